This design comes from an exercise in tuning for small area, a short achievable clock period and few clock cycles per item on the open sky130 flow, not from production work. Where RTL was checked, it was by simulation tests only, not by an equivalence proof against the original. Runs are listed by start time; runs that overlapped did not see each other's results, and the first one shown may already differ from the original design. The series may have gaps, and a smaller design here may also do less where the tests do not look. For runs 3, 13, 22 and 24, only the layout was checked, not whether the RTL still works. Power and IR drop assume default switching activity.

File: flow/design.v
package dct_pkg;
    typedef logic signed [15:0] coef_t;
    typedef logic signed [15:0] sample_t;
    typedef logic signed [31:0] acc_t;
    localparam int PROD_SHIFT = 8;   
    function automatic coef_t dct_coef(input logic [2:0] k, input logic [2:0] j);
        case ({k, j})
            6'o00: dct_coef = 16'sd1448;
            6'o01: dct_coef = 16'sd2008;
            6'o02: dct_coef = 16'sd1892;
            6'o03: dct_coef = 16'sd1702;
            6'o04: dct_coef = 16'sd1448;
            6'o05: dct_coef = 16'sd1137;
            6'o06: dct_coef = 16'sd783;
            6'o07: dct_coef = 16'sd399;
            6'o10: dct_coef = 16'sd1448;
            6'o11: dct_coef = 16'sd1702;
            6'o12: dct_coef = 16'sd783;
            6'o13: dct_coef = -16'sd399;
            6'o14: dct_coef = -16'sd1448;
            6'o15: dct_coef = -16'sd2008;
            6'o16: dct_coef = -16'sd1892;
            6'o17: dct_coef = -16'sd1137;
            6'o20: dct_coef = 16'sd1448;
            6'o21: dct_coef = 16'sd1137;
            6'o22: dct_coef = -16'sd783;
            6'o23: dct_coef = -16'sd2008;
            6'o24: dct_coef = -16'sd1448;
            6'o25: dct_coef = 16'sd399;
            6'o26: dct_coef = 16'sd1892;
            6'o27: dct_coef = 16'sd1702;
            6'o30: dct_coef = 16'sd1448;
            6'o31: dct_coef = 16'sd399;
            6'o32: dct_coef = -16'sd1892;
            6'o33: dct_coef = -16'sd1137;
            6'o34: dct_coef = 16'sd1448;
            6'o35: dct_coef = 16'sd1702;
            6'o36: dct_coef = -16'sd783;
            6'o37: dct_coef = -16'sd2008;
            6'o40: dct_coef = 16'sd1448;
            6'o41: dct_coef = -16'sd399;
            6'o42: dct_coef = -16'sd1892;
            6'o43: dct_coef = 16'sd1137;
            6'o44: dct_coef = 16'sd1448;
            6'o45: dct_coef = -16'sd1702;
            6'o46: dct_coef = -16'sd783;
            6'o47: dct_coef = 16'sd2008;
            6'o50: dct_coef = 16'sd1448;
            6'o51: dct_coef = -16'sd1137;
            6'o52: dct_coef = -16'sd783;
            6'o53: dct_coef = 16'sd2008;
            6'o54: dct_coef = -16'sd1448;
            6'o55: dct_coef = -16'sd399;
            6'o56: dct_coef = 16'sd1892;
            6'o57: dct_coef = -16'sd1702;
            6'o60: dct_coef = 16'sd1448;
            6'o61: dct_coef = -16'sd1702;
            6'o62: dct_coef = 16'sd783;
            6'o63: dct_coef = 16'sd399;
            6'o64: dct_coef = -16'sd1448;
            6'o65: dct_coef = 16'sd2008;
            6'o66: dct_coef = -16'sd1892;
            6'o67: dct_coef = 16'sd1137;
            6'o70: dct_coef = 16'sd1448;
            6'o71: dct_coef = -16'sd2008;
            6'o72: dct_coef = 16'sd1892;
            6'o73: dct_coef = -16'sd1702;
            6'o74: dct_coef = 16'sd1448;
            6'o75: dct_coef = -16'sd1137;
            6'o76: dct_coef = 16'sd783;
            6'o77: dct_coef = -16'sd399;
            default: dct_coef = '0;
        endcase
    endfunction
    typedef enum logic [1:0] {
        XF_IDLE,
        XF_WAIT_BANK,    
        XF_MAC,
        XF_EMIT
    } xform_state_e;
    typedef enum logic [1:0] {
        FE_IDLE,
        FE_WAIT_BANK,    
        FE_READ,
        FE_DRAIN         
    } fetch_state_e;
endpackage
package sram_map_pkg;
    typedef logic [17:0] sram_addr_t;
    typedef logic [15:0] sram_data_t;
    localparam int BLOCK_DIM = 8;
    localparam int BLOCK_SIZE = 64;
    localparam int SRAM_READ_LATENCY = 2;    
    typedef logic [6:0] buf_addr_t;   
    function automatic sram_addr_t pixel_addr(input logic [31:0] width,
                                              input sram_addr_t prow,
                                              input sram_addr_t pcol);
        sram_addr_t addr;
        addr = pcol;
        for (int b = 0; b < 18; b++) begin
            if (width[b])
                addr = addr + (prow << b);
        end
        pixel_addr = addr;
    endfunction
endpackage
`timescale 1ns/1ps
module sram_arbiter (
    input  logic       CLOCK,
    input  logic       Resetn,
    input  logic       rd_req,
    input  sram_map_pkg::sram_addr_t rd_addr,
    input  logic       wr_req,
    input  sram_map_pkg::sram_addr_t wr_addr,
    input  sram_map_pkg::sram_data_t wr_data,
    output logic       rd_gnt,
    output sram_map_pkg::sram_addr_t sram_address,
    output sram_map_pkg::sram_data_t sram_write_data,
    output logic       sram_we_n
);
    assign rd_gnt = rd_req && !wr_req;
    always_ff @(posedge CLOCK or negedge Resetn) begin
        if (!Resetn) begin
            sram_address <= '0;
            sram_we_n <= 1'b1;
        end else begin
            sram_we_n <= !wr_req;    
            if (wr_req)
                sram_address <= wr_addr;
            else if (rd_req)
                sram_address <= rd_addr;
        end
    end
    always_ff @(posedge CLOCK) begin
        if (wr_req)
            sram_write_data <= wr_data;
    end
endmodule
`timescale 1ns/1ps
module block_fetch #(
    parameter int BLOCK_COLS = 40,
    parameter int BLOCK_ROWS = 30
) (
    input  logic       CLOCK,
    input  logic       Resetn,
    input  logic       start,
    input  logic       rd_gnt,
    input  sram_map_pkg::sram_data_t sram_read_data,
    input  logic [1:0] bank_full,
    output logic       rd_req,
    output sram_map_pkg::sram_addr_t rd_addr,
    output logic       buf_we,
    output sram_map_pkg::buf_addr_t  buf_waddr,
    output sram_map_pkg::sram_data_t buf_wdata,
    output logic       fill_done,
    output logic       fill_bank
);
    localparam int WIDTH = BLOCK_COLS * sram_map_pkg::BLOCK_DIM;
    localparam int COL_W = $clog2(BLOCK_COLS + 1);
    localparam int ROW_W = $clog2(BLOCK_ROWS + 1);
    dct_pkg::fetch_state_e state;
    logic [COL_W-1:0] blk_col;
    logic [ROW_W-1:0] blk_row;
    logic [5:0] m;           
    logic bank;
    logic [sram_map_pkg::SRAM_READ_LATENCY:0] vld_pipe;    
    sram_map_pkg::buf_addr_t tag_pipe [sram_map_pkg::SRAM_READ_LATENCY+1];
    assign rd_req = (state == dct_pkg::FE_READ);
    assign rd_addr = sram_map_pkg::pixel_addr(WIDTH, sram_map_pkg::sram_addr_t'({blk_row, m[5:3]}),
                                sram_map_pkg::sram_addr_t'({blk_col, m[2:0]}));
    assign buf_we = vld_pipe[sram_map_pkg::SRAM_READ_LATENCY];
    assign buf_waddr = tag_pipe[sram_map_pkg::SRAM_READ_LATENCY];
    assign buf_wdata = sram_read_data;
    assign fill_done = buf_we && (buf_waddr[5:0] == 6'(sram_map_pkg::BLOCK_SIZE - 1));
    assign fill_bank = buf_waddr[6];
    always_ff @(posedge CLOCK or negedge Resetn) begin
        if (!Resetn) begin
            state <= dct_pkg::FE_IDLE;
            blk_col <= '0;
            blk_row <= '0;
            m <= '0;
            bank <= 1'b0;
            vld_pipe <= '0;
        end else begin
            vld_pipe <= {vld_pipe[sram_map_pkg::SRAM_READ_LATENCY-1:0], rd_gnt};
            case (state)
                dct_pkg::FE_IDLE: begin
                    if (start) begin
                        blk_col <= '0;
                        blk_row <= '0;
                        m <= '0;
                        bank <= 1'b0;
                        state <= dct_pkg::FE_WAIT_BANK;
                    end
                end
                dct_pkg::FE_WAIT_BANK: begin
                    if (!bank_full[bank])
                        state <= dct_pkg::FE_READ;
                end
                dct_pkg::FE_READ: begin
                    if (rd_gnt) begin
                        m <= m + 6'd1;
                        if (m == 6'(sram_map_pkg::BLOCK_SIZE - 1)) begin   
                            bank <= !bank;
                            state <= dct_pkg::FE_DRAIN;
                            if (blk_col == COL_W'(BLOCK_COLS - 1)) begin
                                blk_col <= '0;
                                if (blk_row == ROW_W'(BLOCK_ROWS - 1))
                                    blk_row <= '0;
                                else
                                    blk_row <= blk_row + 1'b1;
                            end else begin
                                blk_col <= blk_col + 1'b1;
                            end
                        end
                    end
                end
                dct_pkg::FE_DRAIN: begin
                    if (fill_done)
                        state <= (blk_col == '0 && blk_row == '0) ? dct_pkg::FE_IDLE : dct_pkg::FE_WAIT_BANK;
                end
                default: state <= dct_pkg::FE_IDLE;
            endcase
        end
    end
    always_ff @(posedge CLOCK) begin
        tag_pipe[0] <= {bank, m};
        for (int i = 1; i <= sram_map_pkg::SRAM_READ_LATENCY; i++)
            tag_pipe[i] <= tag_pipe[i-1];
    end
endmodule
`timescale 1ns/1ps
module block_buffer (
    input  logic       CLOCK,
    input  logic       Resetn,
    input  logic       buf_we,
    input  sram_map_pkg::buf_addr_t  buf_waddr,
    input  sram_map_pkg::sram_data_t buf_wdata,
    input  logic       fill_done,
    input  logic       fill_bank,
    input  sram_map_pkg::buf_addr_t  rd_index,
    input  logic       bank_release,
    input  logic       release_bank,
    output dct_pkg::sample_t    rd_data,
    output logic [1:0] bank_full
);
    dct_pkg::sample_t mem [2*sram_map_pkg::BLOCK_SIZE];     
    logic [1:0] full;
    assign bank_full = full;
    always_ff @(posedge CLOCK) begin
        if (buf_we)
            mem[buf_waddr] <= $signed(buf_wdata);
        rd_data <= mem[rd_index];    
    end
    always_ff @(posedge CLOCK or negedge Resetn) begin
        if (!Resetn) begin
            full <= '0;
        end else begin
            if (fill_done)
                full[fill_bank] <= 1'b1;
            if (bank_release)
                full[release_bank] <= 1'b0;
        end
    end
endmodule
`timescale 1ns/1ps
module row_transform #(
    parameter int BLOCK_COLS = 40,
    parameter int BLOCK_ROWS = 30
) (
    input  logic       CLOCK,
    input  logic       Resetn,
    input  logic       start,
    input  logic [1:0] bank_full,
    input  dct_pkg::sample_t    rd_data,
    output sram_map_pkg::buf_addr_t  rd_index,
    output logic       t_valid,
    output dct_pkg::acc_t       t_value,
    output logic [5:0] t_index,
    output logic       bank_release,
    output logic       release_bank
);
    localparam int TOTAL = BLOCK_COLS * BLOCK_ROWS;
    localparam int CNT_W = $clog2(TOTAL + 1);
    dct_pkg::xform_state_e state;
    logic [5:0] out_idx;     
    logic [2:0] k;
    logic [2:0] k_data;
    logic bank;
    logic [CNT_W-1:0] blk_cnt;
    dct_pkg::acc_t acc;
    dct_pkg::acc_t prod;
    dct_pkg::acc_t term;
    assign rd_index = {bank, out_idx[5:3], k};
    assign k_data = k - 3'd1;
    assign prod = rd_data * dct_pkg::dct_coef(k_data, out_idx[2:0]);
    assign term = prod >>> dct_pkg::PROD_SHIFT;
    always_ff @(posedge CLOCK or negedge Resetn) begin
        if (!Resetn) begin
            state <= dct_pkg::XF_IDLE;
            out_idx <= '0;
            k <= '0;
            bank <= 1'b0;
            blk_cnt <= '0;
            acc <= '0;
            t_valid <= 1'b0;
            bank_release <= 1'b0;
            release_bank <= 1'b0;
        end else begin
            t_valid <= 1'b0;
            bank_release <= 1'b0;
            case (state)
                dct_pkg::XF_IDLE: begin
                    if (start) begin
                        out_idx <= '0;
                        k <= '0;
                        bank <= 1'b0;
                        blk_cnt <= '0;
                        acc <= '0;
                        state <= dct_pkg::XF_WAIT_BANK;
                    end
                end
                dct_pkg::XF_WAIT_BANK: begin
                    if (bank_full[bank])
                        state <= dct_pkg::XF_MAC;
                end
                dct_pkg::XF_MAC: begin
                    if (k != 3'd0)
                        acc <= acc + term;   
                    k <= k + 3'd1;
                    if (k == 3'd7)
                        state <= dct_pkg::XF_EMIT;
                end
                dct_pkg::XF_EMIT: begin
                    t_valid <= 1'b1;
                    acc <= '0;               
                    out_idx <= out_idx + 6'd1;
                    if (out_idx == 6'(sram_map_pkg::BLOCK_SIZE - 1)) begin
                        bank_release <= 1'b1;
                        release_bank <= bank;
                        bank <= !bank;
                        blk_cnt <= blk_cnt + 1'b1;
                        if (blk_cnt == CNT_W'(TOTAL - 1))
                            state <= dct_pkg::XF_IDLE;
                        else
                            state <= dct_pkg::XF_WAIT_BANK;
                    end else begin
                        state <= dct_pkg::XF_MAC;
                    end
                end
                default: state <= dct_pkg::XF_IDLE;
            endcase
        end
    end
    always_ff @(posedge CLOCK) begin
        if (state == dct_pkg::XF_EMIT) begin
            t_value <= acc + term;   
            t_index <= out_idx;
        end
    end
endmodule
`timescale 1ns/1ps
module t_writeback #(
    parameter int BLOCK_COLS = 40,
    parameter int BLOCK_ROWS = 30,
    parameter int RESULT_BASE = 76800
) (
    input  logic       CLOCK,
    input  logic       Resetn,
    input  logic       start,
    input  logic       t_valid,
    input  dct_pkg::acc_t       t_value,
    input  logic [5:0] t_index,
    output logic       wr_req,
    output sram_map_pkg::sram_addr_t wr_addr,
    output sram_map_pkg::sram_data_t wr_data,
    output logic       busy,
    output logic       done
);
    localparam int WIDTH = BLOCK_COLS * sram_map_pkg::BLOCK_DIM;
    localparam int COL_W = $clog2(BLOCK_COLS + 1);
    localparam int ROW_W = $clog2(BLOCK_ROWS + 1);
    logic [COL_W-1:0] blk_col;
    logic [ROW_W-1:0] blk_row;
    logic last_blk;
    logic blk_end;
    logic last_wr;       
    sram_map_pkg::sram_data_t clamped;
    assign last_blk = (blk_col == COL_W'(BLOCK_COLS - 1)) && (blk_row == ROW_W'(BLOCK_ROWS - 1));
    assign blk_end = t_valid && (t_index == 6'(sram_map_pkg::BLOCK_SIZE - 1));
    always_comb begin
        if (t_value > 32'sd32767)
            clamped = 16'h7fff;
        else if (t_value < -32'sd32768)
            clamped = 16'h8000;
        else
            clamped = t_value[15:0];
    end
    always_ff @(posedge CLOCK or negedge Resetn) begin
        if (!Resetn) begin
            wr_req <= 1'b0;
            last_wr <= 1'b0;
            done <= 1'b0;
            busy <= 1'b0;
            blk_col <= '0;
            blk_row <= '0;
        end else begin
            wr_req <= t_valid;
            last_wr <= blk_end && last_blk;
            done <= last_wr;
            if (start) begin
                busy <= 1'b1;
                blk_col <= '0;
                blk_row <= '0;
            end else begin
                if (last_wr)
                    busy <= 1'b0;    
                if (blk_end) begin
                    if (blk_col == COL_W'(BLOCK_COLS - 1)) begin
                        blk_col <= '0;
                        blk_row <= (blk_row == ROW_W'(BLOCK_ROWS - 1)) ? '0 : blk_row + 1'b1;
                    end else begin
                        blk_col <= blk_col + 1'b1;
                    end
                end
            end
        end
    end
    always_ff @(posedge CLOCK) begin
        if (t_valid) begin
            wr_data <= clamped;
            wr_addr <= sram_map_pkg::sram_addr_t'(RESULT_BASE)
                     + sram_map_pkg::pixel_addr(WIDTH, sram_map_pkg::sram_addr_t'({blk_row, t_index[5:3]}),
                                  sram_map_pkg::sram_addr_t'({blk_col, t_index[2:0]}));
        end
    end
endmodule
`timescale 1ns/1ps
module idct_stage1_top #(
    parameter int BLOCK_COLS = 40,
    parameter int BLOCK_ROWS = 30,
    parameter int RESULT_BASE = 76800
) (
    input  logic       CLOCK,
    input  logic       Resetn,
    input  logic       start,
    input  sram_map_pkg::sram_data_t sram_read_data,
    output sram_map_pkg::sram_addr_t sram_address,
    output sram_map_pkg::sram_data_t sram_write_data,
    output logic       sram_we_n,
    output logic       busy,
    output logic       done
);
    logic       start_go;
    logic       rd_req;
    logic       rd_gnt;
    sram_map_pkg::sram_addr_t rd_addr;
    logic       wr_req;
    sram_map_pkg::sram_addr_t wr_addr;
    sram_map_pkg::sram_data_t wr_data;
    logic       buf_we;
    sram_map_pkg::buf_addr_t  buf_waddr;
    sram_map_pkg::sram_data_t buf_wdata;
    logic       fill_done;
    logic       fill_bank;
    logic [1:0] bank_full;
    sram_map_pkg::buf_addr_t  rd_index;
    dct_pkg::sample_t    rd_data;
    logic       t_valid;
    dct_pkg::acc_t       t_value;
    logic [5:0] t_index;
    logic       bank_release;
    logic       release_bank;
    assign start_go = start && !busy;    
    block_fetch #(
        .BLOCK_COLS (BLOCK_COLS),
        .BLOCK_ROWS (BLOCK_ROWS)
    ) u_block_fetch (
        .CLOCK          (CLOCK),
        .Resetn         (Resetn),
        .start          (start_go),
        .rd_gnt         (rd_gnt),
        .sram_read_data (sram_read_data),
        .bank_full      (bank_full),
        .rd_req         (rd_req),
        .rd_addr        (rd_addr),
        .buf_we         (buf_we),
        .buf_waddr      (buf_waddr),
        .buf_wdata      (buf_wdata),
        .fill_done      (fill_done),
        .fill_bank      (fill_bank)
    );
    block_buffer u_block_buffer (
        .CLOCK        (CLOCK),
        .Resetn       (Resetn),
        .buf_we       (buf_we),
        .buf_waddr    (buf_waddr),
        .buf_wdata    (buf_wdata),
        .fill_done    (fill_done),
        .fill_bank    (fill_bank),
        .rd_index     (rd_index),
        .bank_release (bank_release),
        .release_bank (release_bank),
        .rd_data      (rd_data),
        .bank_full    (bank_full)
    );
    row_transform #(
        .BLOCK_COLS (BLOCK_COLS),
        .BLOCK_ROWS (BLOCK_ROWS)
    ) u_row_transform (
        .CLOCK        (CLOCK),
        .Resetn       (Resetn),
        .start        (start_go),
        .bank_full    (bank_full),
        .rd_data      (rd_data),
        .rd_index     (rd_index),
        .t_valid      (t_valid),
        .t_value      (t_value),
        .t_index      (t_index),
        .bank_release (bank_release),
        .release_bank (release_bank)
    );
    t_writeback #(
        .BLOCK_COLS  (BLOCK_COLS),
        .BLOCK_ROWS  (BLOCK_ROWS),
        .RESULT_BASE (RESULT_BASE)
    ) u_t_writeback (
        .CLOCK   (CLOCK),
        .Resetn  (Resetn),
        .start   (start_go),
        .t_valid (t_valid),
        .t_value (t_value),
        .t_index (t_index),
        .wr_req  (wr_req),
        .wr_addr (wr_addr),
        .wr_data (wr_data),
        .busy    (busy),
        .done    (done)
    );
    sram_arbiter u_sram_arbiter (
        .CLOCK           (CLOCK),
        .Resetn          (Resetn),
        .rd_req          (rd_req),
        .rd_addr         (rd_addr),
        .wr_req          (wr_req),
        .wr_addr         (wr_addr),
        .wr_data         (wr_data),
        .rd_gnt          (rd_gnt),
        .sram_address    (sram_address),
        .sram_write_data (sram_write_data),
        .sram_we_n       (sram_we_n)
    );
endmodule
File: flow/run.sh
#!/bin/bash
# synth_recipe.tcl (not shown) runs the flow's synth.tcl, then flattens the netlist and writes it again
# the make line also repeats each setting of config.mk as NAME=value (left out here)
make -C /OpenROAD-flow-scripts/flow DESIGN_CONFIG=/design/flow/config.mk WORK_HOME=/design/flow/orfs CLKGATE_MAP_FILE= SYNTH_SCRIPT=/design/flow/synth_recipe.tcl finish
File: flow/config.mk
export PLATFORM = sky130hd
export DESIGN_NAME = idct_stage1_top
export DESIGN_NICKNAME = idct_stage1_top
export VERILOG_FILES = /design/flow/design.v
export SDC_FILE = /design/flow/constraint.sdc
export NUM_CORES = 4
export LEC_CHECK = 0
export CAP_MARGIN = 20
export CORE_MARGIN = 2
export CORE_UTILIZATION = 40
export SLEW_MARGIN = 20
File: flow/constraint.sdc
create_clock -name core_clock -period 12.0 [get_ports {CLOCK}]
set_input_delay 2.4000 -clock core_clock [delete_from_list [all_inputs] [get_ports {CLOCK}]]
set_output_delay 2.4000 -clock core_clock [all_outputs]
set_load 0.01 [all_outputs]
==> impl_metrics.toml, run 1 <==
[synthesis]
synth_warnings = 6
avgSynthCellArea_um2 = 18.9
async_reset_ff_share_pct = 5.11
yosysUniqueCellTypes = 83
ys.flop_type = "edfxtp_1"
netlist_instances = 5308
synth-edff-count = 2136
synth_area_um2 = 100000
synth_nets = 5756
ys_seq_elements = 2290
yosysSeqAreaShare_pct = 67.6

[pwr]
power.internal_mw = 12.5
swShare_pct = 20.2
share_seq_of_total_power_pct = 55.5
combPwrFrac_pct = 1.0
p_sw_mw = 3.18
power_leakage_nw = 38.5
power_density_nw_per_um2 = 139
vdd_drop_max_mv = 0.126
clkPwrFrac_pct = 43.5

[sta]
setup_viol = 0
tightest_slew_ns = 1.17
period_needed_ns = 11.18
max_slew_margin_pct = 22.3
finalCritPeriodShare_pct = 93.2
drv_slew = 0
fmax_mhz = 89.4
fin_setup_tns_ns = 0
skew_ns = 0.0882
rsz0062_at_grt = "no"
final-hold-violation-count = 0

[die]
dieArea_um2 = 255000
ioPinCount = 56
die_height_um = 505
rows = 183
core_um2 = 249000
dieWidth_um = 505
initial_utilization_pct = 40.3

[critical_path]
cpMostUsedCell = "fa_1"
cp-end-kind = "flop"
cp.required_ns = 12.76
max_stage_delay_ns = 0.78
cp_slowest_cell = "dfrtp_4"
cp.arrival_ns = 11.95
cp_max_fo = 53
critical_path_class = "flop to flop"
start_kind = "flop"

[route]
drt_pass1_iterations = 6
wl_per_cell_um = 26.0
wirelength_mm = 236
ant_nets = 0
viasPerCell = 5.52
drc = 0
dr_total_vias = 50100
first_iter_violations = 5032

[outcome]
outcome = "no timing/DRC/antenna violations"

[cells_and_area]
final_util_pct = 45.3
final_cell_mix = "edfxtp_1, mux4_2, inv_1"
layout_commonest_cell = "edfxtp_1"
nNetsFinal = 5993
nFillCells = 21300
area_growth_pct = 12.5
drive_gt1_share_pct = 21.8
fin_area_um2 = 113000

[clock_tree]
cts.sinks = 2290
cts.clk_slew.worst_paths_ns = 0.06
cts_hold_buf = 0
cts-htree-levels = 4
cts_tree = "done"
cts_buffers = 228
ctsRootBufferMaster = "clkbuf_16"
ctsResizeCount = 0
post_cts_buffers = 0
clk_latency_ns = 0.88
clockBufferDepth = 3

[placement]
gp_congestion = 0.841
place_area_um2 = 106000
portBuffers = 55
hpwl_mm = 143

[global_routing]
grt_max_degree = 145
grt-ovfl-total = 0
grt_pass1_wl_mm = 351
antenna_found_initial = 12
track_usage_pct = 18.5
grt_pass1_vias = 51300

[min_path]
hold_class = "flop to flop"

[run]
max-cap-violations = 0
[layer usage]
| metal | wire length (µm) | vias to the layer above | share of wire (%) | track usage [%] |
|---|---|---|---|---|
| li1 | - | 21300 | - | - |
| met4 | 5100 | 0 | 2.2 | 4.42 |
| met2 | 111000 | 1606 | 47 | 28.9 |
| met5 | 0 | - | 0 | 0 |
| met1 | 105000 | 26900 | 45 | 27.4 |
| met3 | 15000 | 283 | 6.3 | 2.81 |
[registers in the layout, indices dropped and copies added, names as in the netlist, 18 cells and up]
name,count
u_block_buffer.mem,2048
u_block_fetch.tag_pipe,21
u_row_transform.acc,32
u_row_transform.t_value,32
u_sram_arbiter.sram_address,18
u_t_writeback.wr_addr,18
[metrics by stage]
step / hold slack, ns / power (mW) / worst slack (ns) / std cells
floorplan: 0.310 / 8.92 / 1.58 / 5308
global placement: 0.311 / 9.05 / 0.973 / 8644
CTS: 0.323 / 15.9 / 0.838 / 9070
global route: 0.333 / 16.2 / 0.0375 / 9073
finish: 0.325 / 15.7 / 0.816 / 9078
detailed placement: 0.312 / 9.06 / 0.903 / 8644
[logic make-up (layout without fill, tap and decap cells)]
logic type	Yosys count	count (layout)	synth area share (%)
AOI/OAI and AO/OA	401	401	2.64
xor gates and xnor gates	102	102	0.905
adders and majority gates	429	429	7.26
buffers and inverters	606	1039	2.35
DFF	2290	2290	67.6
muxes	729	729	15.8
other	0	7	0
and+or+nand+nor	751	751	3.49
[final timing paths]
check | startpoint | endpoint | slack (ns) | cells after the start
setup / recovery | u_row_transform.k[0] | u_row_transform.acc[28] | 0.82 | 37
hold / removal | u_block_fetch.tag_pipe[0][6] | u_block_fetch.tag_pipe[1][6] | 0.33 | 0
setup reg to reg | u_row_transform.k[0] | u_row_transform.acc[28] | 0.82 | 37
hold reg to reg | u_block_fetch.tag_pipe[0][6] | u_block_fetch.tag_pipe[1][6] | 0.33 | 0
max in group asynchronous | Resetn | u_row_transform.k[2] | 9.24 | 2
min in group asynchronous | Resetn | u_t_writeback.busy | 1.53 | 1
[power groups by stage]
| stage | Sequential, mW | Combinational (mW) | Clock [mW] |
|---|---|---|---|
| floorplan | 8.90 | 0.0194 | 0 |
| global placement | 8.90 | 0.149 | 0 |
| detailed placement | 8.90 | 0.159 | 0 |
| CTS | 8.73 | 0.159 | 6.98 |
| global route | 8.72 | 0.173 | 7.30 |
| finish | 8.73 | 0.156 | 6.83 |
[cells in the mapped netlist (95+ instances only)]
cell / instances / area (µm²)
a21oi_1: 95 / 475
mux4_2: 676 / 15200
ha_1: 173 / 2160
clkbuf_1: 162 / 608
and2_1: 99 / 619
dfrtp_1: 116 / 2900
edfxtp_1: 2136 / 64100
nand2_1: 214 / 803
nor2_1: 252 / 946
o21ai_0: 95 / 475
inv_1: 356 / 1340
fa_1: 256 / 5120
[worst max-delay path: cells and delay by family (launching register included)]
family | cells | cell delay [ns]
simple gates | 8 | 1.74
fa+ha+maj | 9 | 4.01
buf+inv | 5 | 0.31
compound gates | 13 | 3.31
xor+xnor | 2 | 0.91
flops | 1 | 0.78
[final cells by class]
cell class	count	area (µm²)	area share (%)
diodes	7	17.5	0.0155
clock buffers	303	6010	5.32
clock inverters	123	1170	1.04
inverters	358	1340	1.19
multi-input cells	2412	30200	26.8
flip-flops and latches	2290	67800	60.1
well taps	3330	4170	3.69
repair buffers	255	2120	1.88
Testbench counts, summed over its fixed seeds: cycles 2,769,888, pictures 4.
==> run 2: changes to the inputs <==
==> flow/design.v (replaced) <==
package dct_pkg;
    typedef logic signed [15:0] coef_t;
    typedef logic signed [15:0] sample_t;
    typedef logic signed [31:0] acc_t;
    localparam int PROD_SHIFT = 8;   
    function automatic coef_t dct_coef(input logic [2:0] k, input logic [2:0] j);
        case ({k, j})
            6'o00: dct_coef = 16'sd1448;
            6'o01: dct_coef = 16'sd2008;
            6'o02: dct_coef = 16'sd1892;
            6'o03: dct_coef = 16'sd1702;
            6'o04: dct_coef = 16'sd1448;
            6'o05: dct_coef = 16'sd1137;
            6'o06: dct_coef = 16'sd783;
            6'o07: dct_coef = 16'sd399;
            6'o10: dct_coef = 16'sd1448;
            6'o11: dct_coef = 16'sd1702;
            6'o12: dct_coef = 16'sd783;
            6'o13: dct_coef = -16'sd399;
            6'o14: dct_coef = -16'sd1448;
            6'o15: dct_coef = -16'sd2008;
            6'o16: dct_coef = -16'sd1892;
            6'o17: dct_coef = -16'sd1137;
            6'o20: dct_coef = 16'sd1448;
            6'o21: dct_coef = 16'sd1137;
            6'o22: dct_coef = -16'sd783;
            6'o23: dct_coef = -16'sd2008;
            6'o24: dct_coef = -16'sd1448;
            6'o25: dct_coef = 16'sd399;
            6'o26: dct_coef = 16'sd1892;
            6'o27: dct_coef = 16'sd1702;
            6'o30: dct_coef = 16'sd1448;
            6'o31: dct_coef = 16'sd399;
            6'o32: dct_coef = -16'sd1892;
            6'o33: dct_coef = -16'sd1137;
            6'o34: dct_coef = 16'sd1448;
            6'o35: dct_coef = 16'sd1702;
            6'o36: dct_coef = -16'sd783;
            6'o37: dct_coef = -16'sd2008;
            6'o40: dct_coef = 16'sd1448;
            6'o41: dct_coef = -16'sd399;
            6'o42: dct_coef = -16'sd1892;
            6'o43: dct_coef = 16'sd1137;
            6'o44: dct_coef = 16'sd1448;
            6'o45: dct_coef = -16'sd1702;
            6'o46: dct_coef = -16'sd783;
            6'o47: dct_coef = 16'sd2008;
            6'o50: dct_coef = 16'sd1448;
            6'o51: dct_coef = -16'sd1137;
            6'o52: dct_coef = -16'sd783;
            6'o53: dct_coef = 16'sd2008;
            6'o54: dct_coef = -16'sd1448;
            6'o55: dct_coef = -16'sd399;
            6'o56: dct_coef = 16'sd1892;
            6'o57: dct_coef = -16'sd1702;
            6'o60: dct_coef = 16'sd1448;
            6'o61: dct_coef = -16'sd1702;
            6'o62: dct_coef = 16'sd783;
            6'o63: dct_coef = 16'sd399;
            6'o64: dct_coef = -16'sd1448;
            6'o65: dct_coef = 16'sd2008;
            6'o66: dct_coef = -16'sd1892;
            6'o67: dct_coef = 16'sd1137;
            6'o70: dct_coef = 16'sd1448;
            6'o71: dct_coef = -16'sd2008;
            6'o72: dct_coef = 16'sd1892;
            6'o73: dct_coef = -16'sd1702;
            6'o74: dct_coef = 16'sd1448;
            6'o75: dct_coef = -16'sd1137;
            6'o76: dct_coef = 16'sd783;
            6'o77: dct_coef = -16'sd399;
            default: dct_coef = '0;
        endcase
    endfunction
    typedef enum logic [1:0] {
        XF_IDLE,
        XF_WAIT_BANK,    
        XF_MAC,
        XF_EMIT
    } xform_state_e;
    typedef enum logic [1:0] {
        FE_IDLE,
        FE_WAIT_BANK,    
        FE_READ,
        FE_DRAIN         
    } fetch_state_e;
endpackage
package sram_map_pkg;
    typedef logic [17:0] sram_addr_t;
    typedef logic [15:0] sram_data_t;
    localparam int BLOCK_DIM = 8;
    localparam int BLOCK_SIZE = 64;
    localparam int SRAM_READ_LATENCY = 2;    
    typedef logic [6:0] buf_addr_t;   
    function automatic sram_addr_t pixel_addr(input logic [31:0] width,
                                              input sram_addr_t prow,
                                              input sram_addr_t pcol);
        sram_addr_t addr;
        addr = pcol;
        for (int b = 0; b < 18; b++) begin
            if (width[b])
                addr = addr + (prow << b);
        end
        pixel_addr = addr;
    endfunction
endpackage
`timescale 1ns/1ps
module idct_stage1_top #(
    parameter int BLOCK_COLS = 40,
    parameter int BLOCK_ROWS = 30,
    parameter int RESULT_BASE = 76800
) (
    input  logic       CLOCK,
    input  logic       Resetn,
    input  logic       start,
    input  logic [15:0] sram_read_data,
    output logic [17:0] sram_address,
    output logic [15:0] sram_write_data,
    output logic       sram_we_n,
    output logic       busy,
    output logic       done
);
    localparam int NSEG = BLOCK_COLS * BLOCK_ROWS * 8;    
    localparam int RSEG_W = 14;
    localparam int WSEG_W = 15;
    localparam int WSEG0 = RESULT_BASE / 8 - 1;           
    logic [3:0] fc;                  
    logic [RSEG_W-1:0] rseg;         
    logic [WSEG_W-1:0] wseg;         
    logic wr_on;                     
    logic [3:0] fc_n;
    logic [2:0] kord;
    assign fc_n = fc + 4'd1;
    always_comb begin
        case (fc_n[2:0])
            3'd0: kord = 3'd0;
            3'd1: kord = 3'd1;
            3'd2: kord = 3'd3;
            3'd3: kord = 3'd2;
            3'd4: kord = 3'd7;
            3'd5: kord = 3'd6;
            3'd6: kord = 3'd4;
            default: kord = 3'd5;
        endcase
    end
    always_ff @(posedge CLOCK or negedge Resetn) begin
        if (!Resetn) begin
            busy <= 1'b0;
            done <= 1'b0;
            sram_we_n <= 1'b1;
        end else begin
            done <= 1'b0;
            sram_we_n <= 1'b1;
            if (!busy) begin
                if (start)
                    busy <= 1'b1;
            end else begin
                sram_we_n <= !(fc_n[3] && wr_on);
                if (fc == 4'd14 && rseg == RSEG_W'(NSEG + 1)) begin
                    busy <= 1'b0;
                    done <= 1'b1;
                end
            end
        end
    end
    always_ff @(posedge CLOCK) begin
        if (!busy) begin
            fc <= 4'd0;
            rseg <= '0;
            wseg <= WSEG_W'(WSEG0);
            wr_on <= 1'b0;
            sram_address <= '0;
        end else begin
            fc <= fc_n;
            if (fc == 4'd7)
                rseg <= rseg + 1'b1;
            if (fc == 4'd15) begin
                wseg <= wseg + 1'b1;
                wr_on <= 1'b1;
            end
            if (fc_n[3])
                sram_address <= {wseg, fc_n[2:0]};
            else
                sram_address <= {1'b0, rseg, kord};
        end
    end
    logic signed [15:0] s_in, s_d1, s_d2;
    logic s_vld;
    assign s_vld = (fc >= 4'd2) && (fc <= 4'd9);
    always_ff @(posedge CLOCK) begin
        s_in <= s_vld ? sram_read_data : 16'd0;
        s_d1 <= s_in;
        s_d2 <= s_d1;
    end
    logic signed [17:0] s3;
    logic signed [18:0] s5, s7;
    logic signed [19:0] s9, s15;
    logic signed [24:0] p399;
    logic signed [25:0] p783, p851;
    logic signed [26:0] p1137;
    logic signed [23:0] p251, p181;
    logic signed [24:0] p473;
    logic signed [15:0] s;
    assign s = s_d2;
    assign s3  = (18'(s) <<< 1) + 18'(s);
    assign s5  = (19'(s) <<< 2) + 19'(s);
    assign s7  = (19'(s) <<< 3) - 19'(s);
    assign s9  = (20'(s) <<< 3) + 20'(s);
    assign s15 = (20'(s) <<< 4) - 20'(s);
    assign p399  = (25'(s3) <<< 7) + 25'(s15);
    assign p783  = (26'(s3) <<< 8) + 26'(s15);
    assign p1137 = (27'(s9) <<< 7) - 27'(s15);
    assign p251  = (24'(s) <<< 8) - 24'(s5);
    assign p473  = (25'(s15) <<< 5) - 25'(s7);
    assign p181  = (24'(s15) <<< 4) - (24'(s15) <<< 2) + 24'(s);
    assign p851  = (26'(s3) <<< 8) + (26'(s5) <<< 4) + 26'(s3);
    logic signed [18:0] f1448, f2008, f1892, f1702, f1137, f783, f399;
    logic z5, z6, z7, z8;        
    always_ff @(posedge CLOCK) begin
        f1448 <= 19'(p181 >>> 5);
        f2008 <= 19'(p251 >>> 5);
        f1892 <= 19'(p473 >>> 6);
        f1702 <= 19'(p851 >>> 7);
        f1137 <= 19'(p1137 >>> 8);
        f783  <= 19'(p783 >>> 8);
        f399  <= 19'(p399 >>> 8);
        z5 <= (s[4:0] == 5'd0);
        z6 <= (s[5:0] == 6'd0);
        z7 <= (s[6:0] == 7'd0);
        z8 <= (s[7:0] == 8'd0);
    end
    logic clr;
    logic [7:0] neg;             
    assign clr = (fc == 4'd6);
    always_comb begin
        case (fc)
            4'd7:  neg = 8'b01101011;
            4'd8:  neg = 8'b00111010;
            4'd9:  neg = 8'b01011000;
            4'd10: neg = 8'b00001111;
            4'd11: neg = 8'b01100100;
            4'd12: neg = 8'b00110101;
            4'd13: neg = 8'b01010111;
            default: neg = 8'b00000000;
        endcase
    end
    logic signed [21:0] rz, ry, re, rf, ra, rb, rc, rd;
    function automatic logic signed [21:0] acc_step(input logic signed [21:0] prev,
                                                    input logic keep,
                                                    input logic signed [18:0] f,
                                                    input logic n,
                                                    input logic z);
        logic [22:0] t;
        t = {(keep ? prev : 22'd0), 1'b1} + {(22'(f) ^ {22{n}}), n & z};
        acc_step = t[22:1];
    endfunction
    always_ff @(posedge CLOCK) begin
        rz <= acc_step(rz, !clr, f1448, neg[7], z5);
        ry <= acc_step(ry, !clr, f1448, neg[6], z5);
        re <= acc_step(rf, !clr, f1892, neg[5], z6);
        rf <= acc_step(re, !clr, f783,  neg[4], z8);
        ra <= acc_step(rc, !clr, f2008, neg[3], z5);
        rb <= acc_step(ra, !clr, f1702, neg[2], z7);
        rc <= acc_step(rd, !clr, f1137, neg[1], z8);
        rd <= acc_step(rb, !clr, f399,  neg[0], z8);
    end
    logic [17:0] ch [8];
    function automatic logic [17:0] pack(input logic signed [21:0] v);
        pack = {v[21], (v[21:15] != {7{v[21]}}), v[15:0]};
    endfunction
    always_ff @(posedge CLOCK) begin
        if (clr) begin
            ch[0] <= pack(rz);
            ch[1] <= pack(rc);
            ch[2] <= pack(rf);
            ch[3] <= pack(ra);
            ch[4] <= pack(ry);
            ch[5] <= pack(rd);
            ch[6] <= pack(re);
            ch[7] <= pack(rb);
        end else begin
            for (int e = 0; e < 7; e++)
                ch[e] <= ch[e+1];
            ch[7] <= ch[7];
        end
        sram_write_data <= ch[0][16] ? {ch[0][17], {15{!ch[0][17]}}} : ch[0][15:0];
    end
endmodule
==> impl_metrics.toml, run 2 <==
[synthesis]
synth.area.top_cells = "dfxtp_1, ha_1, xnor2_1"
yosysMostFrequentCell = "nand2_1"
synth_common_cells = "nand2_1, dfxtp_1, ha_1, xnor2_1, a21oi_1"
netlist_instances = 3949
ys.flop_type = "dfxtp_1"
async_reset_ff_share_pct = 0.524
yosysUniqueCellTypes = 99
synth_top_area_share_pct = 32.0
synth_area_um2 = 34600
synth_largest_area_cell = "dfxtp_1"
synth_warnings = 2
ys_seq_elements = 573
avgSynthCellArea_um2 = 8.75
yosysSeqAreaShare_pct = 33.8
synth-edff-count = 18
synth_nets = 4381

[route]
dr_total_vias = 27200
drc = 0
ant_nets = 0
wirelength_mm = 93.6
first_iter_violations = 1640
viasPerCell = 5.23
drt_pass1_iterations = 6
wl_per_cell_um = 18.0

[sta]
skew_ns = 0.0371
max_slew_margin_pct = 30.6
rsz0062_at_grt = "no"
fmax_mhz = 155
final-hold-violation-count = 0
period_needed_ns = 6.45
tightest_slew_ns = 1.04
fin_setup_tns_ns = 0
setup_viol = 0
finalCritPeriodShare_pct = 53.8
drv_slew = 0

[cells_and_area]
final_cell_mix = "nand2_1, dfxtp_1, ha_1"
drive_gt1_share_pct = 4.50
nNetsFinal = 4427
area_growth_pct = 11.6
regMostFlops = "ch"
largest_reg_flops = 144
layout_commonest_cell = "nand2_1"

[placement]
gp_congestion = 0.875
portBuffers = 55
hpwl_mm = 73.8

[die]
core_um2 = 85400
rows = 107
initial_utilization_pct = 40.5
dieArea_um2 = 88800
die_height_um = 298
dieWidth_um = 298
ioPinCount = 56

[global_routing]
grt_pass1_wl_mm = 145
grt-ovfl-total = 0
grt_pass1_vias = 26200
track_usage_pct = 20.8
grt_max_degree = 210
antenna_found_initial = 8

[clock_tree]
cts.clk_slew.worst_paths_ns = 0.06
ctsResizeCount = 0
post_cts_buffers = 0
clk_latency_ns = 0.63
cts_buffers = 66
cts_hold_buf = 0
clockBufferDepth = 3
ctsRootBufferMaster = "clkbuf_16"
cts-htree-levels = 3
cts.sinks = 573
cts_tree = "done"

[critical_path]
critical_path_class = "flop to flop"
cp.arrival_ns = 6.91
cp.required_ns = 12.46
cp_max_fo = 13
cp-end-kind = "flop"
start_kind = "flop"
startpoint = "s_d2[3]"
regToRegStartpoint = "s_d2[3]"

[min_path]
min-delay-start = "s_in[3]"
hold_class = "flop to flop"

[outcome]
outcome = "no timing/DRC/antenna violations"

[run]
max-cap-violations = 0
[run 2: changes by cell type in the layout (fill, tap and decap cells not counted), moves of 160 or more]
| cell | previous run | this run |
|---|---|---|
| mux4_2 | 676 | 0 |
| edfxtp_1 | 2136 | 18 |
| fa_1 | 256 | 43 |
| xnor2_1 | 71 | 332 |
| inv_1 | 355 | 190 |
| ha_1 | 173 | 370 |
| buf_4 | 208 | 20 |
| clkbuf_16 | 229 | 69 |
| dfxtp_1 | 37 | 552 |
| nand2_1 | 214 | 558 |
[run 2: path summary, 6_finish.rpt]
kind	end	slack [ns]	cells past startpoint
setup / recovery	f1702[18]	5.55	26
hold / removal	s_d1[3]	0.32	0
setup reg to reg	f1702[18]	5.55	26
hold reg to reg	s_d1[3]	0.32	0
max in group asynchronous	sram_we_n	9.82	1
min in group asynchronous	busy	1.96	1
[run 2: cell type report]
class	instances	area [µm²]
Clock inverter	23	204
Sequential cell	573	11700
Multi-Input combinational cell	3082	21800
Inverter	195	734
Antenna cell	2	5.00
Fill cell	8450	46800
Timing Repair Buffer	77	736
Clock buffer	95	1980
Tap cell	1144	1430
[run 2: logic make-up after synthesis]
| family | Yosys count | synth area share, % |
|---|---|---|
| adders and majority gates | 415 | 15.9 |
| buffers and inverters | 294 | 3.26 |
| AOI/OAI and AO/OA | 786 | 15.1 |
| DFF | 573 | 33.8 |
| xor gates and xnor gates | 507 | 12.9 |
| and+or+nand+nor | 1370 | 19.0 |
| muxes | 4 | 0.119 |
[run 2: per-stage QoR]
| step | instances | hold slack, ns | instance area, µm² | util [%] | worst slack [ns] |
|---|---|---|---|---|---|
| global placement | 5070 | 0.312 | 36400 | 42.6 | 5.74 |
| detailed placement | 5070 | 0.312 | 36400 | 42.6 | 5.68 |
| finish | 5191 | 0.320 | 38600 | 45.2 | 5.55 |
| CTS | 5188 | 0.326 | 38600 | 45.1 | 5.65 |
| global route | 5189 | 0.329 | 38600 | 45.2 | 5.01 |
| floorplan | 3949 | 0.310 | 34600 | - | 6.54 |
[run 2: per-layer routing]
| layer | GRT usage (%) | vias up | part of all wire, % | wire [µm] |
|---|---|---|---|---|
| li1 | - | 13600 | - | - |
| met1 | 29.6 | 12700 | 49 | 45900 |
| met2 | 32.0 | 647 | 42 | 39700 |
| met3 | 3.89 | 144 | 5.9 | 5510 |
| met4 | 5.92 | 2 | 2.6 | 2400 |
| met5 | 0 | - | 0.014 | 13 |
[run 2: critical path, cell delays in order, from the launching register on]
cell and delay [ns]:
dfxtp_1 0.70, inv_1 0.28, ha_1 0.39, nor2b_1 0.15
o21ai_0 0.21, a21boi_1 0.12, o21a_1 0.19, o41ai_1 0.46
nor2b_1 0.09, o21ai_0 0.18, nand2b_1 0.10, a21o_1 0.20
a21o_1 0.23, a211oi_1 0.58, fa_1 0.53, ha_1 0.35
nand4_1 0.13, nor2_1 0.06, nor2_1 0.09, nand2_1 0.08
nor3_1 0.13, nand3_1 0.16, and3_1 0.23, o31ai_1 0.28
xor2_1 0.18, nor2_1 0.07, xnor2_1 0.12
Testbench counts for the RTL of run 2, summed over its fixed seeds: cycles 614,468, pictures 4.
Power of run 2 is not shown: default switching activity piles up to over one toggle a cycle in this logic, so the estimate is an artifact.
==> run 3: changes to the inputs <==
--- a/flow/design.v
+++ b/flow/design.v
@@ -184,65 +184,75 @@
                 sram_address <= {1'b0, rseg, kord};
         end
     end
-    logic signed [15:0] s_in, s_d1, s_d2;
+    logic signed [15:0] s_in, s_d1;
     logic s_vld;
     assign s_vld = (fc >= 4'd2) && (fc <= 4'd9);
     always_ff @(posedge CLOCK) begin
         s_in <= s_vld ? sram_read_data : 16'd0;
         s_d1 <= s_in;
-        s_d2 <= s_d1;
-    end
-    logic signed [17:0] s3;
-    logic signed [18:0] s5, s7;
-    logic signed [19:0] s9, s15;
+    end
+    logic signed [15:0] q1;
+    logic signed [17:0] q3;
+    logic signed [18:0] q5;
+    logic signed [19:0] q15;
+    logic qz5, qz6, qz7, qz8;    
+    always_ff @(posedge CLOCK) begin
+        q1  <= s_d1;
+        q3  <= (18'(s_d1) <<< 1) + 18'(s_d1);
+        q5  <= (19'(s_d1) <<< 2) + 19'(s_d1);
+        q15 <= (20'(s_d1) <<< 4) - 20'(s_d1);
+        qz5 <= (s_d1[4:0] == 5'd0);
+        qz6 <= (s_d1[5:0] == 6'd0);
+        qz7 <= (s_d1[6:0] == 7'd0);
+        qz8 <= (s_d1[7:0] == 8'd0);
+    end
     logic signed [24:0] p399;
     logic signed [25:0] p783, p851;
     logic signed [26:0] p1137;
     logic signed [23:0] p251, p181;
     logic signed [24:0] p473;
-    logic signed [15:0] s;
-    assign s = s_d2;
-    assign s3  = (18'(s) <<< 1) + 18'(s);
-    assign s5  = (19'(s) <<< 2) + 19'(s);
-    assign s7  = (19'(s) <<< 3) - 19'(s);
-    assign s9  = (20'(s) <<< 3) + 20'(s);
-    assign s15 = (20'(s) <<< 4) - 20'(s);
-    assign p399  = (25'(s3) <<< 7) + 25'(s15);
-    assign p783  = (26'(s3) <<< 8) + 26'(s15);
-    assign p1137 = (27'(s9) <<< 7) - 27'(s15);
-    assign p251  = (24'(s) <<< 8) - 24'(s5);
-    assign p473  = (25'(s15) <<< 5) - 25'(s7);
-    assign p181  = (24'(s15) <<< 4) - (24'(s15) <<< 2) + 24'(s);
-    assign p851  = (26'(s3) <<< 8) + (26'(s5) <<< 4) + 26'(s3);
-    logic signed [18:0] f1448, f2008, f1892, f1702, f1137, f783, f399;
-    logic z5, z6, z7, z8;        
+    assign p399  = (25'(q3) <<< 7) + 25'(q15);
+    assign p783  = (26'(q3) <<< 8) + 26'(q15);
+    assign p1137 = (27'(q1) <<< 10) + (27'(q1) <<< 7) - 27'(q15);
+    assign p251  = (24'(q1) <<< 8) - 24'(q5);
+    assign p473  = (25'(q15) <<< 5) - (25'(q1) <<< 3) + 25'(q1);
+    assign p181  = (24'(q15) <<< 4) - (24'(q15) <<< 2) + 24'(q1);
+    assign p851  = (26'(q3) <<< 8) + (26'(q5) <<< 4) + 26'(q3);
+    logic signed [18:0] f1448, f2008, f1892, f1702, f1137;
+    logic signed [17:0] f783;
+    logic signed [16:0] f399;
+    logic z5, z6, z7, z8;
     always_ff @(posedge CLOCK) begin
         f1448 <= 19'(p181 >>> 5);
         f2008 <= 19'(p251 >>> 5);
         f1892 <= 19'(p473 >>> 6);
         f1702 <= 19'(p851 >>> 7);
         f1137 <= 19'(p1137 >>> 8);
-        f783  <= 19'(p783 >>> 8);
-        f399  <= 19'(p399 >>> 8);
-        z5 <= (s[4:0] == 5'd0);
-        z6 <= (s[5:0] == 6'd0);
-        z7 <= (s[6:0] == 7'd0);
-        z8 <= (s[7:0] == 8'd0);
+        f783  <= 18'(p783 >>> 8);
+        f399  <= 17'(p399 >>> 8);
+        z5 <= qz5;
+        z6 <= qz6;
+        z7 <= qz7;
+        z8 <= qz8;
     end
     logic clr;
     logic [7:0] neg;             
-    assign clr = (fc == 4'd6);
+    logic [7:0] neg_n;
     always_comb begin
         case (fc)
-            4'd7:  neg = 8'b01101011;
-            4'd8:  neg = 8'b00111010;
-            4'd9:  neg = 8'b01011000;
-            4'd10: neg = 8'b00001111;
-            4'd11: neg = 8'b01100100;
-            4'd12: neg = 8'b00110101;
-            4'd13: neg = 8'b01010111;
-            default: neg = 8'b00000000;
+            4'd6:  neg_n = 8'b01101011;
+            4'd7:  neg_n = 8'b00111010;
+            4'd8:  neg_n = 8'b01011000;
+            4'd9:  neg_n = 8'b00001111;
+            4'd10: neg_n = 8'b01100100;
+            4'd11: neg_n = 8'b00110101;
+            4'd12: neg_n = 8'b01010111;
+            default: neg_n = 8'b00000000;
         endcase
+    end
+    always_ff @(posedge CLOCK) begin
+        neg <= neg_n;
+        clr <= (fc == 4'd5);
     end
     logic signed [21:0] rz, ry, re, rf, ra, rb, rc, rd;
     function automatic logic signed [21:0] acc_step(input logic signed [21:0] prev,
@@ -258,11 +268,11 @@
         rz <= acc_step(rz, !clr, f1448, neg[7], z5);
         ry <= acc_step(ry, !clr, f1448, neg[6], z5);
         re <= acc_step(rf, !clr, f1892, neg[5], z6);
-        rf <= acc_step(re, !clr, f783,  neg[4], z8);
+        rf <= acc_step(re, !clr, 19'(f783), neg[4], z8);
         ra <= acc_step(rc, !clr, f2008, neg[3], z5);
         rb <= acc_step(ra, !clr, f1702, neg[2], z7);
         rc <= acc_step(rd, !clr, f1137, neg[1], z8);
-        rd <= acc_step(rb, !clr, f399,  neg[0], z8);
+        rd <= acc_step(rb, !clr, 19'(f399), neg[0], z8);
     end
     logic [17:0] ch [8];
     function automatic logic [17:0] pack(input logic signed [21:0] v);
==> impl_metrics.toml, run 3 <==
[outcome]
outcome = "no timing/DRC/antenna violations"

[placement]
hpwl_mm = 68.9
portBuffers = 55
gp_congestion = 0.899

[critical_path]
r2r_cells = 13
regToRegStartpoint = "clr"
startpoint = "clr"
cp_max_fo = 67
cp-end-kind = "flop"
critical_path_class = "flop to flop"
cp.arrival_ns = 5.64
start_kind = "flop"
reg2reg_slack_ns = 6.88
r2r_end = "ra[19]"
cp.required_ns = 12.52

[synthesis]
synth_common_cells = "dfxtp_1, ha_1, inv_1, a21oi_1, xnor2_1"
async_reset_ff_share_pct = 0.472
synth_nets = 4176
synth-edff-count = 18
ys.flop_type = "dfxtp_1"
ys_seq_elements = 635
synth.area.top_cells = "dfxtp_1, ha_1, xnor2_1"
synth_largest_area_cell = "dfxtp_1"
netlist_instances = 3714
synth_top_area_share_pct = 34.6
yosysMostFrequentCell = "dfxtp_1"
yosysSeqAreaShare_pct = 36.3
synth_warnings = 2
synth_area_um2 = 35600
yosysUniqueCellTypes = 76
avgSynthCellArea_um2 = 9.57

[min_path]
min_to = "s_d1[12]"
hold_class = "flop to flop"
min-delay-start = "s_in[12]"
min_path_cells = 0

[sta]
fin_setup_tns_ns = 0
setup_viol = 0
period_needed_ns = 5.12
final-hold-violation-count = 0
max_slew_margin_pct = 23.5
tightest_slew_ns = 1.13
finalCritPeriodShare_pct = 42.7
drv_slew = 0
skew_ns = 0.0293
fmax_mhz = 195
rsz0062_at_grt = "no"

[die]
rows = 109
die_height_um = 302
dieArea_um2 = 91300
initial_utilization_pct = 40.3
ioPinCount = 56
dieWidth_um = 302
core_um2 = 88200

[route]
drt_pass1_iterations = 5
dr_total_vias = 25700
ant_nets = 0
wl_per_cell_um = 17.6
wirelength_mm = 88.0
viasPerCell = 5.14
drc = 0
first_iter_violations = 1545

[clock_tree]
cts_hold_buf = 0
cts.sinks = 635
ctsRootBufferMaster = "clkbuf_16"
clockBufferDepth = 3
cts.clk_slew.worst_paths_ns = 0.06
cts_buffers = 73
post_cts_buffers = 0
cts_tree = "done"
cts-htree-levels = 3
clk_latency_ns = 0.64
ctsResizeCount = 0

[global_routing]
grt_pass1_vias = 24900
grt_util_met1_pct = 27.5
grt-ovfl-total = 0
use_met3_pct = 2.59
grt-busiest-layer = "met2"
grt_pass1_wl_mm = 136
met2_usage_pct = 30.3
grt_max_degree = 86
antenna_found_initial = 6
track_usage_pct = 19.2

[cells_and_area]
layout_commonest_cell = "dfxtp_1"
drive_gt1_share_pct = 7.98
antenna_cells = 0
final_util_pct = 45.4
nNetsFinal = 4247
regMostFlops = "ch"
area_growth_pct = 12.6
nFillCells = 8402
final_cell_mix = "dfxtp_1, ha_1, inv_1"
largest_reg_flops = 144

[run]
max-cap-violations = 0
[run 3: critical path: stages (launching register included)]
cell,delay (ns)
dfxtp_4,0.81
buf_4,0.61
buf_4,0.70
buf_4,0.70
nor2b_1,0.12
ha_1,0.36
a21oi_1,0.27
nand2_1,0.09
o221ai_1,0.26
o21ai_0,0.28
a21o_1,0.24
a21oi_1,0.21
o21ai_0,0.13
xor2_1,0.15
[run 3: cells by family after synthesis]
logic type / synth area share (%)
DFF: 36.3
and+or+nand+nor: 13.9
buffers and inverters: 3.47
muxes: 3.94
AOI/OAI and AO/OA: 14.2
adders and majority gates: 17.1
xor gates and xnor gates: 11.1
[run 3: final cells by class]
type / count / area, µm² / area share (%)
well taps: 1165 / 1460 / 3.64
clock buffers: 97 / 2140 / 5.35
repair buffers: 72 / 678 / 1.69
multi-input cells: 2751 / 21400 / 53.5
inverters: 252 / 946 / 2.36
clock inverters: 38 / 479 / 1.20
flip-flops and latches: 635 / 12900 / 32.3
[run 3: worst max path at each step]
stage	endpoint	slack [ns]	depth (start not counted)
detailed placement	ra[19]	6.85	13
global route	ra[19]	6.44	13
CTS	ra[19]	6.81	13
finish	ra[19]	6.88	13
global placement	ra[19]	6.84	13
floorplan	rd[21]	8.09	14
[run 3: metal layers]
layer	vias to the layer above	wire length [µm]	part of all wire (%)
met1	12100	43500	49
met2	490	38200	43
met4	0	2140	2.4
met3	141	4160	4.7
met5	-	0	0
li1	13000	-	-
[run 3: stage by stage]
step / setup slack [ns] / instance area, µm² / std cells / hold slack (ns)
global placement: 6.84 / 37400 / 4875 / 0.311
floorplan: 8.09 / 35600 / 3714 / 0.310
finish: 6.88 / 40000 / 5010 / 0.320
detailed placement: 6.85 / 37400 / 4875 / 0.312
CTS: 6.81 / 40000 / 5010 / 0.324
global route: 6.44 / 40000 / 5010 / 0.329
Power of run 3 is left out for the same reason.
==> run 4: changes to the inputs <==
--- a/flow/design.v
+++ b/flow/design.v
@@ -143,19 +143,21 @@
             default: kord = 3'd5;
         endcase
     end
+    logic we;                        
+    assign sram_we_n = !we;
     always_ff @(posedge CLOCK or negedge Resetn) begin
         if (!Resetn) begin
             busy <= 1'b0;
             done <= 1'b0;
-            sram_we_n <= 1'b1;
+            we <= 1'b0;
         end else begin
             done <= 1'b0;
-            sram_we_n <= 1'b1;
+            we <= 1'b0;
             if (!busy) begin
                 if (start)
                     busy <= 1'b1;
             end else begin
-                sram_we_n <= !(fc_n[3] && wr_on);
+                we <= fc_n[3] && wr_on;
                 if (fc == 4'd14 && rseg == RSEG_W'(NSEG + 1)) begin
                     busy <= 1'b0;
                     done <= 1'b1;
@@ -235,9 +237,9 @@
         z7 <= qz7;
         z8 <= qz8;
     end
-    logic clr;
-    logic [7:0] neg;             
-    logic [7:0] neg_n;
+    logic ld;                    
+    logic [7:0] neg_n, pos_n;    
+    logic [7:0] neg, pos;
     always_comb begin
         case (fc)
             4'd6:  neg_n = 8'b01101011;
@@ -249,37 +251,39 @@
             4'd12: neg_n = 8'b01010111;
             default: neg_n = 8'b00000000;
         endcase
+        pos_n = (fc == 4'd5) ? 8'b00000000 : ~neg_n;
     end
     always_ff @(posedge CLOCK) begin
         neg <= neg_n;
-        clr <= (fc == 4'd5);
+        pos <= pos_n;
+        ld <= (fc == 4'd5);
     end
     logic signed [21:0] rz, ry, re, rf, ra, rb, rc, rd;
     function automatic logic signed [21:0] acc_step(input logic signed [21:0] prev,
-                                                    input logic keep,
-                                                    input logic signed [18:0] f,
+                                                    input logic p,
                                                     input logic n,
+                                                    input logic signed [18:0] f,
                                                     input logic z);
         logic [22:0] t;
-        t = {(keep ? prev : 22'd0), 1'b1} + {(22'(f) ^ {22{n}}), n & z};
+        t = {(prev & {22{p | n}}), 1'b1} + {(22'(f) ^ {22{n}}), n & z};
         acc_step = t[22:1];
     endfunction
     always_ff @(posedge CLOCK) begin
-        rz <= acc_step(rz, !clr, f1448, neg[7], z5);
-        ry <= acc_step(ry, !clr, f1448, neg[6], z5);
-        re <= acc_step(rf, !clr, f1892, neg[5], z6);
-        rf <= acc_step(re, !clr, 19'(f783), neg[4], z8);
-        ra <= acc_step(rc, !clr, f2008, neg[3], z5);
-        rb <= acc_step(ra, !clr, f1702, neg[2], z7);
-        rc <= acc_step(rd, !clr, f1137, neg[1], z8);
-        rd <= acc_step(rb, !clr, 19'(f399), neg[0], z8);
-    end
-    logic [17:0] ch [8];
-    function automatic logic [17:0] pack(input logic signed [21:0] v);
-        pack = {v[21], (v[21:15] != {7{v[21]}}), v[15:0]};
+        rz <= acc_step(rz, pos[7], neg[7], f1448, z5);
+        ry <= acc_step(ry, pos[6], neg[6], f1448, z5);
+        re <= acc_step(rf, pos[5], neg[5], f1892, z6);
+        rf <= acc_step(re, pos[4], neg[4], 19'(f783), z8);
+        ra <= acc_step(rc, pos[3], neg[3], f2008, z5);
+        rb <= acc_step(ra, pos[2], neg[2], f1702, z7);
+        rc <= acc_step(rd, pos[1], neg[1], f1137, z8);
+        rd <= acc_step(rb, pos[0], neg[0], 19'(f399), z8);
+    end
+    logic [16:0] ch [8];
+    function automatic logic [16:0] pack(input logic signed [21:0] v);
+        pack = {v[21], (v[21:15] != {7{v[21]}}), v[14:0]};
     endfunction
     always_ff @(posedge CLOCK) begin
-        if (clr) begin
+        if (ld) begin
             ch[0] <= pack(rz);
             ch[1] <= pack(rc);
             ch[2] <= pack(rf);
@@ -293,6 +297,6 @@
                 ch[e] <= ch[e+1];
             ch[7] <= ch[7];
         end
-        sram_write_data <= ch[0][16] ? {ch[0][17], {15{!ch[0][17]}}} : ch[0][15:0];
+        sram_write_data <= {ch[0][16], ch[0][15] ? {15{!ch[0][16]}} : ch[0][14:0]};
     end
 endmodule
--- a/flow/config.mk
+++ b/flow/config.mk
@@ -5,7 +5,7 @@
 export SDC_FILE = /design/flow/constraint.sdc
 export NUM_CORES = 4
 export LEC_CHECK = 0
-export CAP_MARGIN = 20
+export CAP_MARGIN = 60
 export CORE_MARGIN = 2
-export CORE_UTILIZATION = 40
-export SLEW_MARGIN = 20
+export CORE_UTILIZATION = 60
+export SLEW_MARGIN = 60
==> impl_metrics.toml, run 4 <==
[outcome]
outcome = "no timing/DRC/antenna violations"

[clock_tree]
clockBufferDepth = 3
post_cts_buffers = 0
cts_hold_buf = 0
cts-htree-levels = 3
ctsResizeCount = 0
cts.sinks = 635
cts_tree = "done"
cts_buffers = 69
ctsRootBufferMaster = "clkbuf_16"
cts.clk_slew.worst_paths_ns = 0.06
clk_latency_ns = 0.62

[sta]
drv_slew = 0
setup_viol = 0
max_slew_margin_pct = 56.1
skew_ns = 0.0177
finalCritPeriodShare_pct = 32.8
final-hold-violation-count = 0
fmax_mhz = 254
period_needed_ns = 3.94
whs_ns = 0.325
fin_setup_tns_ns = 0
tightest_slew_ns = 0.656
rsz0062_at_grt = "no"

[synthesis]
avgSynthCellArea_um2 = 9.47
yosysUniqueCellTypes = 86
yosysMostFrequentCell = "dfxtp_1"
synth_top_area_share_pct = 34.4
synth_warnings = 2
ys_seq_elements = 635
synth_nets = 4239
synth_common_cells = "dfxtp_1, ha_1, inv_1, nor2_1, a21oi_1"
yosysSeqAreaShare_pct = 36.0
netlist_instances = 3777
synth_largest_area_cell = "dfxtp_1"
async_reset_ff_share_pct = 0.472
synth_area_um2 = 35800
synth-edff-count = 17
ys.flop_type = "dfxtp_1"
synth.area.top_cells = "dfxtp_1, ha_1, xnor2_1"

[run]
max-cap-violations = 0

[global_routing]
grt_max_degree = 72
grt_pass1_wl_mm = 154
track_usage_pct = 33.0
antenna_found_initial = 12
grt-ovfl-total = 0
grt_pass1_vias = 26800

[critical_path]
path_delay_family = "buffers and inverters"
cp_slowest_cell = "clkdlybuf4s50_1"
cp-end-kind = "output pin"
r2r_end = "f1702[18]"
critical_path_class = "flop to output pin"
cp.arrival_ns = 1.54
crit_buf_inv = 2
regToRegStartpoint = "q15[0]"
max_stage_delay_ns = 0.53
cp.required_ns = 9.60
start_kind = "flop"
reg2reg_slack_ns = 8.19
cp_max_fo = 1
path_cells = "inv_1, clkdlybuf4s50_1"
r2r_cells = 13

[die]
die_height_um = 248
core_um2 = 59000
dieArea_um2 = 61600
ioPinCount = 56
rows = 89
initial_utilization_pct = 60.6
dieWidth_um = 248

[cells_and_area]
nNetsFinal = 4304
regMostFlops = "ch"
final_util_pct = 67.3
drive_gt1_share_pct = 8.52
largest_reg_flops = 136
area_growth_pct = 10.9
final_cell_mix = "dfxtp_1, ha_1, inv_1"
layout_commonest_cell = "dfxtp_1"

[min_path]
min_path_cells = 0
min-delay-start = "s_in[13]"
hold_class = "flop to flop"
min_to = "s_d1[13]"

[route]
drc = 0
viasPerCell = 5.88
first_iter_violations = 1769
ant_nets = 0
wl_per_cell_um = 21.8
dr_total_vias = 27500
drt_pass1_iterations = 5
wirelength_mm = 102

[placement]
gp_congestion = 0.986
hpwl_mm = 81.5
portBuffers = 55
run 4: changes by cell type after synthesis, moves of 12 or more:
cell / change
o21ai_1: +13
nor2_1: +58
a21o_1: -22
a21oi_1: -12
nor2b_1: -29
and3_1: -12
and2_1: +16
a211oi_1: +23
xnor2_1: -13
run 4: worst reg2reg max path, cell delays in order, from the launching register on:
cell	delay, ns
dfxtp_1	0.65
inv_1	0.24
fa_1	0.54
inv_1	0.04
ha_1	0.31
o21a_1	0.12
o221a_2	0.30
a31o_1	0.28
a221oi_4	0.37
o21a_2	0.21
nor2_1	0.07
o31a_1	0.27
a21oi_1	0.21
xnor2_1	0.14
run 4: worst max path at each step:
stage | start | end | slack, ns | depth (start not counted)
after CTS | we | sram_we_n | 8.03 | 2
after detailed placement | q15[0] | f1702[18] | 8.24 | 13
after global placement | q15[0] | f1702[18] | 8.33 | 13
after floorplan | q1[15] | f1448[15] | 8.19 | 12
after global routing | q15[0] | f1702[18] | 7.95 | 13
final | we | sram_we_n | 8.06 | 2
run 4: logic make-up (layout without fill, tap and decap cells):
family | count (synthesis) | in the layout | share of synthesized area [%]
buf+inv | 349 | 469 | 3.67
compound gates | 798 | 798 | 14.6
fa+ha+maj | 443 | 443 | 17.0
other cells | 0 | 5 | 0
flops | 635 | 635 | 36.0
mux | 114 | 114 | 3.58
xor+xnor | 437 | 437 | 10.7
simple gates | 1001 | 1001 | 14.3
run 4: area by class of cell:
cell class	instances	area, µm²
Timing Repair Buffer	82	811
Clock buffer	89	1920
Antenna cell	5	12.5
Clock inverter	37	425
Fill cell	4616	19300
Inverter	261	980
Multi-Input combinational cell	2793	21700
Sequential cell	635	12900
Tap cell	773	967
run 4: stage by stage:
stage	setup WS [ns]	area, µm²	cells
2_1_floorplan	8.19	35800	3777
3_3_place_gp	8.33	37100	4540
3_5_place_dp	8.24	37300	4543
4_1_cts	8.03	39600	4669
5_1_grt	7.95	39700	4670
6_report	8.06	39700	4675
run 4: routing by layer:
metal  up-vias  global-route usage, %  wire (µm)
met4         2                   16.3       5360
met2       916                   52.0      45200
met3       219                   6.11       7520
met5         -                      0         12
met1     13100                   43.5      44000
li1      13200                      -          -
Testbench counts for the RTL of run 4, summed over its fixed seeds: cycles 614,468, pictures 4.
Power of run 4 is left out for the same reason.
==> run 5: changes to the inputs <==
--- a/flow/config.mk
+++ b/flow/config.mk
@@ -5,7 +5,7 @@
 export SDC_FILE = /design/flow/constraint.sdc
 export NUM_CORES = 4
 export LEC_CHECK = 0
-export CAP_MARGIN = 60
+export CAP_MARGIN = 20
 export CORE_MARGIN = 2
-export CORE_UTILIZATION = 60
-export SLEW_MARGIN = 60
+export CORE_UTILIZATION = 40
+export SLEW_MARGIN = 20
==> impl_metrics.toml, run 5 <==
[synthesis]
async_reset_ff_share_pct = 0.472
synth_warnings = 2
yosysMostFrequentCell = "dfxtp_1"
avgSynthCellArea_um2 = 9.47
synth_largest_area_cell = "dfxtp_1"
synth_top_area_share_pct = 34.4
synth-edff-count = 17
synth_common_cells = "dfxtp_1, ha_1, inv_1, nor2_1, a21oi_1"
netlist_instances = 3777
synth.area.top_cells = "dfxtp_1, ha_1, xnor2_1"
synth_nets = 4239
yosysUniqueCellTypes = 86
ys_seq_elements = 635
yosysSeqAreaShare_pct = 36.0
synth_area_um2 = 35800
ys.flop_type = "dfxtp_1"

[critical_path]
cp_slowest_cell = "clkdlybuf4s50_1"
crit_buf_inv = 2
path_cells = "inv_1, clkdlybuf4s50_1"
cp.arrival_ns = 1.55
regToRegStartpoint = "neg[1]"
cp-end-kind = "output pin"
path_delay_family = "buffers and inverters"
cp_max_fo = 1
critical_path_class = "flop to output pin"
cp.required_ns = 9.60
start_kind = "flop"
max_stage_delay_ns = 0.52
startpoint = "we"

[clock_tree]
cts_buffers = 73
cts_tree = "done"
ctsResizeCount = 0
cts_hold_buf = 0
cts.sinks = 635
cts-htree-levels = 3
post_cts_buffers = 0
clockBufferDepth = 3
ctsRootBufferMaster = "clkbuf_16"
cts.clk_slew.worst_paths_ns = 0.06
clk_latency_ns = 0.65

[global_routing]
grt_pass1_wl_mm = 146
grt-ovfl-total = 0
track_usage_pct = 20.8
grt_pass1_vias = 25500
antenna_found_initial = 9
grt_max_degree = 63

[route]
first_iter_violations = 1538
wl_per_cell_um = 18.9
drc = 0
viasPerCell = 5.18
dr_total_vias = 26300
wirelength_mm = 95.6
drt_pass1_iterations = 5
ant_nets = 0

[cells_and_area]
layout_commonest_cell = "dfxtp_1"
fin_area_um2 = 40200
nFillCells = 8432
largest_reg_flops = 136
area_growth_pct = 12.3
nNetsFinal = 4304
regMostFlops = "ch"
final_cell_mix = "dfxtp_1, ha_1, inv_1"
finalNonFillerCells = 5069
drive_gt1_share_pct = 8.10

[sta]
fin_setup_tns_ns = 0
skew_ns = 0.0410
period_needed_ns = 3.95
drv_slew = 0
tightest_slew_ns = 0.930
fmax_mhz = 253
final-hold-violation-count = 0
finalCritPeriodShare_pct = 33.0
rsz0062_at_grt = "no"
max_slew_margin_pct = 38.0
setup_viol = 0

[placement]
portBuffers = 55
place_area_um2 = 37600
post-place-cells = 4932
gp_congestion = 0.939
hpwl_mm = 77.2

[die]
rows = 109
dieWidth_um = 303
die_height_um = 303
ioPinCount = 56
initial_utilization_pct = 40.4
dieArea_um2 = 91900
core_um2 = 88500

[min_path]
hold_class = "flop to flop"
min-delay-start = "s_in[11]"

[run]
max-cap-violations = 0

[outcome]
outcome = "no timing/DRC/antenna violations"
[run 5: cell counts after synthesis]
No cell type changed its count.
[run 5: final timing paths]
path,to,slack [ns],cells past startpoint
max,sram_we_n,8.05,2
min,s_d1[11],0.32,0
max reg2reg,rc[21],8.21,14
min reg2reg,s_d1[11],0.32,0
max in group asynchronous,we,9.92,1
min in group asynchronous,busy,1.94,1
[run 5: kinds of logic after synthesis]
family          share of synthesized area [%]
fa+ha+maj                                17.0
compound gates                           14.6
simple gates                             14.3
mux                                      3.58
flops                                    36.0
xor+xnor                                 10.7
buf+inv                                  3.67
[run 5: layout make-up]
| class | instances | area (µm²) | share of cell area, % |
|---|---|---|---|
| inverter | 261 | 980 | 2.44 |
| multi-input combinational | 2793 | 21600 | 53.7 |
| timing repair buffer | 78 | 723 | 1.80 |
| clock buffer | 100 | 2110 | 5.25 |
| tap | 1165 | 1460 | 3.63 |
| clock inverter | 34 | 425 | 1.06 |
| sequential | 635 | 12900 | 32.1 |
| antenna | 3 | 7.51 | 0.0187 |
[run 5: metrics by stage]
step	hold slack (ns)	worst slack [ns]	util [%]
2_1_floorplan	0.310	8.19	-
3_5_place_dp	0.314	8.22	42.5
3_3_place_gp	0.311	8.26	42.5
6_report	0.316	8.05	45.4
5_1_grt	0.318	7.98	45.4
4_1_cts	0.314	8.00	45.4
[run 5: worst reg2reg max path, delay by kind of cell, from the launching register on]
family	cells	cell delay, ns
simple gates	4	0.91
flops	1	0.30
fa+ha+maj	1	0.48
compound gates	7	1.45
buf+inv	2	0.49
[run 5: layer usage]
layer / up-vias / share of wire (%) / routed length (µm) / GRT usage, %
met3: 118 / 4.8 / 4580 / 2.81
met5: - / 0 / 0 / 0
li1: 13200 / - / - / -
met2: 541 / 46 / 43800 / 34.3
met1: 12400 / 47 / 44900 / 28.5
met4: 0 / 2.5 / 2370 / 5.98
Power of run 5 is left out for the same reason.
==> run 6: changes to the inputs <==
--- a/flow/config.mk
+++ b/flow/config.mk
@@ -8,4 +8,6 @@
 export CAP_MARGIN = 20
 export CORE_MARGIN = 2
 export CORE_UTILIZATION = 40
+export CTS_CLUSTER_DIAMETER = 120
+export CTS_CLUSTER_SIZE = 24
 export SLEW_MARGIN = 20
==> impl_metrics.toml, run 6 <==
[route]
wl_per_cell_um = 18.9
drc = 0
viasPerCell = 5.18
ant_nets = 0
wirelength_mm = 94.1
first_iter_violations = 1485
drt_pass1_iterations = 5
dr_total_vias = 25800

[cells_and_area]
largest_reg_flops = 136
antenna_cells = 0
layout_commonest_cell = "dfxtp_1"
area_growth_pct = 7.99
seqCellArea_um2 = 12900
regMostFlops = "ch"
nFillCells = 8579
fin_area_um2 = 38600
multi_input_area_um2 = 21600
finalNonFillerCells = 4982
drive_gt1_share_pct = 6.16
nNetsFinal = 4265
final_cell_mix = "dfxtp_1, ha_1, inv_1"

[clock_tree]
cts_tree = "done"
cts-htree-levels = 2
cts_hold_buf = 0
post_cts_buffers = 0
cts_buffers = 34
cts.sinks = 635
ctsRootBufferMaster = "clkbuf_16"
ctsResizeCount = 0
cts.clk_slew.worst_paths_ns = 0.09
clk_latency_ns = 0.60
clockBufferDepth = 3

[critical_path]
cp_slowest_cell = "clkdlybuf4s50_1"
r2r_cells = 13
reg2reg_slack_ns = 8.22
cp.required_ns = 9.60
startpoint = "we"
cp-end-kind = "output pin"
max_stage_delay_ns = 0.52
regToRegStartpoint = "q15[0]"
start_kind = "flop"
cp.arrival_ns = 1.52
r2r_end = "f1702[18]"
cp_max_fo = 1
path_delay_family = "buffers and inverters"
crit_buf_inv = 2
critical_path_class = "flop to output pin"
path_cells = "inv_1, clkdlybuf4s50_1"

[synthesis]
ys_seq_elements = 635
synth_nets = 4239
synth_top_area_share_pct = 34.4
netlist_instances = 3777
synth_largest_area_cell = "dfxtp_1"
synth_warnings = 2
synth_common_cells = "dfxtp_1, ha_1, inv_1, nor2_1, a21oi_1"
ys.flop_type = "dfxtp_1"
synth_area_um2 = 35800
synth-edff-count = 17
yosysMostFrequentCell = "dfxtp_1"
yosysSeqAreaShare_pct = 36.0
async_reset_ff_share_pct = 0.472
yosysUniqueCellTypes = 86
avgSynthCellArea_um2 = 9.47
synth.area.top_cells = "dfxtp_1, ha_1, xnor2_1"

[global_routing]
grt_pass1_vias = 25100
track_usage_pct = 20.6
grt_pass1_wl_mm = 145
grt_max_degree = 63
grt-ovfl-total = 0
antenna_found_initial = 8

[sta]
final-hold-violation-count = 0
rsz0062_at_grt = "no"
drv_slew = 0
fin_setup_tns_ns = 0
tightest_slew_ns = 0.895
finalCritPeriodShare_pct = 32.7
skew_ns = 0.0404
fmax_mhz = 255
setup_viol = 0
whs_ns = 0.320
period_needed_ns = 3.92
max_slew_margin_pct = 40.4

[outcome]
outcome = "no timing/DRC/antenna violations"

[placement]
place_area_um2 = 37600
gp_congestion = 0.939
portBuffers = 55
hpwl_mm = 77.2
post-place-cells = 4932

[die]
dieWidth_um = 303
rows = 109
core_um2 = 88500
initial_utilization_pct = 40.4
die_height_um = 303
dieArea_um2 = 91900
ioPinCount = 56

[min_path]
hold_class = "flop to flop"
min_to = "s_d1[6]"
min_path_cells = 0
min-delay-start = "s_in[6]"

[run]
max-cap-violations = 0
## run 6: cell count changes in the layout (fill, tap and decap cells not counted), moves of 3 or more
cell / change
clkbuf_8: -15
clkbuf_1: -3
clkbuf_16: -40
diode_2: -3
clkinv_16: -3
clkinv_2: -18
inv_6: +3
bufinv_16: -4
clkinvlp_4: -3
## run 6: final cells by class
cell class,count,share of cell area (%)
Tap cell,1165,3.77
Sequential cell,635,33.4
Clock inverter,8,0.282
Clock buffer,42,2.31
Inverter,261,2.54
Multi-Input combinational cell,2793,55.8
Timing Repair Buffer,78,1.87
## run 6: kinds of logic (layout without fill, tap and decap cells)
logic type | Yosys count | in the layout | share of synthesized area (%)
compound gates | 798 | 798 | 14.6
buf+inv | 349 | 389 | 3.67
fa+ha+maj | 443 | 443 | 17.0
simple gates | 1001 | 1001 | 14.3
flops | 635 | 635 | 36.0
xor+xnor | 437 | 437 | 10.7
mux | 114 | 114 | 3.58
## run 6: metal layers
metal | global-route usage, % | part of all wire, % | vias up
li1 | - | - | 13100
met1 | 28.6 | 48 | 12200
met2 | 34.0 | 46 | 449
met3 | 2.06 | 4.1 | 95
met4 | 5.61 | 2.6 | 0
met5 | 0 | 0 | -
## run 6: worst max-delay path by stage
stage / depth (start not counted) / endpoint / slack [ns]
2_1_floorplan: 12 / f1448[15] / 8.19
3_3_place_gp: 13 / f1702[18] / 8.26
3_5_place_dp: 14 / rc[21] / 8.22
4_1_cts: 2 / sram_we_n / 8.03
5_1_grt: 2 / sram_we_n / 7.99
6_report: 2 / sram_we_n / 8.08
## run 6: metrics by stage
stage	util (%)	worst slack (ns)
after CTS	43.6	8.03
after global routing	43.7	7.99
after global placement	42.5	8.26
after floorplan	-	8.19
final	43.7	8.08
after detailed placement	42.5	8.22
## run 6: worst register-to-register path, delay by kind of cell (launching register included)
| family | cells | cell delay [ns] |
|---|---|---|
| AO/OA/AOI/OAI | 6 | 1.62 |
| XOR/XNOR | 1 | 0.13 |
| adder cells (fa/ha/maj) | 2 | 0.73 |
| buffers and inverters | 2 | 0.26 |
| flip-flops | 1 | 0.65 |
| AND/OR/NAND/NOR | 2 | 0.30 |
Power of run 6 is left out for the same reason.
==> run 7: changes to the inputs <==
==> flow/flow/run.sh (new file) <==
#!/bin/bash
set -euo pipefail
export BUFFER_PORTS_ARGS="-buffer_cell sky130_fd_sc_hd__buf_4"
bash standard.sh > standard.log 2>&1
==> flow/standard.sh (new file) <==
#!/bin/bash
# synth_recipe.tcl (not shown) runs the flow's synth.tcl, then flattens the netlist and writes it again
# the make line also repeats each setting of config.mk as NAME=value (left out here)
make -C /OpenROAD-flow-scripts/flow DESIGN_CONFIG=/design/flow/config.mk WORK_HOME=/design/flow/orfs CLKGATE_MAP_FILE= SYNTH_SCRIPT=/design/flow/synth_recipe.tcl "${@:-finish}"
--- a/flow/config.mk
+++ b/flow/config.mk
@@ -8,6 +8,6 @@
 export CAP_MARGIN = 20
 export CORE_MARGIN = 2
 export CORE_UTILIZATION = 40
-export CTS_CLUSTER_DIAMETER = 120
-export CTS_CLUSTER_SIZE = 24
+export CTS_CLUSTER_DIAMETER = 150
+export CTS_CLUSTER_SIZE = 30
 export SLEW_MARGIN = 20
removed: flow/run.sh
==> impl_metrics.toml, run 7 <==
[synthesis]
ys.flop_type = "dfxtp_1"
yosysSeqAreaShare_pct = 36.0
synth.area.top_cells = "dfxtp_1, ha_1, xnor2_1"
synth_largest_area_cell = "dfxtp_1"
yosys.area_share.adder_pct = 17.0
async_reset_ff_share_pct = 0.472
ys_seq_elements = 635
synth.area.mux_share_pct = 3.58
synth-simple-area-share_pct = 14.3
netlist_instances = 3777
synth_warnings = 2
synth_area_um2 = 35800
avgSynthCellArea_um2 = 9.47
yosysUniqueCellTypes = 86
synth-edff-count = 17
synth_nets = 4239
synth_top_area_share_pct = 34.4
yosysMostFrequentCell = "dfxtp_1"
synth_xor_area_share_pct = 10.7
synth_common_cells = "dfxtp_1, ha_1, inv_1, nor2_1, a21oi_1"
synth_compound_area_share_pct = 14.6
synth_comb_area_leader = "adder cells"

[cells_and_area]
antenna_cells = 0
regMostFlops = "ch"
largest_reg_flops = 136
nNetsFinal = 4255
layout_commonest_cell = "dfxtp_1"
drive_gt1_share_pct = 7.20
area_growth_pct = 6.74
final_cell_mix = "dfxtp_1, ha_1, inv_1"

[global_routing]
grt_max_degree = 63
track_usage_pct = 20.1
grt_pass1_wl_mm = 142
grt_pass1_vias = 24600
grt-ovfl-total = 0
antenna_found_initial = 6

[clock_tree]
ctsRootBufferMaster = "clkbuf_16"
cts.sinks = 635
cts_buffers = 25
cts.clk_slew.worst_paths_ns = 0.12
cts_hold_buf = 0
cts_tree = "done"
ctsResizeCount = 0
clk_latency_ns = 0.62
clockBufferDepth = 3
cts-htree-levels = 1
post_cts_buffers = 0

[critical_path]
cp.required_ns = 12.44
cp-end-kind = "flop"
start_kind = "flop"
critical_path_class = "flop to flop"
cpMostUsedCell = "inv_1"
cp_max_fo = 11
path_cells = "inv_1, fa_1, inv_1, ha_1, o21a_1, o221a_2, a31o_1, a221oi_4, o21a_2, nor2_1, o31a_1, a21oi_1, xnor2_1"
cp_slowest_cell = "dfxtp_1"
cp.arrival_ns = 4.28
max_stage_delay_ns = 0.66

[route]
drt_pass1_iterations = 5
wirelength_mm = 93.4
viasPerCell = 5.22
ant_nets = 0
wl_per_cell_um = 18.8
dr_total_vias = 25900
first_iter_violations = 1367
drc = 0

[sta]
skew_ns = 0.0370
setup_viol = 0
period_needed_ns = 3.84
finalCritPeriodShare_pct = 32.0
max_slew_margin_pct = 40.7
fmax_mhz = 261
drv_slew = 0
rsz0062_at_grt = "no"
fin_setup_tns_ns = 0
final-hold-violation-count = 0
tightest_slew_ns = 0.889
whs_ns = 0.326

[die]
dieArea_um2 = 91900
die_height_um = 303
initial_utilization_pct = 40.4
dieWidth_um = 303
ioPinCount = 56
rows = 109
core_um2 = 88500

[placement]
gp_congestion = 0.922
portBuffers = 55
hpwl_mm = 76.9

[min_path]
hold_class = "flop to flop"

[outcome]
outcome = "no timing/DRC/antenna violations"

[run]
max-cap-violations = 0
run 7: cell counts after synthesis:
Identical to the previous run, type by type.
run 7: kinds of logic after synthesis:
family / Yosys count
adder cells (fa/ha/maj): 443
XOR/XNOR: 437
AO/OA/AOI/OAI: 798
buffers and inverters: 349
AND/OR/NAND/NOR: 1001
multiplexers: 114
flip-flops: 635
run 7: through the flow:
| step | worst slack, ns | area, µm² | utilization [%] | instances |
|---|---|---|---|---|
| global route | 7.88 | 38200 | 43.1 | 4968 |
| floorplan | 8.19 | 35800 | - | 3777 |
| finish | 8.16 | 38200 | 43.1 | 4968 |
| CTS | 8.12 | 38200 | 43.1 | 4968 |
| detailed placement | 8.17 | 37500 | 42.4 | 4931 |
| global placement | 8.22 | 37500 | 42.4 | 4931 |
run 7: critical path: cells and delay by family (launching register included):
kind,cells,cell delay (ns)
xor gates and xnor gates,1,0.08
AOI/OAI and AO/OA,7,1.78
buffers and inverters,2,0.26
and+or+nand+nor,1,0.06
adders and majority gates,2,0.85
DFF,1,0.66
run 7: worst paths after layout:
| check | slack (ns) | startpoint | end | cells past startpoint |
|---|---|---|---|---|
| worst max-delay path | 8.16 | q15[0] | f1702[18] | 13 |
| worst min-delay path | 0.33 | s_in[10] | s_d1[10] | 0 |
| worst max register to register | 8.16 | q15[0] | f1702[18] | 13 |
| worst min register to register | 0.33 | s_in[10] | s_d1[10] | 0 |
| max in group asynchronous | 10.34 | Resetn | we | 1 |
| min in group asynchronous | 1.57 | Resetn | done | 1 |
run 7: final cells by class:
class                      count  area (µm²)
fill                        8568       50300
multi-input combinational   2793       21600
sequential                   635       12900
tap                         1165        1460
inverter                     261         980
clock buffer                  34         659
timing repair buffer          77         578
clock inverter                 3        37.5
run 7: per-layer routing:
metal  GRT usage [%]  share of wire (%)
met4            4.15                2.1
met1            28.4                 48
met5               0                  0
met2            33.5                 46
met3            1.63                3.9
Power of run 7 is left out for the same reason.
==> run 8: changes to the inputs <==
==> flow/run.sh (new file) <==
#!/bin/bash
# synth_recipe.tcl (not shown) runs the flow's synth.tcl, then flattens the netlist and writes it again
# the make line also repeats each setting of config.mk as NAME=value (left out here)
make -C /OpenROAD-flow-scripts/flow DESIGN_CONFIG=/design/flow/config.mk WORK_HOME=/design/flow/orfs CLKGATE_MAP_FILE= SYNTH_SCRIPT=/design/flow/synth_recipe.tcl finish
removed: flow/flow/run.sh
removed: flow/standard.sh
==> impl_metrics.toml, run 8 <==
[die]
initial_utilization_pct = 40.4
dieWidth_um = 303
core_um2 = 88500
dieArea_um2 = 91900
die_height_um = 303
ioPinCount = 56
rows = 109

[critical_path]
cp.required_ns = 9.60
reg2reg_slack_ns = 8.23
cp.arrival_ns = 1.56
crit_buf_inv = 2
start_kind = "flop"
r2r_end = "f1702[18]"
cp_slowest_cell = "clkdlybuf4s50_1"
path_delay_family = "buffers and inverters"
cp_max_fo = 1
path_cells = "inv_1, clkdlybuf4s50_1"
regToRegStartpoint = "q15[0]"
r2r_cells = 13
cp-end-kind = "output pin"
critical_path_class = "flop to output pin"
max_stage_delay_ns = 0.52

[placement]
gp_congestion = 0.939
portBuffers = 55
hpwl_mm = 77.2
dpl_worst_slack_ns = 8.22
place_area_um2 = 37600

[sta]
skew_ns = 0.0209
drv_slew = 0
fmax_mhz = 253
setup_viol = 0
period_needed_ns = 3.96
max_slew_margin_pct = 39.4
worst_slack_ns = 8.04
tightest_slew_ns = 0.909
fin_setup_tns_ns = 0
final-hold-violation-count = 0
rsz0062_at_grt = "no"
finalCritPeriodShare_pct = 33.0

[route]
wirelength_mm = 93.7
first_iter_violations = 1595
viasPerCell = 5.19
wl_per_cell_um = 18.9
drc = 0
drt_pass1_iterations = 5
ant_nets = 0
dr_total_vias = 25800

[synthesis]
synth-edff-count = 17
synth_common_cells = "dfxtp_1, ha_1, inv_1, nor2_1, a21oi_1"
yosysUniqueCellTypes = 86
synth_nets = 4239
yosysSeqAreaShare_pct = 36.0
synth_top_area_share_pct = 34.4
synth_warnings = 2
async_reset_ff_share_pct = 0.472
ys.flop_type = "dfxtp_1"
yosysMostFrequentCell = "dfxtp_1"
netlist_instances = 3777
ys_seq_elements = 635
avgSynthCellArea_um2 = 9.47
synth_largest_area_cell = "dfxtp_1"
synth_area_um2 = 35800
synth.area.top_cells = "dfxtp_1, ha_1, xnor2_1"

[global_routing]
grt_max_degree = 63
grt-ovfl-total = 0
track_usage_pct = 20.3
antenna_found_initial = 12
grt_pass1_wl_mm = 143
grt_pass1_vias = 24900

[cells_and_area]
regMostFlops = "ch"
fin_area_um2 = 38300
antenna_cells = 0
nFillCells = 8588
final_util_pct = 43.3
layout_commonest_cell = "dfxtp_1"
nNetsFinal = 4256
final_cell_mix = "dfxtp_1, ha_1, inv_1"
drive_gt1_share_pct = 5.78
area_growth_pct = 7.14
largest_reg_flops = 136

[clock_tree]
ctsRootBufferMaster = "clkbuf_16"
cts_buffers = 25
ctsResizeCount = 0
cts.clk_slew.worst_paths_ns = 0.12
clk_latency_ns = 0.62
post_cts_buffers = 0
clockBufferDepth = 3
cts.sinks = 635
cts_hold_buf = 0
cts-htree-levels = 1
cts_tree = "done"

[min_path]
hold_class = "flop to flop"
min-delay-start = "s_in[6]"
min_path_cells = 0
min_to = "s_d1[6]"

[run]
max-cap-violations = 0

[outcome]
outcome = "no timing/DRC/antenna violations"
## run 8: worst max path at each step
stage           start         to  slack, ns  depth (start not counted)
6_report           we  sram_we_n       8.04                          2
5_1_grt            we  sram_we_n       7.97                          2
4_1_cts            we  sram_we_n       8.00                          2
3_5_place_dp   neg[1]     rc[21]       8.22                         14
3_3_place_gp   q15[0]  f1702[18]       8.26                         13
2_1_floorplan  q1[15]  f1448[15]       8.19                         12
## run 8: worst register-to-register path, cell delays in order, from the launching register on
cell      delay, ns
dfxtp_1        0.66
inv_1          0.22
fa_1           0.52
inv_1          0.04
ha_1           0.22
or2_1          0.23
o221a_2        0.28
a31o_1         0.30
a221oi_4       0.39
o21a_2         0.22
nor2_1         0.07
o31a_1         0.27
a21oi_1        0.17
xnor2_1        0.13
## run 8: final cells by class
| class | instances | area [µm²] | area share [%] |
|---|---|---|---|
| flip-flops and latches | 635 | 12900 | 33.7 |
| multi-input cells | 2793 | 21600 | 56.3 |
| clock buffers | 33 | 656 | 1.71 |
| repair buffers | 78 | 723 | 1.89 |
| well taps | 1165 | 1460 | 3.80 |
| clock inverters | 3 | 41.3 | 0.108 |
| inverters | 261 | 980 | 2.56 |
## run 8: cell families (layout without fill, tap and decap cells)
group	count (synthesis)	in the layout	share of synthesized area [%]
flops	635	635	36.0
fa+ha+maj	443	443	17.0
buf+inv	349	375	3.67
xor+xnor	437	437	10.7
mux	114	114	3.58
compound gates	798	798	14.6
simple gates	1001	1001	14.3
## run 8: per-stage QoR
stage | hold slack (ns) | cells
after floorplan | 0.310 | 3777
after CTS | 0.333 | 4968
after global routing | 0.343 | 4968
after global placement | 0.311 | 4932
final | 0.336 | 4968
after detailed placement | 0.314 | 4932
## run 8: routing by layer
metal,routed length (µm),up-vias,GRT usage (%)
met5,12,-,0
met4,2970,2,5.85
met3,4100,112,1.90
met2,42300,476,33.3
met1,44400,12200,28.3
li1,-,13000,-
Power of run 8 is left out for the same reason.
==> run 9: changes to the inputs <==
==> flow/flow/run.sh (new file) <==
#!/bin/bash
set -euo pipefail
export BUFFER_PORTS_ARGS="-buffer_cell sky130_fd_sc_hd__buf_4"
export SETUP_SLACK_MARGIN=8.3
bash standard.sh > standard.log 2>&1
==> flow/standard.sh (new file) <==
#!/bin/bash
# synth_recipe.tcl (not shown) runs the flow's synth.tcl, then flattens the netlist and writes it again
# the make line also repeats each setting of config.mk as NAME=value (left out here)
make -C /OpenROAD-flow-scripts/flow DESIGN_CONFIG=/design/flow/config.mk WORK_HOME=/design/flow/orfs CLKGATE_MAP_FILE= SYNTH_SCRIPT=/design/flow/synth_recipe.tcl "${@:-finish}"
removed: flow/run.sh
==> impl_metrics.toml, run 9 <==
[outcome]
outcome = "no timing/DRC/antenna violations"

[route]
wl_per_cell_um = 19.0
drc = 0
viasPerCell = 5.22
dr_total_vias = 25900
ant_nets = 0
drt_pass1_iterations = 5
wirelength_mm = 94.4
first_iter_violations = 1711

[synthesis]
yosysMostFrequentCell = "dfxtp_1"
async_reset_ff_share_pct = 0.472
yosysSeqAreaShare_pct = 36.0
synth_area_um2 = 35800
synth_common_cells = "dfxtp_1, ha_1, inv_1, nor2_1, a21oi_1"
netlist_instances = 3777
ys.flop_type = "dfxtp_1"
synth_warnings = 2
synth_nets = 4239
synth_largest_area_cell = "dfxtp_1"
synth-edff-count = 17
avgSynthCellArea_um2 = 9.47
yosysUniqueCellTypes = 86
synth.area.top_cells = "dfxtp_1, ha_1, xnor2_1"
ys_seq_elements = 635
synth_top_area_share_pct = 34.4

[clock_tree]
clk_latency_ns = 0.63
cts_hold_buf = 0
cts.clk_slew.worst_paths_ns = 0.12
cts.sinks = 635
ctsRootBufferMaster = "clkbuf_16"
cts-htree-levels = 1
cts_buffers = 25
cts_tree = "done"
clockBufferDepth = 3

[critical_path]
startpoint = "busy"
cp.required_ns = 9.60
path_delay_family = "flip-flops"
cp.arrival_ns = 1.14
reg2reg_slack_ns = 8.46
regToRegStartpoint = "neg[2]"
cp_slowest_cell = "dfrtp_1"
worstSetupEndpoint = "busy"
r2r_end = "rb[21]"
r2r_cells = 14
max_stage_delay_ns = 0.39
start_kind = "flop"
crit_buf_inv = 1
critical_path_class = "flop to output pin"
cp-end-kind = "output pin"
cp_max_fo = 2
path_depth = 1
path_cells = "buf_4"

[cells_and_area]
layout_commonest_cell = "dfxtp_1"
multi_input_area_um2 = 21700
seqCellArea_um2 = 12900
drive_gt1_share_pct = 7.90
fin_area_um2 = 38400
nNetsFinal = 4261
largest_reg_flops = 136
regMostFlops = "ch"
final_cell_mix = "dfxtp_1, ha_1, inv_1"
area_growth_pct = 7.28
final_util_pct = 43.4
nFillCells = 8604

[sta]
finalCritPeriodShare_pct = 29.5
setup_viol = 0
drv_slew = 0
whs_ns = 0.326
period_needed_ns = 3.54
tightest_slew_ns = 0.845
final-hold-violation-count = 0
rsz0062_at_grt = "yes"
max_slew_margin_pct = 43.7
fin_setup_tns_ns = 0
skew_ns = 0.0367
fmax_mhz = 283

[global_routing]
track_usage_pct = 20.2
grt-ovfl-total = 0
grt_pass1_vias = 24300
grt_max_degree = 58
antenna_found_initial = 9
grt_pass1_wl_mm = 142

[die]
initial_utilization_pct = 40.4
dieWidth_um = 303
core_um2 = 88500
rows = 109
ioPinCount = 56
die_height_um = 303
dieArea_um2 = 91900

[placement]
gp_congestion = 0.913
hpwl_mm = 77.7
portBuffers = 55
place_area_um2 = 37500

[min_path]
min-delay-start = "s_in[6]"
hold_class = "flop to flop"

[run]
max-cap-violations = 0
## run 9: cell counts after synthesis
Identical to the previous run, type by type.
## run 9: worst register-to-register path, cell delays in order (launching register included)
cell and delay [ns]:
dfxtp_1 0.33, buf_6 0.18, nor2_4 0.13, buf_6 0.16
nor2b_1 0.10, fa_1 0.48, a21oi_2 0.21, o211ai_2 0.11
a21oi_2 0.21, a211oi_1 0.14, or4_1 0.45, a31o_2 0.25
a2111oi_4 0.37, or3_4 0.20, o211ai_1 0.09
## run 9: logic make-up (layout without fill, tap and decap cells)
group	Yosys count	after routing	share of synthesized area, %
buf+inv	349	380	3.67
compound gates	798	798	14.6
fa+ha+maj	443	443	17.0
simple gates	1001	1001	14.3
other cells	0	1	0
xor+xnor	437	437	10.7
mux	114	114	3.58
flops	635	635	36.0
## run 9: repair_timing
item,CTS,global route
setup endpoints to repair,6,37
setup buffers,1,4
pin swaps,2,8
cloned,1,1
resized for setup,4,33
## run 9: per-layer routing
layer	wire, µm	global-route usage (%)
met4	2790	5.61
met2	42600	32.7
met3	4220	1.89
met5	0	0
met1	44800	28.5
## run 9: final cells by class
cell class                 instances  area share [%]
antenna                            1         0.00652
clock buffer                      33            1.73
clock inverter                     3          0.0880
inverter                         261            2.56
multi-input combinational       2793            56.5
sequential                       635            33.6
tap                             1165            3.80
timing repair buffer              83            1.70
## run 9: worst min-delay path by stage
stage | to | slack [ns] | cells after the start
2_1_floorplan | s_d1[0] | 0.31 | 0
3_3_place_gp | s_d1[14] | 0.31 | 0
3_5_place_dp | s_d1[11] | 0.31 | 0
4_1_cts | s_d1[6] | 0.33 | 0
5_1_grt | s_d1[6] | 0.33 | 0
6_report | s_d1[6] | 0.33 | 0
## run 9: stage by stage
step	cells	worst slack, ns
after detailed placement	4930	8.19
final	4974	8.46
after floorplan	3777	8.41
after global routing	4973	8.21
after global placement	4930	8.24
after CTS	4968	8.31
Power of run 9 is left out for the same reason.
==> run 10: changes to the inputs <==
--- a/flow/design.v
+++ b/flow/design.v
@@ -121,16 +121,20 @@
     output logic       done
 );
     localparam int NSEG = BLOCK_COLS * BLOCK_ROWS * 8;    
-    localparam int RSEG_W = 14;
-    localparam int WSEG_W = 15;
-    localparam int WSEG0 = RESULT_BASE / 8 - 1;           
+    localparam int SEG_W = 14;
+    localparam int WOFS = RESULT_BASE / 8 - 1;            
     logic [3:0] fc;                  
-    logic [RSEG_W-1:0] rseg;         
-    logic [WSEG_W-1:0] wseg;         
+    logic [SEG_W-1:0] seg;           
     logic wr_on;                     
     logic [3:0] fc_n;
+    logic [SEG_W-1:0] seg_n;
+    logic [14:0] wseg;
     logic [2:0] kord;
+    logic we;                        
     assign fc_n = fc + 4'd1;
+    assign seg_n = (fc == 4'd15) ? seg + 1'b1 : seg;
+    assign wseg = 15'(seg) + 15'(WOFS);
+    assign sram_we_n = !we;
     always_comb begin
         case (fc_n[2:0])
             3'd0: kord = 3'd0;
@@ -143,8 +147,6 @@
             default: kord = 3'd5;
         endcase
     end
-    logic we;                        
-    assign sram_we_n = !we;
     always_ff @(posedge CLOCK or negedge Resetn) begin
         if (!Resetn) begin
             busy <= 1'b0;
@@ -158,7 +160,7 @@
                     busy <= 1'b1;
             end else begin
                 we <= fc_n[3] && wr_on;
-                if (fc == 4'd14 && rseg == RSEG_W'(NSEG + 1)) begin
+                if (fc == 4'd14 && seg == SEG_W'(NSEG)) begin
                     busy <= 1'b0;
                     done <= 1'b1;
                 end
@@ -168,22 +170,18 @@
     always_ff @(posedge CLOCK) begin
         if (!busy) begin
             fc <= 4'd0;
-            rseg <= '0;
-            wseg <= WSEG_W'(WSEG0);
+            seg <= '0;
             wr_on <= 1'b0;
             sram_address <= '0;
         end else begin
             fc <= fc_n;
-            if (fc == 4'd7)
-                rseg <= rseg + 1'b1;
-            if (fc == 4'd15) begin
-                wseg <= wseg + 1'b1;
+            seg <= seg_n;
+            if (fc == 4'd15)
                 wr_on <= 1'b1;
-            end
             if (fc_n[3])
                 sram_address <= {wseg, fc_n[2:0]};
             else
-                sram_address <= {1'b0, rseg, kord};
+                sram_address <= {1'b0, seg_n, kord};
         end
     end
     logic signed [15:0] s_in, s_d1;
@@ -197,16 +195,11 @@
     logic signed [17:0] q3;
     logic signed [18:0] q5;
     logic signed [19:0] q15;
-    logic qz5, qz6, qz7, qz8;    
     always_ff @(posedge CLOCK) begin
         q1  <= s_d1;
         q3  <= (18'(s_d1) <<< 1) + 18'(s_d1);
         q5  <= (19'(s_d1) <<< 2) + 19'(s_d1);
         q15 <= (20'(s_d1) <<< 4) - 20'(s_d1);
-        qz5 <= (s_d1[4:0] == 5'd0);
-        qz6 <= (s_d1[5:0] == 6'd0);
-        qz7 <= (s_d1[6:0] == 7'd0);
-        qz8 <= (s_d1[7:0] == 8'd0);
     end
     logic signed [24:0] p399;
     logic signed [25:0] p783, p851;
@@ -223,7 +216,7 @@
     logic signed [18:0] f1448, f2008, f1892, f1702, f1137;
     logic signed [17:0] f783;
     logic signed [16:0] f399;
-    logic z5, z6, z7, z8;
+    logic z5, z6, z7, z8;        
     always_ff @(posedge CLOCK) begin
         f1448 <= 19'(p181 >>> 5);
         f2008 <= 19'(p251 >>> 5);
@@ -232,10 +225,10 @@
         f1137 <= 19'(p1137 >>> 8);
         f783  <= 18'(p783 >>> 8);
         f399  <= 17'(p399 >>> 8);
-        z5 <= qz5;
-        z6 <= qz6;
-        z7 <= qz7;
-        z8 <= qz8;
+        z5 <= (q1[4:0] == 5'd0);
+        z6 <= (q1[5:0] == 6'd0);
+        z7 <= (q1[6:0] == 7'd0);
+        z8 <= (q1[7:0] == 8'd0);
     end
     logic ld;                    
     logic [7:0] neg_n, pos_n;    
==> flow/run.sh (new file) <==
#!/bin/bash
# synth_recipe.tcl (not shown) runs the flow's synth.tcl, then flattens the netlist and writes it again
# the make line also repeats each setting of config.mk as NAME=value (left out here)
make -C /OpenROAD-flow-scripts/flow DESIGN_CONFIG=/design/flow/config.mk WORK_HOME=/design/flow/orfs CLKGATE_MAP_FILE= SYNTH_SCRIPT=/design/flow/synth_recipe.tcl finish
--- a/flow/config.mk
+++ b/flow/config.mk
@@ -8,6 +8,6 @@
 export CAP_MARGIN = 20
 export CORE_MARGIN = 2
 export CORE_UTILIZATION = 40
-export CTS_CLUSTER_DIAMETER = 150
-export CTS_CLUSTER_SIZE = 30
+export CTS_CLUSTER_DIAMETER = 120
+export CTS_CLUSTER_SIZE = 24
 export SLEW_MARGIN = 20
removed: flow/flow/run.sh
removed: flow/standard.sh
==> impl_metrics.toml, run 10 <==
[route]
drt_pass1_iterations = 5
ant_nets = 0
drc = 0
wirelength_mm = 87.6
viasPerCell = 5.15
dr_total_vias = 24900
first_iter_violations = 1363
wl_per_cell_um = 18.1

[synthesis]
netlist_instances = 3641
yosysUniqueCellTypes = 80
synth_warnings = 2
synth_top_area_share_pct = 34.3
synth_largest_area_cell = "dfxtp_1"
synth_area_um2 = 34800
async_reset_ff_share_pct = 0.487
avgSynthCellArea_um2 = 9.56
synth_nets = 4098
synth-edff-count = 17
synth_common_cells = "dfxtp_1, ha_1, inv_1, xnor2_1, a21oi_1"
ys.flop_type = "dfxtp_1"
ys_seq_elements = 616
yosysSeqAreaShare_pct = 36.0
synth.area.top_cells = "dfxtp_1, ha_1, xnor2_1"
yosysMostFrequentCell = "dfxtp_1"

[critical_path]
worstSetupEndpoint = "f1892[18]"
reg2reg_slack_ns = 7.82
startpoint = "q1[15]"
cpMostUsedCell = "a21oi_1"
cp_max_fo = 13
path_depth = 12
cp-end-kind = "flop"
cp_slowest_cell = "dfxtp_1"
path_delay_family = "compound AO/OA/AOI/OAI gates"
max_stage_delay_ns = 0.80
crit_buf_inv = 3
cp.arrival_ns = 4.76
critical_path_class = "flop to flop"
cp.required_ns = 12.58
path_cells = "inv_1, buf_4, fa_1, inv_1, ha_1, a21oi_1, o21ai_0, o311ai_0, a21oi_1, a211o_1, a21oi_1, xnor2_1"
r2r_cells = 12
start_kind = "flop"
r2r_end = "f1892[18]"
regToRegStartpoint = "q1[15]"

[sta]
worst_slack_ns = 7.82
fin_setup_tns_ns = 0
rsz0062_at_grt = "no"
fmax_mhz = 239
skew_ns = 0.0208
setup_viol = 0
tightest_slew_ns = 1.05
max_slew_margin_pct = 29.3
finalCritPeriodShare_pct = 34.8
drv_slew = 0
period_needed_ns = 4.18
final-hold-violation-count = 0

[die]
core_um2 = 86500
dieWidth_um = 299
dieArea_um2 = 89400
ioPinCount = 56
initial_utilization_pct = 40.3
die_height_um = 299
rows = 108

[clock_tree]
ctsRootBufferMaster = "clkbuf_16"
clockBufferDepth = 3
cts.sinks = 616
ctsResizeCount = 0
cts_hold_buf = 0
cts.clk_slew.worst_paths_ns = 0.10
cts_tree = "done"
post_cts_buffers = 0
clk_latency_ns = 0.65
cts_buffers = 29
cts-htree-levels = 1

[min_path]
min-delay-start = "s_in[15]"
hold_class = "flop to flop"

[global_routing]
grt_max_degree = 62
antenna_found_initial = 9
grt_pass1_vias = 23900
grt-ovfl-total = 0
track_usage_pct = 19.2
grt_pass1_wl_mm = 134

[cells_and_area]
largest_reg_flops = 136
layout_commonest_cell = "dfxtp_1"
nNetsFinal = 4129
final_cell_mix = "dfxtp_1, ha_1, inv_1"
nFillCells = 8438
regMostFlops = "ch"
drive_gt1_share_pct = 5.57
area_growth_pct = 7.74

[placement]
portBuffers = 55
gp_congestion = 0.918
hpwl_mm = 71.5
dpl_worst_slack_ns = 7.78

[run]
max-cap-violations = 0

[outcome]
outcome = "no timing/DRC/antenna violations"
==> run 10: changes by cell type in the layout (fill, tap and decap cells not counted), sizes merged, moves of 16 or more <==
cell | before | now
a211oi | 35 | 19
a21boi | 29 | 10
a21o | 86 | 113
buf | 83 | 23
clkdlybuf4s50 | 0 | 55
dfxtp | 615 | 596
nand2 | 186 | 123
nand3 | 52 | 73
nand4 | 44 | 28
nor2 | 228 | 209
o21a | 54 | 34
==> run 10: worst min-delay path by stage <==
stage	end	cells past startpoint
after floorplan	s_d1[0]	0
after global placement	s_d1[5]	0
after detailed placement	s_d1[4]	0
after CTS	s_d1[4]	0
after global routing	s_d1[6]	0
final	s_d1[15]	0
==> run 10: cell families (layout without fill, tap and decap cells) <==
logic type	count (synthesis)	in the layout	share of synthesized area (%)
muxes	114	114	3.68
other	0	3	0
adders and majority gates	438	438	17.3
buffers and inverters	329	370	3.56
AOI/OAI and AO/OA	758	758	14.0
DFF	616	616	36.0
and+or+nand+nor	923	923	13.8
xor gates and xnor gates	463	463	11.6
==> run 10: final cells by class <==
type | instances | area, µm² | share of cell area, %
Tap cell | 1155 | 1450 | 3.85
Inverter | 251 | 942 | 2.51
Sequential cell | 616 | 12500 | 33.4
Antenna cell | 3 | 7.51 | 0.0200
Clock buffer | 38 | 759 | 2.02
Clock inverter | 3 | 55.1 | 0.147
Timing Repair Buffer | 78 | 723 | 1.93
Multi-Input combinational cell | 2696 | 21100 | 56.1
==> run 10: metrics by stage <==
step                cell area [µm²]  hold WS (ns)  util (%)  std cells
floorplan                     34800         0.310         -       3641
global placement              36700         0.310      42.4       4796
detailed placement            36700         0.312      42.4       4796
CTS                           37500         0.334      43.4       4837
global route                  37500         0.340      43.4       4837
finish                        37500         0.333      43.4       4840
==> run 10: metal layers <==
| layer | vias to the layer above | share of wire (%) | global-route usage [%] |
|---|---|---|---|
| met5 | - | 0 | 0 |
| met4 | 0 | 2.3 | 4.46 |
| met3 | 104 | 3.9 | 1.29 |
| met2 | 470 | 44 | 30.8 |
| met1 | 11800 | 49 | 28.2 |
| li1 | 12600 | - | - |
Testbench counts for the RTL of run 10, summed over its fixed seeds: cycles 614,468, pictures 4.
Power of run 10 is left out for the same reason.
==> run 11: changes to the inputs <==
==> flow/flow/run.sh (new file) <==
#!/bin/bash
set -euo pipefail
export BUFFER_PORTS_ARGS="-buffer_cell sky130_fd_sc_hd__buf_4"
export SETUP_SLACK_MARGIN=8.3
bash standard.sh > standard.log 2>&1
==> flow/standard.sh (new file) <==
#!/bin/bash
# synth_recipe.tcl (not shown) runs the flow's synth.tcl, then flattens the netlist and writes it again
# the make line also repeats each setting of config.mk as NAME=value (left out here)
make -C /OpenROAD-flow-scripts/flow DESIGN_CONFIG=/design/flow/config.mk WORK_HOME=/design/flow/orfs CLKGATE_MAP_FILE= SYNTH_SCRIPT=/design/flow/synth_recipe.tcl "${@:-finish}"
removed: flow/run.sh
==> impl_metrics.toml, run 11 <==
[outcome]
outcome = "no timing/DRC/antenna violations"

[placement]
place_area_um2 = 36500
hpwl_mm = 72.5
dpl_worst_slack_ns = 8.06
gp_congestion = 0.913
post-place-cells = 4795
portBuffers = 55

[synthesis]
synth.area.top_cells = "dfxtp_1, ha_1, xnor2_1"
netlist_instances = 3641
synth-edff-count = 17
yosysMostFrequentCell = "dfxtp_1"
ys.flop_type = "dfxtp_1"
synth_nets = 4098
synth_top_area_share_pct = 34.3
synth_largest_area_cell = "dfxtp_1"
yosysUniqueCellTypes = 80
async_reset_ff_share_pct = 0.487
synth_warnings = 2
synth_common_cells = "dfxtp_1, ha_1, inv_1, xnor2_1, a21oi_1"
avgSynthCellArea_um2 = 9.56
yosysSeqAreaShare_pct = 36.0
ys_seq_elements = 616
synth_area_um2 = 34800

[cells_and_area]
area_growth_pct = 8.69
nFillCells = 8427
multi_input_area_um2 = 21300
largest_reg_flops = 136
final_cell_mix = "dfxtp_1, ha_1, inv_1"
seqCellArea_um2 = 12500
nNetsFinal = 4142
finalNonFillerCells = 4853
layout_commonest_cell = "dfxtp_1"
fin_area_um2 = 37800
regMostFlops = "ch"
drive_gt1_share_pct = 8.74

[sta]
fin_setup_tns_ns = 0
max_slew_margin_pct = 33.0
worst_slack_ns = 8.42
tightest_slew_ns = 1.01
rsz0062_at_grt = "yes"
setup_viol = 0
final-hold-violation-count = 0
finalCritPeriodShare_pct = 29.9
drv_slew = 0
fmax_mhz = 279
skew_ns = 0.0120
period_needed_ns = 3.58

[min_path]
hold_class = "flop to flop"

[critical_path]
cpMostUsedCell = "nor2b_1"
cp_max_fo = 22
path_delay_family = "compound AO/OA/AOI/OAI gates"
cp.required_ns = 12.53
cp-end-kind = "flop"
max_stage_delay_ns = 0.46
path_cells = "buf_4, nor2_4, buf_6, nor2b_1, fa_1, a21o_1, a21oi_1, nor2b_1, o31a_1, o211a_1, o311a_1, a31oi_1, o21bai_1, xor2_1"
cp.arrival_ns = 4.12
start_kind = "flop"
critical_path_class = "flop to flop"
cp_slowest_cell = "fa_1"
crit_buf_inv = 2

[clock_tree]
clockBufferDepth = 3
ctsRootBufferMaster = "clkbuf_16"
clk_latency_ns = 0.64
cts.clk_slew.worst_paths_ns = 0.10
cts-htree-levels = 1
cts_tree = "done"
cts.sinks = 616
cts_hold_buf = 0
cts_buffers = 30

[run]
max-cap-violations = 0

[route]
first_iter_violations = 1324
viasPerCell = 5.18
dr_total_vias = 25100
ant_nets = 0
drt_pass1_iterations = 5
wirelength_mm = 90.0
wl_per_cell_um = 18.5
drc = 0

[die]
core_um2 = 86500
dieArea_um2 = 89400
rows = 108
dieWidth_um = 299
ioPinCount = 56
initial_utilization_pct = 40.3
die_height_um = 299

[global_routing]
grt_pass1_vias = 24000
track_usage_pct = 19.5
antenna_found_initial = 9
grt-ovfl-total = 0
grt_max_degree = 73
grt_pass1_wl_mm = 136
run 11: worst register-to-register path, stage by stage (launching register included):
cell	delay, ns
dfxtp_1	0.31
buf_4	0.24
nor2_4	0.16
buf_6	0.19
nor2b_1	0.11
fa_1	0.46
a21o_1	0.18
a21oi_1	0.24
nor2b_1	0.11
o31a_1	0.30
o211a_1	0.33
o311a_1	0.40
a31oi_1	0.22
o21bai_1	0.10
xor2_1	0.14
run 11: worst paths after layout:
path	startpoint	to	slack [ns]	cells after the start
max	neg[4]	rf[21]	8.42	14
min	s_in[7]	s_d1[7]	0.34	0
max reg2reg	neg[4]	rf[21]	8.42	14
min reg2reg	s_in[7]	s_d1[7]	0.34	0
max in group asynchronous	Resetn	we	10.38	1
min in group asynchronous	Resetn	done	1.53	1
run 11: area by class of cell:
type	instances	area share (%)
multi-input cells	2696	56.4
flip-flops and latches	616	33.1
well taps	1155	3.82
inverters	251	2.51
clock buffers	37	2.11
repair buffers	90	1.84
clock inverters	6	0.208
diodes	2	0.0132
run 11: stage by stage:
stage	util (%)	hold slack [ns]
final	43.8	0.335
after global routing	43.7	0.342
after CTS	43.4	0.336
after detailed placement	42.3	0.312
after global placement	42.3	0.311
after floorplan	-	0.310
run 11: what timing repair did:
item                       4_1_cts  5_1_grt
pin swaps                        0        7
cloned                           0        5
setup buffers                    0        8
setup endpoints to repair       27       52
gates resized for setup         21       53
run 11: cell families (layout without fill, tap and decap cells):
family	Yosys count	after routing	synth area share, %
AND/OR/NAND/NOR	923	923	13.8
adder cells (fa/ha/maj)	438	438	17.3
buffers and inverters	329	384	3.56
other	0	2	0
XOR/XNOR	463	463	11.6
AO/OA/AOI/OAI	758	758	14.0
flip-flops	616	616	36.0
multiplexers	114	114	3.68
run 11: metal layers:
metal / up-vias / track usage (%) / share of wire [%]
li1: 12600 / - / -
met1: 11900 / 28.2 / 48
met2: 485 / 31.3 / 45
met3: 107 / 1.92 / 4.6
met4: 2 / 4.68 / 2.4
met5: - / 0 / 0.014
Power of run 11 is left out for the same reason.
==> run 12: changes to the inputs <==
==> flow/flow/run.sh (replaced) <==
#!/bin/bash
set -euo pipefail
export BUFFER_PORTS_ARGS="-buffer_cell sky130_fd_sc_hd__buf_4"
export SETUP_SLACK_MARGIN=8.45
bash standard.sh > standard.log 2>&1
==> impl_metrics.toml, run 12 <==
[outcome]
outcome = "no timing/DRC/antenna violations"

[route]
drt_pass1_iterations = 5
viasPerCell = 5.15
wirelength_mm = 90.4
first_iter_violations = 1383
drc = 0
wl_per_cell_um = 18.5
dr_total_vias = 25200
ant_nets = 0

[global_routing]
track_usage_pct = 19.5
grt_pass1_wl_mm = 136
antenna_found_initial = 10
grt-ovfl-total = 0
grt_pass1_vias = 24100
grt_max_degree = 72

[synthesis]
netlist_instances = 3641
synth_top_area_share_pct = 34.3
synth_xor_area_share_pct = 11.6
synth_common_cells = "dfxtp_1, ha_1, inv_1, xnor2_1, a21oi_1"
synth_largest_area_cell = "dfxtp_1"
synth_warnings = 2
avgSynthCellArea_um2 = 9.56
yosysSeqAreaShare_pct = 36.0
synth.area.mux_share_pct = 3.68
synth_comb_area_leader = "adder cells"
yosysMostFrequentCell = "dfxtp_1"
yosys.area_share.adder_pct = 17.3
synth.area.top_cells = "dfxtp_1, ha_1, xnor2_1"
ys.flop_type = "dfxtp_1"
yosysUniqueCellTypes = 80
synth_compound_area_share_pct = 14.0
synth_nets = 4098
async_reset_ff_share_pct = 0.487
synth-edff-count = 17
synth-simple-area-share_pct = 13.8
synth_area_um2 = 34800
ys_seq_elements = 616

[sta]
finalCritPeriodShare_pct = 29.8
tightest_slew_ns = 0.929
rsz0062_at_grt = "yes"
period_needed_ns = 3.57
skew_ns = 0.0373
fin_setup_tns_ns = 0
whs_ns = 0.334
fmax_mhz = 280
setup_viol = 0
final-hold-violation-count = 0
max_slew_margin_pct = 37.7
drv_slew = 0

[cells_and_area]
drive_gt1_share_pct = 10.3
layout_commonest_cell = "dfxtp_1"
final_cell_mix = "dfxtp_1, ha_1, inv_1"
nNetsFinal = 4168
area_growth_pct = 9.74
regMostFlops = "ch"
largest_reg_flops = 136
nFillCells = 8382
final_util_pct = 44.2

[run]
max-cap-violations = 0

[die]
dieArea_um2 = 89400
ioPinCount = 56
rows = 108
core_um2 = 86500
initial_utilization_pct = 40.3
dieWidth_um = 299
die_height_um = 299

[clock_tree]
cts.clk_slew.worst_paths_ns = 0.10
cts_tree = "done"
cts-htree-levels = 1
cts_hold_buf = 0
cts_buffers = 30
clk_latency_ns = 0.66
clockBufferDepth = 3
ctsRootBufferMaster = "clkbuf_16"
cts.sinks = 616

[critical_path]
cp.required_ns = 9.60
start_kind = "flop"
path_cells = "buf_6"
cp.arrival_ns = 1.17
critical_path_class = "flop to output pin"
r2r_cells = 13
cp-end-kind = "output pin"
crit_buf_inv = 1
r2r_end = "f1448[17]"
cp_slowest_cell = "dfrtp_1"
regToRegStartpoint = "q1[7]"
max_stage_delay_ns = 0.41
path_delay_family = "flip-flops"
cp_max_fo = 2
reg2reg_slack_ns = 8.53

[min_path]
hold_class = "flop to flop"
min-delay-start = "s_in[9]"
min_to = "s_d1[9]"
min_path_cells = 0

[placement]
gp_congestion = 0.904
portBuffers = 55
hpwl_mm = 72.3
[run 12: cell count changes in the layout (fill, tap and decap cells not counted), moves of 3 or more]
cell / delta
a21oi_1: -3
a21oi_2: +3
buf_4: +13
buf_6: +4
buf_8: +3
clkbuf_1: +4
dfxtp_1: -11
dfxtp_2: +8
dfxtp_4: +3
fa_1: -3
fa_2: +3
inv_1: -7
inv_2: +4
o21ai_0: -3
[run 12: worst max-delay path by stage]
stage	start	to	slack, ns	depth (start not counted)
floorplan	neg[2]	rb[19]	8.52	14
global placement	q1[15]	f1892[18]	7.83	11
detailed placement	q1[15]	f1892[18]	7.82	11
CTS	we	sram_we_n	8.40	2
global route	q1[7]	f1448[17]	8.35	13
finish	busy	busy	8.43	1
[run 12: layout make-up]
cell class / instances / area (µm²) / area share (%)
Multi-Input combinational cell: 2696 / 21400 / 56.0
Tap cell: 1155 / 1450 / 3.78
Clock inverter: 5 / 70.1 / 0.183
Inverter: 251 / 961 / 2.52
Antenna cell: 3 / 7.51 / 0.0196
Clock buffer: 40 / 788 / 2.06
Timing Repair inverter: 1 / 5.00 / 0.0131
Timing Repair Buffer: 115 / 980 / 2.56
Sequential cell: 616 / 12600 / 32.9
[run 12: kinds of logic after synthesis]
logic type / after synthesis
simple gates: 923
compound gates: 758
flops: 616
xor+xnor: 463
fa+ha+maj: 438
buf+inv: 329
mux: 114
[run 12: metrics by stage]
step           area (µm²)  setup WS (ns)  std cells
6_report            38200           8.43       4882
5_1_grt             38200           8.35       4879
4_1_cts             37700           8.40       4853
3_5_place_dp        36500           7.82       4795
3_3_place_gp        36500           7.83       4795
2_1_floorplan       34800           8.52       3641
[run 12: timing repair]
action                                  CTS  global route
endpoints found under the setup margin   62            60
resized for setup                        58            71
setup buffers                            10            20
cloned                                    3             6
pin swaps                                11            23
[run 12: layer usage]
metal / global-route usage [%] / vias to the layer above / routed length [µm]
li1: - / 12700 / -
met1: 28.2 / 11900 / 44000
met2: 31.5 / 460 / 40500
met3: 1.40 / 114 / 3520
met4: 4.89 / 0 / 2480
met5: 0 / - / 0
Power of run 12 is left out for the same reason.
==> run 13: changes to the inputs <==
--- a/flow/design.v
+++ b/flow/design.v
@@ -105,6 +105,443 @@
     endfunction
 endpackage
 `timescale 1ns/1ps
+module bk_add18 (
+    input  logic [17:0] a,
+    input  logic [17:0] b,
+    input  logic ci,
+    output logic [17:0] s
+);
+    logic [17:0] p, g;
+    assign p = a ^ b;
+    assign g = a & b;
+    logic c0;
+    assign c0 = g[0] | (p[0] & ci);
+    logic g0, p0;
+    assign g0 = g[1] | (p[1] & c0);
+    assign p0 = p[1] & p[0];
+    logic g1, p1;
+    assign g1 = g[3] | (p[3] & g[2]);
+    assign p1 = p[3] & p[2];
+    logic g2, p2;
+    assign g2 = g[5] | (p[5] & g[4]);
+    assign p2 = p[5] & p[4];
+    logic g3, p3;
+    assign g3 = g[7] | (p[7] & g[6]);
+    assign p3 = p[7] & p[6];
+    logic g4, p4;
+    assign g4 = g[9] | (p[9] & g[8]);
+    assign p4 = p[9] & p[8];
+    logic g5, p5;
+    assign g5 = g[11] | (p[11] & g[10]);
+    assign p5 = p[11] & p[10];
+    logic g6, p6;
+    assign g6 = g[13] | (p[13] & g[12]);
+    assign p6 = p[13] & p[12];
+    logic g7, p7;
+    assign g7 = g[15] | (p[15] & g[14]);
+    assign p7 = p[15] & p[14];
+    logic g8, p8;
+    assign g8 = g[17] | (p[17] & g[16]);
+    assign p8 = p[17] & p[16];
+    logic g9, p9;
+    assign g9 = g1 | (p1 & g0);
+    assign p9 = p1 & p0;
+    logic g10, p10;
+    assign g10 = g3 | (p3 & g2);
+    assign p10 = p3 & p2;
+    logic g11, p11;
+    assign g11 = g5 | (p5 & g4);
+    assign p11 = p5 & p4;
+    logic g12, p12;
+    assign g12 = g7 | (p7 & g6);
+    assign p12 = p7 & p6;
+    logic g13, p13;
+    assign g13 = g10 | (p10 & g9);
+    assign p13 = p10 & p9;
+    logic g14, p14;
+    assign g14 = g12 | (p12 & g11);
+    assign p14 = p12 & p11;
+    logic g15, p15;
+    assign g15 = g14 | (p14 & g13);
+    assign p15 = p14 & p13;
+    logic g16, p16;
+    assign g16 = g11 | (p11 & g13);
+    assign p16 = p11 & p13;
+    logic g17, p17;
+    assign g17 = g2 | (p2 & g9);
+    assign p17 = p2 & p9;
+    logic g18, p18;
+    assign g18 = g4 | (p4 & g13);
+    assign p18 = p4 & p13;
+    logic g19, p19;
+    assign g19 = g6 | (p6 & g16);
+    assign p19 = p6 & p16;
+    logic g20, p20;
+    assign g20 = g8 | (p8 & g15);
+    assign p20 = p8 & p15;
+    logic g21, p21;
+    assign g21 = g[2] | (p[2] & g0);
+    assign p21 = p[2] & p0;
+    logic g22, p22;
+    assign g22 = g[4] | (p[4] & g9);
+    assign p22 = p[4] & p9;
+    logic g23, p23;
+    assign g23 = g[6] | (p[6] & g17);
+    assign p23 = p[6] & p17;
+    logic g24, p24;
+    assign g24 = g[8] | (p[8] & g13);
+    assign p24 = p[8] & p13;
+    logic g25, p25;
+    assign g25 = g[10] | (p[10] & g18);
+    assign p25 = p[10] & p18;
+    logic g26, p26;
+    assign g26 = g[12] | (p[12] & g16);
+    assign p26 = p[12] & p16;
+    logic g27, p27;
+    assign g27 = g[14] | (p[14] & g19);
+    assign p27 = p[14] & p19;
+    logic g28, p28;
+    assign g28 = g[16] | (p[16] & g15);
+    assign p28 = p[16] & p15;
+    assign s = p ^ {g28, g15, g27, g19, g26, g16, g25, g18, g24, g13, g23, g17, g22, g9, g21, g0, c0, ci};
+endmodule
+module bk_add19 (
+    input  logic [18:0] a,
+    input  logic [18:0] b,
+    input  logic ci,
+    output logic [18:0] s
+);
+    logic [18:0] p, g;
+    assign p = a ^ b;
+    assign g = a & b;
+    logic c0;
+    assign c0 = g[0] | (p[0] & ci);
+    logic g0, p0;
+    assign g0 = g[1] | (p[1] & c0);
+    assign p0 = p[1] & p[0];
+    logic g1, p1;
+    assign g1 = g[3] | (p[3] & g[2]);
+    assign p1 = p[3] & p[2];
+    logic g2, p2;
+    assign g2 = g[5] | (p[5] & g[4]);
+    assign p2 = p[5] & p[4];
+    logic g3, p3;
+    assign g3 = g[7] | (p[7] & g[6]);
+    assign p3 = p[7] & p[6];
+    logic g4, p4;
+    assign g4 = g[9] | (p[9] & g[8]);
+    assign p4 = p[9] & p[8];
+    logic g5, p5;
+    assign g5 = g[11] | (p[11] & g[10]);
+    assign p5 = p[11] & p[10];
+    logic g6, p6;
+    assign g6 = g[13] | (p[13] & g[12]);
+    assign p6 = p[13] & p[12];
+    logic g7, p7;
+    assign g7 = g[15] | (p[15] & g[14]);
+    assign p7 = p[15] & p[14];
+    logic g8, p8;
+    assign g8 = g[17] | (p[17] & g[16]);
+    assign p8 = p[17] & p[16];
+    logic g9, p9;
+    assign g9 = g1 | (p1 & g0);
+    assign p9 = p1 & p0;
+    logic g10, p10;
+    assign g10 = g3 | (p3 & g2);
+    assign p10 = p3 & p2;
+    logic g11, p11;
+    assign g11 = g5 | (p5 & g4);
+    assign p11 = p5 & p4;
+    logic g12, p12;
+    assign g12 = g7 | (p7 & g6);
+    assign p12 = p7 & p6;
+    logic g13, p13;
+    assign g13 = g10 | (p10 & g9);
+    assign p13 = p10 & p9;
+    logic g14, p14;
+    assign g14 = g12 | (p12 & g11);
+    assign p14 = p12 & p11;
+    logic g15, p15;
+    assign g15 = g14 | (p14 & g13);
+    assign p15 = p14 & p13;
+    logic g16, p16;
+    assign g16 = g11 | (p11 & g13);
+    assign p16 = p11 & p13;
+    logic g17, p17;
+    assign g17 = g2 | (p2 & g9);
+    assign p17 = p2 & p9;
+    logic g18, p18;
+    assign g18 = g4 | (p4 & g13);
+    assign p18 = p4 & p13;
+    logic g19, p19;
+    assign g19 = g6 | (p6 & g16);
+    assign p19 = p6 & p16;
+    logic g20, p20;
+    assign g20 = g8 | (p8 & g15);
+    assign p20 = p8 & p15;
+    logic g21, p21;
+    assign g21 = g[2] | (p[2] & g0);
+    assign p21 = p[2] & p0;
+    logic g22, p22;
+    assign g22 = g[4] | (p[4] & g9);
+    assign p22 = p[4] & p9;
+    logic g23, p23;
+    assign g23 = g[6] | (p[6] & g17);
+    assign p23 = p[6] & p17;
+    logic g24, p24;
+    assign g24 = g[8] | (p[8] & g13);
+    assign p24 = p[8] & p13;
+    logic g25, p25;
+    assign g25 = g[10] | (p[10] & g18);
+    assign p25 = p[10] & p18;
+    logic g26, p26;
+    assign g26 = g[12] | (p[12] & g16);
+    assign p26 = p[12] & p16;
+    logic g27, p27;
+    assign g27 = g[14] | (p[14] & g19);
+    assign p27 = p[14] & p19;
+    logic g28, p28;
+    assign g28 = g[16] | (p[16] & g15);
+    assign p28 = p[16] & p15;
+    logic g29, p29;
+    assign g29 = g[18] | (p[18] & g20);
+    assign p29 = p[18] & p20;
+    assign s = p ^ {g20, g28, g15, g27, g19, g26, g16, g25, g18, g24, g13, g23, g17, g22, g9, g21, g0, c0, ci};
+endmodule
+module bk_add20 (
+    input  logic [19:0] a,
+    input  logic [19:0] b,
+    input  logic ci,
+    output logic [19:0] s
+);
+    logic [19:0] p, g;
+    assign p = a ^ b;
+    assign g = a & b;
+    logic c0;
+    assign c0 = g[0] | (p[0] & ci);
+    logic g0, p0;
+    assign g0 = g[1] | (p[1] & c0);
+    assign p0 = p[1] & p[0];
+    logic g1, p1;
+    assign g1 = g[3] | (p[3] & g[2]);
+    assign p1 = p[3] & p[2];
+    logic g2, p2;
+    assign g2 = g[5] | (p[5] & g[4]);
+    assign p2 = p[5] & p[4];
+    logic g3, p3;
+    assign g3 = g[7] | (p[7] & g[6]);
+    assign p3 = p[7] & p[6];
+    logic g4, p4;
+    assign g4 = g[9] | (p[9] & g[8]);
+    assign p4 = p[9] & p[8];
+    logic g5, p5;
+    assign g5 = g[11] | (p[11] & g[10]);
+    assign p5 = p[11] & p[10];
+    logic g6, p6;
+    assign g6 = g[13] | (p[13] & g[12]);
+    assign p6 = p[13] & p[12];
+    logic g7, p7;
+    assign g7 = g[15] | (p[15] & g[14]);
+    assign p7 = p[15] & p[14];
+    logic g8, p8;
+    assign g8 = g[17] | (p[17] & g[16]);
+    assign p8 = p[17] & p[16];
+    logic g9, p9;
+    assign g9 = g[19] | (p[19] & g[18]);
+    assign p9 = p[19] & p[18];
+    logic g10, p10;
+    assign g10 = g1 | (p1 & g0);
+    assign p10 = p1 & p0;
+    logic g11, p11;
+    assign g11 = g3 | (p3 & g2);
+    assign p11 = p3 & p2;
+    logic g12, p12;
+    assign g12 = g5 | (p5 & g4);
+    assign p12 = p5 & p4;
+    logic g13, p13;
+    assign g13 = g7 | (p7 & g6);
+    assign p13 = p7 & p6;
+    logic g14, p14;
+    assign g14 = g9 | (p9 & g8);
+    assign p14 = p9 & p8;
+    logic g15, p15;
+    assign g15 = g11 | (p11 & g10);
+    assign p15 = p11 & p10;
+    logic g16, p16;
+    assign g16 = g13 | (p13 & g12);
+    assign p16 = p13 & p12;
+    logic g17, p17;
+    assign g17 = g16 | (p16 & g15);
+    assign p17 = p16 & p15;
+    logic g18, p18;
+    assign g18 = g12 | (p12 & g15);
+    assign p18 = p12 & p15;
+    logic g19, p19;
+    assign g19 = g14 | (p14 & g17);
+    assign p19 = p14 & p17;
+    logic g20, p20;
+    assign g20 = g2 | (p2 & g10);
+    assign p20 = p2 & p10;
+    logic g21, p21;
+    assign g21 = g4 | (p4 & g15);
+    assign p21 = p4 & p15;
+    logic g22, p22;
+    assign g22 = g6 | (p6 & g18);
+    assign p22 = p6 & p18;
+    logic g23, p23;
+    assign g23 = g8 | (p8 & g17);
+    assign p23 = p8 & p17;
+    logic g24, p24;
+    assign g24 = g[2] | (p[2] & g0);
+    assign p24 = p[2] & p0;
+    logic g25, p25;
+    assign g25 = g[4] | (p[4] & g10);
+    assign p25 = p[4] & p10;
+    logic g26, p26;
+    assign g26 = g[6] | (p[6] & g20);
+    assign p26 = p[6] & p20;
+    logic g27, p27;
+    assign g27 = g[8] | (p[8] & g15);
+    assign p27 = p[8] & p15;
+    logic g28, p28;
+    assign g28 = g[10] | (p[10] & g21);
+    assign p28 = p[10] & p21;
+    logic g29, p29;
+    assign g29 = g[12] | (p[12] & g18);
+    assign p29 = p[12] & p18;
+    logic g30, p30;
+    assign g30 = g[14] | (p[14] & g22);
+    assign p30 = p[14] & p22;
+    logic g31, p31;
+    assign g31 = g[16] | (p[16] & g17);
+    assign p31 = p[16] & p17;
+    logic g32, p32;
+    assign g32 = g[18] | (p[18] & g23);
+    assign p32 = p[18] & p23;
+    assign s = p ^ {g32, g23, g31, g17, g30, g22, g29, g18, g28, g21, g27, g15, g26, g20, g25, g10, g24, g0, c0, ci};
+endmodule
+module bk_add22 (
+    input  logic [21:0] a,
+    input  logic [21:0] b,
+    input  logic ci,
+    output logic [21:0] s
+);
+    logic [21:0] p, g;
+    assign p = a ^ b;
+    assign g = a & b;
+    logic c0;
+    assign c0 = g[0] | (p[0] & ci);
+    logic g0, p0;
+    assign g0 = g[1] | (p[1] & c0);
+    assign p0 = p[1] & p[0];
+    logic g1, p1;
+    assign g1 = g[3] | (p[3] & g[2]);
+    assign p1 = p[3] & p[2];
+    logic g2, p2;
+    assign g2 = g[5] | (p[5] & g[4]);
+    assign p2 = p[5] & p[4];
+    logic g3, p3;
+    assign g3 = g[7] | (p[7] & g[6]);
+    assign p3 = p[7] & p[6];
+    logic g4, p4;
+    assign g4 = g[9] | (p[9] & g[8]);
+    assign p4 = p[9] & p[8];
+    logic g5, p5;
+    assign g5 = g[11] | (p[11] & g[10]);
+    assign p5 = p[11] & p[10];
+    logic g6, p6;
+    assign g6 = g[13] | (p[13] & g[12]);
+    assign p6 = p[13] & p[12];
+    logic g7, p7;
+    assign g7 = g[15] | (p[15] & g[14]);
+    assign p7 = p[15] & p[14];
+    logic g8, p8;
+    assign g8 = g[17] | (p[17] & g[16]);
+    assign p8 = p[17] & p[16];
+    logic g9, p9;
+    assign g9 = g[19] | (p[19] & g[18]);
+    assign p9 = p[19] & p[18];
+    logic g10, p10;
+    assign g10 = g[21] | (p[21] & g[20]);
+    assign p10 = p[21] & p[20];
+    logic g11, p11;
+    assign g11 = g1 | (p1 & g0);
+    assign p11 = p1 & p0;
+    logic g12, p12;
+    assign g12 = g3 | (p3 & g2);
+    assign p12 = p3 & p2;
+    logic g13, p13;
+    assign g13 = g5 | (p5 & g4);
+    assign p13 = p5 & p4;
+    logic g14, p14;
+    assign g14 = g7 | (p7 & g6);
+    assign p14 = p7 & p6;
+    logic g15, p15;
+    assign g15 = g9 | (p9 & g8);
+    assign p15 = p9 & p8;
+    logic g16, p16;
+    assign g16 = g12 | (p12 & g11);
+    assign p16 = p12 & p11;
+    logic g17, p17;
+    assign g17 = g14 | (p14 & g13);
+    assign p17 = p14 & p13;
+    logic g18, p18;
+    assign g18 = g17 | (p17 & g16);
+    assign p18 = p17 & p16;
+    logic g19, p19;
+    assign g19 = g13 | (p13 & g16);
+    assign p19 = p13 & p16;
+    logic g20, p20;
+    assign g20 = g15 | (p15 & g18);
+    assign p20 = p15 & p18;
+    logic g21, p21;
+    assign g21 = g2 | (p2 & g11);
+    assign p21 = p2 & p11;
+    logic g22, p22;
+    assign g22 = g4 | (p4 & g16);
+    assign p22 = p4 & p16;
+    logic g23, p23;
+    assign g23 = g6 | (p6 & g19);
+    assign p23 = p6 & p19;
+    logic g24, p24;
+    assign g24 = g8 | (p8 & g18);
+    assign p24 = p8 & p18;
+    logic g25, p25;
+    assign g25 = g10 | (p10 & g20);
+    assign p25 = p10 & p20;
+    logic g26, p26;
+    assign g26 = g[2] | (p[2] & g0);
+    assign p26 = p[2] & p0;
+    logic g27, p27;
+    assign g27 = g[4] | (p[4] & g11);
+    assign p27 = p[4] & p11;
+    logic g28, p28;
+    assign g28 = g[6] | (p[6] & g21);
+    assign p28 = p[6] & p21;
+    logic g29, p29;
+    assign g29 = g[8] | (p[8] & g16);
+    assign p29 = p[8] & p16;
+    logic g30, p30;
+    assign g30 = g[10] | (p[10] & g22);
+    assign p30 = p[10] & p22;
+    logic g31, p31;
+    assign g31 = g[12] | (p[12] & g19);
+    assign p31 = p[12] & p19;
+    logic g32, p32;
+    assign g32 = g[14] | (p[14] & g23);
+    assign p32 = p[14] & p23;
+    logic g33, p33;
+    assign g33 = g[16] | (p[16] & g18);
+    assign p33 = p[16] & p18;
+    logic g34, p34;
+    assign g34 = g[18] | (p[18] & g24);
+    assign p34 = p[18] & p24;
+    logic g35, p35;
+    assign g35 = g[20] | (p[20] & g20);
+    assign p35 = p[20] & p20;
+    assign s = p ^ {g35, g20, g34, g24, g33, g18, g32, g23, g31, g19, g30, g22, g29, g16, g28, g21, g27, g11, g26, g0, c0, ci};
+endmodule
+`timescale 1ns/1ps
 module idct_stage1_top #(
     parameter int BLOCK_COLS = 40,
     parameter int BLOCK_ROWS = 30,
@@ -195,11 +632,17 @@
     logic signed [17:0] q3;
     logic signed [18:0] q5;
     logic signed [19:0] q15;
+    logic [17:0] a3;
+    logic [18:0] a5;
+    logic [19:0] a15;
+    bk_add18 u_q3  (.a({s_d1[15], s_d1, 1'b0}), .b({{2{s_d1[15]}}, s_d1}), .ci(1'b0), .s(a3));
+    bk_add19 u_q5  (.a({s_d1[15], s_d1, 2'b0}), .b({{3{s_d1[15]}}, s_d1}), .ci(1'b0), .s(a5));
+    bk_add20 u_q15 (.a({s_d1, 4'b0}), .b(~{{4{s_d1[15]}}, s_d1}), .ci(1'b1), .s(a15));
     always_ff @(posedge CLOCK) begin
         q1  <= s_d1;
-        q3  <= (18'(s_d1) <<< 1) + 18'(s_d1);
-        q5  <= (19'(s_d1) <<< 2) + 19'(s_d1);
-        q15 <= (20'(s_d1) <<< 4) - 20'(s_d1);
+        q3  <= a3;
+        q5  <= a5;
+        q15 <= a15;
     end
     logic signed [24:0] p399;
     logic signed [25:0] p783, p851;
@@ -252,24 +695,24 @@
         ld <= (fc == 4'd5);
     end
     logic signed [21:0] rz, ry, re, rf, ra, rb, rc, rd;
-    function automatic logic signed [21:0] acc_step(input logic signed [21:0] prev,
-                                                    input logic p,
-                                                    input logic n,
-                                                    input logic signed [18:0] f,
-                                                    input logic z);
-        logic [22:0] t;
-        t = {(prev & {22{p | n}}), 1'b1} + {(22'(f) ^ {22{n}}), n & z};
-        acc_step = t[22:1];
-    endfunction
+    logic [21:0] nz, ny, ne, nf, na, nb, nc, nd;
+    bk_add22 u_az (.a(rz & {22{pos[7] | neg[7]}}), .b({{3{f1448[18]}}, f1448} ^ {22{neg[7]}}), .ci(neg[7] & z5), .s(nz));
+    bk_add22 u_ay (.a(ry & {22{pos[6] | neg[6]}}), .b({{3{f1448[18]}}, f1448} ^ {22{neg[6]}}), .ci(neg[6] & z5), .s(ny));
+    bk_add22 u_ae (.a(rf & {22{pos[5] | neg[5]}}), .b({{3{f1892[18]}}, f1892} ^ {22{neg[5]}}), .ci(neg[5] & z6), .s(ne));
+    bk_add22 u_af (.a(re & {22{pos[4] | neg[4]}}), .b({{4{f783[17]}}, f783} ^ {22{neg[4]}}), .ci(neg[4] & z8), .s(nf));
+    bk_add22 u_aa (.a(rc & {22{pos[3] | neg[3]}}), .b({{3{f2008[18]}}, f2008} ^ {22{neg[3]}}), .ci(neg[3] & z5), .s(na));
+    bk_add22 u_ab (.a(ra & {22{pos[2] | neg[2]}}), .b({{3{f1702[18]}}, f1702} ^ {22{neg[2]}}), .ci(neg[2] & z7), .s(nb));
+    bk_add22 u_ac (.a(rd & {22{pos[1] | neg[1]}}), .b({{3{f1137[18]}}, f1137} ^ {22{neg[1]}}), .ci(neg[1] & z8), .s(nc));
+    bk_add22 u_ad (.a(rb & {22{pos[0] | neg[0]}}), .b({{5{f399[16]}}, f399} ^ {22{neg[0]}}), .ci(neg[0] & z8), .s(nd));
     always_ff @(posedge CLOCK) begin
-        rz <= acc_step(rz, pos[7], neg[7], f1448, z5);
-        ry <= acc_step(ry, pos[6], neg[6], f1448, z5);
-        re <= acc_step(rf, pos[5], neg[5], f1892, z6);
-        rf <= acc_step(re, pos[4], neg[4], 19'(f783), z8);
-        ra <= acc_step(rc, pos[3], neg[3], f2008, z5);
-        rb <= acc_step(ra, pos[2], neg[2], f1702, z7);
-        rc <= acc_step(rd, pos[1], neg[1], f1137, z8);
-        rd <= acc_step(rb, pos[0], neg[0], 19'(f399), z8);
+        rz <= nz;
+        ry <= ny;
+        re <= ne;
+        rf <= nf;
+        ra <= na;
+        rb <= nb;
+        rc <= nc;
+        rd <= nd;
     end
     logic [16:0] ch [8];
     function automatic logic [16:0] pack(input logic signed [21:0] v);
==> flow/flow/run.sh (replaced) <==
#!/bin/bash
set -euo pipefail
export BUFFER_PORTS_ARGS="-buffer_cell sky130_fd_sc_hd__buf_4"
export SETUP_SLACK_MARGIN=8.3
bash standard.sh > standard.log 2>&1
==> impl_metrics.toml, run 13 <==
[synthesis]
async_reset_ff_share_pct = 0.487
yosysMostFrequentCell = "dfxtp_1"
ys.flop_type = "dfxtp_1"
synth.area.top_cells = "dfxtp_1, ha_1, fa_1"
synth_top_area_share_pct = 35.0
synth-edff-count = 17
synth_largest_area_cell = "dfxtp_1"
synth_area_um2 = 34100
yosys.area_share.adder_pct = 23.5
synth-simple-area-share_pct = 11.0
synth_nets = 3921
synth_common_cells = "dfxtp_1, inv_1, ha_1, xor2_1, and2_1"
avgSynthCellArea_um2 = 10.1
synth.area.mux_share_pct = 3.85
ys_seq_elements = 616
synth_xor_area_share_pct = 9.67
synth_comb_area_leader = "adder cells"
yosysUniqueCellTypes = 66
netlist_instances = 3372
yosysSeqAreaShare_pct = 36.8
synth_compound_area_share_pct = 9.61
synth_warnings = 2

[global_routing]
antenna_found_initial = 12
grt-ovfl-total = 0
grt_pass1_wl_mm = 133
grt_max_degree = 63
track_usage_pct = 20.1
grt_pass1_vias = 22000

[die]
dieWidth_um = 296
core_um2 = 84700
rows = 107
dieArea_um2 = 87500
initial_utilization_pct = 40.2
die_height_um = 296
ioPinCount = 56

[min_path]
min_path_cells = 0
hold_class = "flop to flop"

[cells_and_area]
area_growth_pct = 12.0
fin_area_um2 = 38100
final_util_pct = 45.0
final_cell_mix = "dfxtp_1, inv_1, ha_1"
nNetsFinal = 4051
nFillCells = 8024
multi_input_area_um2 = 20100
seqCellArea_um2 = 12600
drive_gt1_share_pct = 13.6
largest_reg_flops = 136
regMostFlops = "ch"
layout_commonest_cell = "dfxtp_1"

[clock_tree]
cts-htree-levels = 1
cts.clk_slew.worst_paths_ns = 0.09
clockBufferDepth = 3
cts.sinks = 616
clk_latency_ns = 0.65
cts_buffers = 30
ctsRootBufferMaster = "clkbuf_16"
cts_tree = "done"

[placement]
dpl_worst_slack_ns = 7.44
portBuffers = 55
place_area_um2 = 35900
hpwl_mm = 70.2
gp_congestion = 0.902

[sta]
final-hold-violation-count = 0
setup_viol = 0
drv_slew = 0
finalCritPeriodShare_pct = 32.7
tightest_slew_ns = 1.06
rsz0062_at_grt = "yes"
period_needed_ns = 3.92
skew_ns = 0.0331
fin_setup_tns_ns = 0
worst_slack_ns = 8.08
max_slew_margin_pct = 28.7
fmax_mhz = 255

[critical_path]
crit_buf_inv = 1
max_stage_delay_ns = 0.43
r2r_cells = 17
path_cells = "buf_12, or2_4, and2_4, fa_2, fa_2, a21o_1, a21oi_2, o211ai_1, a31oi_2, a211oi_2, or4_1, a31oi_2, o21bai_1, a21oi_2, fa_2, xor2_1, xnor2_1"
cp_slowest_cell = "or4_1"
cp.arrival_ns = 4.49
startpoint = "neg[0]"
cp_max_fo = 2
path_depth = 17
path_delay_family = "compound AO/OA/AOI/OAI gates"
critical_path_class = "flop to flop"
regToRegStartpoint = "neg[0]"
cpMostUsedCell = "fa_2"
cp.required_ns = 12.57
r2r_end = "rd[21]"
worstSetupEndpoint = "rd[21]"
start_kind = "flop"
reg2reg_slack_ns = 8.08
cp-end-kind = "flop"

[route]
viasPerCell = 4.86
first_iter_violations = 1218
drc = 0
wl_per_cell_um = 18.8
wirelength_mm = 87.8
drt_pass1_iterations = 5
dr_total_vias = 22600
ant_nets = 0

[run]
max-cap-violations = 0

[outcome]
outcome = "no timing/DRC/antenna violations"
run 13: cell types whose count changed after synthesis, moves of 16 or more:
cell	before	now
a21oi_1	235	141
and2_1	83	196
nor2b_1	205	36
o21ai_0	157	93
nor3_1	78	60
inv_1	251	443
nor2_1	209	148
xor2_1	226	198
ha_1	365	349
xnor2_1	237	178
fa_1	73	181
nand3_1	73	44
a21o_1	113	76
run 13: layout make-up:
| class | instances | share of cell area, % |
|---|---|---|
| clock buffer | 38 | 2.10 |
| sequential | 616 | 33.0 |
| multi-input combinational | 2248 | 52.8 |
| inverter | 443 | 4.41 |
| tap | 1144 | 3.75 |
| clock inverter | 5 | 0.174 |
| timing repair buffer | 163 | 3.77 |
| antenna | 1 | 0.00656 |
run 13: kinds of logic after synthesis:
group / count (synthesis)
fa+ha+maj: 530
xor+xnor: 376
compound gates: 503
flops: 616
mux: 117
simple gates: 715
buf+inv: 515
run 13: stage by stage:
stage / hold WS (ns) / std cells
6_report: 0.330 / 4658
3_3_place_gp: 0.310 / 4510
5_1_grt: 0.338 / 4657
2_1_floorplan: 0.310 / 3372
3_5_place_dp: 0.312 / 4510
4_1_cts: 0.333 / 4624
run 13: how the worst min path moves through the flow:
stage	from	endpoint	slack (ns)
after floorplan	s_in[0]	s_d1[0]	0.31
after global placement	s_in[12]	s_d1[12]	0.31
after detailed placement	s_in[0]	s_d1[0]	0.31
after CTS	s_in[4]	s_d1[4]	0.33
after global routing	s_in[5]	s_d1[5]	0.34
final	s_in[2]	s_d1[2]	0.33
run 13: routing by layer:
layer	track usage [%]	vias up	part of all wire [%]	wire, µm
met4	4.30	0	2.3	2050
met3	1.61	91	4.0	3530
li1	-	11300	-	-
met5	0	-	0	0
met2	33.0	430	46	40200
met1	28.8	10800	48	42000
run 13: timing repair:
action,4_1_cts,5_1_grt
pin swaps,55,67
setup buffers,60,33
setup endpoints to repair,61,47
gates cloned,11,0
hold buffers,0,0
resized for setup,75,63
Power of run 13 is left out for the same reason.
==> run 14: changes to the inputs <==
==> flow/design.v: back to that of run 10 <==
==> flow/flow/run.sh (replaced) <==
#!/bin/bash
set -euo pipefail
export BUFFER_PORTS_ARGS="-buffer_cell sky130_fd_sc_hd__buf_4"
export SETUP_SLACK_MARGIN=8.45
bash standard.sh > standard.log 2>&1
--- a/flow/config.mk
+++ b/flow/config.mk
@@ -5,9 +5,9 @@
 export SDC_FILE = /design/flow/constraint.sdc
 export NUM_CORES = 4
 export LEC_CHECK = 0
-export CAP_MARGIN = 20
+export CAP_MARGIN = 0
 export CORE_MARGIN = 2
 export CORE_UTILIZATION = 40
 export CTS_CLUSTER_DIAMETER = 120
 export CTS_CLUSTER_SIZE = 24
-export SLEW_MARGIN = 20
+export SLEW_MARGIN = 0
==> impl_metrics.toml, run 14 <==
[min_path]
min_path_cells = 0
hold_class = "flop to flop"
min-delay-start = "s_in[9]"
min_to = "s_d1[9]"

[critical_path]
start_kind = "flop"
startpoint = "busy"
cp.required_ns = 9.60
reg2reg_slack_ns = 8.53
cp_max_fo = 2
path_cells = "buf_6"
r2r_cells = 13
regToRegStartpoint = "q1[7]"
cp-end-kind = "output pin"
cp.arrival_ns = 1.17
max_stage_delay_ns = 0.41
cp_slowest_cell = "dfrtp_1"
crit_buf_inv = 1
critical_path_class = "flop to output pin"
path_depth = 1
r2r_end = "f1448[17]"
path_delay_family = "flip-flops"

[route]
wl_met1_mm = 44.0
ant_nets = 0
viasPerCell = 5.15
dr_total_vias = 25200
dr.max_layer_used = "met4"
first_iter_violations = 1383
wl_met3_mm = 3.52
wl_per_cell_um = 18.5
wirelength_mm = 90.4
drt_pass1_iterations = 5
wl_met2_mm = 40.5
drc = 0

[placement]
portBuffers = 55
gp_congestion = 0.904
place_area_um2 = 36500
dpl_worst_slack_ns = 7.82
hpwl_mm = 72.3

[synthesis]
yosysMostFrequentCell = "dfxtp_1"
avgSynthCellArea_um2 = 9.56
ys.flop_type = "dfxtp_1"
synth_warnings = 2
synth.area.top_cells = "dfxtp_1, ha_1, xnor2_1"
synth_common_cells = "dfxtp_1, ha_1, inv_1, xnor2_1, a21oi_1"
yosysUniqueCellTypes = 80
synth_area_um2 = 34800
synth_nets = 4098
yosysSeqAreaShare_pct = 36.0
synth_largest_area_cell = "dfxtp_1"
netlist_instances = 3641
synth-edff-count = 17
async_reset_ff_share_pct = 0.487
synth_top_area_share_pct = 34.3
ys_seq_elements = 616

[cells_and_area]
drive_gt1_share_pct = 10.3
final_cell_mix = "dfxtp_1, ha_1, inv_1"
area_growth_pct = 9.74
regMostFlops = "ch"
largest_reg_flops = 136
layout_commonest_cell = "dfxtp_1"
fin_area_um2 = 38200
nNetsFinal = 4168

[sta]
rsz0062_at_grt = "yes"
fmax_mhz = 280
skew_ns = 0.0373
fin_setup_tns_ns = 0
final-hold-violation-count = 0
worst_slack_ns = 8.43
period_needed_ns = 3.57
whs_ns = 0.334
drv_slew = 0
max_slew_margin_pct = 37.7
tightest_slew_ns = 0.929
finalCritPeriodShare_pct = 29.8
setup_viol = 0

[global_routing]
grt_max_degree = 72
antenna_found_initial = 10
grt_pass1_wl_mm = 136
track_usage_pct = 19.5
grt-ovfl-total = 0
grt_pass1_vias = 24100

[clock_tree]
cts_tree = "done"
cts-htree-levels = 1
cts.sinks = 616
cts.clk_slew.worst_paths_ns = 0.10
ctsRootBufferMaster = "clkbuf_16"
clockBufferDepth = 3
cts_buffers = 30
clk_latency_ns = 0.66
cts_hold_buf = 0

[die]
initial_utilization_pct = 40.3
ioPinCount = 56
dieArea_um2 = 89400
dieWidth_um = 299
die_height_um = 299
core_um2 = 86500
rows = 108

[run]
max-cap-violations = 0

[outcome]
outcome = "no timing/DRC/antenna violations"
==> run 14: cell types whose count changed after synthesis, sizes merged, moves of 61 or more <==
| cell | previous run | this run |
|---|---|---|
| nor2b | 36 | 205 |
| inv | 443 | 251 |
| o21ai | 93 | 161 |
| nor2 | 148 | 209 |
| a21oi | 142 | 237 |
| and2 | 196 | 83 |
| fa | 181 | 73 |
==> run 14: logic make-up (layout without fill, tap and decap cells) <==
logic type,count (synthesis),after routing,synth area share [%]
compound gates,758,758,14.0
xor+xnor,463,463,11.6
fa+ha+maj,438,438,17.3
buf+inv,329,412,3.56
flops,616,616,36.0
mux,114,114,3.68
other cells,0,3,0
simple gates,923,923,13.8
==> run 14: final cells by class <==
type | count | area [µm²]
multi-input cells | 2696 | 21400
repair inverters | 1 | 5.00
clock buffers | 40 | 788
well taps | 1155 | 1450
flip-flops and latches | 616 | 12600
repair buffers | 115 | 980
diodes | 3 | 7.51
fillers | 8382 | 48300
clock inverters | 5 | 70.1
inverters | 251 | 961
==> run 14: repair_timing <==
action,4_1_cts,5_1_grt
resized for setup,58,71
endpoints found under the setup margin,62,60
setup buffers,10,20
pin swaps,11,23
cloned,3,6
==> run 14: how the worst max path moves through the flow <==
stage	to	slack (ns)
finish	busy	8.43
floorplan	rb[19]	8.52
detailed placement	f1892[18]	7.82
global placement	f1892[18]	7.83
global route	f1448[17]	8.35
CTS	sram_we_n	8.40
==> run 14: per-layer routing <==
| layer | vias to the layer above | track usage (%) |
|---|---|---|
| li1 | 12700 | - |
| met1 | 11900 | 28.2 |
| met2 | 460 | 31.5 |
| met3 | 114 | 1.40 |
| met4 | 0 | 4.89 |
| met5 | - | 0 |
==> run 14: stage by stage <==
step,std cells,utilization [%]
6_report,4882,44.2
5_1_grt,4879,44.2
2_1_floorplan,3641,-
3_5_place_dp,4795,42.3
3_3_place_gp,4795,42.3
4_1_cts,4853,43.6
Testbench counts for the RTL of run 14, summed over its fixed seeds: cycles 614,468, pictures 4.
Power of run 14 is left out for the same reason.
==> run 15: changes to the inputs <==
--- a/flow/config.mk
+++ b/flow/config.mk
@@ -5,9 +5,10 @@
 export SDC_FILE = /design/flow/constraint.sdc
 export NUM_CORES = 4
 export LEC_CHECK = 0
-export CAP_MARGIN = 0
+export CAP_MARGIN = 20
 export CORE_MARGIN = 2
-export CORE_UTILIZATION = 40
+export CORE_UTILIZATION = 55
 export CTS_CLUSTER_DIAMETER = 120
 export CTS_CLUSTER_SIZE = 24
-export SLEW_MARGIN = 0
+export PLACE_DENSITY = 0.7
+export SLEW_MARGIN = 20
==> impl_metrics.toml, run 15 <==
[cells_and_area]
drive_gt1_share_pct = 10.1
regMostFlops = "ch"
largest_reg_flops = 136
nNetsFinal = 4161
final_util_pct = 60.0
final_cell_mix = "dfxtp_1, ha_1, inv_1"
layout_commonest_cell = "dfxtp_1"
area_growth_pct = 8.23
fin_area_um2 = 37700
nFillCells = 5615

[synthesis]
yosysSeqAreaShare_pct = 36.0
ys.flop_type = "dfxtp_1"
netlist_instances = 3641
synth_compound_area_share_pct = 14.0
synth.area.top_cells = "dfxtp_1, ha_1, xnor2_1"
async_reset_ff_share_pct = 0.487
synth_area_um2 = 34800
synth_warnings = 2
yosysMostFrequentCell = "dfxtp_1"
synth-simple-area-share_pct = 13.8
synth-edff-count = 17
synth_comb_area_leader = "adder cells"
synth.area.mux_share_pct = 3.68
avgSynthCellArea_um2 = 9.56
synth_nets = 4098
yosysUniqueCellTypes = 80
ys_seq_elements = 616
synth_xor_area_share_pct = 11.6
synth_common_cells = "dfxtp_1, ha_1, inv_1, xnor2_1, a21oi_1"
synth_largest_area_cell = "dfxtp_1"
yosys.area_share.adder_pct = 17.3
synth_top_area_share_pct = 34.3

[die]
dieWidth_um = 256
die_height_um = 256
dieArea_um2 = 65300
rows = 92
initial_utilization_pct = 55.4
ioPinCount = 56
core_um2 = 62900

[sta]
fmax_mhz = 280
final-hold-violation-count = 0
drv_slew = 0
period_needed_ns = 3.57
tightest_slew_ns = 0.980
max_slew_margin_pct = 34.2
finalCritPeriodShare_pct = 29.7
fin_setup_tns_ns = 0
skew_ns = 0.0331
setup_viol = 0
rsz0062_at_grt = "yes"

[critical_path]
critical_path_class = "flop to output pin"
cp_max_fo = 1
cp.arrival_ns = 1.17
cp-end-kind = "output pin"
crit_buf_inv = 2
path_delay_family = "flip-flops"
cp.required_ns = 9.60
start_kind = "flop"
max_stage_delay_ns = 0.38
path_cells = "inv_2, buf_6"
cp_slowest_cell = "dfrtp_1"

[global_routing]
grt_pass1_vias = 23900
grt-ovfl-total = 0
grt_pass1_wl_mm = 133
grt_max_degree = 59
antenna_found_initial = 1
track_usage_pct = 25.7

[placement]
gp_congestion = 0.941
hpwl_mm = 69.3
portBuffers = 55
place_area_um2 = 36200

[route]
dr_total_vias = 25400
drt_pass1_iterations = 5
first_iter_violations = 1598
ant_nets = 0
wirelength_mm = 87.6
viasPerCell = 5.56
wl_per_cell_um = 19.2
drc = 0

[outcome]
outcome = "no timing/DRC/antenna violations"

[clock_tree]
cts_tree = "done"
cts_buffers = 29
clockBufferDepth = 3
cts.clk_slew.worst_paths_ns = 0.09
ctsRootBufferMaster = "clkbuf_16"
clk_latency_ns = 0.66
cts-htree-levels = 1
cts.sinks = 616

[min_path]
hold_class = "flop to flop"

[run]
max-cap-violations = 0
-- run 15: area by class of cell --
type | count | area (µm²) | share of cell area, %
Timing Repair inverter | 1 | 5.00 | 0.0133
Sequential cell | 616 | 12600 | 33.3
Timing Repair Buffer | 109 | 917 | 2.43
Multi-Input combinational cell | 2696 | 21400 | 56.7
Clock inverter | 2 | 28.8 | 0.0764
Clock buffer | 37 | 766 | 2.03
Antenna cell | 3 | 7.51 | 0.0199
Tap cell | 846 | 1060 | 2.81
Inverter | 251 | 961 | 2.55
-- run 15: metrics by stage --
step                      hold WS, ns  cells  worst slack, ns
final                           0.332   4561             8.43
after global routing            0.340   4558             8.39
after CTS                       0.335   4532             8.39
after detailed placement        0.313   4485             7.83
after global placement          0.311   4485             7.87
after floorplan                 0.310   3641             8.52
-- run 15: final timing paths --
| check | start | end | slack [ns] | cells past startpoint |
|---|---|---|---|---|
| max in group asynchronous | Resetn | busy | 10.39 | 1 |
| worst max-delay path | we | sram_we_n | 8.43 | 2 |
| worst min-delay path | s_in[13] | s_d1[13] | 0.33 | 0 |
| worst min register to register | s_in[13] | s_d1[13] | 0.33 | 0 |
| min in group asynchronous | Resetn | we | 1.52 | 1 |
| worst max register to register | neg[5] | re[21] | 8.52 | 13 |
-- run 15: cells by family after synthesis --
group,after synthesis
AOI/OAI and AO/OA,758
xor gates and xnor gates,463
adders and majority gates,438
buffers and inverters,329
DFF,616
muxes,114
and+or+nand+nor,923
-- run 15: layer usage --
layer  part of all wire [%]  GRT usage, %  up-vias
met5                      0             0        -
met4                    2.7          6.29        0
met3                    4.9          2.36      108
met2                     46          42.7      584
met1                     46          36.2    12000
li1                       -             -    12700
-- run 15: worst reg2reg max path, delay by kind of cell, from the launching register on --
family          cells  cell delay (ns)
compound gates      7             1.92
fa+ha+maj           1             0.46
buf+inv             2             0.33
flops               1             0.33
simple gates        3             0.34
-- run 15: what timing repair did --
action	4_1_cts	5_1_grt
cloned	2	6
gates resized for setup	53	75
hold buffers	0	0
pin swaps	5	20
endpoints found under the setup margin	64	62
setup buffers	6	20
Power of run 15 is left out for the same reason.
==> run 16: changes to the inputs <==
--- a/flow/design.v
+++ b/flow/design.v
@@ -133,7 +133,7 @@
     logic we;                        
     assign fc_n = fc + 4'd1;
     assign seg_n = (fc == 4'd15) ? seg + 1'b1 : seg;
-    assign wseg = 15'(seg) + 15'(WOFS);
+    assign wseg = 15'(seg) + 15'(WOFS) + 15'(fc == 4'd14);
     assign sram_we_n = !we;
     always_comb begin
         case (fc_n[2:0])
@@ -159,8 +159,8 @@
                 if (start)
                     busy <= 1'b1;
             end else begin
-                we <= fc_n[3] && wr_on;
-                if (fc == 4'd14 && seg == SEG_W'(NSEG)) begin
+                we <= fc_n[3] && ((fc == 4'd14) ? (seg != SEG_W'(NSEG)) : wr_on);
+                if (fc == 4'd13 && seg == SEG_W'(NSEG)) begin
                     busy <= 1'b0;
                     done <= 1'b1;
                 end
@@ -271,10 +271,12 @@
         rc <= acc_step(rd, pos[1], neg[1], f1137, z8);
         rd <= acc_step(rb, pos[0], neg[0], 19'(f399), z8);
     end
-    logic [16:0] ch [8];
+    logic [16:0] ch [7];
+    logic [16:0] wsrc;
     function automatic logic [16:0] pack(input logic signed [21:0] v);
         pack = {v[21], (v[21:15] != {7{v[21]}}), v[14:0]};
     endfunction
+    assign wsrc = (fc == 4'd14) ? pack(rb) : ch[0];
     always_ff @(posedge CLOCK) begin
         if (ld) begin
             ch[0] <= pack(rz);
@@ -284,12 +286,11 @@
             ch[4] <= pack(ry);
             ch[5] <= pack(rd);
             ch[6] <= pack(re);
-            ch[7] <= pack(rb);
         end else begin
-            for (int e = 0; e < 7; e++)
+            for (int e = 0; e < 6; e++)
                 ch[e] <= ch[e+1];
-            ch[7] <= ch[7];
-        end
-        sram_write_data <= {ch[0][16], ch[0][15] ? {15{!ch[0][16]}} : ch[0][14:0]};
+            ch[6] <= ch[6];
+        end
+        sram_write_data <= {wsrc[16], wsrc[15] ? {15{!wsrc[16]}} : wsrc[14:0]};
     end
 endmodule
--- a/flow/config.mk
+++ b/flow/config.mk
@@ -7,8 +7,7 @@
 export LEC_CHECK = 0
 export CAP_MARGIN = 20
 export CORE_MARGIN = 2
-export CORE_UTILIZATION = 55
+export CORE_UTILIZATION = 40
 export CTS_CLUSTER_DIAMETER = 120
 export CTS_CLUSTER_SIZE = 24
-export PLACE_DENSITY = 0.7
 export SLEW_MARGIN = 20
==> impl_metrics.toml, run 16 <==
[synthesis]
synth_warnings = 2
netlist_instances = 3614
yosysUniqueCellTypes = 81
yosysMostFrequentCell = "dfxtp_1"
synth_common_cells = "dfxtp_1, ha_1, inv_1, a21oi_1, xnor2_1"
synth_area_um2 = 34500
async_reset_ff_share_pct = 0.501
synth.area.top_cells = "dfxtp_1, ha_1, xnor2_1"
avgSynthCellArea_um2 = 9.55
ys_seq_elements = 599
ys.flop_type = "dfxtp_1"
synth_nets = 4076
synth-edff-count = 17
synth_top_area_share_pct = 33.6
yosysSeqAreaShare_pct = 35.3
synth_largest_area_cell = "dfxtp_1"

[clock_tree]
cts-htree-levels = 1
cts_tree = "done"
clk_latency_ns = 0.63
cts_hold_buf = 0
ctsRootBufferMaster = "clkbuf_16"
cts_buffers = 28
cts.clk_slew.worst_paths_ns = 0.10
clockBufferDepth = 3
cts.sinks = 599

[cells_and_area]
nNetsFinal = 4133
layout_commonest_cell = "dfxtp_1"
largest_reg_flops = 119
final_cell_mix = "dfxtp_1, ha_1, inv_1"
drive_gt1_share_pct = 9.17
regMostFlops = "ch"
area_growth_pct = 8.95

[run]
max-cap-violations = 0

[sta]
fmax_mhz = 283
fin_setup_tns_ns = 0
tightest_slew_ns = 1.10
max_slew_margin_pct = 26.5
drv_slew = 0
rsz0062_at_grt = "yes"
final-hold-violation-count = 0
finalCritPeriodShare_pct = 29.4
setup_viol = 0
skew_ns = 0.0378
period_needed_ns = 3.53

[route]
dr_total_vias = 25100
drc = 0
first_iter_violations = 1709
viasPerCell = 5.21
drt_pass1_iterations = 5
ant_nets = 0
wl_per_cell_um = 19.9
wirelength_mm = 96.1

[die]
die_height_um = 298
core_um2 = 85300
dieWidth_um = 298
dieArea_um2 = 88600
rows = 107
initial_utilization_pct = 40.5
ioPinCount = 56

[outcome]
outcome = "no timing/DRC/antenna violations"

[critical_path]
path_cells = "buf_6"
cp_max_fo = 2
cp.required_ns = 9.60
max_stage_delay_ns = 0.40
path_delay_family = "flip-flops"
cp.arrival_ns = 1.13
cp-end-kind = "output pin"
start_kind = "flop"
crit_buf_inv = 1
critical_path_class = "flop to output pin"
cp_slowest_cell = "dfrtp_1"

[min_path]
hold_class = "flop to flop"

[global_routing]
grt_max_degree = 69
antenna_found_initial = 3
grt_pass1_wl_mm = 143
grt_pass1_vias = 23300
track_usage_pct = 21.0
grt-ovfl-total = 0

[placement]
portBuffers = 55
gp_congestion = 0.952
hpwl_mm = 77.7
run 16: logic make-up (layout without fill, tap and decap cells):
family                     after synthesis  count (layout)  synth area share [%]
AOI/OAI and AO/OA                      800             800                  15.2
DFF                                    599             599                  35.3
and+or+nand+nor                        877             877                  13.2
other                                    0               1                     0
muxes                                  116             116                  3.72
xor gates and xnor gates               448             448                  11.4
buffers and inverters                  331             392                  3.61
adders and majority gates              443             443                  17.7
run 16: layout make-up:
cell class | count | area [µm²]
inverter | 253 | 961
antenna | 1 | 2.50
sequential | 599 | 12200
timing repair buffer | 104 | 865
tap | 1144 | 1430
multi-input combinational | 2684 | 21400
clock buffer | 34 | 744
fill | 8231 | 47700
timing repair inverter | 1 | 7.51
run 16: final timing paths:
path / startpoint / end / slack (ns) / cells after the start
max reg2reg: q1[6] / f1448[18] / 8.62 / 12
min in group asynchronous: Resetn / busy / 1.56 / 1
min reg2reg: s_in[11] / s_d1[11] / 0.33 / 0
max in group asynchronous: Resetn / we / 10.35 / 1
min: s_in[11] / s_d1[11] / 0.33 / 0
max: busy / busy / 8.47 / 1
run 16: what timing repair did:
item                                   CTS  global route
endpoints found under the hold margin    0             0
setup endpoints to repair               64            45
setup buffers                            5            19
cloned                                   2             3
resized for setup                       38            72
pin swaps                                3            17
run 16: per-layer routing:
metal / wire [µm] / GRT usage, % / vias to the layer above
met3: 4200 / 1.93 / 104
met1: 48000 / 31.4 / 11900
li1: - / - / 12600
met4: 3270 / 6.53 / 0
met2: 40600 / 31.6 / 574
met5: 0 / 0 / -
run 16: metrics by stage:
stage	utilization (%)	area (µm²)	worst slack, ns	std cells	hold slack [ns]
after floorplan	-	34500	8.47	3614	0.310
after global routing	44.1	37600	8.40	4819	0.343
final	44.1	37600	8.47	4820	0.326
after CTS	43.6	37200	8.41	4797	0.332
after global placement	42.5	36200	7.95	4756	0.311
after detailed placement	42.5	36200	7.88	4756	0.312
Testbench counts for the RTL of run 16, summed over its fixed seeds: cycles 614,464, pictures 4.
Power of run 16 is left out for the same reason.
==> run 17: changes to the inputs <==
--- a/flow/config.mk
+++ b/flow/config.mk
@@ -7,7 +7,8 @@
 export LEC_CHECK = 0
 export CAP_MARGIN = 20
 export CORE_MARGIN = 2
-export CORE_UTILIZATION = 40
+export CORE_UTILIZATION = 55
 export CTS_CLUSTER_DIAMETER = 120
 export CTS_CLUSTER_SIZE = 24
+export PLACE_DENSITY = 0.7
 export SLEW_MARGIN = 20
==> impl_metrics.toml, run 17 <==
[die]
rows = 91
dieWidth_um = 254
die_height_um = 254
ioPinCount = 56
dieArea_um2 = 64800
core_um2 = 61800
initial_utilization_pct = 55.8

[min_path]
hold_class = "flop to flop"
min-delay-start = "s_in[2]"

[critical_path]
startpoint = "busy"
critical_path_class = "flop to output pin"
regToRegStartpoint = "q1[13]"
crit_buf_inv = 1
cp_max_fo = 2
reg2reg_slack_ns = 8.53
path_cells = "buf_6"
cp.required_ns = 9.60
cp_slowest_cell = "dfrtp_4"
path_delay_family = "flip-flops"
max_stage_delay_ns = 0.49
cp.arrival_ns = 1.24
cp-end-kind = "output pin"
start_kind = "flop"

[synthesis]
synth_top_area_share_pct = 33.6
ys.flop_type = "dfxtp_1"
synth-edff-count = 17
netlist_instances = 3614
async_reset_ff_share_pct = 0.501
yosysSeqAreaShare_pct = 35.3
avgSynthCellArea_um2 = 9.55
yosysMostFrequentCell = "dfxtp_1"
ys_seq_elements = 599
synth_nets = 4076
synth_common_cells = "dfxtp_1, ha_1, inv_1, a21oi_1, xnor2_1"
synth.area.top_cells = "dfxtp_1, ha_1, xnor2_1"
synth_warnings = 2
yosysUniqueCellTypes = 81
synth_area_um2 = 34500
synth_largest_area_cell = "dfxtp_1"

[sta]
final-hold-violation-count = 0
setup_viol = 0
period_needed_ns = 3.64
whs_ns = 0.319
tightest_slew_ns = 1.05
drv_slew = 0
fmax_mhz = 275
fin_setup_tns_ns = 0
max_slew_margin_pct = 29.8
rsz0062_at_grt = "yes"
finalCritPeriodShare_pct = 30.3
skew_ns = 0.0259

[global_routing]
grt_max_degree = 73
grt_pass1_wl_mm = 140
track_usage_pct = 28.6
grt_pass1_vias = 23600
grt-ovfl-total = 0
antenna_found_initial = 7

[route]
wl_per_cell_um = 20.7
viasPerCell = 5.67
first_iter_violations = 1941
drc = 0
wirelength_mm = 93.9
dr_total_vias = 25700
drt_pass1_iterations = 5
ant_nets = 0

[clock_tree]
cts.clk_slew.worst_paths_ns = 0.10
cts_tree = "done"
ctsRootBufferMaster = "clkbuf_16"
cts.sinks = 599
clk_latency_ns = 0.63
cts-htree-levels = 1
cts_buffers = 28
clockBufferDepth = 3

[cells_and_area]
area_growth_pct = 8.30
fin_area_um2 = 37400
final_cell_mix = "dfxtp_1, ha_1, inv_1"
largest_reg_flops = 119
antenna_cells = 0
nNetsFinal = 4146
layout_commonest_cell = "dfxtp_1"
nFillCells = 5362
drive_gt1_share_pct = 9.59
finalNonFillerCells = 4528
regMostFlops = "ch"

[outcome]
outcome = "no timing/DRC/antenna violations"

[run]
max-cap-violations = 0

[placement]
place_area_um2 = 35800
portBuffers = 55
post-place-cells = 4449
gp_congestion = 0.955
hpwl_mm = 74.7
[run 17: cells by family (layout without fill, tap and decap cells)]
logic type | Yosys count | count (layout) | share of synthesized area [%]
AOI/OAI and AO/OA | 800 | 800 | 15.2
and+or+nand+nor | 877 | 877 | 13.2
xor gates and xnor gates | 448 | 448 | 11.4
muxes | 116 | 116 | 3.72
DFF | 599 | 599 | 35.3
buffers and inverters | 331 | 408 | 3.61
adders and majority gates | 443 | 443 | 17.7
[run 17: routing by layer]
layer / GRT usage, % / wire length [µm] / up-vias
li1: - / - / 12600
met1: 41.5 / 44400 / 12200
met2: 44.5 / 40500 / 672
met3: 2.16 / 4670 / 127
met4: 10.7 / 4280 / 0
met5: 0 / 0 / -
[run 17: final cells by class]
cell class	instances	area [µm²]	area share, %
timing repair buffer	117	975	2.61
tap	837	1050	2.80
clock buffer	36	731	1.96
sequential	599	12200	32.7
timing repair inverter	1	7.51	0.0201
multi-input combinational	2684	21400	57.3
inverter	253	961	2.57
clock inverter	1	16.3	0.0435
[run 17: what timing repair did]
| action | 4_1_cts | 5_1_grt |
|---|---|---|
| setup buffers | 12 | 24 |
| gates cloned | 3 | 3 |
| hold buffers | 0 | 0 |
| endpoints found under the setup margin | 62 | 52 |
| gates resized for setup | 51 | 71 |
| pin swaps | 6 | 16 |
[run 17: path summary, 6_finish.rpt]
| kind | cells after the start | to |
|---|---|---|
| worst max register to register | 11 | f1448[11] |
| worst min register to register | 0 | s_d1[2] |
| max in group asynchronous | 1 | busy |
| min in group asynchronous | 1 | busy |
| worst min-delay path | 0 | s_d1[2] |
| worst max-delay path | 1 | busy |
[run 17: stage by stage]
step | util (%) | worst slack [ns]
5_1_grt | 60.4 | 8.32
2_1_floorplan | - | 8.47
3_3_place_gp | 58.0 | 7.97
4_1_cts | 59.7 | 8.32
3_5_place_dp | 58.0 | 7.79
6_report | 60.4 | 8.36
Power of run 17 is left out for the same reason.
==> run 18: changes to the inputs <==
--- a/flow/design.v
+++ b/flow/design.v
@@ -133,7 +133,7 @@
     logic we;                        
     assign fc_n = fc + 4'd1;
     assign seg_n = (fc == 4'd15) ? seg + 1'b1 : seg;
-    assign wseg = 15'(seg) + 15'(WOFS) + 15'(fc == 4'd14);
+    assign wseg = 15'(seg) + 15'(WOFS) + 15'((fc == 4'd13) || (fc == 4'd14));
     assign sram_we_n = !we;
     always_comb begin
         case (fc_n[2:0])
@@ -159,8 +159,8 @@
                 if (start)
                     busy <= 1'b1;
             end else begin
-                we <= fc_n[3] && ((fc == 4'd14) ? (seg != SEG_W'(NSEG)) : wr_on);
-                if (fc == 4'd13 && seg == SEG_W'(NSEG)) begin
+                we <= fc_n[3] && ((fc == 4'd13 || fc == 4'd14) ? (seg != SEG_W'(NSEG)) : wr_on);
+                if (fc == 4'd12 && seg == SEG_W'(NSEG)) begin
                     busy <= 1'b0;
                     done <= 1'b1;
                 end
@@ -184,22 +184,21 @@
                 sram_address <= {1'b0, seg_n, kord};
         end
     end
-    logic signed [15:0] s_in, s_d1;
+    logic signed [15:0] s_in;
     logic s_vld;
     assign s_vld = (fc >= 4'd2) && (fc <= 4'd9);
     always_ff @(posedge CLOCK) begin
         s_in <= s_vld ? sram_read_data : 16'd0;
-        s_d1 <= s_in;
     end
     logic signed [15:0] q1;
     logic signed [17:0] q3;
     logic signed [18:0] q5;
     logic signed [19:0] q15;
     always_ff @(posedge CLOCK) begin
-        q1  <= s_d1;
-        q3  <= (18'(s_d1) <<< 1) + 18'(s_d1);
-        q5  <= (19'(s_d1) <<< 2) + 19'(s_d1);
-        q15 <= (20'(s_d1) <<< 4) - 20'(s_d1);
+        q1  <= s_in;
+        q3  <= (18'(s_in) <<< 1) + 18'(s_in);
+        q5  <= (19'(s_in) <<< 2) + 19'(s_in);
+        q15 <= (20'(s_in) <<< 4) - 20'(s_in);
     end
     logic signed [24:0] p399;
     logic signed [25:0] p783, p851;
@@ -235,21 +234,21 @@
     logic [7:0] neg, pos;
     always_comb begin
         case (fc)
-            4'd6:  neg_n = 8'b01101011;
-            4'd7:  neg_n = 8'b00111010;
-            4'd8:  neg_n = 8'b01011000;
-            4'd9:  neg_n = 8'b00001111;
-            4'd10: neg_n = 8'b01100100;
-            4'd11: neg_n = 8'b00110101;
-            4'd12: neg_n = 8'b01010111;
+            4'd5:  neg_n = 8'b01101011;
+            4'd6:  neg_n = 8'b00111010;
+            4'd7:  neg_n = 8'b01011000;
+            4'd8:  neg_n = 8'b00001111;
+            4'd9:  neg_n = 8'b01100100;
+            4'd10: neg_n = 8'b00110101;
+            4'd11: neg_n = 8'b01010111;
             default: neg_n = 8'b00000000;
         endcase
-        pos_n = (fc == 4'd5) ? 8'b00000000 : ~neg_n;
+        pos_n = (fc == 4'd4) ? 8'b00000000 : ~neg_n;
     end
     always_ff @(posedge CLOCK) begin
         neg <= neg_n;
         pos <= pos_n;
-        ld <= (fc == 4'd5);
+        ld <= (fc == 4'd4);
     end
     logic signed [21:0] rz, ry, re, rf, ra, rb, rc, rd;
     function automatic logic signed [21:0] acc_step(input logic signed [21:0] prev,
@@ -276,18 +275,24 @@
     function automatic logic [16:0] pack(input logic signed [21:0] v);
         pack = {v[21], (v[21:15] != {7{v[21]}}), v[14:0]};
     endfunction
-    assign wsrc = (fc == 4'd14) ? pack(rb) : ch[0];
-    always_ff @(posedge CLOCK) begin
+    always_comb begin
+        case (fc)
+            4'd13: wsrc = pack(re);
+            4'd14: wsrc = pack(rd);
+            default: wsrc = ch[0];
+        endcase
+    end
+    always_ff @(posedge CLOCK) begin
+        ch[0] <= ch[1];
         if (ld) begin
-            ch[0] <= pack(rz);
-            ch[1] <= pack(rc);
-            ch[2] <= pack(rf);
-            ch[3] <= pack(ra);
-            ch[4] <= pack(ry);
-            ch[5] <= pack(rd);
-            ch[6] <= pack(re);
+            ch[1] <= pack(rz);
+            ch[2] <= pack(rc);
+            ch[3] <= pack(rf);
+            ch[4] <= pack(ra);
+            ch[5] <= pack(ry);
+            ch[6] <= pack(rd);
         end else begin
-            for (int e = 0; e < 6; e++)
+            for (int e = 1; e < 6; e++)
                 ch[e] <= ch[e+1];
             ch[6] <= ch[6];
         end
--- a/flow/config.mk
+++ b/flow/config.mk
@@ -7,8 +7,7 @@
 export LEC_CHECK = 0
 export CAP_MARGIN = 20
 export CORE_MARGIN = 2
-export CORE_UTILIZATION = 55
+export CORE_UTILIZATION = 40
 export CTS_CLUSTER_DIAMETER = 120
 export CTS_CLUSTER_SIZE = 24
-export PLACE_DENSITY = 0.7
 export SLEW_MARGIN = 20
==> impl_metrics.toml, run 18 <==
[synthesis]
synth_nets = 4001
yosysMostFrequentCell = "dfxtp_1"
synth_common_cells = "dfxtp_1, ha_1, a21oi_1, xnor2_1, inv_1"
ys_seq_elements = 583
synth_top_area_share_pct = 33.4
yosysUniqueCellTypes = 78
synth-edff-count = 17
synth_warnings = 2
netlist_instances = 3540
yosysSeqAreaShare_pct = 35.1
ys.flop_type = "dfxtp_1"
synth_area_um2 = 33800
synth_largest_area_cell = "dfxtp_1"
async_reset_ff_share_pct = 0.515
avgSynthCellArea_um2 = 9.54
synth.area.top_cells = "dfxtp_1, ha_1, xnor2_1"

[critical_path]
path_cells = "buf_6"
cp_max_fo = 2
reg2reg_slack_ns = 8.59
critical_path_class = "flop to output pin"
path_delay_family = "flip-flops"
start_kind = "flop"
cp.arrival_ns = 1.17
max_stage_delay_ns = 0.42
cp.required_ns = 9.60
cp-end-kind = "output pin"
crit_buf_inv = 1
cp_slowest_cell = "dfrtp_1"

[die]
ioPinCount = 56
initial_utilization_pct = 40.4
core_um2 = 83700
dieWidth_um = 295
rows = 106
dieArea_um2 = 86800
die_height_um = 295

[global_routing]
grt_max_degree = 63
grt_pass1_vias = 23300
antenna_found_initial = 2
grt-ovfl-total = 0
track_usage_pct = 20.6
grt_pass1_wl_mm = 137

[sta]
fmax_mhz = 280
max_slew_margin_pct = 28.5
final-hold-violation-count = 0
worst_slack_ns = 8.43
finalCritPeriodShare_pct = 29.8
period_needed_ns = 3.57
rsz0062_at_grt = "yes"
fin_setup_tns_ns = 0
tightest_slew_ns = 1.06
setup_viol = 0
skew_ns = 0.0333
drv_slew = 0

[outcome]
outcome = "no timing/DRC/antenna violations"

[cells_and_area]
layout_commonest_cell = "dfxtp_1"
drive_gt1_share_pct = 10.5
nFillCells = 8142
area_growth_pct = 10.2
regMostFlops = "ch"
final_cell_mix = "dfxtp_1, ha_1, xnor2_1"
nNetsFinal = 4075
fin_area_um2 = 37200
largest_reg_flops = 119
finalNonFillerCells = 4761

[route]
first_iter_violations = 1646
wl_per_cell_um = 19.2
ant_nets = 0
dr_total_vias = 24800
wirelength_mm = 91.3
drc = 0
viasPerCell = 5.20
drt_pass1_iterations = 8

[clock_tree]
cts_buffers = 29
clk_latency_ns = 0.63
cts-htree-levels = 1
cts.clk_slew.worst_paths_ns = 0.10
clockBufferDepth = 3
ctsRootBufferMaster = "clkbuf_16"
cts_tree = "done"
cts_hold_buf = 0
cts.sinks = 583

[placement]
post-place-cells = 4664
gp_congestion = 0.951
place_area_um2 = 35500
dpl_worst_slack_ns = 7.91
hpwl_mm = 73.1
portBuffers = 55

[min_path]
hold_class = "flop to flop"

[run]
max-cap-violations = 0
## run 18: kinds of logic (layout without fill, tap and decap cells)
kind of cell	Yosys count	after routing	synth area share [%]
AO/OA/AOI/OAI	789	789	15.1
XOR/XNOR	472	472	12.2
adder cells (fa/ha/maj)	442	442	18.0
buffers and inverters	325	411	3.62
flip-flops	583	583	35.1
multiplexers	81	81	2.70
other	0	1	0
AND/OR/NAND/NOR	848	848	13.2
## run 18: cell type report
type	instances	area (µm²)	area share (%)
Multi-Input combinational cell	2632	21100	56.7
Sequential cell	583	11900	32.0
Tap cell	1134	1420	3.81
Timing Repair Buffer	128	1030	2.78
Inverter	240	938	2.52
Clock buffer	40	767	2.06
Clock inverter	3	53.8	0.145
Antenna cell	1	2.50	0.00672
## run 18: final timing paths
| kind | cells after the start | to | startpoint |
|---|---|---|---|
| max | 1 | busy | busy |
| min | 0 | ch[0][6] | ch[1][6] |
| max reg2reg | 14 | f1137[18] | q1[6] |
| min reg2reg | 0 | ch[0][6] | ch[1][6] |
| max in group asynchronous | 1 | done | Resetn |
| min in group asynchronous | 1 | busy | Resetn |
## run 18: what timing repair did
action | 4_1_cts | 5_1_grt
endpoints found under the hold margin | 0 | 0
endpoints found under the setup margin | 60 | 57
setup buffers | 9 | 39
pin swaps | 4 | 17
cloned | 1 | 4
gates resized for setup | 46 | 90
## run 18: routing by layer
| layer | wire [µm] | GRT usage (%) |
|---|---|---|
| met5 | 0 | 0 |
| met4 | 3480 | 7.09 |
| met3 | 4640 | 2.91 |
| met2 | 39700 | 32.4 |
| met1 | 43500 | 28.8 |
## run 18: stage by stage
stage	util [%]	hold WS, ns
after floorplan	-	0.310
after global placement	42.4	0.311
after detailed placement	42.4	0.312
after CTS	43.6	0.327
after global routing	44.5	0.336
final	44.5	0.331
Testbench counts for the RTL of run 18, summed over its fixed seeds: cycles 614,460, pictures 4.
Power of run 18 is left out for the same reason.
==> run 19: changes to the inputs <==
==> flow/flow/run.sh (replaced) <==
#!/bin/bash
set -euo pipefail
export BUFFER_PORTS_ARGS="-buffer_cell sky130_fd_sc_hd__buf_2"
export SETUP_SLACK_MARGIN=8.38
bash standard.sh > standard.log 2>&1
==> impl_metrics.toml, run 19 <==
[outcome]
outcome = "no timing/DRC/antenna violations"

[global_routing]
grt_max_degree = 64
grt_pass1_wl_mm = 135
antenna_found_initial = 3
grt_pass1_vias = 23000
grt-ovfl-total = 0
track_usage_pct = 20.4

[sta]
tightest_slew_ns = 1.02
setup_viol = 0
final-hold-violation-count = 0
rsz0062_at_grt = "yes"
finalCritPeriodShare_pct = 29.8
period_needed_ns = 3.58
fin_setup_tns_ns = 0
max_slew_margin_pct = 31.1
drv_slew = 0
fmax_mhz = 280
skew_ns = 0.0249

[cells_and_area]
largest_reg_flops = 119
final_cell_mix = "dfxtp_1, ha_1, xnor2_1"
seqCellArea_um2 = 11900
layout_commonest_cell = "dfxtp_1"
regMostFlops = "ch"
final_util_pct = 43.8
fin_area_um2 = 36700
nFillCells = 8218
antenna_cells = 0
multi_input_area_um2 = 20900
drive_gt1_share_pct = 9.02
nNetsFinal = 4053
area_growth_pct = 8.61

[synthesis]
synth_xor_area_share_pct = 12.2
netlist_instances = 3540
synth_area_um2 = 33800
ys_seq_elements = 583
async_reset_ff_share_pct = 0.515
yosys.area_share.adder_pct = 18.0
synth_compound_area_share_pct = 15.1
synth_warnings = 2
yosysUniqueCellTypes = 78
synth_common_cells = "dfxtp_1, ha_1, a21oi_1, xnor2_1, inv_1"
synth-simple-area-share_pct = 13.2
synth-edff-count = 17
synth.area.top_cells = "dfxtp_1, ha_1, xnor2_1"
yosysSeqAreaShare_pct = 35.1
synth_nets = 4001
yosysMostFrequentCell = "dfxtp_1"
ys.flop_type = "dfxtp_1"
synth_largest_area_cell = "dfxtp_1"
synth_comb_area_leader = "adder cells"
synth.area.mux_share_pct = 2.70
avgSynthCellArea_um2 = 9.54
synth_top_area_share_pct = 33.4

[critical_path]
start_kind = "flop"
cp_slowest_cell = "dfrtp_1"
critical_path_class = "flop to output pin"
cp_max_fo = 1
cp.required_ns = 9.60
cp.arrival_ns = 1.18
max_stage_delay_ns = 0.38
path_cells = "inv_1, buf_2"
cp-end-kind = "output pin"

[placement]
gp_congestion = 0.947
portBuffers = 55
place_area_um2 = 35300
hpwl_mm = 73.5

[die]
ioPinCount = 56
rows = 106
initial_utilization_pct = 40.4
dieWidth_um = 295
dieArea_um2 = 86800
die_height_um = 295
core_um2 = 83700

[clock_tree]
cts.clk_slew.worst_paths_ns = 0.10
cts_buffers = 29
clk_latency_ns = 0.63
ctsRootBufferMaster = "clkbuf_16"
cts_tree = "done"
cts-htree-levels = 1
cts_hold_buf = 0
cts.sinks = 583
clockBufferDepth = 3

[route]
wirelength_mm = 90.8
wl_per_cell_um = 19.2
drc = 0
viasPerCell = 5.20
wl_met3_mm = 4.63
dr_total_vias = 24600
wl_met2_mm = 40.3
wl_met1_mm = 43.1
ant_nets = 0
dr.max_layer_used = "met5"
drt_pass1_iterations = 6
first_iter_violations = 1704

[run]
max-cap-violations = 0

[min_path]
hold_class = "flop to flop"
## run 19: layout make-up
| cell class | instances | share of cell area (%) |
|---|---|---|
| Clock inverter | 4 | 0.164 |
| Sequential cell | 583 | 32.4 |
| Inverter | 240 | 2.51 |
| Tap cell | 1134 | 3.87 |
| Timing Repair Buffer | 106 | 1.88 |
| Clock buffer | 37 | 2.06 |
| Multi-Input combinational cell | 2632 | 57.1 |
## run 19: routing by layer
metal	GRT usage, %	vias to the layer above
li1	-	12300
met1	28.9	11600
met2	32.5	558
met3	2.70	111
met4	5.77	4
met5	0	-
## run 19: cell families (layout without fill, tap and decap cells)
family / count (synthesis) / after routing
xor+xnor: 472 / 472
flops: 583 / 583
buf+inv: 325 / 387
fa+ha+maj: 442 / 442
compound gates: 789 / 789
mux: 81 / 81
simple gates: 848 / 848
## run 19: what timing repair did
action                     in CTS  in global routing
pin swaps                       2                  9
gates cloned                    0                  4
gates resized for setup        34                 55
setup buffers                   8                 19
setup endpoints to repair      49                 50
## run 19: through the flow
stage	worst slack [ns]	std cells	hold WS [ns]
floorplan	8.39	3540	0.310
global placement	7.84	4663	0.310
detailed placement	7.78	4664	0.312
CTS	8.31	4713	0.331
global route	8.37	4736	0.337
finish	8.42	4736	0.331
## run 19: critical path: cells and delay by family, from the launching register on
family | cells | cell delay, ns
flip-flops | 1 | 0.38
buffers and inverters | 2 | 0.19
## run 19: path summary, 6_finish.rpt
kind	startpoint	end	cells after the start	slack, ns
setup / recovery	we	sram_we_n	2	8.42
hold / removal	ch[1][12]	ch[0][12]	0	0.33
setup reg to reg	neg[3]	ra[21]	14	8.50
hold reg to reg	ch[1][12]	ch[0][12]	0	0.33
max in group asynchronous	Resetn	we	1	10.35
min in group asynchronous	Resetn	done	1	1.55
Power of run 19 is left out for the same reason.
==> run 20: changes to the inputs <==
==> flow/flow/run.sh (replaced) <==
#!/bin/bash
set -euo pipefail
export BUFFER_PORTS_ARGS="-buffer_cell sky130_fd_sc_hd__buf_2"
export SETUP_SLACK_MARGIN=8.3
bash standard.sh > standard.log 2>&1
==> impl_metrics.toml, run 20 <==
[outcome]
outcome = "no timing/DRC/antenna violations"

[route]
ant_nets = 0
viasPerCell = 5.15
dr_total_vias = 24300
wl_per_cell_um = 19.0
first_iter_violations = 1658
drc = 0
wirelength_mm = 89.7
drt_pass1_iterations = 5

[die]
dieArea_um2 = 86800
die_height_um = 295
ioPinCount = 56
initial_utilization_pct = 40.4
core_um2 = 83700
rows = 106
dieWidth_um = 295

[synthesis]
async_reset_ff_share_pct = 0.515
synth-simple-area-share_pct = 13.2
synth_comb_area_leader = "adder cells"
yosysMostFrequentCell = "dfxtp_1"
synth.area.mux_share_pct = 2.70
yosysSeqAreaShare_pct = 35.1
synth_warnings = 2
netlist_instances = 3540
synth_top_area_share_pct = 33.4
yosys.area_share.adder_pct = 18.0
ys_seq_elements = 583
synth_common_cells = "dfxtp_1, ha_1, a21oi_1, xnor2_1, inv_1"
yosysUniqueCellTypes = 78
synth_compound_area_share_pct = 15.1
synth_nets = 4001
synth_xor_area_share_pct = 12.2
synth.area.top_cells = "dfxtp_1, ha_1, xnor2_1"
synth_largest_area_cell = "dfxtp_1"
synth_area_um2 = 33800
synth-edff-count = 17
ys.flop_type = "dfxtp_1"
avgSynthCellArea_um2 = 9.54

[sta]
tightest_slew_ns = 0.929
max_slew_margin_pct = 37.4
final-hold-violation-count = 0
fin_setup_tns_ns = 0
drv_slew = 0
period_needed_ns = 3.56
rsz0062_at_grt = "yes"
whs_ns = 0.330
skew_ns = 0.0232
finalCritPeriodShare_pct = 29.7
setup_viol = 0
fmax_mhz = 281

[clock_tree]
ctsRootBufferMaster = "clkbuf_16"
clk_latency_ns = 0.63
cts_tree = "done"
cts.sinks = 583
cts_buffers = 29
cts-htree-levels = 1
cts.clk_slew.worst_paths_ns = 0.11
cts_hold_buf = 0
clockBufferDepth = 3

[placement]
hpwl_mm = 72.7
portBuffers = 55
gp_congestion = 0.899
post-place-cells = 4666

[global_routing]
grt-ovfl-total = 0
grt_pass1_vias = 23100
antenna_found_initial = 2
grt_max_degree = 74
grt_pass1_wl_mm = 135
track_usage_pct = 20.4

[critical_path]
start_kind = "flop"
path_delay_family = "flip-flops"
path_cells = "buf_2"
cp.arrival_ns = 1.16
crit_buf_inv = 1
r2r_cells = 15
cp-end-kind = "output pin"
critical_path_class = "flop to output pin"
cp_slowest_cell = "dfrtp_1"
r2r_end = "rc[20]"
regToRegStartpoint = "neg[1]"
max_stage_delay_ns = 0.40
cp_max_fo = 2
reg2reg_slack_ns = 8.45
cp.required_ns = 9.60

[cells_and_area]
antenna_cells = 0
layout_commonest_cell = "dfxtp_1"
nNetsFinal = 4043
drive_gt1_share_pct = 8.41
final_cell_mix = "dfxtp_1, ha_1, xnor2_1"
regMostFlops = "ch"
largest_reg_flops = 119
finalNonFillerCells = 4726
area_growth_pct = 8.28
final_util_pct = 43.7

[min_path]
hold_class = "flop to flop"
min_to = "ch[0][10]"
min_path_cells = 0
min-delay-start = "ch[1][10]"

[run]
max-cap-violations = 0
-- run 20: changes by cell type in the layout (fill, tap and decap cells not counted), sizes merged --
cell	previous run	this run
clkinvlp	5	3
clkinv	4	3
clkbuf	37	39
inv	235	237
buf	106	95
-- run 20: how the worst max path moves through the flow --
stage | depth (start not counted) | start | to | slack, ns
2_1_floorplan | 15 | neg[3] | ra[21] | 8.32
3_3_place_gp | 14 | neg[5] | re[21] | 7.82
3_5_place_dp | 14 | neg[5] | re[21] | 7.79
4_1_cts | 13 | q5[1] | f1892[18] | 8.30
5_1_grt | 14 | neg[0] | rd[19] | 8.27
6_report | 1 | busy | busy | 8.44
-- run 20: cells by family (layout without fill, tap and decap cells) --
logic type               Yosys count  count (layout)
AND/OR/NAND/NOR                  848             848
multiplexers                      81              81
flip-flops                       583             583
adder cells (fa/ha/maj)          442             442
AO/OA/AOI/OAI                    789             789
buffers and inverters            325             377
XOR/XNOR                         472             472
-- run 20: timing repair --
action | CTS | global route
pin swaps | 2 | 10
setup buffers | 1 | 16
endpoints found under the setup margin | 41 | 47
gates cloned | 0 | 2
gates resized for setup | 24 | 50
-- run 20: cell type report --
cell class | instances | area [µm²]
clock buffer | 38 | 759
multi-input combinational | 2632 | 20900
timing repair buffer | 96 | 634
clock inverter | 3 | 47.5
fill | 8141 | 47100
sequential | 583 | 11900
inverter | 240 | 912
tap | 1134 | 1420
-- run 20: routing by layer --
metal	global-route usage [%]	up-vias	share of wire [%]	wire length (µm)
li1	-	12300	-	-
met1	28.5	11400	47	42300
met2	31.9	525	43	39000
met3	3.01	124	5.4	4890
met4	7.08	0	3.9	3500
met5	0	-	0	0
-- run 20: stage by stage --
step                instance area [µm²]  setup slack [ns]
finish                            36600              8.44
global route                      36600              8.27
CTS                               36200              8.30
detailed placement                35300              7.79
global placement                  35300              7.82
floorplan                         33800              8.32
Power of run 20 is left out for the same reason.
==> run 21: changes to the inputs <==
==> flow/flow/run.sh (replaced) <==
#!/bin/bash
set -euo pipefail
export BUFFER_PORTS_ARGS="-buffer_cell sky130_fd_sc_hd__buf_2"
export SETUP_SLACK_MARGIN=8.42
bash standard.sh > standard.log 2>&1
==> impl_metrics.toml, run 21 <==
[synthesis]
avgSynthCellArea_um2 = 9.54
async_reset_ff_share_pct = 0.515
synth_top_area_share_pct = 33.4
synth-edff-count = 17
yosysUniqueCellTypes = 78
yosysSeqAreaShare_pct = 35.1
synth.area.top_cells = "dfxtp_1, ha_1, xnor2_1"
synth_common_cells = "dfxtp_1, ha_1, a21oi_1, xnor2_1, inv_1"
synth_largest_area_cell = "dfxtp_1"
ys_seq_elements = 583
synth_xor_area_share_pct = 12.2
yosysMostFrequentCell = "dfxtp_1"
synth_area_um2 = 33800
synth.area.mux_share_pct = 2.70
synth_comb_area_leader = "adder cells"
synth_nets = 4001
yosys.area_share.adder_pct = 18.0
ys.flop_type = "dfxtp_1"
netlist_instances = 3540
synth_compound_area_share_pct = 15.1
synth_warnings = 2
synth-simple-area-share_pct = 13.2

[placement]
hpwl_mm = 73.2
gp_congestion = 0.941
portBuffers = 55

[clock_tree]
cts_tree = "done"
cts_hold_buf = 0
cts.sinks = 583
ctsRootBufferMaster = "clkbuf_16"
clk_latency_ns = 0.63
clockBufferDepth = 3
cts.clk_slew.worst_paths_ns = 0.10
cts_buffers = 29
cts-htree-levels = 1

[run]
max-cap-violations = 0

[cells_and_area]
layout_commonest_cell = "dfxtp_1"
nNetsFinal = 4061
regMostFlops = "ch"
largest_reg_flops = 119
area_growth_pct = 9.05
nFillCells = 8083
antenna_cells = 0
final_cell_mix = "dfxtp_1, ha_1, xnor2_1"
drive_gt1_share_pct = 9.74

[critical_path]
r2r_end = "f1137[18]"
cp.required_ns = 9.60
critical_path_class = "flop to output pin"
start_kind = "flop"
max_stage_delay_ns = 0.41
cp-end-kind = "output pin"
path_delay_family = "flip-flops"
reg2reg_slack_ns = 8.53
r2r_cells = 14
path_cells = "buf_2"
regToRegStartpoint = "q1[6]"
crit_buf_inv = 1
cp_slowest_cell = "dfrtp_1"
cp.arrival_ns = 1.17
cp_max_fo = 2
path_depth = 1

[route]
drt_pass1_iterations = 8
ant_nets = 0
wl_per_cell_um = 19.1
wirelength_mm = 90.5
drc = 0
dr_total_vias = 24600
viasPerCell = 5.18
first_iter_violations = 1615

[sta]
drv_slew = 0
rsz0062_at_grt = "yes"
tightest_slew_ns = 1.01
finalCritPeriodShare_pct = 29.8
max_slew_margin_pct = 31.7
fmax_mhz = 280
skew_ns = 0.0290
period_needed_ns = 3.57
setup_viol = 0
fin_setup_tns_ns = 0
final-hold-violation-count = 0

[global_routing]
grt_max_degree = 73
grt-ovfl-total = 0
grt_pass1_vias = 23400
track_usage_pct = 20.5
antenna_found_initial = 4
grt_pass1_wl_mm = 136

[die]
initial_utilization_pct = 40.4
dieArea_um2 = 86800
die_height_um = 295
ioPinCount = 56
core_um2 = 83700
rows = 106
dieWidth_um = 295

[outcome]
outcome = "no timing/DRC/antenna violations"

[min_path]
min_path_cells = 0
hold_class = "flop to flop"
min-delay-start = "ch[1][2]"
min_to = "ch[0][2]"
[run 21: layout make-up]
cell class	count	area [µm²]	share of cell area [%]
Timing Repair Buffer	114	742	2.01
Clock buffer	40	777	2.11
Sequential cell	583	11900	32.3
Inverter	240	927	2.52
Tap cell	1134	1420	3.85
Clock inverter	4	53.8	0.146
Multi-Input combinational cell	2632	21000	57.0
[run 21: worst max path at each step]
| stage | from | to | slack, ns |
|---|---|---|---|
| 3_3_place_gp | neg[5] | re[21] | 7.81 |
| 6_report | busy | busy | 8.43 |
| 3_5_place_dp | neg[5] | re[21] | 7.81 |
| 5_1_grt | neg[5] | re[21] | 8.36 |
| 4_1_cts | neg[5] | re[21] | 8.23 |
| 2_1_floorplan | neg[6] | ry[19] | 8.41 |
[run 21: cells by family (layout without fill, tap and decap cells)]
family,after synthesis,after routing
flops,583,583
xor+xnor,472,472
compound gates,789,789
fa+ha+maj,442,442
simple gates,848,848
mux,81,81
buf+inv,325,398
[run 21: metal layers]
metal / vias to the layer above / GRT usage (%) / routed length [µm]
met1: 11600 / 28.9 / 43300
li1: 12300 / - / -
met3: 120 / 2.45 / 4300
met4: 4 / 6.76 / 3310
met2: 537 / 32.4 / 39600
met5: - / 0 / 30
[run 21: metrics by stage]
stage / worst slack [ns] / hold WS (ns) / instance area [µm²] / cells / utilization (%)
3_3_place_gp: 7.81 / 0.310 / 35300 / 4663 / 42.2
2_1_floorplan: 8.41 / 0.310 / 33800 / 3540 / -
4_1_cts: 8.23 / 0.335 / 36400 / 4719 / 43.4
3_5_place_dp: 7.81 / 0.313 / 35300 / 4663 / 42.2
5_1_grt: 8.36 / 0.343 / 36800 / 4747 / 44.0
6_report: 8.43 / 0.334 / 36800 / 4747 / 44.0
[run 21: timing repair]
item	in CTS	in global routing
gates cloned	0	4
endpoints found under the setup margin	61	58
setup buffers	12	24
pin swaps	2	12
gates resized for setup	37	72
Power of run 21 is left out for the same reason.
==> run 22: changes to the inputs <==
--- a/flow/design.v
+++ b/flow/design.v
@@ -133,7 +133,7 @@
     logic we;                        
     assign fc_n = fc + 4'd1;
     assign seg_n = (fc == 4'd15) ? seg + 1'b1 : seg;
-    assign wseg = 15'(seg) + 15'(WOFS) + 15'((fc == 4'd13) || (fc == 4'd14));
+    assign wseg = 15'(seg) + 15'(WOFS) + 15'((fc >= 4'd12) && (fc <= 4'd14));
     assign sram_we_n = !we;
     always_comb begin
         case (fc_n[2:0])
@@ -159,8 +159,8 @@
                 if (start)
                     busy <= 1'b1;
             end else begin
-                we <= fc_n[3] && ((fc == 4'd13 || fc == 4'd14) ? (seg != SEG_W'(NSEG)) : wr_on);
-                if (fc == 4'd12 && seg == SEG_W'(NSEG)) begin
+                we <= fc_n[3] && ((fc >= 4'd12 && fc <= 4'd14) ? (seg != SEG_W'(NSEG)) : wr_on);
+                if (fc == 4'd11 && seg == SEG_W'(NSEG)) begin
                     busy <= 1'b0;
                     done <= 1'b1;
                 end
@@ -184,21 +184,19 @@
                 sram_address <= {1'b0, seg_n, kord};
         end
     end
-    logic signed [15:0] s_in;
     logic s_vld;
+    logic signed [15:0] x;
     assign s_vld = (fc >= 4'd2) && (fc <= 4'd9);
-    always_ff @(posedge CLOCK) begin
-        s_in <= s_vld ? sram_read_data : 16'd0;
-    end
+    assign x = s_vld ? sram_read_data : 16'd0;
     logic signed [15:0] q1;
     logic signed [17:0] q3;
     logic signed [18:0] q5;
     logic signed [19:0] q15;
     always_ff @(posedge CLOCK) begin
-        q1  <= s_in;
-        q3  <= (18'(s_in) <<< 1) + 18'(s_in);
-        q5  <= (19'(s_in) <<< 2) + 19'(s_in);
-        q15 <= (20'(s_in) <<< 4) - 20'(s_in);
+        q1  <= x;
+        q3  <= (18'(x) <<< 1) + 18'(x);
+        q5  <= (19'(x) <<< 2) + 19'(x);
+        q15 <= (20'(x) <<< 4) - 20'(x);
     end
     logic signed [24:0] p399;
     logic signed [25:0] p783, p851;
@@ -234,21 +232,21 @@
     logic [7:0] neg, pos;
     always_comb begin
         case (fc)
-            4'd5:  neg_n = 8'b01101011;
-            4'd6:  neg_n = 8'b00111010;
-            4'd7:  neg_n = 8'b01011000;
-            4'd8:  neg_n = 8'b00001111;
-            4'd9:  neg_n = 8'b01100100;
-            4'd10: neg_n = 8'b00110101;
-            4'd11: neg_n = 8'b01010111;
+            4'd4:  neg_n = 8'b01101011;
+            4'd5:  neg_n = 8'b00111010;
+            4'd6:  neg_n = 8'b01011000;
+            4'd7:  neg_n = 8'b00001111;
+            4'd8:  neg_n = 8'b01100100;
+            4'd9:  neg_n = 8'b00110101;
+            4'd10: neg_n = 8'b01010111;
             default: neg_n = 8'b00000000;
         endcase
-        pos_n = (fc == 4'd4) ? 8'b00000000 : ~neg_n;
+        pos_n = (fc == 4'd3) ? 8'b00000000 : ~neg_n;
     end
     always_ff @(posedge CLOCK) begin
         neg <= neg_n;
         pos <= pos_n;
-        ld <= (fc == 4'd4);
+        ld <= (fc == 4'd3);
     end
     logic signed [21:0] rz, ry, re, rf, ra, rb, rc, rd;
     function automatic logic signed [21:0] acc_step(input logic signed [21:0] prev,
@@ -277,22 +275,23 @@
     endfunction
     always_comb begin
         case (fc)
-            4'd13: wsrc = pack(re);
-            4'd14: wsrc = pack(rd);
+            4'd12: wsrc = pack(rd);
+            4'd13: wsrc = pack(rf);
+            4'd14: wsrc = pack(rc);
             default: wsrc = ch[0];
         endcase
     end
     always_ff @(posedge CLOCK) begin
         ch[0] <= ch[1];
+        ch[1] <= ch[2];
         if (ld) begin
-            ch[1] <= pack(rz);
-            ch[2] <= pack(rc);
-            ch[3] <= pack(rf);
-            ch[4] <= pack(ra);
-            ch[5] <= pack(ry);
-            ch[6] <= pack(rd);
+            ch[2] <= pack(rz);
+            ch[3] <= pack(rc);
+            ch[4] <= pack(rf);
+            ch[5] <= pack(ra);
+            ch[6] <= pack(ry);
         end else begin
-            for (int e = 1; e < 6; e++)
+            for (int e = 2; e < 6; e++)
                 ch[e] <= ch[e+1];
             ch[6] <= ch[6];
         end
==> flow/flow/run.sh (replaced) <==
#!/bin/bash
set -euo pipefail
export BUFFER_PORTS_ARGS="-buffer_cell sky130_fd_sc_hd__buf_2"
export SETUP_SLACK_MARGIN=8.38
bash standard.sh > standard.log 2>&1
==> impl_metrics.toml, run 22 <==
[outcome]
outcome = "no timing/DRC/antenna violations"

[critical_path]
cp-end-kind = "flop"
cp.arrival_ns = 4.87
crit_buf_inv = 3
cpMostUsedCell = "a21oi_1"
cp.required_ns = 12.49
start_kind = "input port"
path_delay_family = "compound AO/OA/AOI/OAI gates"
critical_path_class = "input port to flop"
max_stage_delay_ns = 0.33
cp_slowest_cell = "fa_2"
cp_max_fo = 4
path_cells = "buf_8, o21ai_4, inv_4, ha_4, inv_2, fa_2, nor2b_1, o22ai_2, a221o_1, a21oi_1, o21ai_1, nand2b_1, maj3_2, a21oi_2, o311ai_1, a21oi_1, xnor2_1"

[synthesis]
yosysMostFrequentCell = "dfxtp_1"
synth.area.top_cells = "dfxtp_1, ha_1, xnor2_1"
synth-edff-count = 17
synth_common_cells = "dfxtp_1, ha_1, inv_1, xnor2_1, nor2_1"
synth_largest_area_cell = "dfxtp_1"
ys.flop_type = "dfxtp_1"
async_reset_ff_share_pct = 0.529
synth_area_um2 = 33600
netlist_instances = 3593
synth_top_area_share_pct = 32.6
yosysSeqAreaShare_pct = 34.3
avgSynthCellArea_um2 = 9.35
yosysUniqueCellTypes = 93
synth_warnings = 2
ys_seq_elements = 567
synth_nets = 4053

[sta]
finalCritPeriodShare_pct = 36.5
fin_setup_tns_ns = 0
drv_slew = 0
fmax_mhz = 229
setup_viol = 0
skew_ns = 0.0245
max_slew_margin_pct = 32.3
period_needed_ns = 4.38
rsz0062_at_grt = "yes"
final-hold-violation-count = 0
tightest_slew_ns = 1.02

[cells_and_area]
finalNonFillerCells = 4815
drive_gt1_share_pct = 15.7
regMostFlops = "ch"
largest_reg_flops = 119
final_cell_mix = "dfxtp_1, ha_1, inv_1"
nNetsFinal = 4184
area_growth_pct = 14.0
nFillCells = 7937
layout_commonest_cell = "dfxtp_1"

[placement]
post-place-cells = 4666
gp_congestion = 0.891
portBuffers = 55
hpwl_mm = 70.9

[route]
ant_nets = 0
dr_total_vias = 25000
viasPerCell = 5.20
first_iter_violations = 1477
wl_per_cell_um = 19.1
wirelength_mm = 92.0
drc = 0
drt_pass1_iterations = 8

[global_routing]
grt_pass1_wl_mm = 138
track_usage_pct = 20.6
antenna_found_initial = 2
grt-busiest-layer = "met2"
grt_util_met1_pct = 28.2
met2_usage_pct = 34.7
grt-ovfl-total = 0
grt_max_degree = 76
use_met3_pct = 1.93
grt_pass1_vias = 23900

[die]
die_height_um = 294
core_um2 = 83400
dieArea_um2 = 86300
initial_utilization_pct = 40.3
ioPinCount = 56
dieWidth_um = 294
rows = 106

[clock_tree]
clockBufferDepth = 3
ctsRootBufferMaster = "clkbuf_16"
clk_latency_ns = 0.62
cts_hold_buf = 0
cts.clk_slew.worst_paths_ns = 0.10
cts_tree = "done"
cts-htree-levels = 1
cts.sinks = 567
cts_buffers = 27

[min_path]
hold_class = "flop to flop"

[run]
max-cap-violations = 0
==> run 22: layout make-up <==
cell class / instances / area (µm²) / share of cell area, %
clock inverter: 3 / 22.5 / 0.0588
tap: 1080 / 1350 / 3.53
timing repair buffer: 192 / 1650 / 4.32
clock buffer: 35 / 706 / 1.84
inverter: 273 / 1100 / 2.86
multi-input combinational: 2663 / 21800 / 57.0
antenna: 2 / 5.00 / 0.0131
sequential: 567 / 11600 / 30.4
==> run 22: final timing paths <==
| check | from | endpoint | slack, ns | cells after the start |
|---|---|---|---|---|
| hold reg to reg | ch[2][10] | ch[1][10] | 0.32 | 0 |
| min in group asynchronous | Resetn | done | 1.57 | 1 |
| hold / removal | ch[2][10] | ch[1][10] | 0.32 | 0 |
| max in group asynchronous | Resetn | we | 10.32 | 1 |
| setup / recovery | sram_read_data[0] | q5[16] | 7.62 | 17 |
| setup reg to reg | fc[1] | q5[16] | 7.85 | 20 |
==> run 22: timing repair <==
item	4_1_cts	5_1_grt
setup buffers	58	45
setup endpoints to repair	91	80
resized for setup	155	176
pin swaps	68	96
gates cloned	1	5
==> run 22: per-stage QoR <==
| step | utilization [%] | worst slack, ns | cell area (µm²) | hold slack [ns] |
|---|---|---|---|---|
| 2_1_floorplan | - | 7.33 | 33900 | 0.310 |
| 3_3_place_gp | 42.4 | 6.83 | 35300 | 0.310 |
| 3_5_place_dp | 42.4 | 6.80 | 35300 | 0.312 |
| 4_1_cts | 44.5 | 7.62 | 37100 | 0.317 |
| 5_1_grt | 45.9 | 7.48 | 38300 | 0.325 |
| 6_report | 45.9 | 7.62 | 38300 | 0.321 |
==> run 22: kinds of logic after synthesis <==
group,after synthesis,share of synthesized area (%)
buf+inv,363,4.12
flops,567,34.3
mux,73,2.42
simple gates,924,14.0
fa+ha+maj,442,18.1
compound gates,760,14.9
xor+xnor,464,12.1
==> run 22: routing by layer <==
metal / part of all wire, % / up-vias
met5: 0 / -
met4: 2.7 / 0
met3: 4.1 / 87
met2: 46 / 448
met1: 47 / 11900
li1: - / 12600
Power of run 22 is left out for the same reason.
==> run 23: changes to the inputs <==
==> flow/design.v: back to that of run 18 <==
--- a/flow/config.mk
+++ b/flow/config.mk
@@ -8,6 +8,6 @@
 export CAP_MARGIN = 20
 export CORE_MARGIN = 2
 export CORE_UTILIZATION = 40
-export CTS_CLUSTER_DIAMETER = 120
-export CTS_CLUSTER_SIZE = 24
+export CTS_CLUSTER_DIAMETER = 130
+export CTS_CLUSTER_SIZE = 27
 export SLEW_MARGIN = 20
==> impl_metrics.toml, run 23 <==
[clock_tree]
cts_buffers = 27
cts.sinks = 583
cts_hold_buf = 0
clockBufferDepth = 3
cts.clk_slew.worst_paths_ns = 0.11
cts-htree-levels = 1
ctsRootBufferMaster = "clkbuf_16"
cts_tree = "done"
clk_latency_ns = 0.61

[critical_path]
regToRegStartpoint = "neg[5]"
r2r_cells = 14
critical_path_class = "flop to output pin"
path_depth = 2
crit_buf_inv = 2
r2r_end = "re[21]"
cp_slowest_cell = "dfrtp_1"
cp.arrival_ns = 1.18
path_delay_family = "flip-flops"
cp.required_ns = 9.60
cp-end-kind = "output pin"
reg2reg_slack_ns = 8.46
path_cells = "inv_1, buf_2"
cp_max_fo = 1
start_kind = "flop"
max_stage_delay_ns = 0.38

[die]
initial_utilization_pct = 40.4
ioPinCount = 56
core_um2 = 83700
die_height_um = 295
rows = 106
dieWidth_um = 295
dieArea_um2 = 86800

[global_routing]
grt_max_degree = 64
grt_pass1_vias = 23000
use_met3_pct = 2.56
grt_pass1_wl_mm = 135
track_usage_pct = 20.4
grt_util_met1_pct = 29.0
met2_usage_pct = 32.3
grt-ovfl-total = 0
grt-busiest-layer = "met2"
antenna_found_initial = 3

[synthesis]
ys.flop_type = "dfxtp_1"
async_reset_ff_share_pct = 0.515
ys_seq_elements = 583
synth_warnings = 2
synth_common_cells = "dfxtp_1, ha_1, a21oi_1, xnor2_1, inv_1"
yosysMostFrequentCell = "dfxtp_1"
avgSynthCellArea_um2 = 9.54
synth_top_area_share_pct = 33.4
yosysSeqAreaShare_pct = 35.1
synth.area.top_cells = "dfxtp_1, ha_1, xnor2_1"
synth-edff-count = 17
synth_nets = 4001
synth_area_um2 = 33800
synth_largest_area_cell = "dfxtp_1"
netlist_instances = 3540
yosysUniqueCellTypes = 78

[sta]
max_slew_margin_pct = 29.4
fmax_mhz = 280
final-hold-violation-count = 0
finalCritPeriodShare_pct = 29.8
setup_viol = 0
skew_ns = 0.0307
drv_slew = 0
rsz0062_at_grt = "yes"
period_needed_ns = 3.58
tightest_slew_ns = 1.05
fin_setup_tns_ns = 0

[outcome]
outcome = "no timing/DRC/antenna violations"

[route]
ant_nets = 0
viasPerCell = 5.18
wirelength_mm = 90.5
first_iter_violations = 1655
wl_per_cell_um = 19.1
dr_total_vias = 24500
drt_pass1_iterations = 5
drc = 0

[min_path]
hold_class = "flop to flop"
min_to = "ch[0][12]"
min-delay-start = "ch[1][12]"
min_path_cells = 0

[cells_and_area]
regMostFlops = "ch"
multi_input_area_um2 = 20900
area_growth_pct = 8.33
nNetsFinal = 4043
largest_reg_flops = 119
nFillCells = 8213
final_cell_mix = "dfxtp_1, ha_1, xnor2_1"
antenna_cells = 0
seqCellArea_um2 = 11900
layout_commonest_cell = "dfxtp_1"
drive_gt1_share_pct = 8.74

[run]
max-cap-violations = 0

[placement]
gp_congestion = 0.947
portBuffers = 55
hpwl_mm = 73.5
run 23: cell types whose count changed after synthesis, sizes merged, moves of 14 or more:
cell / before / now
a21o: 77 / 119
a21oi: 235 / 256
dfxtp: 547 / 563
inv: 273 / 238
mux2: 66 / 80
nand2: 148 / 119
nor2: 241 / 193
nor3: 69 / 50
run 23: repair_timing:
action                     4_1_cts  5_1_grt
setup endpoints to repair       48       46
cloned                           0        4
pin swaps                        2        4
setup buffers                    8       11
gates resized for setup         34       54
run 23: per-layer routing:
| metal | part of all wire, % | routed length [µm] |
|---|---|---|
| met1 | 48 | 43500 |
| met2 | 44 | 40000 |
| met3 | 4.6 | 4160 |
| met4 | 3.1 | 2780 |
| met5 | 0.034 | 31 |
run 23: worst max-delay path by stage:
stage               slack (ns)         to  startpoint
finish                    8.42  sram_we_n          we
global route              8.28     re[21]      neg[5]
CTS                       8.34     re[21]      neg[5]
detailed placement        7.78     re[21]      neg[5]
global placement          7.84     re[21]      neg[5]
floorplan                 8.39     ra[21]      neg[3]
run 23: per-stage QoR:
step	worst slack [ns]	hold slack (ns)	cell area (µm²)	util, %	cells
detailed placement	7.78	0.312	35300	42.2	4664
global route	8.28	0.345	36600	43.7	4727
finish	8.42	0.334	36600	43.7	4727
CTS	8.34	0.334	36300	43.3	4712
global placement	7.84	0.310	35300	42.2	4663
floorplan	8.39	0.310	33800	-	3540
run 23: layout make-up:
type / instances / area share (%)
clock inverters: 4 / 0.212
well taps: 1134 / 3.88
inverters: 240 / 2.50
repair buffers: 98 / 1.72
multi-input cells: 2632 / 57.2
clock buffers: 36 / 1.94
flip-flops and latches: 583 / 32.5
run 23: kinds of logic (layout without fill, tap and decap cells):
kind of cell	count (synthesis)	count (layout)	synth area share, %
and+or+nand+nor	848	848	13.2
AOI/OAI and AO/OA	789	789	15.1
DFF	583	583	35.1
xor gates and xnor gates	472	472	12.2
adders and majority gates	442	442	18.0
buffers and inverters	325	378	3.62
muxes	81	81	2.70
run 23: worst register-to-register path, stage by stage (launching register included):
cell       delay (ns)
dfxtp_4          0.43
nor2_4           0.20
buf_6            0.19
nor2b_2          0.07
fa_1             0.46
a21oi_1          0.18
nor2b_1          0.09
a311oi_2         0.33
o2bb2ai_2        0.18
o21bai_1         0.15
o31a_1           0.31
a41o_1           0.29
a211oi_2         0.25
a21oi_1          0.13
xor2_1           0.17
Testbench counts for the RTL of run 23, summed over its fixed seeds: cycles 614,460, pictures 4.
Power of run 23 is left out for the same reason.
==> run 24: changes to the inputs <==
--- a/flow/design.v
+++ b/flow/design.v
@@ -290,12 +290,11 @@
             ch[3] <= pack(rf);
             ch[4] <= pack(ra);
             ch[5] <= pack(ry);
-            ch[6] <= pack(rd);
         end else begin
             for (int e = 1; e < 6; e++)
                 ch[e] <= ch[e+1];
-            ch[6] <= ch[6];
         end
+        ch[6] <= pack(rd);       
         sram_write_data <= {wsrc[16], wsrc[15] ? {15{!wsrc[16]}} : wsrc[14:0]};
     end
 endmodule
--- a/flow/config.mk
+++ b/flow/config.mk
@@ -8,6 +8,6 @@
 export CAP_MARGIN = 20
 export CORE_MARGIN = 2
 export CORE_UTILIZATION = 40
-export CTS_CLUSTER_DIAMETER = 130
-export CTS_CLUSTER_SIZE = 27
+export CTS_CLUSTER_DIAMETER = 120
+export CTS_CLUSTER_SIZE = 24
 export SLEW_MARGIN = 20
==> impl_metrics.toml, run 24 <==
[critical_path]
cp_max_fo = 2
regToRegStartpoint = "neg[5]"
path_cells = "buf_6"
path_delay_family = "flip-flops"
r2r_end = "re[20]"
reg2reg_slack_ns = 8.44
cp-end-kind = "output pin"
crit_buf_inv = 1
start_kind = "flop"
cp.required_ns = 9.60
cp_slowest_cell = "dfrtp_4"
r2r_cells = 14
cp.arrival_ns = 1.27
critical_path_class = "flop to output pin"
max_stage_delay_ns = 0.50

[route]
viasPerCell = 5.16
wirelength_mm = 90.1
first_iter_violations = 1547
drc = 0
dr_total_vias = 24900
wl_per_cell_um = 18.7
drt_pass1_iterations = 7
ant_nets = 0

[clock_tree]
clk_latency_ns = 0.64
cts_buffers = 29
cts.clk_slew.worst_paths_ns = 0.10
ctsRootBufferMaster = "clkbuf_16"
cts_tree = "done"
cts.sinks = 583
clockBufferDepth = 3
cts-htree-levels = 1

[placement]
gp_congestion = 0.917
portBuffers = 55
hpwl_mm = 72.3
post-place-cells = 4763

[die]
rows = 107
dieWidth_um = 296
ioPinCount = 56
die_height_um = 296
core_um2 = 84900
initial_utilization_pct = 40.2
dieArea_um2 = 87600

[sta]
period_needed_ns = 3.67
skew_ns = 0.0389
rsz0062_at_grt = "yes"
drv_slew = 0
fmax_mhz = 273
fin_setup_tns_ns = 0
max_slew_margin_pct = 27.1
final-hold-violation-count = 0
finalCritPeriodShare_pct = 30.6
setup_viol = 0
tightest_slew_ns = 1.09
whs_ns = 0.330

[cells_and_area]
nNetsFinal = 4132
nFillCells = 8388
drive_gt1_share_pct = 8.29
layout_commonest_cell = "dfxtp_1"
regMostFlops = "ch"
finalNonFillerCells = 4822
largest_reg_flops = 119
final_cell_mix = "dfxtp_1, ha_1, inv_1"
area_growth_pct = 8.37

[synthesis]
synth_nets = 4084
synth_warnings = 2
yosysUniqueCellTypes = 89
synth.area.mux_share_pct = 2.76
yosys.area_share.adder_pct = 17.8
synth_xor_area_share_pct = 11.8
async_reset_ff_share_pct = 0.515
avgSynthCellArea_um2 = 9.41
synth_largest_area_cell = "dfxtp_1"
synth_comb_area_leader = "adder cells"
ys_seq_elements = 583
synth-simple-area-share_pct = 14.7
synth.area.top_cells = "dfxtp_1, ha_1, xnor2_1"
synth_top_area_share_pct = 34.1
yosysMostFrequentCell = "dfxtp_1"
synth_area_um2 = 34100
netlist_instances = 3623
yosysSeqAreaShare_pct = 34.3
ys.flop_type = "dfxtp_1"
synth-edff-count = 0
synth_common_cells = "dfxtp_1, ha_1, inv_1, xnor2_1, a21oi_1"
synth_compound_area_share_pct = 15.0

[min_path]
min-delay-start = "ch[1][11]"
min_path_cells = 0
min_to = "ch[0][11]"
hold_class = "flop to flop"

[global_routing]
antenna_found_initial = 3
track_usage_pct = 20.3
grt_max_degree = 82
grt_pass1_vias = 23600
grt_pass1_wl_mm = 137
grt-ovfl-total = 0

[outcome]
outcome = "no timing/DRC/antenna violations"

[run]
max-cap-violations = 0
-- run 24: cell count changes in the layout (fill, tap and decap cells not counted), moves of 17 or more --
cell      delta
nor2_1      +17
a21oi_1     -19
dfxtp_1     +22
edfxtp_1    -17
xnor2_1     -17
nand3_1     +23
nor3_1      +23
a21o_1      -26
or3_1       +19
o21a_1      +18
nand2_1     +20
-- run 24: worst max-delay path by stage --
stage               slack [ns]  depth (start not counted)      to  startpoint
finish                    8.33                          1    busy        busy
global route              8.28                          1    busy        busy
CTS                       8.29                          1    busy        busy
detailed placement        8.16                         14  rc[21]      neg[1]
global placement          8.22                         14  rc[21]      neg[1]
floorplan                 8.40                         14  re[19]      neg[5]
-- run 24: timing repair --
| item | CTS | global route |
|---|---|---|
| gates resized for setup | 12 | 70 |
| endpoints found under the hold margin | 0 | 0 |
| hold buffers | 0 | 0 |
| setup endpoints to repair | 24 | 82 |
| pin swaps | 2 | 18 |
| setup buffers | 5 | 11 |
| gates cloned | 0 | 4 |
-- run 24: cell families (layout without fill, tap and decap cells) --
logic type / Yosys count / count (layout)
compound gates: 771 / 771
xor+xnor: 458 / 458
fa+ha+maj: 442 / 442
buf+inv: 322 / 376
flops: 583 / 583
mux: 84 / 84
other cells: 0 / 1
simple gates: 963 / 963
-- run 24: per-stage QoR --
stage | setup slack, ns | area (µm²) | util [%]
4_1_cts | 8.29 | 36500 | 43.0
3_3_place_gp | 8.22 | 35700 | 42.0
3_5_place_dp | 8.16 | 35700 | 42.0
5_1_grt | 8.28 | 36900 | 43.5
2_1_floorplan | 8.40 | 34100 | -
6_report | 8.33 | 36900 | 43.5
-- run 24: routing by layer --
layer / vias up / part of all wire, % / global-route usage, %
li1: 12700 / - / -
met1: 11700 / 48 / 28.4
met2: 476 / 45 / 33.6
met3: 101 / 3.7 / 1.69
met4: 0 / 2.7 / 5.56
met5: - / 0 / 0
-- run 24: cell type report --
class | instances | area (µm²) | share of cell area, %
multi-input cells | 2718 | 21400 | 58.0
flip-flops and latches | 583 | 11700 | 31.7
well taps | 1144 | 1430 | 3.87
inverters | 242 | 912 | 2.47
clock buffers | 33 | 741 | 2.00
repair buffers | 97 | 667 | 1.80
clock inverters | 4 | 53.8 | 0.146
diodes | 1 | 2.50 | 0.00677
Power of run 24 is left out for the same reason.

re-timing with driven ports:
No port has a modelled driver above. Below, the same layouts with a new extraction and two added sets of constraints. Step 1: set_driving_cell puts a clkbuf_16 on CLOCK and a buf_2 on each other input, an assumption about the parent block. Step 2 adds t to the input delays and takes it off the output delays; t is the mean of the earliest and latest rising clock arrival at the registers after step 1. Input paths then give back, and output paths get back, about the clock's delay inside the block. a / b / c = ideal / step 1 / step 2; a / b = the first two.
| run | t (ns) | setup slack, ns | slew at the worst register clock pin (ns) |
|---|---|---|---|
| run 1 | 0.933 | 0.816 / 0.816 / 0.816 | 0.07 / 0.07 |
| run 2 | 0.675 | 5.550 / 5.550 / 5.550 | 0.06 / 0.06 |
| run 3 | 0.694 | 6.877 / 6.877 / 6.877 | 0.07 / 0.07 |
| run 4 | 0.670 | 8.064 / 8.003 / 8.191 | 0.07 / 0.07 |
| run 5 | 0.697 | 8.045 / 7.979 / 8.214 | 0.07 / 0.07 |
| run 6 | 0.653 | 8.076 / 8.008 / 8.218 | 0.10 / 0.10 |
| run 7 | 0.665 | 8.163 / 8.163 / 8.163 | 0.12 / 0.12 |
| run 8 | 0.675 | 8.044 / 7.978 / 8.227 | 0.12 / 0.12 |
| run 9 | 0.677 | 8.460 / 8.393 / 8.461 | 0.12 / 0.12 |
| run 10 | 0.700 | 7.819 / 7.819 / 7.819 | 0.11 / 0.11 |
| run 11 | 0.697 | 8.417 / 8.378 / 8.417 | 0.10 / 0.10 |
| run 12 | 0.711 | 8.429 / 8.363 / 8.526 | 0.11 / 0.11 |
| run 13 | 0.695 | 8.080 / 8.080 / 8.080 | 0.10 / 0.10 |
| run 14 | 0.711 | 8.429 / 8.363 / 8.526 | 0.11 / 0.11 |
| run 15 | 0.708 | 8.432 / 8.370 / 8.517 | 0.11 / 0.11 |
| run 16 | 0.682 | 8.467 / 8.400 / 8.617 | 0.11 / 0.11 |
| run 17 | 0.686 | 8.363 / 8.298 / 8.528 | 0.11 / 0.11 |
| run 18 | 0.673 | 8.425 / 8.360 / 8.591 | 0.11 / 0.11 |
| run 19 | 0.684 | 8.424 / 8.361 / 8.499 | 0.10 / 0.10 |
| run 20 | 0.679 | 8.437 / 8.371 / 8.452 | 0.11 / 0.11 |
| run 21 | 0.680 | 8.429 / 8.363 / 8.527 | 0.10 / 0.10 |
| run 22 | 0.675 | 7.624 / 7.633 / 6.958 | 0.11 / 0.11 |
| run 23 | 0.662 | 8.423 / 8.359 / 8.457 | 0.11 / 0.11 |
| run 24 | 0.686 | 8.332 / 8.269 / 8.437 | 0.11 / 0.11 |
After both steps every run listed still meets setup and hold. For run 22, which loses most, drivers alone change the setup slack by +0.009 ns; drivers and shift together by -0.666 ns.
